From an optimization exercise on the open Yosys and OpenROAD flow, aimed at small area and a short achievable clock period; shortcuts taken in it are not production practice. At most, simulation tests tie the RTL to the original design; equivalence was not proved. Runs are listed by start time; runs that overlapped did not see each other's results, and the first one shown may already differ from the original design. Not every run is shown, and edits may drop behaviour that the tests do not exercise. Only the layout flow was run in runs 2 to 13, 28 and 29; the RTL was not checked for function there. Power is estimated from default activity; no workload was simulated.

File: design/flow/config.mk
export PLATFORM = sky130hd
export DESIGN_NAME = poker_eval_top
export DESIGN_NICKNAME = poker_eval_top
export VERILOG_FILES = /design/flow/design.v
export SDC_FILE = /design/flow/constraint.sdc
export NUM_CORES = 4
export LEC_CHECK = 0
export CAP_MARGIN = 20
export CORE_MARGIN = 2
export CORE_UTILIZATION = 40
export SLEW_MARGIN = 20
File: design/flow/constraint.sdc
create_clock -name core_clock -period 10.0 [get_ports {clk}]
set_input_delay 2.0000 -clock core_clock [delete_from_list [all_inputs] [get_ports {clk}]]
set_output_delay 2.0000 -clock core_clock [all_outputs]
set_load 0.01 [all_outputs]
File: design/flow/design.v
package poker_pkg;
    localparam int NUM_RANKS   = 13;
    localparam int NUM_SUITS   = 4;
    localparam int HOLE_CARDS  = 2;
    localparam int BOARD_CARDS = 5;
    localparam int RUN_LEN     = 5;
    localparam logic [3:0] CARD_MIN = 4'd2;
    localparam logic [3:0] CARD_MAX = 4'd14;
    localparam logic [4:0] CAT_ROYAL          = 5'd31;
    localparam logic [4:0] CAT_STRAIGHT_FLUSH = 5'd30;
    localparam logic [4:0] CAT_FOUR           = 5'd29;
    localparam logic [4:0] CAT_FULL_HOUSE     = 5'd28;
    localparam logic [4:0] CAT_FLUSH          = 5'd27;
    localparam logic [4:0] CAT_STRAIGHT       = 5'd26;
    localparam logic [4:0] CAT_THREE          = 5'd25;
    localparam logic [4:0] CAT_TWO_PAIR       = 5'd24;
    localparam logic [4:0] CAT_HIGH           = 5'd0;
    localparam logic [4:0] PAIR_BASE          = 5'd10;   
    localparam logic [3:0] HC_ROYAL          = 4'd0;
    localparam logic [3:0] HC_STRAIGHT_FLUSH = 4'd1;
    localparam logic [3:0] HC_FOUR           = 4'd2;
    localparam logic [3:0] HC_FULL_HOUSE     = 4'd3;
    localparam logic [3:0] HC_FLUSH          = 4'd4;
    localparam logic [3:0] HC_STRAIGHT       = 4'd5;
    localparam logic [3:0] HC_THREE          = 4'd6;
    localparam logic [3:0] HC_TWO_PAIR       = 4'd7;
    localparam logic [3:0] HC_PAIR           = 4'd8;
    localparam logic [3:0] HC_HIGH           = 4'd9;
endpackage
`timescale 1ns/1ns
module card_decoder (
    input  logic        clk,
    input  logic        rst_n,
    input  logic        in_valid,
    input  logic [11:0] hole_cards,    
    input  logic [29:0] board_cards,   
    output logic [51:0] suit_masks,    
    output logic        s1_valid
);
    logic [41:0] cards;
    logic [51:0] masks_d;
    logic [3:0]  num;
    logic [1:0]  suit;
    assign cards = {board_cards, hole_cards};
    always_comb begin
        masks_d = '0;
        for (int i = 0; i < poker_pkg::HOLE_CARDS + poker_pkg::BOARD_CARDS; i++) begin
            suit = cards[6*i +: 2];
            num  = cards[6*i+2 +: 4];
            if (num >= poker_pkg::CARD_MIN && num <= poker_pkg::CARD_MAX) begin
                masks_d[13*suit + (num - poker_pkg::CARD_MIN)] = 1'b1;
            end
        end
    end
    always_ff @(posedge clk) begin
        if (in_valid) begin
            suit_masks <= masks_d;
        end
    end
    always_ff @(posedge clk or negedge rst_n) begin
        if (!rst_n) begin
            s1_valid <= 1'b0;
        end else begin
            s1_valid <= in_valid;
        end
    end
endmodule
`timescale 1ns/1ns
module rank_counter (
    input  logic [51:0] suit_masks,
    output logic [12:0] present,
    output logic [12:0] quads,
    output logic [12:0] trips,
    output logic [12:0] pairs,
    output logic [1:0]  trip_cnt,
    output logic [2:0]  pair_cnt,
    output logic [1:0]  flush_suit,
    output logic [2:0]  flush_cnt
);
    logic [2:0] rank_cnt [poker_pkg::NUM_RANKS];    
    logic [3:0] suit_cnt [poker_pkg::NUM_SUITS];    
    always_comb begin
        for (int r = 0; r < poker_pkg::NUM_RANKS; r++) begin
            rank_cnt[r] = '0;
            for (int s = 0; s < poker_pkg::NUM_SUITS; s++) begin
                rank_cnt[r] = rank_cnt[r] + {2'b0, suit_masks[13*s + r]};
            end
        end
    end
    always_comb begin
        for (int s = 0; s < poker_pkg::NUM_SUITS; s++) begin
            suit_cnt[s] = '0;
            for (int r = 0; r < poker_pkg::NUM_RANKS; r++) begin
                suit_cnt[s] = suit_cnt[s] + {3'b0, suit_masks[13*s + r]};
            end
        end
    end
    always_comb begin
        flush_suit = 2'd0;
        for (int s = poker_pkg::NUM_SUITS - 1; s >= 0; s--) begin
            if (suit_cnt[s] >= 4'd5) begin
                flush_suit = s[1:0];
            end
        end
    end
    always_comb begin
        trip_cnt = '0;
        pair_cnt = '0;
        for (int r = 0; r < poker_pkg::NUM_RANKS; r++) begin
            present[r] = |rank_cnt[r];
            quads[r]   = (rank_cnt[r] == 3'd4);
            trips[r]   = (rank_cnt[r] == 3'd3);
            pairs[r]   = (rank_cnt[r] == 3'd2);
            trip_cnt   = trip_cnt + {1'b0, trips[r]};     
            pair_cnt   = pair_cnt + {2'b0, pairs[r]};
        end
        flush_cnt = suit_cnt[flush_suit][2:0];
    end
endmodule
`timescale 1ns/1ns
module run_finder (
    input  logic [12:0] mask,
    output logic        found,
    output logic [12:0] low_onehot    
);
    logic wheel;
    assign wheel = &{mask[3:0], mask[12]};
    always_comb begin
        found      = 1'b0;
        low_onehot = '0;
        for (int lo = poker_pkg::NUM_RANKS - poker_pkg::RUN_LEN; lo >= 0; lo--) begin
            if (!found && (&mask[lo +: poker_pkg::RUN_LEN])) begin
                found      = 1'b1;
                low_onehot = 13'd1 << lo;
            end
        end
        if (!found && wheel) begin
            found = 1'b1;       
        end
    end
endmodule
`timescale 1ns/1ns
module hand_classifier (
    input  logic [12:0] quads,
    input  logic [1:0]  trip_cnt,
    input  logic [2:0]  pair_cnt,
    input  logic [2:0]  flush_cnt,
    input  logic        straight_found,
    input  logic [3:0]  suit_found,        
    input  logic [51:0] suit_low,          
    output logic [3:0]  hand_class,
    output logic        sf_found,
    output logic [12:0] sf_low
);
    logic is_royal;
    logic is_full_house;
    always_comb begin
        sf_found = 1'b0;
        sf_low   = '0;
        for (int s = 0; s < poker_pkg::NUM_SUITS; s++) begin
            if (suit_found[s] && (!sf_found || suit_low[13*s +: 13] > sf_low)) begin
                sf_found = 1'b1;
                sf_low   = suit_low[13*s +: 13];
            end
        end
    end
    assign is_royal = sf_found && sf_low[poker_pkg::NUM_RANKS - poker_pkg::RUN_LEN];
    assign is_full_house = (trip_cnt == 2'd2) ||
                           ((trip_cnt != 2'd0) && (pair_cnt != 3'd0));
    always_comb begin
        if (is_royal)                 hand_class = poker_pkg::HC_ROYAL;
        else if (sf_found)            hand_class = poker_pkg::HC_STRAIGHT_FLUSH;
        else if (|quads)              hand_class = poker_pkg::HC_FOUR;
        else if (is_full_house)       hand_class = poker_pkg::HC_FULL_HOUSE;
        else if (flush_cnt >= 3'd5)   hand_class = poker_pkg::HC_FLUSH;
        else if (straight_found)      hand_class = poker_pkg::HC_STRAIGHT;
        else if (trip_cnt != 2'd0)    hand_class = poker_pkg::HC_THREE;
        else if (pair_cnt >= 3'd2)    hand_class = poker_pkg::HC_TWO_PAIR;
        else if (pair_cnt != 3'd0)    hand_class = poker_pkg::HC_PAIR;
        else                          hand_class = poker_pkg::HC_HIGH;
    end
endmodule
`timescale 1ns/1ns
module score_encoder (
    input  logic        clk,
    input  logic        rst_n,
    input  logic        s1_valid,
    input  logic [3:0]  hand_class,
    input  logic [12:0] present,
    input  logic [12:0] quads,
    input  logic [12:0] trips,
    input  logic [12:0] pairs,
    input  logic [1:0]  trip_cnt,
    input  logic [1:0]  flush_suit,
    input  logic [2:0]  flush_cnt,
    input  logic [12:0] sf_low,
    input  logic [12:0] straight_low,
    input  logic [51:0] suit_masks,
    output logic [17:0] score,         
    output logic        out_valid
);
    function automatic logic [12:0] top_onehot(input logic [12:0] m);
        logic [12:0] top;
        top = '0;
        for (int r = 0; r < poker_pkg::NUM_RANKS; r++) begin
            if (m[r]) top = 13'd1 << r;
        end
        top_onehot = top;
    endfunction
    function automatic logic [3:0] onehot_dec(input logic [12:0] m);
        logic [3:0] dec;
        dec = '0;
        for (int r = 0; r < poker_pkg::NUM_RANKS; r++) begin
            if (m[r]) dec = 4'(r + 1);
        end
        onehot_dec = dec;
    endfunction
    function automatic logic [12:0] clr_lowest(input logic [12:0] m);
        clr_lowest = m & (m - 13'd1);
    endfunction
    logic [12:0] top_trip, second_trip;
    logic [12:0] top_pair, second_pair;
    logic [12:0] no_trip, no_pair;         
    logic [12:0] kick1, kick2, kick3;
    logic [12:0] flush_mask;
    logic [4:0]  cat_d;
    logic [12:0] tb_d;
    assign top_trip    = top_onehot(trips);
    assign second_trip = top_onehot(trips & ~top_trip);
    assign top_pair    = top_onehot(pairs);
    assign second_pair = top_onehot(pairs & ~top_pair);
    assign no_trip     = present & ~top_trip;
    assign no_pair     = present & ~top_pair;
    assign flush_mask  = suit_masks[13*flush_suit +: 13];
    assign kick1 = top_onehot(no_pair);
    assign kick2 = top_onehot(no_pair & ~kick1);
    assign kick3 = top_onehot(no_pair & ~kick1 & ~kick2);
    always_comb begin
        cat_d = '0;
        tb_d  = '0;
        case (hand_class)
            poker_pkg::HC_ROYAL: begin
                cat_d = poker_pkg::CAT_ROYAL;
            end
            poker_pkg::HC_STRAIGHT_FLUSH: begin
                cat_d = poker_pkg::CAT_STRAIGHT_FLUSH;
                tb_d  = sf_low;
            end
            poker_pkg::HC_FOUR: begin
                cat_d       = poker_pkg::CAT_FOUR;
                tb_d[12:9]  = onehot_dec(top_onehot(quads));
                tb_d[8:5]   = onehot_dec(top_onehot(present & ~quads));
            end
            poker_pkg::HC_FULL_HOUSE: begin
                cat_d       = poker_pkg::CAT_FULL_HOUSE;
                tb_d[12:9]  = onehot_dec(top_trip);
                tb_d[8:5]   = (trip_cnt == 2'd2) ? onehot_dec(second_trip)
                                                 : onehot_dec(top_pair);
            end
            poker_pkg::HC_FLUSH: begin
                cat_d = poker_pkg::CAT_FLUSH;
                case (flush_cnt)       
                    3'd7:    tb_d = clr_lowest(clr_lowest(flush_mask));
                    3'd6:    tb_d = clr_lowest(flush_mask);
                    default: tb_d = flush_mask;
                endcase
            end
            poker_pkg::HC_STRAIGHT: begin
                cat_d = poker_pkg::CAT_STRAIGHT;
                tb_d  = straight_low;
            end
            poker_pkg::HC_THREE: begin
                cat_d       = poker_pkg::CAT_THREE;
                tb_d[12:9]  = onehot_dec(top_trip);
                tb_d[8:5]   = onehot_dec(top_onehot(no_trip));
                tb_d[4:1]   = onehot_dec(top_onehot(no_trip & ~top_onehot(no_trip)));
            end
            poker_pkg::HC_TWO_PAIR: begin
                cat_d       = poker_pkg::CAT_TWO_PAIR;
                tb_d[12:9]  = onehot_dec(top_pair);
                tb_d[8:5]   = onehot_dec(second_pair);
                tb_d[4:1]   = onehot_dec(top_onehot(no_pair & ~second_pair));
            end
            poker_pkg::HC_PAIR: begin
                cat_d       = poker_pkg::PAIR_BASE + {1'b0, onehot_dec(top_pair)};
                tb_d[12:9]  = onehot_dec(kick1);
                tb_d[8:5]   = onehot_dec(kick2);
                tb_d[4:1]   = onehot_dec(kick3);
            end
            default: begin
                cat_d = poker_pkg::CAT_HIGH;
                tb_d  = clr_lowest(clr_lowest(present));
            end
        endcase
    end
    always_ff @(posedge clk or negedge rst_n) begin
        if (!rst_n) begin
            score     <= '0;
            out_valid <= 1'b0;
        end else begin
            out_valid <= s1_valid;
            if (s1_valid) begin
                score <= {cat_d, tb_d};       
            end
        end
    end
endmodule
`timescale 1ns/1ns
module poker_eval_top (
    input  logic        clk,
    input  logic        rst_n,
    input  logic        in_valid,
    input  logic [11:0] hole_cards,    
    input  logic [29:0] board_cards,   
    output logic        out_valid,
    output logic [17:0] score          
);
    logic [51:0] suit_masks;
    logic        s1_valid;
    logic [12:0] present, quads, trips, pairs;
    logic [1:0]  trip_cnt;
    logic [2:0]  pair_cnt;
    logic [1:0]  flush_suit;
    logic [2:0]  flush_cnt;
    logic        straight_found;
    logic [12:0] straight_low;
    logic [3:0]  suit_found;
    logic [51:0] suit_low;
    logic        sf_found;
    logic [12:0] sf_low;
    logic [3:0]  hand_class;
    card_decoder u_card_decoder (
        .clk         (clk),
        .rst_n       (rst_n),
        .in_valid    (in_valid),
        .hole_cards  (hole_cards),
        .board_cards (board_cards),
        .suit_masks  (suit_masks),
        .s1_valid    (s1_valid)
    );
    rank_counter u_rank_counter (
        .suit_masks (suit_masks),
        .present    (present),
        .quads      (quads),
        .trips      (trips),
        .pairs      (pairs),
        .trip_cnt   (trip_cnt),
        .pair_cnt   (pair_cnt),
        .flush_suit (flush_suit),
        .flush_cnt  (flush_cnt)
    );
    run_finder u_run_straight (
        .mask       (present),
        .found      (straight_found),
        .low_onehot (straight_low)
    );
    for (genvar s = 0; s < poker_pkg::NUM_SUITS; s++) begin : g_suit_run
        run_finder u_run_suit (
            .mask       (suit_masks[13*s +: 13]),
            .found      (suit_found[s]),
            .low_onehot (suit_low[13*s +: 13])
        );
    end
    hand_classifier u_hand_classifier (
        .quads          (quads),
        .trip_cnt       (trip_cnt),
        .pair_cnt       (pair_cnt),
        .flush_cnt      (flush_cnt),
        .straight_found (straight_found),
        .suit_found     (suit_found),
        .suit_low       (suit_low),
        .hand_class     (hand_class),
        .sf_found       (sf_found),
        .sf_low         (sf_low)
    );
    score_encoder u_score_encoder (
        .clk          (clk),
        .rst_n        (rst_n),
        .s1_valid     (s1_valid),
        .hand_class   (hand_class),
        .present      (present),
        .quads        (quads),
        .trips        (trips),
        .pairs        (pairs),
        .trip_cnt     (trip_cnt),
        .flush_suit   (flush_suit),
        .flush_cnt    (flush_cnt),
        .sf_low       (sf_low),
        .straight_low (straight_low),
        .suit_masks   (suit_masks),
        .score        (score),
        .out_valid    (out_valid)
    );
endmodule
File: design/flow/run.sh
#!/bin/bash
# synth_recipe.tcl (not shown) runs the flow's synth.tcl, then flattens the netlist and writes it again
# the make line also repeats each setting of config.mk as NAME=value (left out here)
make -C /OpenROAD-flow-scripts/flow DESIGN_CONFIG=/design/flow/config.mk WORK_HOME=/design/flow/orfs CLKGATE_MAP_FILE= SYNTH_SCRIPT=/design/flow/synth_recipe.tcl finish
==> results of run 1 <==
final cells by class:
class	instances	area [sq um]
fillers	6628	34900
inverters	270	1010
clock inverters	7	46.3
repair buffers	125	1100
clock buffers	9	225
multi-input cells	3145	21600
flip-flops and latches	72	2060
well taps	837	1050
kinds of logic (layout without fill, tap and decap cells):
kind of cell,Yosys count,after routing
and+or+nand+nor,1696,1696
AOI/OAI and AO/OA,976,976
buffers and inverters,410,411
adders and majority gates,315,315
xor gates and xnor gates,128,128
DFF,72,72
muxes,30,30
sequential cells by signal (all words and copies together) (netlist names):
name,flops
u_card_decoder.s1_valid,1
u_score_encoder.score,18
u_card_decoder.suit_masks,52
u_score_encoder.out_valid,1
worst reg2reg max path, stage by stage, from the launching register on:
cell and delay [ns]:
edfxtp_1 0.57, ha_1 0.42, fa_1 0.44, ha_1 0.37
nor3b_1 0.72, ha_1 0.37, inv_1 0.07, fa_1 0.40
inv_1 0.08, fa_1 0.42, inv_1 0.08, fa_1 0.43
fa_1 0.44, inv_1 0.07, ha_1 0.13, inv_1 0.04
fa_1 0.37, xor2_1 0.18, xnor2_1 0.41, nand3_1 0.22
nand2_1 0.25, nand3_1 0.13, or4_1 0.64, nand2b_1 0.40
o311ai_0 0.85, a211oi_1 0.12, o311a_1 0.16, a21oi_1 0.12
power by group:
group          internal (uW)  switching (uW)  leakage (uW)  total (uW)
Clock                    168             157      0.000139         325
Combinational           1330            2790       0.00956        4120
Sequential               362            52.7      0.000726         415
Total                   1860            3000        0.0104        4860
path summary, 6_finish.rpt:
path / from / end / slack (ns)
hold / removal: u_score_encoder.score[7] / u_score_encoder.score[7] / 0.52
setup / recovery: u_card_decoder.suit_masks[0] / u_score_encoder.score[3] / 1.03
setup reg to reg: u_card_decoder.suit_masks[0] / u_score_encoder.score[3] / 1.03
hold reg to reg: u_score_encoder.score[7] / u_score_encoder.score[7] / 0.52
min in group asynchronous: rst_n / u_score_encoder.score[2] / 2.14
max in group asynchronous: rst_n / u_score_encoder.score[10] / 7.29
metal layers:
layer | track usage [%] | vias to the layer above
met5 | 0 | -
met4 | 16.0 | 2
met3 | 5.42 | 368
met2 | 48.7 | 1669
met1 | 42.5 | 13700
li1 | - | 13700
metrics by stage:
stage	hold WS, ns	setup slack (ns)	power [uW]	area [sq um]
2_1_floorplan	0.387	2.46	3230	25200
3_3_place_gp	0.498	1.10	4400	26800
3_5_place_dp	0.505	1.08	4390	26800
4_1_cts	0.520	1.36	4740	27100
5_1_grt	0.555	0.567	5210	27100
6_report	0.519	1.03	4860	27100
cell usage in the layout (no fill, tap or decap), types with 31 or more instances in the layout:
cell	netlist	layout
nor3_1	189	184
a211oi_1	45	45
nand2b_1	69	69
or4_1	33	33
xnor2_1	70	69
o2111ai_1	37	37
nor2b_1	38	38
a21o_1	33	33
buf_4	1	61
o22ai_1	32	32
and3_1	51	51
o211ai_1	36	36
edfxtp_1	52	52
clkdlybuf4s50_1	0	62
xor2_1	56	55
nor3b_1	37	36
a21oi_1	216	216
o21ai_0	152	152
and2_1	31	31
nand4_1	104	104
nor4_1	86	86
inv_1	259	259
fa_1	61	61
nand3_1	165	165
or3_1	47	47
nand2_1	316	316
nor2_1	384	383
ha_1	242	242
a31oi_1	51	51
==> flow_metrics.env, run 1 <==
export IMPL_status="complete, no violations"
export IMPL_wl_per_cell_um=23.8
export IMPL_yosysSeqAreaShare_pct=8.19
export IMPL_drv_slew=0
export IMPL_numPortBuffers=63
export IMPL_ys_ff_latch=72
export IMPL_crit_path_frequent_cell="fa_1"
export IMPL_cts_hold_buffers=0
export IMPL_ant_nets=0
export IMPL_setup_tns_ns=0
export IMPL_synth_fa_ha_area_share_pct=17.4
export IMPL_grt_usage_pct=31.6
export IMPL_cts_buffers=9
export IMPL_avgSynthCellArea_sq_um=6.94
export IMPL_synth_top_area_share_pct=12.0
export IMPL_ir_drop_mv=0.166
export IMPL_drt_met1_wl_mm=44.2
export IMPL_r2r_cells=27
export IMPL_synth_largest_area_cell="ha_1"
export IMPL_worstMarginPinSlew_ns=1.11
export IMPL_p_per_area_nw_per_um2=179
export IMPL_cp_depth=27
export IMPL_io_pins=64
export IMPL_yosys_top_cells_count="nor2_1, nand2_1, inv_1"
export IMPL_final_layout_size_suffix_gt1_share_pct=5.35
export IMPL_routed_wl_met3_mm=10.5
export IMPL_highest_layer="met5"
export IMPL_worstHoldPathCells=1
export IMPL_grt_pass1_wl_mm=159
export IMPL_clk_pin_slew_ns=0.07
export IMPL_startpoint_type="flip-flop"
export IMPL_path_buf_inv=5
export IMPL_dr_first_iter_drc_count=3887
export IMPL_clock_latency_ns=0.37
export IMPL_die_x_um=255
export IMPL_gp_congestion=1.08
export IMPL_core_sq_um=61900
export IMPL_cts_resized=0
export IMPL_synth_comb_area_leader="simple AND/OR/NAND/NOR gates"
export IMPL_finalCriticalPeriod_ns=8.97
export IMPL_cp_end_kind="flip-flop"
export IMPL_ys_types=118
export IMPL_clockBufferDepth=2
export IMPL_diodes=0
export IMPL_grt_overflow_total=0
export IMPL_yosysWarnings=7
export IMPL_fin_util_pct=43.7
export IMPL_vias_per_cell=6.60
export IMPL_post_cts_buffers=0
export IMPL_crit_family="adder cells"
export IMPL_num_rows=91
export IMPL_drc=0
export IMPL_syn_nets=3975
export IMPL_start_util_pct=40.6
export IMPL_yosys_area_share_xor_xnor_pct=4.54
export IMPL_cp_required_ns=10.29
export IMPL_finalNetCount=3971
export IMPL_wl_met2_mm=45.1
export IMPL_syn_to_final_growth_pct=7.55
export IMPL_synth_cell_area_sq_um=25200
export IMPL_ys_flop_type="edfxtp_1"
export IMPL_cts_tree="done"
export IMPL_synth_async_reset_ratio_pct=27.8
export IMPL_synth_mux_area_share_pct=1.22
export IMPL_placed_cells=4449
export IMPL_fmax_mhz=112
export IMPL_drt_first_pass_iters=9
export IMPL_htreeDepth=3
export IMPL_synth_area_leaders="ha_1, edfxtp_1, nor2_1"
export IMPL_antenna_found_initial=2
export IMPL_fin_crit_sh_pct=89.7
export IMPL_cts_root_buf="clkbuf_16"
export IMPL_grt_pass1_vias=26600
export IMPL_dieArea_sq_um=64900
export IMPL_leakage_uw=0.0104
export IMPL_synth_compound_area_share_pct=27.1
export IMPL_critical_path_class="flip-flop to flip-flop"
export IMPL_synth_cells=3627
export IMPL_vias=29500
export IMPL_routed_wl_mm=106
export IMPL_dieHeight_um=255
export IMPL_cp_slowest_cell="o311ai_0"
export IMPL_slew_headroom_pct=25.6
export IMPL_cap_viol_max_count=0
export IMPL_rsz0062_at_grt="no"
export IMPL_setup_violations=0
export IMPL_hp_class="flip-flop to flip-flop"
export IMPL_synth_simple_area_share_pct=35.2
export IMPL_crit_arrival_ns=9.25
export IMPL_dp_hpwl_mm=86.2
export IMPL_synth_edf_count=52
export IMPL_cp_max_fo=10
export IMPL_synth_most_common_cell="nor2_1"
export IMPL_clock_sinks=72
export IMPL_grt_max_degree=54
export IMPL_finalNonFillerCells=4465
export IMPL_hold_viol=0
export IMPL_slowest_delay_ns=0.85
export IMPL_skew_ns=0.0136
==> inputs of run 2 (changes only) <==
==> design/flow/design.v (replaced) <==
package poker_pkg;
    localparam int NUM_RANKS   = 13;
    localparam int NUM_SUITS   = 4;
    localparam int HOLE_CARDS  = 2;
    localparam int BOARD_CARDS = 5;
    localparam int RUN_LEN     = 5;
    localparam logic [3:0] CARD_MIN = 4'd2;
    localparam logic [3:0] CARD_MAX = 4'd14;
    localparam logic [4:0] CAT_ROYAL          = 5'd31;
    localparam logic [4:0] CAT_STRAIGHT_FLUSH = 5'd30;
    localparam logic [4:0] CAT_FOUR           = 5'd29;
    localparam logic [4:0] CAT_FULL_HOUSE     = 5'd28;
    localparam logic [4:0] CAT_FLUSH          = 5'd27;
    localparam logic [4:0] CAT_STRAIGHT       = 5'd26;
    localparam logic [4:0] CAT_THREE          = 5'd25;
    localparam logic [4:0] CAT_TWO_PAIR       = 5'd24;
    localparam logic [4:0] CAT_HIGH           = 5'd0;
    localparam logic [4:0] PAIR_BASE          = 5'd10;   
    localparam logic [3:0] HC_ROYAL          = 4'd0;
    localparam logic [3:0] HC_STRAIGHT_FLUSH = 4'd1;
    localparam logic [3:0] HC_FOUR           = 4'd2;
    localparam logic [3:0] HC_FULL_HOUSE     = 4'd3;
    localparam logic [3:0] HC_FLUSH          = 4'd4;
    localparam logic [3:0] HC_STRAIGHT       = 4'd5;
    localparam logic [3:0] HC_THREE          = 4'd6;
    localparam logic [3:0] HC_TWO_PAIR       = 4'd7;
    localparam logic [3:0] HC_PAIR           = 4'd8;
    localparam logic [3:0] HC_HIGH           = 4'd9;
endpackage
`timescale 1ns/1ns
module poker_eval_top (
    input  logic        clk,
    input  logic        rst_n,
    input  logic        in_valid,
    input  logic [11:0] hole_cards,
    input  logic [29:0] board_cards,
    output logic        out_valid,
    output logic [17:0] score
);
    function automatic logic [3:0] ge4of7(input logic [6:0] x);
        logic a1, a2, a3, a4, b1, b2, b3;
        a1 = |x[3:0];
        a2 = (x[0] | x[1]) & (x[2] | x[3]) | (x[0] & x[1]) | (x[2] & x[3]);
        a3 = (x[0] & x[1]) & (x[2] | x[3]) | (x[2] & x[3]) & (x[0] | x[1]);
        a4 = &x[3:0];
        b1 = |x[6:4];
        b2 = (x[4] & x[5]) | (x[6] & (x[4] | x[5]));
        b3 = &x[6:4];
        ge4of7 = {a4 | (a3 & b1) | (a2 & b2) | (a1 & b3),
                  a3 | b3 | (a2 & b1) | (a1 & b2),
                  a2 | b2 | (a1 & b1),
                  a1 | b1};
    endfunction
    function automatic logic [2:0] ge7of7(input logic [6:0] x);
        logic a2, a3, a4, b1, b2, b3;
        a2 = (x[0] | x[1]) & (x[2] | x[3]) | (x[0] & x[1]) | (x[2] & x[3]);
        a3 = (x[0] & x[1]) & (x[2] | x[3]) | (x[2] & x[3]) & (x[0] | x[1]);
        a4 = &x[3:0];
        b1 = |x[6:4];
        b2 = (x[4] & x[5]) | (x[6] & (x[4] | x[5]));
        b3 = &x[6:4];
        ge7of7 = {a4 & b3, (a4 & b2) | (a3 & b3), (a4 & b1) | (a3 & b2) | (a2 & b3)};
    endfunction
    logic [41:0] cards;
    logic [6:0]  sh [4];                 
    logic [3:0]  fsuit;                  
    logic [3:0]  six, sev;               
    logic        flush_d, clr1_d, clr2_d;
    logic [27:0] nums_d;                 
    assign cards = {board_cards, hole_cards};
    always_comb begin
        for (int s = 0; s < 4; s++) begin
            logic [2:0] c;
            for (int i = 0; i < 7; i++) sh[s][i] = (cards[6*i +: 2] == 2'(s));
            c = ge7of7(sh[s]);
            fsuit[s] = c[0];
            six[s]   = c[1];
            sev[s]   = c[2];
        end
        flush_d = |fsuit;
        clr1_d  = !flush_d || |six;
        clr2_d  = !flush_d || |sev;
        for (int i = 0; i < 7; i++)
            nums_d[4*i +: 4] = (!flush_d || |(fsuit & {sh[3][i], sh[2][i], sh[1][i], sh[0][i]}))
                               ? cards[6*i+2 +: 4] : 4'd0;
    end
    logic [27:0] nums;
    logic        flush, clr1, clr2;
    logic        s1_valid;
    always_ff @(posedge clk) begin
        nums  <= nums_d;
        flush <= flush_d;
        clr1  <= clr1_d;
        clr2  <= clr2_d;
    end
    always_ff @(posedge clk or negedge rst_n) begin
        if (!rst_n) s1_valid <= 1'b0;
        else        s1_valid <= in_valid;
    end
    logic [12:0] m, pr, tr, qd, sg;     
    always_comb begin
        for (int k = 0; k < 13; k++) begin
            logic [6:0] x;
            logic [3:0] c;
            for (int i = 0; i < 7; i++) x[i] = (nums[4*i +: 4] == 4'(k + 2));
            c = ge4of7(x);
            m[k]  = c[0];
            sg[k] = c[0] & ~c[1];
            pr[k] = c[1] & ~c[2];
            tr[k] = c[2] & ~c[3];
            qd[k] = c[3];
        end
    end
    function automatic logic [12:0] top1(input logic [12:0] x);
        logic [12:0] t;
        for (int r = 0; r < 13; r++) t[r] = x[r] && !(|(x >> (r + 1)));
        top1 = t;
    endfunction
    function automatic logic [12:0] top2(input logic [12:0] x);
        logic [12:0] t;
        logic [12:0] one;
        for (int r = 0; r < 13; r++) one[r] = |(x >> (r + 1));
        for (int r = 0; r < 13; r++) t[r] = x[r] && one[r] && !(|((x & one) >> (r + 1)));
        top2 = t;
    endfunction
    function automatic logic [12:0] top3(input logic [12:0] x);
        logic [12:0] t;
        logic [12:0] one, two;
        for (int r = 0; r < 13; r++) one[r] = |(x >> (r + 1));
        for (int r = 0; r < 13; r++) two[r] = |((x & one) >> (r + 1));
        for (int r = 0; r < 13; r++) t[r] = x[r] && two[r] && !(|((x & two) >> (r + 1)));
        top3 = t;
    endfunction
    function automatic logic [3:0] enc(input logic [12:0] x);
        logic [3:0] e;
        e = '0;
        for (int r = 0; r < 13; r++) if (x[r]) e = e | 4'(r + 1);
        enc = e;
    endfunction
    logic [8:0]  win;
    logic        wheel, run_found;
    logic [12:0] run_low;
    always_comb begin
        for (int lo = 0; lo < 9; lo++) win[lo] = &m[lo +: 5];
        wheel     = &{m[12], m[3:0]};
        run_found = |win | wheel;
        run_low   = top1({4'b0, win});
    end
    logic [12:0] top5;
    always_comb begin
        logic [12:0] any_b, two_b;
        for (int k = 0; k < 13; k++) any_b[k] = |(m & ((13'd1 << k) - 13'd1));
        for (int k = 0; k < 13; k++) two_b[k] = |(m & any_b & ((13'd1 << k) - 13'd1));
        for (int k = 0; k < 13; k++)
            top5[k] = m[k] && !(clr1 && !any_b[k]) && !(clr2 && any_b[k] && !two_b[k]);
    end
    logic        any_q, any_t, any_p, two_t, two_p;
    logic [12:0] t1, p1, p2, p3, kmask, k1, k2, k3, fh2, tp3;
    logic [3:0]  a_dec, b_dec, c_dec, d_dec;
    logic        is_four, is_fh, is_three, is_tp, is_pair;
    always_comb begin
        any_q = |qd;
        any_t = |tr;
        any_p = |pr;
        t1    = top1(tr);
        p1    = top1(pr);
        p2    = top2(pr);
        p3    = top3(pr);
        two_t = |(tr & ~t1);
        two_p = |(pr & ~p1);
        kmask = any_q ? (m & ~qd) : sg;
        k1    = top1(kmask);
        k2    = top2(kmask);
        k3    = top3(kmask);
        fh2   = top1((tr & ~t1) | pr);
        tp3   = top1(sg | p3);
        is_four  = any_q;
        is_fh    = any_t && (two_t || any_p);
        is_three = any_t;
        is_tp    = two_p;
        is_pair  = any_p;
        a_dec = any_q ? enc(qd) : (any_t ? enc(t1) : enc(p1));
        if (is_four)      b_dec = enc(k1);
        else if (is_fh)   b_dec = enc(fh2);
        else if (is_three)b_dec = enc(k1);
        else if (is_tp)   b_dec = enc(p2);
        else              b_dec = enc(k1);
        c_dec = (is_tp && !is_three) ? enc(tp3) : enc(k2);
        d_dec = enc(k3);
    end
    logic [4:0]  cat_d;
    logic [12:0] tb_d;
    always_comb begin
        if (flush) begin
            if (win[8])          begin cat_d = 5'd31; tb_d = '0; end
            else if (run_found)  begin cat_d = 5'd30; tb_d = run_low; end
            else                 begin cat_d = 5'd27; tb_d = top5; end
        end
        else if (is_four)        begin cat_d = 5'd29; tb_d = {a_dec, b_dec, 5'd0}; end
        else if (is_fh)          begin cat_d = 5'd28; tb_d = {a_dec, b_dec, 5'd0}; end
        else if (run_found)      begin cat_d = 5'd26; tb_d = run_low; end
        else if (is_three)       begin cat_d = 5'd25; tb_d = {a_dec, b_dec, c_dec, 1'b0}; end
        else if (is_tp)          begin cat_d = 5'd24; tb_d = {a_dec, b_dec, c_dec, 1'b0}; end
        else if (is_pair)        begin cat_d = 5'd10 + {1'b0, a_dec}; tb_d = {b_dec, c_dec, d_dec, 1'b0}; end
        else                     begin cat_d = 5'd0;  tb_d = top5; end
    end
    always_ff @(posedge clk or negedge rst_n) begin
        if (!rst_n) begin
            score     <= '0;
            out_valid <= 1'b0;
        end else begin
            out_valid <= s1_valid;
            if (s1_valid) score <= {cat_d, tb_d};
        end
    end
endmodule
--- a/design/flow/config.mk
+++ b/design/flow/config.mk
@@ -5,6 +5,7 @@
 export SDC_FILE = /design/flow/constraint.sdc
 export NUM_CORES = 4
 export LEC_CHECK = 0
+export ABC_AREA = 1
 export CAP_MARGIN = 20
 export CORE_MARGIN = 2
 export CORE_UTILIZATION = 40
==> flow_metrics.env, run 2 <==
export IMPL_status="complete, no violations"
export IMPL_setup_tns_ns=0
export IMPL_syn_to_final_growth_pct=11.9
export IMPL_drv_slew=0
export IMPL_gp_congestion=1.03
export IMPL_htreeDepth=2
export IMPL_vias=12400
export IMPL_synth_async_reset_ratio_pct=39.2
export IMPL_grt_usage_pct=29.2
export IMPL_slew_headroom_pct=39.3
export IMPL_crit_arrival_ns=5.01
export IMPL_yosysSeqAreaShare_pct=11.7
export IMPL_cap_viol_max_count=0
export IMPL_finalNetCount=2093
export IMPL_layout_common_cells="nand2_1, nor2_1, inv_1"
export IMPL_grt_overflow_total=0
export IMPL_leakage_uw=0.00635
export IMPL_synth_largest_area_cell="nand2_1"
export IMPL_final_common_cell="nand2_1"
export IMPL_wl_per_cell_um=15.2
export IMPL_ys_ff_latch=51
export IMPL_ir_drop_mv=0.0634
export IMPL_synth_area_leaders="nand2_1, nor2_1, inv_1"
export IMPL_routed_wl_met3_mm=2.82
export IMPL_yosysWarnings=2
export IMPL_clock_latency_ns=0.30
export IMPL_start_util_pct=40.7
export IMPL_yosys_area_share_xor_xnor_pct=0
export IMPL_dp_hpwl_mm=31.3
export IMPL_avgSynthCellArea_sq_um=4.80
export IMPL_yosys_top_cells_count="nand2_1, nor2_1, inv_1"
export IMPL_cts_buffers=5
export IMPL_hp_class="flip-flop to flip-flop"
export IMPL_finalCriticalPeriod_ns=4.85
export IMPL_drt_first_pass_iters=6
export IMPL_largest_reg_flops=28
export IMPL_ys_types=53
export IMPL_synth_fa_ha_area_share_pct=0.131
export IMPL_cp_end_kind="flip-flop"
export IMPL_synth_most_common_cell="nand2_1"
export IMPL_routed_wl_mm=36.1
export IMPL_cts_resized=0
export IMPL_startpoint_type="input port"
export IMPL_synth_top_area_share_pct=28.8
export IMPL_synth_comb_area_leader="simple AND/OR/NAND/NOR gates"
export IMPL_syn_nets=2035
export IMPL_drc=0
export IMPL_diodes=0
export IMPL_grt_max_degree=29
export IMPL_p_per_area_nw_per_um2=128
export IMPL_io_pins=64
export IMPL_ant_nets=0
export IMPL_cp_max_fo=10
export IMPL_highest_layer="met4"
export IMPL_fmax_mhz=206
export IMPL_clockBufferDepth=2
export IMPL_critical_path_class="input port to flip-flop"
export IMPL_synth_cells=1989
export IMPL_ys_flop_type="dfxtp_1"
export IMPL_antenna_found_initial=0
export IMPL_placed_cells=2359
export IMPL_num_rows=56
export IMPL_dieArea_sq_um=25100
export IMPL_rsz0062_at_grt="no"
export IMPL_hold_viol=0
export IMPL_synth_compound_area_share_pct=11.1
export IMPL_synth_simple_area_share_pct=63.7
export IMPL_synth_mux_area_share_pct=0
export IMPL_largest_register="nums"
export IMPL_cp_required_ns=10.16
export IMPL_vias_per_cell=5.24
export IMPL_drt_met1_wl_mm=16.5
export IMPL_cts_hold_buffers=0
export IMPL_post_cts_buffers=0
export IMPL_core_sq_um=23500
export IMPL_die_x_um=158
export IMPL_grt_pass1_vias=11300
export IMPL_power_uw=1360
export IMPL_cts_tree="done"
export IMPL_setup_violations=0
export IMPL_worstMarginPinSlew_ns=0.910
export IMPL_wl_met2_mm=15.5
export IMPL_dieHeight_um=158
export IMPL_clock_sinks=51
export IMPL_dr_first_iter_drc_count=1071
export IMPL_final_layout_size_suffix_gt1_share_pct=5.76
export IMPL_synth_cell_area_sq_um=9540
export IMPL_cts_root_buf="clkbuf_16"
export IMPL_finalNonFillerCells=2367
export IMPL_synth_edf_count=0
export IMPL_grt_pass1_wl_mm=57.0
export IMPL_skew_ns=0.00831
export IMPL_clk_pin_slew_ns=0.07
export IMPL_numPortBuffers=63
export IMPL_largestRegisters="nums: 28 flops, score: 18 flops"
export IMPL_fin_crit_sh_pct=48.5
[run 2: cell types whose count changed in the layout (fill, tap and decap cells not counted), sizes merged, moves of 61 or more]
cell,delta
nand4,-73
xnor2,-70
nand2,+438
ha,-241
nor4,-85
fa,-61
nand2b,-69
a21oi,-170
o21ai,-103
nor3,-172
buf,-63
[run 2: layer usage]
layer | GRT usage [%] | up-vias
li1 | - | 6354
met1 | 40.0 | 5515
met2 | 46.1 | 482
met3 | 4.27 | 60
met4 | 11.2 | 0
met5 | 0 | -
[run 2: path summary, 6_finish.rpt]
check                               start   endpoint  slack (ns)  depth (start not counted)
setup reg to reg                 nums[18]  score[10]        5.43                         27
hold reg to reg                  score[0]   score[0]        0.49                          2
setup / recovery           board_cards[7]    nums[5]        5.15                          9
max in group asynchronous           rst_n   score[7]        7.25                          1
min in group asynchronous           rst_n  score[16]        2.20                          1
hold / removal                   score[0]   score[0]        0.49                          2
[run 2: cells by family (layout without fill, tap and decap cells)]
kind of cell | after synthesis | after routing
AO/OA/AOI/OAI | 172 | 172
buffers and inverters | 336 | 395
AND/OR/NAND/NOR | 1429 | 1429
adder cells (fa/ha/maj) | 1 | 1
flip-flops | 51 | 51
[run 2: layout make-up]
cell class	instances	area, sq um
clock buffer	5	125
clock inverter	3	43.8
timing repair buffer	63	631
inverter	324	1220
tap	319	399
fill	2782	12800
multi-input combinational	1602	7140
sequential	51	1120
[run 2: critical path, cell delays in order]
cell	delay [ns]
clkdlybuf4s50_1	0.55
nand2_1	0.13
nor4_1	0.51
o21ai_0	0.16
nand3_1	0.28
or4_1	0.39
o211ai_1	0.14
a221oi_1	0.74
nor2_1	0.09
[run 2: power by group]
group | leakage (uW) | total, uW | internal [uW] | switching, uW
Sequential | 0.000504 | 276 | 246 | 30.2
Clock | 0.0000838 | 198 | 118 | 79.8
Combinational | 0.00577 | 889 | 292 | 597
Total | 0.00635 | 1360 | 656 | 707
[run 2: metrics by stage]
step	hold slack, ns	utilization, %	setup slack, ns	area, sq um
after floorplan	0.406	-	6.10	9540
after global placement	0.473	44.8	4.82	10500
after detailed placement	0.465	44.8	4.77	10500
after CTS	0.485	45.5	5.09	10700
after global routing	0.512	45.5	4.87	10700
final	0.485	45.5	5.15	10700
==> inputs of run 3 (changes only) <==
--- a/design/flow/design.v
+++ b/design/flow/design.v
@@ -62,13 +62,16 @@
         ge7of7 = {a4 & b3, (a4 & b2) | (a3 & b3), (a4 & b1) | (a3 & b2) | (a2 & b3)};
     endfunction
     logic [41:0] cards;
+    logic [12:0] dh [7];                 
     logic [6:0]  sh [4];                 
-    logic [3:0]  fsuit;                  
-    logic [3:0]  six, sev;               
+    logic [3:0]  fsuit, six, sev;        
+    logic [6:0]  inf;                    
     logic        flush_d, clr1_d, clr2_d;
-    logic [27:0] nums_d;                 
+    logic [12:0] m_d, c0_d, c1_d, c2_d;
     assign cards = {board_cards, hole_cards};
     always_comb begin
+        for (int i = 0; i < 7; i++)
+            for (int k = 0; k < 13; k++) dh[i][k] = (cards[6*i+2 +: 4] == 4'(k + 2));
         for (int s = 0; s < 4; s++) begin
             logic [2:0] c;
             for (int i = 0; i < 7; i++) sh[s][i] = (cards[6*i +: 2] == 2'(s));
@@ -81,14 +84,29 @@
         clr1_d  = !flush_d || |six;
         clr2_d  = !flush_d || |sev;
         for (int i = 0; i < 7; i++)
-            nums_d[4*i +: 4] = (!flush_d || |(fsuit & {sh[3][i], sh[2][i], sh[1][i], sh[0][i]}))
-                               ? cards[6*i+2 +: 4] : 4'd0;
-    end
-    logic [27:0] nums;
+            inf[i] = |(fsuit & {sh[3][i], sh[2][i], sh[1][i], sh[0][i]});
+        for (int k = 0; k < 13; k++) begin
+            logic [1:0] a, b, c;
+            logic       fm;
+            a = 2'(dh[0][k]) + 2'(dh[1][k]) + 2'(dh[2][k]);
+            b = 2'(dh[3][k]) + 2'(dh[4][k]) + 2'(dh[5][k]);
+            c = 2'(a[0]) + 2'(b[0]) + 2'(dh[6][k]);
+            c0_d[k] = c[0];
+            c1_d[k] = a[1] | b[1] | c[1];
+            c2_d[k] = (a[1] & b[1]) | (a[1] & c[1]) | (b[1] & c[1]);
+            fm = 1'b0;
+            for (int i = 0; i < 7; i++) fm = fm | (dh[i][k] & inf[i]);
+            m_d[k] = flush_d ? fm : (c[0] | c1_d[k]);
+        end
+    end
+    logic [12:0] m, c0, c1, c2;
     logic        flush, clr1, clr2;
     logic        s1_valid;
     always_ff @(posedge clk) begin
-        nums  <= nums_d;
+        m     <= m_d;
+        c0    <= c0_d;
+        c1    <= c1_d;
+        c2    <= c2_d;
         flush <= flush_d;
         clr1  <= clr1_d;
         clr2  <= clr2_d;
@@ -97,39 +115,25 @@
         if (!rst_n) s1_valid <= 1'b0;
         else        s1_valid <= in_valid;
     end
-    logic [12:0] m, pr, tr, qd, sg;     
-    always_comb begin
-        for (int k = 0; k < 13; k++) begin
-            logic [6:0] x;
-            logic [3:0] c;
-            for (int i = 0; i < 7; i++) x[i] = (nums[4*i +: 4] == 4'(k + 2));
-            c = ge4of7(x);
-            m[k]  = c[0];
-            sg[k] = c[0] & ~c[1];
-            pr[k] = c[1] & ~c[2];
-            tr[k] = c[2] & ~c[3];
-            qd[k] = c[3];
-        end
-    end
+    logic [12:0] sg, pr, tr, qd;        
+    assign sg = c0 & ~c1;
+    assign pr = c1 & ~c0 & ~c2;
+    assign tr = c0 & c1;
+    assign qd = c2;
     function automatic logic [12:0] top1(input logic [12:0] x);
         logic [12:0] t;
         for (int r = 0; r < 13; r++) t[r] = x[r] && !(|(x >> (r + 1)));
         top1 = t;
     endfunction
-    function automatic logic [12:0] top2(input logic [12:0] x);
-        logic [12:0] t;
-        logic [12:0] one;
-        for (int r = 0; r < 13; r++) one[r] = |(x >> (r + 1));
-        for (int r = 0; r < 13; r++) t[r] = x[r] && one[r] && !(|((x & one) >> (r + 1)));
-        top2 = t;
-    endfunction
-    function automatic logic [12:0] top3(input logic [12:0] x);
-        logic [12:0] t;
-        logic [12:0] one, two;
+    function automatic logic [38:0] top3(input logic [12:0] x);
+        logic [12:0] one, two, thr, t1, t2, t3;
         for (int r = 0; r < 13; r++) one[r] = |(x >> (r + 1));
         for (int r = 0; r < 13; r++) two[r] = |((x & one) >> (r + 1));
-        for (int r = 0; r < 13; r++) t[r] = x[r] && two[r] && !(|((x & two) >> (r + 1)));
-        top3 = t;
+        for (int r = 0; r < 13; r++) thr[r] = |((x & two) >> (r + 1));
+        t1 = x & ~one;
+        t2 = x & one & ~two;
+        t3 = x & two & ~thr;
+        top3 = {t3, t2, t1};
     endfunction
     function automatic logic [3:0] enc(input logic [12:0] x);
         logic [3:0] e;
@@ -154,39 +158,31 @@
         for (int k = 0; k < 13; k++)
             top5[k] = m[k] && !(clr1 && !any_b[k]) && !(clr2 && any_b[k] && !two_b[k]);
     end
-    logic        any_q, any_t, any_p, two_t, two_p;
-    logic [12:0] t1, p1, p2, p3, kmask, k1, k2, k3, fh2, tp3;
+    logic        any_q, any_t, any_p, any_z;
+    logic [12:0] x, x1, z, y, y1, c_oh, d_oh;
     logic [3:0]  a_dec, b_dec, c_dec, d_dec;
     logic        is_four, is_fh, is_three, is_tp, is_pair;
     always_comb begin
         any_q = |qd;
         any_t = |tr;
         any_p = |pr;
-        t1    = top1(tr);
-        p1    = top1(pr);
-        p2    = top2(pr);
-        p3    = top3(pr);
-        two_t = |(tr & ~t1);
-        two_p = |(pr & ~p1);
-        kmask = any_q ? (m & ~qd) : sg;
-        k1    = top1(kmask);
-        k2    = top2(kmask);
-        k3    = top3(kmask);
-        fh2   = top1((tr & ~t1) | pr);
-        tp3   = top1(sg | p3);
+        x     = any_q ? qd : (any_t ? tr : pr);
+        x1    = top1(x);
+        z     = (tr | pr) & ~x1;
+        any_z = |z;
+        y     = (any_z && !any_q) ? z : (m & ~x1);
+        y1    = top1(y);
+        c_oh  = top1(m & ~x1 & ~y1);
+        d_oh  = top1(m & ~x1 & ~y1 & ~c_oh);
         is_four  = any_q;
-        is_fh    = any_t && (two_t || any_p);
+        is_fh    = any_t && any_z;
         is_three = any_t;
-        is_tp    = two_p;
+        is_tp    = any_z;
         is_pair  = any_p;
-        a_dec = any_q ? enc(qd) : (any_t ? enc(t1) : enc(p1));
-        if (is_four)      b_dec = enc(k1);
-        else if (is_fh)   b_dec = enc(fh2);
-        else if (is_three)b_dec = enc(k1);
-        else if (is_tp)   b_dec = enc(p2);
-        else              b_dec = enc(k1);
-        c_dec = (is_tp && !is_three) ? enc(tp3) : enc(k2);
-        d_dec = enc(k3);
+        a_dec = enc(x1);
+        b_dec = enc(y1);
+        c_dec = enc(c_oh);
+        d_dec = enc(d_oh);
     end
     logic [4:0]  cat_d;
     logic [12:0] tb_d;
==> flow_metrics.env, run 3 <==
export IMPL_crit_path_frequent_cell="nand2_1"
export IMPL_grt_pass1_vias=9034
export IMPL_skew_ns=0.00800
export IMPL_r2r_end="score[2]"
export IMPL_hold_viol=0
export IMPL_fin_crit_sh_pct=49.1
export IMPL_post_cts_buffers=0
export IMPL_grt_max_degree=31
export IMPL_synth_largest_area_cell="nand2_1"
export IMPL_num_rows=53
export IMPL_cts_hold_buffers=0
export IMPL_switching_share_pct=49.7
export IMPL_synth_cell_area_sq_um=8520
export IMPL_io_pins=64
export IMPL_cts_root_buf="clkbuf_16"
export IMPL_antenna_found_initial=0
export IMPL_cp_slowest_cell="inv_2"
export IMPL_yosys_top_cells_count="nand2_1, inv_1, nor2_1"
export IMPL_cts_resized=0
export IMPL_synth_top_area_share_pct=18.5
export IMPL_worstMarginPinSlew_ns=0.881
export IMPL_p_comb_share_pct=58.5
export IMPL_start_util_pct=40.6
export IMPL_routed_wl_mm=28.7
export IMPL_busiest_layer="met2"
export IMPL_clock_sinks=75
export IMPL_cp_max_fo=30
export IMPL_drv_slew=0
export IMPL_synth_area_leaders="nand2_1, dfxtp_1, inv_1"
export IMPL_yosysSeqAreaShare_pct=18.8
export IMPL_clock_latency_ns=0.33
export IMPL_critical_path_class="flip-flop to flip-flop"
export IMPL_hp_class="flip-flop to flip-flop"
export IMPL_wl_per_cell_um=16.0
export IMPL_dieHeight_um=150
export IMPL_timing_rr_start="c2[10]"
export IMPL_register_area_sq_um=1600
export IMPL_grt_usage_pct=26.1
export IMPL_synth_most_common_cell="nand2_1"
export IMPL_largest_reg_flops=18
export IMPL_fin_util_pct=46.1
export IMPL_multi_input_area_sq_um=5920
export IMPL_htreeDepth=3
export IMPL_synth_cells=1458
export IMPL_status="complete, no violations"
export IMPL_syn_to_final_growth_pct=13.5
export IMPL_dpl_instance_area_sq_um=9380
export IMPL_grt_overflow_total=0
export IMPL_startpoint_type="flip-flop"
export IMPL_r2r_slack_ns=5.09
export IMPL_finalNetCount=1593
export IMPL_clockBufferDepth=2
export IMPL_crit_arrival_ns=5.19
export IMPL_synth_edf_count=0
export IMPL_fillCellCount=2275
export IMPL_seqPwrFrac_pct=23.7
export IMPL_drt_first_pass_iters=8
export IMPL_ant_nets=0
export IMPL_ys_ff_latch=75
export IMPL_grtUsageMet3_pct=4.21
export IMPL_cts_buffers=9
export IMPL_p_int_uw=881
export IMPL_slowest_delay_ns=0.45
export IMPL_synth_async_reset_ratio_pct=26.7
export IMPL_setup_tns_ns=0
export IMPL_fmax_mhz=204
export IMPL_dr_first_iter_drc_count=780
export IMPL_avgSynthCellArea_sq_um=5.84
export IMPL_finalCriticalPeriod_ns=4.91
export IMPL_slew_headroom_pct=41.1
export IMPL_cap_viol_max_count=0
export IMPL_cp_end_kind="flip-flop"
export IMPL_core_sq_um=21000
export IMPL_dp_hpwl_mm=23.9
export IMPL_dieArea_sq_um=22500
export IMPL_cts_tree="done"
export IMPL_ys_flop_type="dfxtp_1"
export IMPL_rsz0062_at_grt="no"
export IMPL_p_per_area_nw_per_um2=181
export IMPL_final_common_cell="nand2_1"
export IMPL_vias=9440
export IMPL_cp_required_ns=10.28
export IMPL_yosysWarnings=3
export IMPL_leakage_uw=0.00471
export IMPL_clk_pin_slew_ns=0.07
export IMPL_gr_usage_met1_pct=34.0
export IMPL_gp_congestion=1.02
export IMPL_grt_pass1_wl_mm=46.3
export IMPL_r2r_cells=35
export IMPL_drc=0
export IMPL_ys_types=52
export IMPL_largest_register="score"
export IMPL_setup_violations=0
export IMPL_final_layout_size_suffix_gt1_share_pct=5.88
export IMPL_crit_path_end="score[2]"
export IMPL_layout_common_cells="nand2_1, inv_1, nor2_1"
export IMPL_switchingPower_uw=871
export IMPL_syn_nets=1543
export IMPL_grt_met2_usage_pct=43.0
export IMPL_vias_per_cell=5.28
export IMPL_fin_area_sq_um=9670
export IMPL_startpoint="c2[10]"
export IMPL_power_frac_clock_pct=17.8
export IMPL_ir_drop_mv=0.0797
export IMPL_numPortBuffers=63
export IMPL_die_x_um=150
==> run 3: through the flow <==
step                      power [uW]  cells  hold WS [ns]  setup WS, ns
after floorplan                 1120   1458         0.352          6.04
after global placement          1430   1772         0.468          5.03
after detailed placement        1430   1772         0.474          4.88
after CTS                       1750   1788         0.490          5.10
after global routing            1900   1788         0.510          4.45
final                           1750   1789         0.481          5.09
==> run 3: final cells by class <==
type                       count  area share [%]
antenna                        1          0.0259
clock buffer                   9            2.33
clock inverter                 7           0.595
inverter                     229            8.89
multi-input combinational   1126            61.2
sequential                    75            16.6
tap                          275            3.56
timing repair buffer          67            6.83
==> run 3: power by group through the flow <==
stage / registers [uW] / clock network, uW / logic (uW)
after floorplan: 415 / 0 / 705
after global placement: 421 / 0 / 1010
after detailed placement: 421 / 0 / 1010
after CTS: 415 / 317 / 1020
after global routing: 422 / 331 / 1150
final: 415 / 312 / 1030
==> run 3: cells by family (layout without fill, tap and decap cells) <==
family,after synthesis,in the layout,synth area share [%]
compound gates,222,222,15.5
fa+ha+maj,40,40,9.31
buf+inv,257,312,11.8
flops,75,75,18.8
other cells,0,1,0
simple gates,864,864,44.6
==> run 3: worst min-delay path by stage <==
stage,from,end,cells past startpoint
after global placement,score[7],score[7],2
after global routing,score[2],score[2],2
after detailed placement,score[2],score[2],2
final,score[3],score[3],2
after floorplan,s1_valid,out_valid,0
after CTS,score[3],score[3],2
==> run 3: routing by layer <==
layer / share of wire [%] / routed length (um)
met1: 44 / 12700
met2: 45 / 13000
met3: 6.5 / 1850
met4: 3.7 / 1070
met5: 0 / 0
==> run 3: critical path: cells and delay by family, from the launching register on <==
family        cells  cell delay [ns]
simple gates     33             3.92
flops             1             0.35
buf+inv           2             0.55
==> inputs of run 4 (changes only) <==
==> design/flow/design.v: back to that of run 2 <==
==> design/flow/flow/run.sh (new file) <==
#!/bin/bash
# Standard layout, with fast port buffers and timing repair aimed below the clock period.
set -euo pipefail
export BUFFER_PORTS_ARGS="-buffer_cell sky130_fd_sc_hd__buf_2"
export SETUP_SLACK_MARGIN=6
bash standard.sh > standard.log 2>&1
==> design/flow/standard.sh (new file) <==
#!/bin/bash
# synth_recipe.tcl (not shown) runs the flow's synth.tcl, then flattens the netlist and writes it again
# the make line also repeats each setting of config.mk as NAME=value (left out here)
make -C /OpenROAD-flow-scripts/flow DESIGN_CONFIG=/design/flow/config.mk WORK_HOME=/design/flow/orfs CLKGATE_MAP_FILE= SYNTH_SCRIPT=/design/flow/synth_recipe.tcl "${@:-finish}"
removed: design/flow/run.sh
==> flow_metrics.env, run 4 <==
export IMPL_cts_buffers=5
export IMPL_ys_types=53
export IMPL_synth_area_leaders="nand2_1, nor2_1, inv_1"
export IMPL_grt_usage_pct=29.8
export IMPL_hold_viol=0
export IMPL_cap_viol_max_count=0
export IMPL_gp_congestion=1.03
export IMPL_drc=0
export IMPL_dp_hpwl_mm=31.8
export IMPL_yosysWarnings=2
export IMPL_slew_headroom_pct=47.9
export IMPL_p_per_area_nw_per_um2=122
export IMPL_ys_ff_latch=51
export IMPL_largest_register="nums"
export IMPL_antenna_found_initial=0
export IMPL_final_layout_size_suffix_gt1_share_pct=20.6
export IMPL_setup_violations=0
export IMPL_cts_root_buf="clkbuf_16"
export IMPL_ys_flop_type="dfxtp_1"
export IMPL_htreeDepth=2
export IMPL_finalCriticalPeriod_ns=3.89
export IMPL_synth_edf_count=0
export IMPL_r2r_slack_ns=6.20
export IMPL_synth_cell_area_sq_um=9540
export IMPL_drv_slew=0
export IMPL_ant_nets=0
export IMPL_fin_crit_sh_pct=38.9
export IMPL_synth_async_reset_ratio_pct=39.2
export IMPL_avgSynthCellArea_sq_um=4.80
export IMPL_grt_pass1_vias=11300
export IMPL_grt_max_degree=29
export IMPL_worstMarginPinSlew_ns=0.776
export IMPL_synth_top_area_share_pct=28.8
export IMPL_clk_pin_slew_ns=0.07
export IMPL_grt_overflow_total=0
export IMPL_critical_path_class="input port to flip-flop"
export IMPL_io_pins=64
export IMPL_start_util_pct=40.7
export IMPL_placed_cells=2359
export IMPL_hp_class="flip-flop to flip-flop"
export IMPL_dr_first_iter_drc_count=1168
export IMPL_core_sq_um=23500
export IMPL_setup_tns_ns=0
export IMPL_wl_per_cell_um=16.1
export IMPL_slowest_delay_ns=0.65
export IMPL_synth_largest_area_cell="nand2_1"
export IMPL_vias=12900
export IMPL_vias_per_cell=5.37
export IMPL_grt_pass1_wl_mm=58.2
export IMPL_numPortBuffers=63
export IMPL_finalNonFillerCells=2401
export IMPL_rsz0062_at_grt="yes"
export IMPL_finalNetCount=2127
export IMPL_cts_hold_buffers=0
export IMPL_largest_reg_flops=28
export IMPL_final_common_cell="nand2_1"
export IMPL_status="complete, no violations"
export IMPL_crit_chain="buf_2, nand2_1, inv_1, o21ai_0, nor2_1, nand2_1, nand3_4, or4_4, o21ai_0, a211oi_2, buf_4, nor2_1"
export IMPL_layout_common_cells="nand2_1, nor2_1, inv_1"
export IMPL_yosysSeqAreaShare_pct=11.7
export IMPL_dieArea_sq_um=25100
export IMPL_yosys_top_cells_count="nand2_1, nor2_1, inv_1"
export IMPL_clock_latency_ns=0.31
export IMPL_synth_most_common_cell="nand2_1"
export IMPL_cp_end_kind="flip-flop"
export IMPL_clock_sinks=51
export IMPL_diodes=0
export IMPL_cp_max_fo=10
export IMPL_num_rows=56
export IMPL_die_x_um=158
export IMPL_cp_slowest_cell="or4_4"
export IMPL_cp_required_ns=10.24
export IMPL_ir_drop_mv=0.0682
export IMPL_syn_to_final_growth_pct=21.7
export IMPL_dieHeight_um=158
export IMPL_startpoint_type="input port"
export IMPL_crit_arrival_ns=4.14
export IMPL_clockBufferDepth=2
export IMPL_largestRegisters="nums: 28 flops, score: 18 flops"
export IMPL_cts_tree="done"
export IMPL_drt_first_pass_iters=5
export IMPL_synth_cells=1989
export IMPL_leakage_uw=0.00679
export IMPL_fmax_mhz=257
export IMPL_routed_wl_mm=38.5
export IMPL_syn_nets=2035
export IMPL_skew_ns=0.00636
## run 4: cell types whose count changed after synthesis, moves of 39 or more
cell,before,now
nand2_1,419,732
nand3_1,103,179
o22ai_1,45,1
fa_1,39,0
inv_1,218,288
nor2_1,204,374
## run 4: cell families after synthesis
| group | share of synthesized area (%) |
|---|---|
| buffers and inverters | 13.4 |
| AND/OR/NAND/NOR | 63.7 |
| flip-flops | 11.7 |
| adder cells (fa/ha/maj) | 0.131 |
| AO/OA/AOI/OAI | 11.1 |
## run 4: cell type report
cell class	instances	area [sq um]
Clock buffer	5	125
Sequential cell	51	1190
Clock inverter	3	22.5
Tap cell	319	399
Multi-Input combinational cell	1604	8080
Timing Repair Buffer	95	579
Inverter	324	1220
Fill cell	2571	11900
## run 4: worst paths after layout
check	start	end	cells after the start
max in group asynchronous	rst_n	score[3]	1
worst min-delay path	score[1]	score[1]	2
worst min register to register	score[1]	score[1]	2
min in group asynchronous	rst_n	score[16]	1
worst max register to register	nums[13]	score[6]	24
worst max-delay path	hole_cards[1]	nums[8]	12
## run 4: timing repair
item                       4_1_cts  5_1_grt
resized for setup               28      271
setup buffers                    4       28
setup endpoints to repair       43       46
cloned                           0        2
pin swaps                        2       50
## run 4: power by group
group / switching, uW / internal, uW / total (uW)
combinational: 647 / 301 / 948
sequential: 34.7 / 246 / 281
clock: 90.0 / 94.6 / 185
total: 771 / 642 / 1410
## run 4: through the flow
| step | hold slack (ns) | instance area (sq um) | util (%) | total power, uW | worst slack [ns] |
|---|---|---|---|---|---|
| finish | 0.484 | 11600 | 49.5 | 1410 | 6.11 |
| global route | 0.526 | 11600 | 49.5 | 1530 | 5.94 |
| CTS | 0.492 | 10500 | 44.8 | 1310 | 5.94 |
| detailed placement | 0.473 | 10200 | 43.4 | 1110 | 5.18 |
| global placement | 0.467 | 10200 | 43.4 | 1100 | 5.27 |
| floorplan | 0.406 | 9540 | - | 855 | 6.10 |
## run 4: critical path: cells and delay by family
kind | cells | cell delay (ns)
and+or+nand+nor | 6 | 1.26
AOI/OAI and AO/OA | 3 | 0.46
buffers and inverters | 3 | 0.41
## run 4: routing by layer
metal | wire length [um] | vias up | track usage (%)
met5 | 0 | - | 0
met4 | 1030 | 0 | 9.74
met3 | 2900 | 68 | 3.95
met2 | 17600 | 515 | 49.0
met1 | 17000 | 5866 | 40.2
li1 | - | 6433 | -
==> inputs of run 5 (changes only) <==
==> design/flow/flow/run.sh (replaced) <==
#!/bin/bash
# Standard layout, with fast port buffers and timing repair aimed below the clock period.
set -euo pipefail
export BUFFER_PORTS_ARGS="-buffer_cell sky130_fd_sc_hd__buf_2"
export SETUP_SLACK_MARGIN=7
bash standard.sh > standard.log 2>&1
==> flow_metrics.env, run 5 <==
export IMPL_cts_tree="done"
export IMPL_start_util_pct=40.7
export IMPL_clockBufferDepth=2
export IMPL_dieArea_sq_um=25100
export IMPL_synth_area_leaders="nand2_1, nor2_1, inv_1"
export IMPL_grt_usage_pct=33.0
export IMPL_routed_wl_mm=43.6
export IMPL_clk_pin_slew_ns=0.07
export IMPL_fillCellCount=2217
export IMPL_hold_viol=0
export IMPL_antenna_found_initial=0
export IMPL_p_int_uw=791
export IMPL_io_pins=64
export IMPL_diodes=0
export IMPL_grt_pass1_vias=12900
export IMPL_grt_overflow_total=0
export IMPL_status="complete, no violations"
export IMPL_synth_cells=1989
export IMPL_switching_share_pct=53.3
export IMPL_ys_types=53
export IMPL_p_comb_share_pct=72.9
export IMPL_numPortBuffers=63
export IMPL_grt_max_degree=21
export IMPL_syn_to_final_growth_pct=56.0
export IMPL_ys_ff_latch=51
export IMPL_seqPwrFrac_pct=16.7
export IMPL_crit_arrival_ns=4.00
export IMPL_worstMarginPinSlew_ns=0.981
export IMPL_crit_family="simple AND/OR/NAND/NOR gates"
export IMPL_final_layout_size_suffix_gt1_share_pct=43.2
export IMPL_yosysSeqAreaShare_pct=11.7
export IMPL_core_sq_um=23500
export IMPL_cp_slowest_cell="dfxtp_4"
export IMPL_htreeDepth=2
export IMPL_drv_slew=0
export IMPL_cp_required_ns=10.24
export IMPL_yosysWarnings=2
export IMPL_fin_crit_sh_pct=37.6
export IMPL_largest_reg_flops=28
export IMPL_rsz0062_at_grt="yes"
export IMPL_cp_max_fo=8
export IMPL_ir_drop_mv=0.0684
export IMPL_dr_first_iter_drc_count=1212
export IMPL_synth_cell_area_sq_um=9540
export IMPL_slew_headroom_pct=33.8
export IMPL_synth_top_area_share_pct=28.8
export IMPL_leakage_uw=0.00819
export IMPL_synth_largest_area_cell="nand2_1"
export IMPL_gp_congestion=1.07
export IMPL_layout_common_cells="nand2_1, inv_1, nor2_1"
export IMPL_largest_register="nums"
export IMPL_dieHeight_um=158
export IMPL_p_per_area_nw_per_um2=114
export IMPL_num_rows=56
export IMPL_ys_flop_type="dfxtp_1"
export IMPL_die_x_um=158
export IMPL_dpl_instance_area_sq_um=10400
export IMPL_fin_area_sq_um=14900
export IMPL_syn_nets=2035
export IMPL_drc=0
export IMPL_path_buf_inv=7
export IMPL_hp_class="flip-flop to flip-flop"
export IMPL_setup_violations=0
export IMPL_cap_viol_max_count=0
export IMPL_switchingPower_uw=901
export IMPL_vias=14000
export IMPL_fmax_mhz=266
export IMPL_cts_root_buf="clkbuf_16"
export IMPL_cts_hold_buffers=0
export IMPL_synth_edf_count=0
export IMPL_largestRegisters="nums: 28 flops, score: 18 flops"
export IMPL_synth_most_common_cell="nand2_1"
export IMPL_vias_per_cell=5.48
export IMPL_skew_ns=0.00853
export IMPL_setup_tns_ns=0
export IMPL_slowest_delay_ns=0.38
export IMPL_synth_async_reset_ratio_pct=39.2
export IMPL_ant_nets=0
export IMPL_crit_path_frequent_cell="nand2_1"
export IMPL_drt_first_pass_iters=6
export IMPL_critical_path_class="flip-flop to flip-flop"
export IMPL_power_frac_clock_pct=10.4
export IMPL_startpoint_type="flip-flop"
export IMPL_finalNetCount=2285
export IMPL_clock_latency_ns=0.31
export IMPL_avgSynthCellArea_sq_um=4.80
export IMPL_finalCriticalPeriod_ns=3.76
export IMPL_final_common_cell="nand2_1"
export IMPL_cts_buffers=5
export IMPL_cp_end_kind="flip-flop"
export IMPL_yosys_top_cells_count="nand2_1, nor2_1, inv_1"
export IMPL_wl_per_cell_um=17.0
export IMPL_grt_pass1_wl_mm=64.8
export IMPL_clock_sinks=51
export IMPL_dp_hpwl_mm=31.6
-- run 5: path summary, 6_finish.rpt --
kind / slack (ns) / end / startpoint / cells past startpoint
setup / recovery: 6.24 / score[5] / nums[1] / 32
hold / removal: 0.49 / score[13] / score[13] / 2
setup reg to reg: 6.24 / score[5] / nums[1] / 32
hold reg to reg: 0.49 / score[13] / score[13] / 2
max in group asynchronous: 8.06 / score[0] / rst_n / 1
min in group asynchronous: 1.62 / score[16] / rst_n / 1
-- run 5: worst min-delay path: stages (launching register included) --
cell and delay [ns]:
dfrtp_1 0.35, nand2_1 0.05, o31ai_1 0.06
-- run 5: stage by stage --
step | hold WS, ns | util [%] | cells | setup slack (ns) | power, uW
detailed placement | 0.477 | 44.3 | 2359 | 5.69 | 1110
global route | 0.518 | 63.4 | 2559 | 6.05 | 1810
finish | 0.493 | 63.4 | 2559 | 6.24 | 1690
floorplan | 0.406 | - | 1989 | 6.44 | 862
CTS | 0.497 | 55.8 | 2494 | 6.50 | 1480
global placement | 0.475 | 44.3 | 2359 | 5.71 | 1110
-- run 5: final cells by class --
cell class	count	area, sq um	area share [%]
timing repair buffer	252	1980	13.3
inverter	324	1270	8.57
tap	319	399	2.68
multi-input combinational	1605	9880	66.4
sequential	51	1210	8.12
clock buffer	6	129	0.866
clock inverter	2	12.5	0.0841
-- run 5: metal layers --
layer | routed length (um) | vias to the layer above | track usage, %
met5 | 0 | - | 0
met4 | 2470 | 0 | 15.7
met3 | 3640 | 181 | 4.44
met2 | 20300 | 676 | 56.2
met1 | 17300 | 6430 | 41.2
li1 | - | 6747 | -
-- run 5: kinds of logic after synthesis --
family | Yosys count | share of synthesized area, %
compound gates | 172 | 11.1
fa+ha+maj | 1 | 0.131
buf+inv | 336 | 13.4
flops | 51 | 11.7
simple gates | 1429 | 63.7
-- run 5: repair_timing --
action	CTS	global route
endpoints found under the setup margin	49	49
cloned	3	1
pin swaps	121	144
gates resized for setup	497	357
setup buffers	124	64
-- run 5: power by group through the flow --
stage	Sequential, uW	Clock, uW	Combinational, uW
CTS	281	181	1020
floorplan	292	0	570
global placement	279	0	831
detailed placement	280	0	831
global route	288	188	1330
finish	283	176	1230
==> inputs of run 6 (changes only) <==
==> design/flow/design.v: back to that of run 3 <==
==> design/flow/flow/run.sh (replaced) <==
#!/bin/bash
# Standard layout, with fast port buffers and timing repair aimed below the clock period.
set -euo pipefail
export BUFFER_PORTS_ARGS="-buffer_cell sky130_fd_sc_hd__buf_2"
export SETUP_SLACK_MARGIN=6
bash standard.sh > standard.log 2>&1
==> flow_metrics.env, run 6 <==
export IMPL_status="complete, no violations"
export IMPL_switching_share_pct=49.7
export IMPL_rsz0062_at_grt="yes"
export IMPL_num_rows=53
export IMPL_grt_usage_pct=27.2
export IMPL_dieArea_sq_um=22500
export IMPL_htreeDepth=3
export IMPL_worstMarginPinSlew_ns=0.749
export IMPL_dp_hpwl_mm=24.3
export IMPL_clock_latency_ns=0.35
export IMPL_drc=0
export IMPL_routed_wl_mm=31.6
export IMPL_p_per_area_nw_per_um2=183
export IMPL_busiest_layer="met2"
export IMPL_yosysWarnings=3
export IMPL_ir_drop_mv=0.0836
export IMPL_vias_per_cell=5.43
export IMPL_cp_slowest_cell="dfxtp_2"
export IMPL_grt_pass1_wl_mm=47.8
export IMPL_cts_buffers=9
export IMPL_setup_violations=0
export IMPL_synth_cells=1458
export IMPL_wl_per_cell_um=16.9
export IMPL_timing_rr_start="c1[3]"
export IMPL_numPortBuffers=63
export IMPL_synth_cell_area_sq_um=8520
export IMPL_p_comb_share_pct=62.3
export IMPL_antenna_found_initial=0
export IMPL_largest_register="score"
export IMPL_hp_class="flip-flop to flip-flop"
export IMPL_power_frac_clock_pct=16.4
export IMPL_synth_largest_area_cell="nand2_1"
export IMPL_synth_async_reset_ratio_pct=26.7
export IMPL_io_pins=64
export IMPL_synth_area_leaders="nand2_1, dfxtp_1, inv_1"
export IMPL_largest_reg_flops=18
export IMPL_dr_first_iter_drc_count=709
export IMPL_finalNetCount=1675
export IMPL_power_uw=1970
export IMPL_grt_max_degree=21
export IMPL_yosysSeqAreaShare_pct=18.8
export IMPL_critical_path_class="flip-flop to flip-flop"
export IMPL_layout_common_cells="nand2_1, inv_1, nor2_1"
export IMPL_grt_met2_usage_pct=45.5
export IMPL_synth_top_area_share_pct=18.5
export IMPL_die_x_um=150
export IMPL_clock_sinks=75
export IMPL_vias=10200
export IMPL_startpoint_type="flip-flop"
export IMPL_avgSynthCellArea_sq_um=5.84
export IMPL_finalNonFillerCells=1870
export IMPL_dieHeight_um=150
export IMPL_switchingPower_uw=979
export IMPL_crit_arrival_ns=4.42
export IMPL_syn_nets=1543
export IMPL_startpoint="c1[3]"
export IMPL_ys_types=52
export IMPL_grtUsageMet3_pct=3.63
export IMPL_gp_congestion=1.03
export IMPL_slowest_delay_ns=0.33
export IMPL_grt_pass1_vias=9340
export IMPL_leakage_uw=0.00529
export IMPL_clk_pin_slew_ns=0.06
export IMPL_final_common_cell="nand2_1"
export IMPL_ant_nets=0
export IMPL_drt_first_pass_iters=6
export IMPL_ys_ff_latch=75
export IMPL_p_int_uw=991
export IMPL_diodes=0
export IMPL_ys_flop_type="dfxtp_1"
export IMPL_setup_slack_ns=5.86
export IMPL_placed_cells=1772
export IMPL_synth_edf_count=0
export IMPL_worstHoldStart="score[9]"
export IMPL_hold_viol=0
export IMPL_cp_end_kind="flip-flop"
export IMPL_finalCriticalPeriod_ns=4.14
export IMPL_cap_viol_max_count=0
export IMPL_synth_most_common_cell="nand2_1"
export IMPL_fin_crit_sh_pct=41.4
export IMPL_post_place_ws_ns=5.07
export IMPL_cp_max_fo=8
export IMPL_final_layout_size_suffix_gt1_share_pct=24.6
export IMPL_cts_root_buf="clkbuf_16"
export IMPL_grt_overflow_total=0
export IMPL_cts_tree="done"
export IMPL_yosys_top_cells_count="nand2_1, inv_1, nor2_1"
export IMPL_setup_tns_ns=0
export IMPL_gr_usage_met1_pct=34.5
export IMPL_drv_slew=0
export IMPL_start_util_pct=40.6
export IMPL_seqPwrFrac_pct=21.3
export IMPL_syn_to_final_growth_pct=26.4
export IMPL_crit_path_frequent_cell="nand2_2"
export IMPL_fmax_mhz=241
export IMPL_cp_required_ns=10.28
export IMPL_clockBufferDepth=2
export IMPL_skew_ns=0.0139
export IMPL_slew_headroom_pct=49.9
export IMPL_core_sq_um=21000
[run 6: cell types whose count changed after synthesis, sizes merged, moves of 24 or more]
cell and change:
nand4 -24, o22ai +44, inv -93, nand3 -75, fa +39, nor2 -198, dfxtp +24, nand2 -307
[run 6: layer usage]
metal / wire length [um] / up-vias / part of all wire, %
met5: 0 / - / 0
met4: 1650 / 0 / 5.2
met3: 2120 / 108 / 6.7
met2: 14600 / 450 / 46
met1: 13200 / 4624 / 42
li1: - / 4971 / -
[run 6: final timing paths]
| kind | depth (start not counted) | end | slack [ns] |
|---|---|---|---|
| hold / removal | 2 | score[9] | 0.48 |
| setup / recovery | 37 | score[2] | 5.86 |
| min in group asynchronous | 1 | score[8] | 1.60 |
| hold reg to reg | 2 | score[9] | 0.48 |
| max in group asynchronous | 1 | score[0] | 8.07 |
| setup reg to reg | 37 | score[2] | 5.86 |
[run 6: layout make-up]
| cell class | count | area, sq um |
|---|---|---|
| well taps | 275 | 344 |
| flip-flops and latches | 75 | 1630 |
| multi-input cells | 1129 | 6640 |
| clock inverters | 5 | 42.5 |
| clock buffers | 11 | 264 |
| inverters | 229 | 886 |
| repair buffers | 141 | 927 |
| fillers | 2224 | 10200 |
| repair inverters | 5 | 38.8 |
[run 6: critical path, delay by kind of cell, from the launching register on]
kind	cells	cell delay, ns
DFF	1	0.33
and+or+nand+nor	34	3.33
buffers and inverters	3	0.39
[run 6: stage by stage]
step                      hold slack [ns]  cell area (sq um)  util (%)
after CTS                           0.484              10100      48.2
after floorplan                     0.352               8520         -
after global routing                0.510              10800      51.4
after global placement              0.465               9070      43.3
after detailed placement            0.466               9070      43.3
final                               0.478              10800      51.4
[run 6: power by group through the flow]
| stage | combinational, uW | sequential, uW | clock [uW] |
|---|---|---|---|
| 5_1_grt | 1340 | 426 | 337 |
| 6_report | 1230 | 419 | 322 |
| 3_5_place_dp | 971 | 421 | 0 |
| 4_1_cts | 1090 | 417 | 327 |
| 2_1_floorplan | 705 | 415 | 0 |
| 3_3_place_gp | 974 | 421 | 0 |
[run 6: repair_timing]
item,4_1_cts,5_1_grt
setup buffers,40,32
pin swaps,36,81
cloned,7,3
resized for setup,100,132
endpoints found under the setup margin,24,25
hold buffers,0,0
endpoints found under the hold margin,0,0
[run 6: cell families (layout without fill, tap and decap cells)]
group	count (synthesis)	count (layout)	share of synthesized area (%)
AND/OR/NAND/NOR	864	867	44.6
AO/OA/AOI/OAI	222	222	15.5
adder cells (fa/ha/maj)	40	40	9.31
flip-flops	75	75	18.8
buffers and inverters	257	391	11.8
==> inputs of run 7 (changes only) <==
--- a/design/flow/design.v
+++ b/design/flow/design.v
@@ -67,7 +67,7 @@
     logic [3:0]  fsuit, six, sev;        
     logic [6:0]  inf;                    
     logic        flush_d, clr1_d, clr2_d;
-    logic [12:0] m_d, c0_d, c1_d, c2_d;
+    logic [12:0] c0_d, c1_d, c2_d;
     assign cards = {board_cards, hole_cards};
     always_comb begin
         for (int i = 0; i < 7; i++)
@@ -91,19 +91,17 @@
             a = 2'(dh[0][k]) + 2'(dh[1][k]) + 2'(dh[2][k]);
             b = 2'(dh[3][k]) + 2'(dh[4][k]) + 2'(dh[5][k]);
             c = 2'(a[0]) + 2'(b[0]) + 2'(dh[6][k]);
-            c0_d[k] = c[0];
-            c1_d[k] = a[1] | b[1] | c[1];
-            c2_d[k] = (a[1] & b[1]) | (a[1] & c[1]) | (b[1] & c[1]);
             fm = 1'b0;
             for (int i = 0; i < 7; i++) fm = fm | (dh[i][k] & inf[i]);
-            m_d[k] = flush_d ? fm : (c[0] | c1_d[k]);
-        end
-    end
-    logic [12:0] m, c0, c1, c2;
+            c0_d[k] = flush_d ? fm : c[0];
+            c1_d[k] = !flush_d && (a[1] | b[1] | c[1]);
+            c2_d[k] = !flush_d && ((a[1] & b[1]) | (a[1] & c[1]) | (b[1] & c[1]));
+        end
+    end
+    logic [12:0] c0, c1, c2;
     logic        flush, clr1, clr2;
     logic        s1_valid;
     always_ff @(posedge clk) begin
-        m     <= m_d;
         c0    <= c0_d;
         c1    <= c1_d;
         c2    <= c2_d;
@@ -115,7 +113,8 @@
         if (!rst_n) s1_valid <= 1'b0;
         else        s1_valid <= in_valid;
     end
-    logic [12:0] sg, pr, tr, qd;        
+    logic [12:0] m, sg, pr, tr, qd;     
+    assign m  = c0 | c1;
     assign sg = c0 & ~c1;
     assign pr = c1 & ~c0 & ~c2;
     assign tr = c0 & c1;
==> flow_metrics.env, run 7 <==
export IMPL_status="complete, no violations"
export IMPL_ys_ff_latch=62
export IMPL_die_x_um=148
export IMPL_cp_required_ns=10.28
export IMPL_numPortBuffers=63
export IMPL_avgSynthCellArea_sq_um=5.81
export IMPL_cts_tree="done"
export IMPL_synth_top_area_share_pct=15.9
export IMPL_finalNonFillerCells=1853
export IMPL_antenna_found_initial=0
export IMPL_placed_cells=1741
export IMPL_dp_hpwl_mm=24.2
export IMPL_highest_layer="met4"
export IMPL_core_sq_um=20300
export IMPL_drc=0
export IMPL_largest_reg_flops=18
export IMPL_worstMarginPinSlew_ns=0.713
export IMPL_final_common_cell="nand2_1"
export IMPL_clockBufferDepth=2
export IMPL_cap_viol_max_count=0
export IMPL_syn_nets=1515
export IMPL_cp_end_kind="flip-flop"
export IMPL_grt_max_degree=25
export IMPL_fin_hold_ws_ns=0.473
export IMPL_vias=9940
export IMPL_layout_common_cells="nand2_1, nor2_1, inv_1"
export IMPL_fillCellCount=2104
export IMPL_synth_cell_area_sq_um=8310
export IMPL_setup_tns_ns=0
export IMPL_grt_overflow_total=0
export IMPL_routed_wl_mm=31.6
export IMPL_syn_to_final_growth_pct=34.2
export IMPL_ir_drop_mv=0.0900
export IMPL_fin_crit_sh_pct=41.1
export IMPL_finalCriticalPeriod_ns=4.11
export IMPL_dieHeight_um=148
export IMPL_synth_area_leaders="nand2_1, nor2_1, inv_1"
export IMPL_yosys_top_cells_count="nand2_1, nor2_1, inv_1"
export IMPL_dr_first_iter_drc_count=659
export IMPL_grt_pass1_vias=9163
export IMPL_ant_nets=0
export IMPL_clock_latency_ns=0.34
export IMPL_worstHoldStart="score[0]"
export IMPL_finalNetCount=1663
export IMPL_dieArea_sq_um=21900
export IMPL_cp_max_fo=6
export IMPL_drt_first_pass_iters=6
export IMPL_slew_headroom_pct=52.1
export IMPL_wl_per_cell_um=17.0
export IMPL_synth_most_common_cell="nand2_1"
export IMPL_diodes=0
export IMPL_startpoint_type="flip-flop"
export IMPL_cts_hold_buffers=0
export IMPL_fmax_mhz=244
export IMPL_wl_met2_mm=15.9
export IMPL_synth_edf_count=0
export IMPL_critical_path_class="flip-flop to flip-flop"
export IMPL_crit_arrival_ns=4.39
export IMPL_drt_met1_wl_mm=12.8
export IMPL_drv_slew=0
export IMPL_largest_register="score"
export IMPL_yosysWarnings=3
export IMPL_synth_largest_area_cell="nand2_1"
export IMPL_clk_pin_slew_ns=0.06
export IMPL_cts_buffers=9
export IMPL_num_rows=52
export IMPL_rsz0062_at_grt="yes"
export IMPL_slowest_delay_ns=0.33
export IMPL_skew_ns=0.00678
export IMPL_synth_async_reset_ratio_pct=32.3
export IMPL_gp_congestion=1.04
export IMPL_startpoint="c1[8]"
export IMPL_ys_types=51
export IMPL_synth_cells=1430
export IMPL_hp_class="flip-flop to flip-flop"
export IMPL_routed_wl_met3_mm=1.50
export IMPL_yosysSeqAreaShare_pct=16.1
export IMPL_grt_pass1_wl_mm=47.5
export IMPL_fin_util_pct=54.9
export IMPL_cp_slowest_cell="dfxtp_2"
export IMPL_cts_root_buf="clkbuf_16"
export IMPL_hold_viol=0
export IMPL_start_util_pct=40.9
export IMPL_final_layout_size_suffix_gt1_share_pct=32.2
export IMPL_io_pins=64
export IMPL_clock_sinks=62
export IMPL_leakage_uw=0.00537
export IMPL_p_per_area_nw_per_um2=175
export IMPL_timing_rr_start="c1[8]"
export IMPL_grt_usage_pct=27.4
export IMPL_setup_violations=0
export IMPL_htreeDepth=3
export IMPL_vias_per_cell=5.36
export IMPL_ys_flop_type="dfxtp_1"
[run 7: changes by cell type after synthesis, moves of 10 or more]
cell,before,now
a21oi_1,57,43
a31oi_1,7,17
dfxtp_1,55,42
inv_1,218,231
nand2_1,419,352
nand3_1,103,86
nor2_1,204,265
o221ai_1,0,18
o22ai_1,45,6
[run 7: stage by stage]
step / power, uW / setup slack (ns) / cell area [sq um]
6_report: 1950 / 5.89 / 11100
2_1_floorplan: 1030 / 6.07 / 8310
3_3_place_gp: 1280 / 4.90 / 8860
3_5_place_dp: 1290 / 4.82 / 8860
5_1_grt: 2080 / 5.64 / 11100
4_1_cts: 1720 / 5.96 / 9780
[run 7: worst max-delay path, delay by kind of cell, from the launching register on]
family	cells	cell delay (ns)
buffers and inverters	5	0.63
DFF	1	0.33
and+or+nand+nor	32	3.08
[run 7: worst paths after layout]
| kind | end | slack (ns) | cells after the start |
|---|---|---|---|
| max reg2reg | score[2] | 5.89 | 37 |
| max in group asynchronous | score[9] | 8.07 | 1 |
| min in group asynchronous | score[5] | 1.61 | 1 |
| min | score[0] | 0.47 | 2 |
| min reg2reg | score[0] | 0.47 | 2 |
| max | score[2] | 5.89 | 37 |
[run 7: cells by family (layout without fill, tap and decap cells)]
| group | after synthesis | after routing | synth area share (%) |
|---|---|---|---|
| flip-flops | 62 | 62 | 16.1 |
| buffers and inverters | 269 | 420 | 12.5 |
| AO/OA/AOI/OAI | 210 | 210 | 16.0 |
| AND/OR/NAND/NOR | 841 | 843 | 44.8 |
| adder cells (fa/ha/maj) | 48 | 48 | 10.5 |
[run 7: report_power, final]
part	internal [uW]	switching (uW)
clock	201	118
sequential	299	38.9
combinational	461	830
total	960	986
[run 7: timing repair]
item,in CTS,in global routing
setup buffers,35,55
resized for setup,93,294
pin swaps,31,124
setup endpoints to repair,54,54
cloned,4,2
endpoints found under the hold margin,0,0
[run 7: layout make-up]
type	instances	area, sq um	share of cell area [%]
clock buffer	10	239	2.14
clock inverter	6	67.6	0.606
inverter	243	935	8.38
multi-input combinational	1101	6990	62.7
sequential	62	1400	12.5
tap	270	338	3.03
timing repair buffer	158	1160	10.4
timing repair inverter	3	21.3	0.191
[run 7: metal layers]
layer  up-vias  global-route usage, %
met5         -                      0
met1      4587                   33.5
met2       355                   48.8
li1       4900                      -
met4         0                   12.3
met3        98                   2.76
==> inputs of run 8 (changes only) <==
--- a/design/flow/design.v
+++ b/design/flow/design.v
@@ -157,31 +157,35 @@
         for (int k = 0; k < 13; k++)
             top5[k] = m[k] && !(clr1 && !any_b[k]) && !(clr2 && any_b[k] && !two_b[k]);
     end
-    logic        any_q, any_t, any_p, any_z;
-    logic [12:0] x, x1, z, y, y1, c_oh, d_oh;
+    logic        any_q, any_t, any_p, h2;
+    logic [12:0] p2, h, h1, hs, lw, l1, l2, l3;
     logic [3:0]  a_dec, b_dec, c_dec, d_dec;
     logic        is_four, is_fh, is_three, is_tp, is_pair;
     always_comb begin
+        logic [38:0] pt, lt;
         any_q = |qd;
         any_t = |tr;
         any_p = |pr;
-        x     = any_q ? qd : (any_t ? tr : pr);
-        x1    = top1(x);
-        z     = (tr | pr) & ~x1;
-        any_z = |z;
-        y     = (any_z && !any_q) ? z : (m & ~x1);
-        y1    = top1(y);
-        c_oh  = top1(m & ~x1 & ~y1);
-        d_oh  = top1(m & ~x1 & ~y1 & ~c_oh);
+        pt    = top3(pr);
+        p2    = pt[12:0] | pt[25:13];
+        h     = any_q ? qd : (any_t ? tr : p2);
+        h1    = top1(h);
+        hs    = h & ~h1;
+        h2    = |hs;
         is_four  = any_q;
-        is_fh    = any_t && any_z;
+        is_fh    = any_t && (h2 || any_p);
         is_three = any_t;
-        is_tp    = any_z;
+        is_tp    = h2;
         is_pair  = any_p;
-        a_dec = enc(x1);
-        b_dec = enc(y1);
-        c_dec = enc(c_oh);
-        d_dec = enc(d_oh);
+        lw    = (is_fh && !any_q ? pr : m) & ~h;
+        lt    = top3(lw);
+        l1    = lt[12:0];
+        l2    = lt[25:13];
+        l3    = lt[38:26];
+        a_dec = enc(h1);
+        b_dec = h2 ? enc(hs) : enc(l1);
+        c_dec = h2 ? enc(l1) : enc(l2);
+        d_dec = enc(l3);
     end
     logic [4:0]  cat_d;
     logic [12:0] tb_d;
==> flow_metrics.env, run 8 <==
export IMPL_status="complete, no violations"
export IMPL_core_sq_um=20900
export IMPL_yosysSeqAreaShare_pct=15.9
export IMPL_yosys_top_cells_count="nand2_1, nor2_1, inv_1"
export IMPL_layout_common_cells="nand2_1, nor2_1, inv_1"
export IMPL_fin_area_sq_um=11300
export IMPL_cp_end_kind="flip-flop"
export IMPL_die_x_um=149
export IMPL_clock_latency_ns=0.36
export IMPL_wl_per_cell_um=17.5
export IMPL_cts_root_buf="clkbuf_16"
export IMPL_r2r_cells=34
export IMPL_cp_required_ns=10.29
export IMPL_largest_register="score"
export IMPL_antenna_found_initial=0
export IMPL_vias=10200
export IMPL_timing_rr_start="c1[7]"
export IMPL_cap_viol_max_count=0
export IMPL_placed_cells=1774
export IMPL_r2r_end="score[10]"
export IMPL_rsz0062_at_grt="yes"
export IMPL_setup_violations=0
export IMPL_final_layout_size_suffix_gt1_share_pct=30.2
export IMPL_hold_viol=0
export IMPL_final_common_cell="nand2_1"
export IMPL_drc=0
export IMPL_r2r_slack_ns=5.79
export IMPL_cts_hold_buffers=0
export IMPL_grt_max_degree=21
export IMPL_cp_slowest_cell="dfxtp_4"
export IMPL_crit_family="simple AND/OR/NAND/NOR gates"
export IMPL_start_util_pct=40.5
export IMPL_path_buf_inv=4
export IMPL_diodes=0
export IMPL_crit_path_frequent_cell="nand2_1"
export IMPL_synth_cell_area_sq_um=8460
export IMPL_syn_to_final_growth_pct=34.0
export IMPL_slew_headroom_pct=62.3
export IMPL_clock_sinks=62
export IMPL_grt_pass1_vias=9747
export IMPL_synth_async_reset_ratio_pct=32.3
export IMPL_num_rows=53
export IMPL_largest_reg_flops=18
export IMPL_slowest_delay_ns=0.35
export IMPL_dieArea_sq_um=22300
export IMPL_cts_buffers=9
export IMPL_worstMarginPinSlew_ns=0.561
export IMPL_avgSynthCellArea_sq_um=5.81
export IMPL_ys_ff_latch=62
export IMPL_synth_edf_count=0
export IMPL_synth_top_area_share_pct=16.0
export IMPL_dp_hpwl_mm=24.5
export IMPL_startpoint="c1[7]"
export IMPL_setup_slack_ns=5.79
export IMPL_drv_slew=0
export IMPL_finalNetCount=1677
export IMPL_numPortBuffers=63
export IMPL_ant_nets=0
export IMPL_post_place_ws_ns=4.76
export IMPL_dpl_instance_area_sq_um=9040
export IMPL_clk_pin_slew_ns=0.06
export IMPL_ir_drop_mv=0.112
export IMPL_grt_pass1_wl_mm=50.3
export IMPL_vias_per_cell=5.47
export IMPL_dr_first_iter_drc_count=804
export IMPL_ys_flop_type="dfxtp_1"
export IMPL_worstHoldStart="score[13]"
export IMPL_clockBufferDepth=2
export IMPL_ys_types=57
export IMPL_syn_nets=1541
export IMPL_htreeDepth=3
export IMPL_finalNonFillerCells=1872
export IMPL_setup_tns_ns=0
export IMPL_fillCellCount=2061
export IMPL_dieHeight_um=149
export IMPL_routed_wl_mm=32.7
export IMPL_crit_arrival_ns=4.50
export IMPL_critical_path_class="flip-flop to flip-flop"
export IMPL_startpoint_type="flip-flop"
export IMPL_min_to="score[13]"
export IMPL_cp_max_fo=7
export IMPL_leakage_uw=0.00551
export IMPL_grt_usage_pct=28.8
export IMPL_finalCriticalPeriod_ns=4.21
export IMPL_synth_cells=1456
export IMPL_fmax_mhz=237
export IMPL_cts_tree="done"
export IMPL_p_per_area_nw_per_um2=189
export IMPL_synth_largest_area_cell="nand2_1"
export IMPL_fin_crit_sh_pct=42.1
export IMPL_grt_overflow_total=0
export IMPL_skew_ns=0.0193
export IMPL_synth_area_leaders="nand2_1, nor2_1, inv_1"
export IMPL_synth_most_common_cell="nand2_1"
export IMPL_gp_congestion=0.985
export IMPL_io_pins=64
export IMPL_yosysWarnings=3
export IMPL_worstHoldPathCells=1
export IMPL_hp_class="flip-flop to flip-flop"
export IMPL_drt_first_pass_iters=5
run 8: routing by layer:
layer	GRT usage, %	wire length, um	vias up
met2	50.0	15800	397
li1	-	-	4991
met4	16.8	2190	0
met3	3.02	1630	133
met1	34.3	13100	4714
met5	0	0	-
run 8: area by class of cell:
class / count / area, sq um / area share (%)
Timing Repair inverter: 6 / 38.8 / 0.342
Clock inverter: 4 / 47.5 / 0.419
Multi-Input combinational cell: 1104 / 7150 / 63.1
Sequential cell: 62 / 1380 / 12.1
Clock buffer: 12 / 246 / 2.17
Timing Repair Buffer: 141 / 1060 / 9.35
Tap cell: 275 / 344 / 3.04
Inverter: 268 / 1070 / 9.43
run 8: worst max path at each step:
stage,end,slack (ns),depth (start not counted)
floorplan,c0[3],6.01,15
global placement,c0[12],4.81,12
detailed placement,c0[1],4.76,12
CTS,score[2],5.87,37
global route,score[1],5.50,38
finish,score[10],5.79,34
run 8: metrics by stage:
| stage | util, % | hold slack [ns] | total power (uW) |
|---|---|---|---|
| floorplan | - | 0.475 | 1170 |
| global placement | 43.3 | 0.460 | 1480 |
| detailed placement | 43.3 | 0.464 | 1480 |
| CTS | 49.3 | 0.476 | 1970 |
| global route | 54.3 | 0.514 | 2290 |
| finish | 54.3 | 0.471 | 2140 |
run 8: timing repair:
action / CTS / global route
endpoints found under the setup margin: 55 / 42
setup buffers: 43 / 30
pin swaps: 46 / 84
gates cloned: 7 / 2
gates resized for setup: 154 / 237
run 8: power breakdown:
| part | leakage [uW] | switching, uW | internal (uW) |
|---|---|---|---|
| registers | 0.000591 | 34.2 | 299 |
| logic | 0.00477 | 962 | 522 |
| clock network | 0.000143 | 124 | 199 |
| total | 0.00551 | 1120 | 1020 |
run 8: cell families (layout without fill, tap and decap cells):
| logic type | Yosys count | in the layout | synth area share [%] |
|---|---|---|---|
| AOI/OAI and AO/OA | 214 | 214 | 16.7 |
| adders and majority gates | 48 | 48 | 10.3 |
| buffers and inverters | 292 | 431 | 13.2 |
| DFF | 62 | 62 | 15.9 |
| and+or+nand+nor | 840 | 842 | 43.9 |
==> inputs of run 9 (changes only) <==
--- a/design/flow/design.v
+++ b/design/flow/design.v
@@ -63,48 +63,49 @@
     endfunction
     logic [41:0] cards;
     logic [12:0] dh [7];                 
-    logic [6:0]  sh [4];                 
-    logic [3:0]  fsuit, six, sev;        
+    logic [1:0]  fs;                     
     logic [6:0]  inf;                    
+    logic [2:0]  fcnt;                   
     logic        flush_d, clr1_d, clr2_d;
-    logic [12:0] c0_d, c1_d, c2_d;
+    logic [12:0] c0_d, c1_d, c2_d, fm_d;
     assign cards = {board_cards, hole_cards};
     always_comb begin
+        logic [6:0] b0, b1;
+        logic [3:0] g0, g1;
         for (int i = 0; i < 7; i++)
             for (int k = 0; k < 13; k++) dh[i][k] = (cards[6*i+2 +: 4] == 4'(k + 2));
-        for (int s = 0; s < 4; s++) begin
-            logic [2:0] c;
-            for (int i = 0; i < 7; i++) sh[s][i] = (cards[6*i +: 2] == 2'(s));
-            c = ge7of7(sh[s]);
-            fsuit[s] = c[0];
-            six[s]   = c[1];
-            sev[s]   = c[2];
-        end
-        flush_d = |fsuit;
-        clr1_d  = !flush_d || |six;
-        clr2_d  = !flush_d || |sev;
-        for (int i = 0; i < 7; i++)
-            inf[i] = |(fsuit & {sh[3][i], sh[2][i], sh[1][i], sh[0][i]});
+        for (int i = 0; i < 7; i++) begin
+            b0[i] = cards[6*i];
+            b1[i] = cards[6*i+1];
+        end
+        g0    = ge4of7(b0);
+        g1    = ge4of7(b1);
+        fs    = {g1[3], g0[3]};
+        for (int i = 0; i < 7; i++) inf[i] = (cards[6*i +: 2] == fs);
+        fcnt    = ge7of7(inf);
+        flush_d = fcnt[0];
+        clr1_d  = !flush_d || fcnt[1];
+        clr2_d  = !flush_d || fcnt[2];
         for (int k = 0; k < 13; k++) begin
             logic [1:0] a, b, c;
-            logic       fm;
             a = 2'(dh[0][k]) + 2'(dh[1][k]) + 2'(dh[2][k]);
             b = 2'(dh[3][k]) + 2'(dh[4][k]) + 2'(dh[5][k]);
             c = 2'(a[0]) + 2'(b[0]) + 2'(dh[6][k]);
-            fm = 1'b0;
-            for (int i = 0; i < 7; i++) fm = fm | (dh[i][k] & inf[i]);
-            c0_d[k] = flush_d ? fm : c[0];
-            c1_d[k] = !flush_d && (a[1] | b[1] | c[1]);
-            c2_d[k] = !flush_d && ((a[1] & b[1]) | (a[1] & c[1]) | (b[1] & c[1]));
-        end
-    end
-    logic [12:0] c0, c1, c2;
+            fm_d[k] = (dh[0][k] & inf[0]) | (dh[1][k] & inf[1]) | (dh[2][k] & inf[2]) | (dh[3][k] & inf[3]) |
+                      (dh[4][k] & inf[4]) | (dh[5][k] & inf[5]) | (dh[6][k] & inf[6]);
+            c0_d[k] = c[0];
+            c1_d[k] = a[1] | b[1] | c[1];
+            c2_d[k] = (a[1] & b[1]) | (a[1] & c[1]) | (b[1] & c[1]);
+        end
+    end
+    logic [12:0] c0, c1, c2, fm;     
     logic        flush, clr1, clr2;
     logic        s1_valid;
     always_ff @(posedge clk) begin
         c0    <= c0_d;
         c1    <= c1_d;
         c2    <= c2_d;
+        fm    <= fm_d;
         flush <= flush_d;
         clr1  <= clr1_d;
         clr2  <= clr2_d;
@@ -114,25 +115,22 @@
         else        s1_valid <= in_valid;
     end
     logic [12:0] m, sg, pr, tr, qd;     
-    assign m  = c0 | c1;
+    assign m  = flush ? fm : (c0 | c1);   
     assign sg = c0 & ~c1;
     assign pr = c1 & ~c0 & ~c2;
     assign tr = c0 & c1;
     assign qd = c2;
-    function automatic logic [12:0] top1(input logic [12:0] x);
-        logic [12:0] t;
-        for (int r = 0; r < 13; r++) t[r] = x[r] && !(|(x >> (r + 1)));
-        top1 = t;
-    endfunction
-    function automatic logic [38:0] top3(input logic [12:0] x);
-        logic [12:0] one, two, thr, t1, t2, t3;
-        for (int r = 0; r < 13; r++) one[r] = |(x >> (r + 1));
-        for (int r = 0; r < 13; r++) two[r] = |((x & one) >> (r + 1));
-        for (int r = 0; r < 13; r++) thr[r] = |((x & two) >> (r + 1));
-        t1 = x & ~one;
-        t2 = x & one & ~two;
-        t3 = x & two & ~thr;
-        top3 = {t3, t2, t1};
+    function automatic logic [3:0] hi_enc(input logic [12:0] x);
+        logic [3:0] e;
+        e = '0;
+        for (int r = 0; r < 13; r++) if (x[r]) e = 4'(r + 1);
+        hi_enc = e;
+    endfunction
+    function automatic logic [3:0] lo_enc(input logic [12:0] x);
+        logic [3:0] e;
+        e = '0;
+        for (int r = 12; r >= 0; r--) if (x[r]) e = 4'(r + 1);
+        lo_enc = e;
     endfunction
     function automatic logic [3:0] enc(input logic [12:0] x);
         logic [3:0] e;
@@ -140,14 +138,20 @@
         for (int r = 0; r < 13; r++) if (x[r]) e = e | 4'(r + 1);
         enc = e;
     endfunction
+    function automatic logic [38:0] above3(input logic [12:0] x);
+        logic [12:0] one, two, thr;
+        for (int r = 0; r < 13; r++) one[r] = |(x >> (r + 1));
+        for (int r = 0; r < 13; r++) two[r] = |((x & one) >> (r + 1));
+        for (int r = 0; r < 13; r++) thr[r] = |((x & two) >> (r + 1));
+        above3 = {thr, two, one};
+    endfunction
     logic [8:0]  win;
-    logic        wheel, run_found;
+    logic        run_found;
     logic [12:0] run_low;
     always_comb begin
         for (int lo = 0; lo < 9; lo++) win[lo] = &m[lo +: 5];
-        wheel     = &{m[12], m[3:0]};
-        run_found = |win | wheel;
-        run_low   = top1({4'b0, win});
+        run_found = |win | (&{m[12], m[3:0]});
+        run_low   = {4'b0, win & ~{1'b0, win[8:1]}};
     end
     logic [12:0] top5;
     always_comb begin
@@ -157,33 +161,38 @@
         for (int k = 0; k < 13; k++)
             top5[k] = m[k] && !(clr1 && !any_b[k]) && !(clr2 && any_b[k] && !two_b[k]);
     end
-    logic        any_q, any_t, any_p, h2;
-    logic [12:0] p2, h, h1, hs, lw, l1, l2, l3;
-    logic [3:0]  a_dec, b_dec, c_dec, d_dec;
+    logic        any_q, any_t, any_p, two_t, two_p, h2;
+    logic [12:0] p2, h, lw, l1, l2, l3;
+    logic [3:0]  a_dec, hs_dec, b_dec, c_dec, d_dec;
     logic        is_four, is_fh, is_three, is_tp, is_pair;
     always_comb begin
-        logic [38:0] pt, lt;
+        logic [38:0] pa, la;
         any_q = |qd;
         any_t = |tr;
         any_p = |pr;
-        pt    = top3(pr);
-        p2    = pt[12:0] | pt[25:13];
+        pa    = above3(pr);
+        p2    = pr & ~pa[25:13];               
+        two_p = |(pr & pa[12:0]);
+        begin
+            logic [38:0] ta;
+            ta    = above3(tr);
+            two_t = |(tr & ta[12:0]);
+        end
+        is_four  = any_q;
+        is_fh    = !any_q && any_t && (two_t || any_p);
+        is_three = any_t;
+        is_tp    = two_p;
+        is_pair  = any_p;
+        h2       = any_q ? 1'b0 : (any_t ? two_t : two_p);
         h     = any_q ? qd : (any_t ? tr : p2);
-        h1    = top1(h);
-        hs    = h & ~h1;
-        h2    = |hs;
-        is_four  = any_q;
-        is_fh    = any_t && (h2 || any_p);
-        is_three = any_t;
-        is_tp    = h2;
-        is_pair  = any_p;
-        lw    = (is_fh && !any_q ? pr : m) & ~h;
-        lt    = top3(lw);
-        l1    = lt[12:0];
-        l2    = lt[25:13];
-        l3    = lt[38:26];
-        a_dec = enc(h1);
-        b_dec = h2 ? enc(hs) : enc(l1);
+        lw    = any_q ? (m & ~qd) : (is_fh ? pr : (m & ~tr & ~p2));
+        la    = above3(lw);
+        l1    = lw & ~la[12:0];
+        l2    = lw & la[12:0] & ~la[25:13];
+        l3    = lw & la[25:13] & ~la[38:26];
+        a_dec  = hi_enc(h);
+        hs_dec = lo_enc(h);
+        b_dec = h2 ? hs_dec : enc(l1);
         c_dec = h2 ? enc(l1) : enc(l2);
         d_dec = enc(l3);
     end
==> flow_metrics.env, run 9 <==
export IMPL_synth_area_leaders="nand2_1, dfxtp_1, inv_1"
export IMPL_gp_congestion=0.997
export IMPL_cts_buffers=9
export IMPL_clk_pin_slew_ns=0.07
export IMPL_cp_required_ns=10.20
export IMPL_avgSynthCellArea_sq_um=5.98
export IMPL_numPortBuffers=63
export IMPL_switchingPower_uw=958
export IMPL_p_per_area_nw_per_um2=194
export IMPL_ant_nets=0
export IMPL_finalNetCount=1588
export IMPL_hold_viol=0
export IMPL_io_pins=64
export IMPL_fin_crit_sh_pct=39.0
export IMPL_ys_types=57
export IMPL_switching_share_pct=51.3
export IMPL_diodes=0
export IMPL_synth_top_area_share_pct=17.6
export IMPL_cts_root_buf="clkbuf_16"
export IMPL_yosysSeqAreaShare_pct=18.5
export IMPL_r2r_end="score[10]"
export IMPL_r2r_cells=21
export IMPL_grt_usage_pct=27.4
export IMPL_crit_path_end="fm[11]"
export IMPL_clockBufferDepth=2
export IMPL_syn_to_final_growth_pct=11.4
export IMPL_clock_sinks=75
export IMPL_grt_max_degree=38
export IMPL_startpoint="board_cards[13]"
export IMPL_die_x_um=151
export IMPL_vias_per_cell=5.34
export IMPL_drv_slew=0
export IMPL_final_layout_size_suffix_gt1_share_pct=14.0
export IMPL_grt_overflow_total=0
export IMPL_synth_most_common_cell="nand2_1"
export IMPL_power_frac_clock_pct=18.1
export IMPL_ir_drop_mv=0.0939
export IMPL_routed_wl_mm=30.8
export IMPL_power_uw=1870
export IMPL_largest_register="score"
export IMPL_critical_path_class="input port to flip-flop"
export IMPL_ys_ff_latch=75
export IMPL_clock_latency_ns=0.35
export IMPL_num_rows=53
export IMPL_synth_cell_area_sq_um=8650
export IMPL_register_area_sq_um=1600
export IMPL_worstMarginPinSlew_ns=0.731
export IMPL_vias=9519
export IMPL_htreeDepth=3
export IMPL_yosys_top_cells_count="nand2_1, inv_1, nor2_1"
export IMPL_antenna_found_initial=1
export IMPL_drc=0
export IMPL_cts_tree="done"
export IMPL_final_common_cell="nand2_1"
export IMPL_cts_hold_buffers=0
export IMPL_start_util_pct=40.9
export IMPL_layout_common_cells="nand2_1, inv_1, nor2_1"
export IMPL_grt_pass1_vias=8990
export IMPL_drt_first_pass_iters=7
export IMPL_multi_input_area_sq_um=6100
export IMPL_cp_end_kind="flip-flop"
export IMPL_largest_reg_flops=18
export IMPL_startpoint_type="input port"
export IMPL_r2r_slack_ns=6.24
export IMPL_syn_nets=1532
export IMPL_synth_async_reset_ratio_pct=26.7
export IMPL_hp_class="flip-flop to flip-flop"
export IMPL_grt_pass1_wl_mm=47.8
export IMPL_slew_headroom_pct=50.9
export IMPL_crit_arrival_ns=4.10
export IMPL_p_comb_share_pct=61.2
export IMPL_p_int_uw=909
export IMPL_synth_edf_count=0
export IMPL_status="complete, no violations"
export IMPL_rsz0062_at_grt="yes"
export IMPL_ys_flop_type="dfxtp_1"
export IMPL_leakage_uw=0.00496
export IMPL_dr_first_iter_drc_count=742
export IMPL_setup_tns_ns=0
export IMPL_yosysWarnings=2
export IMPL_core_sq_um=21200
export IMPL_fmax_mhz=257
export IMPL_synth_cells=1447
export IMPL_setup_violations=0
export IMPL_dieHeight_um=151
export IMPL_seqPwrFrac_pct=20.7
export IMPL_synth_largest_area_cell="nand2_1"
export IMPL_fin_util_pct=45.6
export IMPL_wl_per_cell_um=17.3
export IMPL_cp_max_fo=13
export IMPL_dieArea_sq_um=22800
export IMPL_finalCriticalPeriod_ns=3.90
export IMPL_dp_hpwl_mm=25.8
export IMPL_fillCellCount=2271
export IMPL_cap_viol_max_count=0
export IMPL_skew_ns=0.00973
export IMPL_timing_rr_start="flush"
==> run 9: cell count changes in the layout (fill, tap and decap cells not counted), sizes merged, moves of 17 or more <==
cell,delta
o21ai,+19
buf,-70
nand2,+45
inv,-17
nand3,+35
nor2,-64
==> run 9: layout make-up <==
type / instances / area share (%)
clock buffers: 9 / 2.34
inverters: 241 / 9.50
repair inverters: 1 / 0.0519
clock inverters: 7 / 0.844
flip-flops and latches: 75 / 16.6
well taps: 275 / 3.57
multi-input cells: 1105 / 63.3
repair buffers: 70 / 3.82
==> run 9: logic make-up after synthesis <==
logic type | synth area share (%)
AOI/OAI and AO/OA | 14.4
xor gates and xnor gates | 1.42
adders and majority gates | 9.17
buffers and inverters | 12.2
DFF | 18.5
and+or+nand+nor | 44.3
==> run 9: power groups by stage <==
| stage | registers, uW | clock network, uW | logic (uW) |
|---|---|---|---|
| 2_1_floorplan | 401 | 0 | 796 |
| 4_1_cts | 386 | 345 | 1120 |
| 6_report | 386 | 338 | 1140 |
| 3_3_place_gp | 392 | 0 | 1120 |
| 3_5_place_dp | 392 | 0 | 1110 |
| 5_1_grt | 394 | 358 | 1270 |
==> run 9: timing repair <==
item	4_1_cts	5_1_grt
pin swaps	1	4
setup buffers	1	2
gates resized for setup	10	15
cloned	1	0
setup endpoints to repair	27	23
==> run 9: routing by layer <==
metal	track usage, %	wire length [um]	share of wire, %	vias to the layer above
li1	-	-	-	4734
met1	33.8	13100	43	4281
met2	46.4	14200	46	412
met3	2.53	1640	5.3	92
met4	16.4	1860	6.0	0
met5	0	0	0	-
==> run 9: per-stage QoR <==
stage	cells	worst slack, ns	cell area, sq um	hold WS (ns)
final	1783	6.10	9640	0.477
after global routing	1783	5.93	9640	0.518
after CTS	1781	6.00	9560	0.478
after detailed placement	1763	5.42	9210	0.464
after global placement	1763	5.42	9210	0.460
after floorplan	1447	6.01	8670	0.390
==> run 9: how the worst min path moves through the flow <==
stage	depth (start not counted)	endpoint	slack [ns]	start
after floorplan	0	out_valid	0.39	s1_valid
after global placement	2	score[13]	0.46	score[13]
after detailed placement	2	score[10]	0.46	score[10]
after CTS	2	score[10]	0.48	score[10]
after global routing	2	score[10]	0.52	score[10]
final	2	score[10]	0.48	score[10]
==> run 9: critical path: stages <==
cell and delay [ns]:
buf_2 0.12, o311ai_0 0.39, o2111ai_2 0.18, buf_4 0.20, xnor2_1 0.14, nand2_2 0.27
inv_1 0.14, nand3_1 0.13, o221ai_1 0.19, nor3_1 0.18, o221ai_1 0.16
==> inputs of run 10 (changes only) <==
--- a/design/flow/design.v
+++ b/design/flow/design.v
@@ -120,17 +120,20 @@
     assign pr = c1 & ~c0 & ~c2;
     assign tr = c0 & c1;
     assign qd = c2;
-    function automatic logic [3:0] hi_enc(input logic [12:0] x);
-        logic [3:0] e;
-        e = '0;
-        for (int r = 0; r < 13; r++) if (x[r]) e = 4'(r + 1);
-        hi_enc = e;
-    endfunction
-    function automatic logic [3:0] lo_enc(input logic [12:0] x);
-        logic [3:0] e;
-        e = '0;
-        for (int r = 12; r >= 0; r--) if (x[r]) e = 4'(r + 1);
-        lo_enc = e;
+    function automatic logic [12:0] top1(input logic [12:0] x);
+        logic [12:0] t;
+        for (int r = 0; r < 13; r++) t[r] = x[r] && !(|(x >> (r + 1)));
+        top1 = t;
+    endfunction
+    function automatic logic [38:0] top3(input logic [12:0] x);
+        logic [12:0] one, two, thr, t1, t2, t3;
+        for (int r = 0; r < 13; r++) one[r] = |(x >> (r + 1));
+        for (int r = 0; r < 13; r++) two[r] = |((x & one) >> (r + 1));
+        for (int r = 0; r < 13; r++) thr[r] = |((x & two) >> (r + 1));
+        t1 = x & ~one;
+        t2 = x & one & ~two;
+        t3 = x & two & ~thr;
+        top3 = {t3, t2, t1};
     endfunction
     function automatic logic [3:0] enc(input logic [12:0] x);
         logic [3:0] e;
@@ -138,20 +141,14 @@
         for (int r = 0; r < 13; r++) if (x[r]) e = e | 4'(r + 1);
         enc = e;
     endfunction
-    function automatic logic [38:0] above3(input logic [12:0] x);
-        logic [12:0] one, two, thr;
-        for (int r = 0; r < 13; r++) one[r] = |(x >> (r + 1));
-        for (int r = 0; r < 13; r++) two[r] = |((x & one) >> (r + 1));
-        for (int r = 0; r < 13; r++) thr[r] = |((x & two) >> (r + 1));
-        above3 = {thr, two, one};
-    endfunction
     logic [8:0]  win;
-    logic        run_found;
+    logic        wheel, run_found;
     logic [12:0] run_low;
     always_comb begin
         for (int lo = 0; lo < 9; lo++) win[lo] = &m[lo +: 5];
-        run_found = |win | (&{m[12], m[3:0]});
-        run_low   = {4'b0, win & ~{1'b0, win[8:1]}};
+        wheel     = &{m[12], m[3:0]};
+        run_found = |win | wheel;
+        run_low   = top1({4'b0, win});
     end
     logic [12:0] top5;
     always_comb begin
@@ -161,38 +158,33 @@
         for (int k = 0; k < 13; k++)
             top5[k] = m[k] && !(clr1 && !any_b[k]) && !(clr2 && any_b[k] && !two_b[k]);
     end
-    logic        any_q, any_t, any_p, two_t, two_p, h2;
-    logic [12:0] p2, h, lw, l1, l2, l3;
-    logic [3:0]  a_dec, hs_dec, b_dec, c_dec, d_dec;
+    logic        any_q, any_t, any_p, h2;
+    logic [12:0] p2, h, h1, hs, lw, l1, l2, l3;
+    logic [3:0]  a_dec, b_dec, c_dec, d_dec;
     logic        is_four, is_fh, is_three, is_tp, is_pair;
     always_comb begin
-        logic [38:0] pa, la;
+        logic [38:0] pt, lt;
         any_q = |qd;
         any_t = |tr;
         any_p = |pr;
-        pa    = above3(pr);
-        p2    = pr & ~pa[25:13];               
-        two_p = |(pr & pa[12:0]);
-        begin
-            logic [38:0] ta;
-            ta    = above3(tr);
-            two_t = |(tr & ta[12:0]);
-        end
+        pt    = top3(pr);
+        p2    = pt[12:0] | pt[25:13];
+        h     = any_q ? qd : (any_t ? tr : p2);
+        h1    = top1(h);
+        hs    = h & ~h1;
+        h2    = |hs;
         is_four  = any_q;
-        is_fh    = !any_q && any_t && (two_t || any_p);
+        is_fh    = any_t && (h2 || any_p);
         is_three = any_t;
-        is_tp    = two_p;
+        is_tp    = h2;
         is_pair  = any_p;
-        h2       = any_q ? 1'b0 : (any_t ? two_t : two_p);
-        h     = any_q ? qd : (any_t ? tr : p2);
-        lw    = any_q ? (m & ~qd) : (is_fh ? pr : (m & ~tr & ~p2));
-        la    = above3(lw);
-        l1    = lw & ~la[12:0];
-        l2    = lw & la[12:0] & ~la[25:13];
-        l3    = lw & la[25:13] & ~la[38:26];
-        a_dec  = hi_enc(h);
-        hs_dec = lo_enc(h);
-        b_dec = h2 ? hs_dec : enc(l1);
+        lw    = (is_fh && !any_q ? pr : m) & ~h;
+        lt    = top3(lw);
+        l1    = lt[12:0];
+        l2    = lt[25:13];
+        l3    = lt[38:26];
+        a_dec = enc(h1);
+        b_dec = h2 ? enc(hs) : enc(l1);
         c_dec = h2 ? enc(l1) : enc(l2);
         d_dec = enc(l3);
     end
==> flow_metrics.env, run 10 <==
export IMPL_status="complete, no violations"
export IMPL_setup_violations=0
export IMPL_cp_end_kind="flip-flop"
export IMPL_final_common_cell="nand2_1"
export IMPL_synth_most_common_cell="nand2_1"
export IMPL_largest_reg_flops=18
export IMPL_start_util_pct=40.9
export IMPL_worstHoldStart="score[13]"
export IMPL_cts_buffers=9
export IMPL_die_x_um=148
export IMPL_wl_per_cell_um=18.3
export IMPL_crit_arrival_ns=4.69
export IMPL_dr_first_iter_drc_count=961
export IMPL_slew_headroom_pct=31.4
export IMPL_grt_max_degree=21
export IMPL_clockBufferDepth=2
export IMPL_ys_flop_type="dfxtp_1"
export IMPL_grt_pass1_wl_mm=50.9
export IMPL_yosysWarnings=2
export IMPL_crit_family="simple AND/OR/NAND/NOR gates"
export IMPL_cts_hold_buffers=0
export IMPL_post_place_ws_ns=4.63
export IMPL_path_buf_inv=4
export IMPL_numPortBuffers=63
export IMPL_cap_viol_max_count=0
export IMPL_worstMarginPinSlew_ns=1.02
export IMPL_worstHoldPathCells=2
export IMPL_leakage_uw=0.00551
export IMPL_fin_crit_sh_pct=44.1
export IMPL_r2r_slack_ns=5.59
export IMPL_startpoint_type="flip-flop"
export IMPL_synth_top_area_share_pct=17.8
export IMPL_power_uw=2370
export IMPL_skew_ns=0.0156
export IMPL_drv_slew=0
export IMPL_syn_nets=1483
export IMPL_setup_slack_ns=5.59
export IMPL_clock_sinks=75
export IMPL_cp_required_ns=10.27
export IMPL_yosysSeqAreaShare_pct=19.3
export IMPL_finalCriticalPeriod_ns=4.41
export IMPL_drc=0
export IMPL_htreeDepth=3
export IMPL_final_layout_size_suffix_gt1_share_pct=26.5
export IMPL_synth_largest_area_cell="nand2_1"
export IMPL_synth_cell_area_sq_um=8310
export IMPL_io_pins=64
export IMPL_hold_viol=0
export IMPL_synth_async_reset_ratio_pct=26.7
export IMPL_ant_nets=0
export IMPL_rsz0062_at_grt="yes"
export IMPL_r2r_cells=35
export IMPL_cts_tree="done"
export IMPL_ys_ff_latch=75
export IMPL_ir_drop_mv=0.0889
export IMPL_cts_root_buf="clkbuf_16"
export IMPL_clock_latency_ns=0.35
export IMPL_core_sq_um=20300
export IMPL_drt_first_pass_iters=6
export IMPL_ys_types=53
export IMPL_vias=10100
export IMPL_synth_edf_count=0
export IMPL_setup_tns_ns=0
export IMPL_vias_per_cell=5.53
export IMPL_min_to="score[13]"
export IMPL_critical_path_class="flip-flop to flip-flop"
export IMPL_timing_rr_start="c2[11]"
export IMPL_hp_class="flip-flop to flip-flop"
export IMPL_dieHeight_um=148
export IMPL_cp_max_fo=8
export IMPL_grt_pass1_vias=9498
export IMPL_finalNetCount=1629
export IMPL_slowest_delay_ns=0.36
export IMPL_dp_hpwl_mm=25.5
export IMPL_syn_to_final_growth_pct=31.4
export IMPL_num_rows=52
export IMPL_dieArea_sq_um=21900
export IMPL_diodes=0
export IMPL_yosys_top_cells_count="nand2_1, inv_1, nor2_1"
export IMPL_r2r_end="score[6]"
export IMPL_cp_slowest_cell="dfxtp_4"
export IMPL_largest_register="score"
export IMPL_avgSynthCellArea_sq_um=5.94
export IMPL_grt_usage_pct=29.6
export IMPL_synth_area_leaders="nand2_1, dfxtp_1, inv_1"
export IMPL_gp_congestion=0.974
export IMPL_clk_pin_slew_ns=0.07
export IMPL_antenna_found_initial=0
export IMPL_p_per_area_nw_per_um2=217
export IMPL_layout_common_cells="nand2_1, inv_1, nor2_1"
export IMPL_fmax_mhz=227
export IMPL_synth_cells=1398
export IMPL_routed_wl_mm=33.3
export IMPL_fin_util_pct=53.8
export IMPL_grt_overflow_total=0
-- run 10: changes by cell type after synthesis, moves of 6 or more --
cell	delta
nand3_1	-25
inv_1	+19
o21ai_0	-17
inv_2	-15
nand2_1	-11
nand3_2	-11
a31oi_1	+9
nor2_2	-7
nor2_1	+6
-- run 10: power breakdown --
part           switching (uW)  internal [uW]  leakage [uW]  total (uW)
clock                     130            191      0.000141         322
combinational            1060            591       0.00467        1650
sequential               35.6            355      0.000700         390
-- run 10: cells by family (layout without fill, tap and decap cells) --
group,count (synthesis),in the layout,synth area share (%)
xor gates and xnor gates,15,15,1.58
buffers and inverters,268,416,12.3
AOI/OAI and AO/OA,205,205,15.6
and+or+nand+nor,795,798,41.7
adders and majority gates,40,40,9.55
DFF,75,75,19.3
-- run 10: final cells by class --
class                      count  area (sq um)
clock buffer                  12           268
inverter                     244           930
tap                          270           338
clock inverter                 4          32.5
fill                        2044          9380
timing repair buffer         155          1100
multi-input combinational   1058          6600
timing repair inverter         1          7.51
sequential                    75          1640
-- run 10: worst max-delay path by stage --
stage | start | cells after the start | end
2_1_floorplan | board_cards[13] | 7 | fm[7]
3_3_place_gp | c2[11] | 31 | score[3]
3_5_place_dp | c2[11] | 31 | score[3]
4_1_cts | c2[10] | 33 | score[2]
5_1_grt | c2[11] | 37 | score[1]
6_report | c2[11] | 35 | score[6]
-- run 10: metal layers --
layer	routed length, um	up-vias	global-route usage (%)
met5	0	-	0
met4	2100	0	16.0
met3	2500	139	3.71
met2	15100	533	47.8
met1	13600	4617	38.7
li1	-	4778	-
-- run 10: per-stage QoR --
step | area [sq um] | hold WS [ns] | cells
floorplan | 8320 | 0.439 | 1398
global placement | 8860 | 0.460 | 1707
detailed placement | 8860 | 0.467 | 1707
CTS | 10200 | 0.481 | 1792
global route | 10900 | 0.508 | 1819
finish | 10900 | 0.478 | 1819
-- run 10: what timing repair did --
action / CTS / global route
resized for setup: 146 / 119
pin swaps: 40 / 67
gates cloned: 4 / 0
setup buffers: 65 / 27
setup endpoints to repair: 26 / 22
-- run 10: tightest hold or removal path, delay by kind of cell, from the launching register on --
family / cells / cell delay [ns]
and+or+nand+nor: 2 / 0.11
DFF: 1 / 0.34
==> inputs of run 11 (changes only) <==
==> design/flow/design.v: back to that of run 9 <==
==> design/flow/flow/run.sh (replaced) <==
#!/bin/bash
# Standard layout, with fast port buffers and timing repair aimed below the clock period.
set -euo pipefail
export BUFFER_PORTS_ARGS="-buffer_cell sky130_fd_sc_hd__buf_2"
export SETUP_SLACK_MARGIN=6.5
bash standard.sh > standard.log 2>&1
==> flow_metrics.env, run 11 <==
export IMPL_status="complete, no violations"
export IMPL_fin_crit_sh_pct=36.2
export IMPL_synth_async_reset_ratio_pct=26.7
export IMPL_cap_viol_max_count=0
export IMPL_clock_latency_ns=0.35
export IMPL_path_buf_inv=3
export IMPL_leakage_uw=0.00580
export IMPL_htreeDepth=3
export IMPL_power_uw=2250
export IMPL_wl_per_cell_um=19.3
export IMPL_dp_hpwl_mm=27.2
export IMPL_cts_buffers=9
export IMPL_synth_largest_area_cell="nand2_1"
export IMPL_cp_end_kind="flip-flop"
export IMPL_busiest_layer="met2"
export IMPL_critical_path_class="input port to flip-flop"
export IMPL_rsz0062_at_grt="yes"
export IMPL_p_per_area_nw_per_um2=190
export IMPL_seqPwrFrac_pct=17.4
export IMPL_grt_pass1_wl_mm=52.3
export IMPL_yosysSeqAreaShare_pct=18.5
export IMPL_largest_reg_flops=18
export IMPL_cts_hold_buffers=0
export IMPL_setup_violations=0
export IMPL_antenna_found_initial=0
export IMPL_final_common_cell="nand2_1"
export IMPL_vias_per_cell=5.47
export IMPL_register_area_sq_um=1630
export IMPL_synth_area_leaders="nand2_1, dfxtp_1, inv_1"
export IMPL_slowest_delay_ns=0.53
export IMPL_switching_share_pct=51.5
export IMPL_fmax_mhz=276
export IMPL_yosys_top_cells_count="nand2_1, inv_1, nor2_1"
export IMPL_crit_family="simple AND/OR/NAND/NOR gates"
export IMPL_dr_first_iter_drc_count=848
export IMPL_synth_cells=1447
export IMPL_routed_wl_mm=36.5
export IMPL_cp_required_ns=10.22
export IMPL_syn_nets=1532
export IMPL_ys_flop_type="dfxtp_1"
export IMPL_numPortBuffers=63
export IMPL_gp_congestion=1.01
export IMPL_cts_root_buf="clkbuf_16"
export IMPL_p_comb_share_pct=68.6
export IMPL_start_util_pct=40.9
export IMPL_power_frac_clock_pct=13.9
export IMPL_crit_chain="buf_6, nor2_4, nand2_1, nand4_1, o2111ai_4, buf_6, xnor2_4, nand2_4, buf_12, o22ai_2, or4_1"
export IMPL_vias=10300
export IMPL_final_layout_size_suffix_gt1_share_pct=30.8
export IMPL_crit_path_frequent_cell="buf_6"
export IMPL_drc=0
export IMPL_grt_pass1_vias=9503
export IMPL_synth_edf_count=0
export IMPL_startpoint_type="input port"
export IMPL_cp_slowest_cell="or4_1"
export IMPL_grt_max_degree=38
export IMPL_hold_viol=0
export IMPL_die_x_um=151
export IMPL_finalNetCount=1692
export IMPL_grtUsageMet3_pct=3.52
export IMPL_clk_pin_slew_ns=0.07
export IMPL_layout_common_cells="nand2_1, inv_1, nor2_1"
export IMPL_slew_headroom_pct=52.3
export IMPL_yosysWarnings=2
export IMPL_io_pins=64
export IMPL_grt_overflow_total=0
export IMPL_multi_input_area_sq_um=7310
export IMPL_drv_slew=0
export IMPL_syn_to_final_growth_pct=37.3
export IMPL_synth_cell_area_sq_um=8650
export IMPL_cp_max_fo=8
export IMPL_skew_ns=0.0116
export IMPL_worstMarginPinSlew_ns=0.715
export IMPL_setup_tns_ns=0
export IMPL_switchingPower_uw=1160
export IMPL_grt_usage_pct=30.4
export IMPL_synth_most_common_cell="nand2_1"
export IMPL_ir_drop_mv=0.0767
export IMPL_finalCriticalPeriod_ns=3.62
export IMPL_clock_sinks=75
export IMPL_dieArea_sq_um=22800
export IMPL_diodes=0
export IMPL_grt_met2_usage_pct=52.4
export IMPL_num_rows=53
export IMPL_p_int_uw=1090
export IMPL_ys_ff_latch=75
export IMPL_dieHeight_um=151
export IMPL_synth_top_area_share_pct=17.6
export IMPL_avgSynthCellArea_sq_um=5.98
export IMPL_fillCellCount=2034
export IMPL_drt_first_pass_iters=7
export IMPL_ant_nets=0
export IMPL_hp_class="flip-flop to flip-flop"
export IMPL_ys_types=57
export IMPL_cts_tree="done"
export IMPL_core_sq_um=21200
export IMPL_clockBufferDepth=2
export IMPL_largest_register="score"
export IMPL_crit_arrival_ns=3.84
export IMPL_gr_usage_met1_pct=36.1
==> run 11: changes by cell type in the layout (fill, tap and decap cells not counted), moves of 18 or more <==
cell,change
nor2_1,-32
inv_1,-24
nand3_1,+32
inv_2,+18
nor2_2,+21
==> run 11: cell type report <==
class | count | area share (%)
inverter | 241 | 7.97
sequential | 75 | 13.7
timing repair buffer | 168 | 11.4
timing repair inverter | 2 | 0.137
tap | 275 | 2.90
multi-input combinational | 1110 | 61.5
clock inverter | 7 | 0.495
clock buffer | 9 | 1.90
==> run 11: per-stage QoR <==
stage               utilization, %  hold slack [ns]  instance area (sq um)  instances  setup slack [ns]
finish                        56.2            0.467                  11900       1887              6.38
global route                  56.2            0.502                  11900       1887              6.29
CTS                           49.6            0.480                  10500       1829              6.46
detailed placement            44.1            0.463                   9320       1763              5.69
global placement              44.1            0.462                   9320       1763              5.70
floorplan                        -            0.390                   8830       1447              6.31
==> run 11: layer usage <==
metal,vias up,share of wire [%],routed length (um)
met5,-,0,0
met4,0,7.0,2540
met3,146,4.9,1790
met2,435,49,17800
met1,4780,39,14300
li1,4961,-,-
==> run 11: worst register-to-register path, delay by kind of cell (launching register included) <==
| family | cells | cell delay (ns) |
|---|---|---|
| and+or+nand+nor | 18 | 2.13 |
| buffers and inverters | 3 | 0.37 |
| DFF | 1 | 0.43 |
| AOI/OAI and AO/OA | 3 | 0.48 |
==> run 11: power by group through the flow <==
stage / Sequential (uW) / Combinational [uW] / Clock (uW)
5_1_grt: 399 / 1670 / 332
3_5_place_dp: 392 / 1130 / 0
6_report: 393 / 1550 / 314
4_1_cts: 387 / 1250 / 321
2_1_floorplan: 401 / 809 / 0
3_3_place_gp: 392 / 1130 / 0
==> run 11: path summary, 6_finish.rpt <==
| kind | from | to | slack, ns | depth (start not counted) |
|---|---|---|---|---|
| min in group asynchronous | rst_n | score[12] | 1.59 | 1 |
| max in group asynchronous | rst_n | score[3] | 8.10 | 1 |
| setup reg to reg | c2[2] | score[3] | 6.50 | 24 |
| hold reg to reg | score[1] | score[1] | 0.47 | 2 |
| hold / removal | score[1] | score[1] | 0.47 | 2 |
| setup / recovery | hole_cards[7] | fm[1] | 6.38 | 11 |
==> run 11: logic make-up (layout without fill, tap and decap cells) <==
| logic type | Yosys count | count (layout) | share of synthesized area [%] |
|---|---|---|---|
| adder cells (fa/ha/maj) | 40 | 40 | 9.17 |
| AO/OA/AOI/OAI | 204 | 204 | 14.4 |
| flip-flops | 75 | 75 | 18.5 |
| buffers and inverters | 267 | 427 | 12.2 |
| XOR/XNOR | 14 | 14 | 1.42 |
| AND/OR/NAND/NOR | 847 | 852 | 44.3 |
==> run 11: what timing repair did <==
item,in CTS,in global routing
setup buffers,47,54
gates resized for setup,123,228
pin swaps,38,79
endpoints found under the setup margin,50,54
hold endpoints to repair,0,0
cloned,3,4
==> inputs of run 12 (changes only) <==
==> design/flow/flow/run.sh (replaced) <==
#!/bin/bash
# Standard layout, with fast port buffers and timing repair aimed below the clock period.
set -euo pipefail
export BUFFER_PORTS_ARGS="-buffer_cell sky130_fd_sc_hd__buf_2"
export SETUP_SLACK_MARGIN=6
bash standard.sh > standard.log 2>&1
--- a/design/flow/config.mk
+++ b/design/flow/config.mk
@@ -8,5 +8,5 @@
 export ABC_AREA = 1
 export CAP_MARGIN = 20
 export CORE_MARGIN = 2
-export CORE_UTILIZATION = 40
+export CORE_UTILIZATION = 60
 export SLEW_MARGIN = 20
==> flow_metrics.env, run 12 <==
export IMPL_status="complete, no violations"
export IMPL_largest_reg_flops=18
export IMPL_synth_most_common_cell="nand2_1"
export IMPL_wl_per_cell_um=18.4
export IMPL_core_sq_um=14000
export IMPL_cts_buffers=9
export IMPL_grt_overflow_total=0
export IMPL_final_layout_size_suffix_gt1_share_pct=15.1
export IMPL_diodes=0
export IMPL_slew_headroom_pct=33.9
export IMPL_grtUsageMet3_pct=7.92
export IMPL_ys_types=57
export IMPL_clk_pin_slew_ns=0.06
export IMPL_grt_met2_usage_pct=61.9
export IMPL_fmax_mhz=261
export IMPL_vias=10100
export IMPL_fin_crit_sh_pct=38.3
export IMPL_routed_wl_mm=31.3
export IMPL_synth_area_leaders="nand2_1, dfxtp_1, inv_1"
export IMPL_largest_register="score"
export IMPL_cts_root_buf="clkbuf_16"
export IMPL_drt_first_pass_iters=6
export IMPL_crit_arrival_ns=4.05
export IMPL_numPortBuffers=63
export IMPL_avgSynthCellArea_sq_um=5.98
export IMPL_crit_chain="buf_2, inv_1, nor2_1, nand3_1, fa_1, fa_1, o21ai_0"
export IMPL_ant_nets=0
export IMPL_cap_viol_max_count=0
export IMPL_dr_first_iter_drc_count=1422
export IMPL_grt_usage_pct=40.4
export IMPL_drv_slew=0
export IMPL_leakage_uw=0.00504
export IMPL_htreeDepth=3
export IMPL_start_util_pct=61.8
export IMPL_antenna_found_initial=0
export IMPL_cts_tree="done"
export IMPL_die_x_um=124
export IMPL_hp_class="flip-flop to flip-flop"
export IMPL_hold_viol=0
export IMPL_skew_ns=0.00729
export IMPL_synth_simple_area_share_pct=44.3
export IMPL_dieArea_sq_um=15400
export IMPL_yosysWarnings=2
export IMPL_setup_tns_ns=0
export IMPL_io_pins=64
export IMPL_cp_required_ns=10.22
export IMPL_gp_congestion=1.08
export IMPL_final_common_cell="nand2_1"
export IMPL_busiest_layer="met2"
export IMPL_syn_nets=1532
export IMPL_dieHeight_um=124
export IMPL_finalNetCount=1600
export IMPL_layout_common_cells="nand2_1, inv_1, nor2_1"
export IMPL_finalCriticalPeriod_ns=3.83
export IMPL_setup_violations=0
export IMPL_synth_comb_area_leader="simple AND/OR/NAND/NOR gates"
export IMPL_rsz0062_at_grt="yes"
export IMPL_grt_pass1_vias=9045
export IMPL_ys_flop_type="dfxtp_1"
export IMPL_grt_pass1_wl_mm=46.8
export IMPL_clockBufferDepth=2
export IMPL_startpoint_type="input port"
export IMPL_drc=0
export IMPL_synth_async_reset_ratio_pct=26.7
export IMPL_synth_edf_count=0
export IMPL_vias_per_cell=5.94
export IMPL_cp_max_fo=5
export IMPL_synth_cells=1447
export IMPL_critical_path_class="input port to flip-flop"
export IMPL_fin_hold_ws_ns=0.474
export IMPL_gr_usage_met1_pct=52.6
export IMPL_cts_hold_buffers=0
export IMPL_r2r_slack_ns=6.21
export IMPL_yosys_top_cells_count="nand2_1, inv_1, nor2_1"
export IMPL_synth_compound_area_share_pct=14.4
export IMPL_ys_ff_latch=75
export IMPL_synth_fa_ha_area_share_pct=9.17
export IMPL_p_per_area_nw_per_um2=198
export IMPL_syn_to_final_growth_pct=11.4
export IMPL_crit_path_frequent_cell="fa_1"
export IMPL_clock_sinks=75
export IMPL_num_rows=43
export IMPL_slowest_delay_ns=0.58
export IMPL_synth_top_area_share_pct=17.6
export IMPL_grt_max_degree=38
export IMPL_yosysSeqAreaShare_pct=18.5
export IMPL_synth_mux_area_share_pct=0
export IMPL_dp_hpwl_mm=25.2
export IMPL_ir_drop_mv=0.110
export IMPL_cp_slowest_cell="fa_1"
export IMPL_cp_end_kind="flip-flop"
export IMPL_synth_largest_area_cell="nand2_1"
export IMPL_synth_cell_area_sq_um=8650
export IMPL_worstMarginPinSlew_ns=0.987
export IMPL_clock_latency_ns=0.34
export IMPL_yosys_area_share_xor_xnor_pct=1.42
[run 12: path summary, 6_finish.rpt]
path,to,from,cells after the start
worst max-delay path,c2[0],hole_cards[3],7
worst min-delay path,score[13],score[13],2
worst max register to register,score[10],flush,23
worst min register to register,score[13],score[13],2
max in group asynchronous,score[0],rst_n,1
min in group asynchronous,score[17],rst_n,1
[run 12: power by group]
group	internal, uW	total, uW	switching (uW)	leakage, uW
Sequential	354	386	32.6	0.000689
Clock	175	319	144	0.000145
Combinational	377	1200	823	0.00421
Total	906	1910	1000	0.00504
[run 12: final cells by class]
cell class / instances / area (sq um)
multi-input combinational: 1105 / 6130
fill: 1321 / 4350
sequential: 75 / 1600
inverter: 241 / 916
timing repair buffer: 82 / 470
clock buffer: 9 / 225
tap: 180 / 225
clock inverter: 7 / 63.8
timing repair inverter: 1 / 5.00
[run 12: worst max-delay path, delay by kind of cell]
kind,cells,cell delay (ns)
adders and majority gates,2,1.03
and+or+nand+nor,2,0.54
AOI/OAI and AO/OA,1,0.32
buffers and inverters,2,0.15
[run 12: layer usage]
metal  vias up  wire length [um]
met5         -                 0
met4         0              1900
met3       110              3590
met2       647             13600
met1      4566             12200
li1       4777                 -
[run 12: per-stage QoR]
stage / util (%) / instance area, sq um / total power (uW) / std cells / worst slack, ns
2_1_floorplan: - / 8670 / 1200 / 1447 / 6.01
3_3_place_gp: 64.9 / 9070 / 1480 / 1666 / 5.64
5_1_grt: 68.9 / 9640 / 2040 / 1700 / 5.87
6_report: 68.9 / 9640 / 1910 / 1700 / 6.17
3_5_place_dp: 64.9 / 9070 / 1500 / 1666 / 5.47
4_1_cts: 67.1 / 9390 / 1820 / 1683 / 6.12
[run 12: what timing repair did]
action,in CTS,in global routing
pin swaps,1,7
gates cloned,0,1
resized for setup,7,27
endpoints found under the setup margin,16,27
setup buffers,1,16
[run 12: cell families (layout without fill, tap and decap cells)]
kind of cell / count (synthesis) / in the layout
adder cells (fa/ha/maj): 40 / 40
buffers and inverters: 267 / 340
flip-flops: 75 / 75
AND/OR/NAND/NOR: 847 / 847
AO/OA/AOI/OAI: 204 / 204
XOR/XNOR: 14 / 14
==> inputs of run 13 (changes only) <==
--- a/design/flow/design.v
+++ b/design/flow/design.v
@@ -61,6 +61,14 @@
         b3 = &x[6:4];
         ge7of7 = {a4 & b3, (a4 & b2) | (a3 & b3), (a4 & b1) | (a3 & b2) | (a2 & b3)};
     endfunction
+    function automatic logic [12:0] rank_hot(input logic [3:0] n);
+        logic [12:0] h;
+        for (int k = 0; k < 13; k++) h[k] = (n == 4'(k + 2));
+        h[0]  = !n[3] && !n[2] && !n[0];
+        h[1]  = !n[3] && !n[2] && n[0];
+        h[12] = n[3] && n[2] && n[1];
+        rank_hot = h;
+    endfunction
     logic [41:0] cards;
     logic [12:0] dh [7];                 
     logic [1:0]  fs;                     
@@ -73,7 +81,7 @@
         logic [6:0] b0, b1;
         logic [3:0] g0, g1;
         for (int i = 0; i < 7; i++)
-            for (int k = 0; k < 13; k++) dh[i][k] = (cards[6*i+2 +: 4] == 4'(k + 2));
+            dh[i] = rank_hot(cards[6*i+2 +: 4]);
         for (int i = 0; i < 7; i++) begin
             b0[i] = cards[6*i];
             b1[i] = cards[6*i+1];
@@ -161,56 +169,72 @@
         for (int k = 0; k < 13; k++)
             top5[k] = m[k] && !(clr1 && !any_b[k]) && !(clr2 && any_b[k] && !two_b[k]);
     end
-    logic        any_q, any_t, any_p, two_t, two_p, h2;
-    logic [12:0] p2, h, lw, l1, l2, l3;
-    logic [3:0]  a_dec, hs_dec, b_dec, c_dec, d_dec;
+    function automatic logic [3:0] xor_enc(input logic [12:0] x);
+        logic [3:0] e;
+        for (int b = 0; b < 4; b++) begin
+            logic [12:0] sel;
+            for (int r = 0; r < 13; r++) sel[r] = ((r + 1) >> b) & 1;
+            e[b] = ^(x & sel);
+        end
+        xor_enc = e;
+    endfunction
+    logic        any_q, any_t, any_p, two_t, two_p, three_p;
+    logic [3:0]  q_e, t_hi, t_lo, p_hi, p_lo, p_mid, k4, s1, s2, s3, tp_c;
+    logic [3:0]  a_dec, b_dec, c_dec, d_dec;
     logic        is_four, is_fh, is_three, is_tp, is_pair;
     always_comb begin
-        logic [38:0] pa, la;
+        logic [38:0] sa, pa;
         any_q = |qd;
         any_t = |tr;
         any_p = |pr;
+        q_e   = enc(qd);
+        t_hi  = hi_enc(tr);
+        t_lo  = lo_enc(tr);
+        p_hi  = hi_enc(pr);
+        p_lo  = lo_enc(pr);
+        p_mid = xor_enc(pr) ^ p_hi ^ p_lo;
+        k4    = hi_enc(m & ~qd);
+        two_t   = (t_hi != t_lo);
+        two_p   = (p_hi != p_lo);
+        three_p = (p_mid != 4'd0);
+        sa    = above3(sg);
+        s1    = enc(sg & ~sa[12:0]);
+        s2    = enc(sg & sa[12:0] & ~sa[25:13]);
+        s3    = enc(sg & sa[25:13] & ~sa[38:26]);
         pa    = above3(pr);
-        p2    = pr & ~pa[25:13];               
-        two_p = |(pr & pa[12:0]);
-        begin
-            logic [38:0] ta;
-            ta    = above3(tr);
-            two_t = |(tr & ta[12:0]);
-        end
+        tp_c  = hi_enc(sg | (pr & pa[25:13]));
         is_four  = any_q;
         is_fh    = !any_q && any_t && (two_t || any_p);
         is_three = any_t;
         is_tp    = two_p;
         is_pair  = any_p;
-        h2       = any_q ? 1'b0 : (any_t ? two_t : two_p);
-        h     = any_q ? qd : (any_t ? tr : p2);
-        lw    = any_q ? (m & ~qd) : (is_fh ? pr : (m & ~tr & ~p2));
-        la    = above3(lw);
-        l1    = lw & ~la[12:0];
-        l2    = lw & la[12:0] & ~la[25:13];
-        l3    = lw & la[25:13] & ~la[38:26];
-        a_dec  = hi_enc(h);
-        hs_dec = lo_enc(h);
-        b_dec = h2 ? hs_dec : enc(l1);
-        c_dec = h2 ? enc(l1) : enc(l2);
-        d_dec = enc(l3);
     end
     logic [4:0]  cat_d;
     logic [12:0] tb_d;
     always_comb begin
-        if (flush) begin
-            if (win[8])          begin cat_d = 5'd31; tb_d = '0; end
-            else if (run_found)  begin cat_d = 5'd30; tb_d = run_low; end
-            else                 begin cat_d = 5'd27; tb_d = top5; end
-        end
-        else if (is_four)        begin cat_d = 5'd29; tb_d = {a_dec, b_dec, 5'd0}; end
-        else if (is_fh)          begin cat_d = 5'd28; tb_d = {a_dec, b_dec, 5'd0}; end
-        else if (run_found)      begin cat_d = 5'd26; tb_d = run_low; end
-        else if (is_three)       begin cat_d = 5'd25; tb_d = {a_dec, b_dec, c_dec, 1'b0}; end
-        else if (is_tp)          begin cat_d = 5'd24; tb_d = {a_dec, b_dec, c_dec, 1'b0}; end
-        else if (is_pair)        begin cat_d = 5'd10 + {1'b0, a_dec}; tb_d = {b_dec, c_dec, d_dec, 1'b0}; end
-        else                     begin cat_d = 5'd0;  tb_d = top5; end
+        logic nf, s_roy, s_sf, s_fl, s_four, s_fh, s_st, s_three, s_tp, s_pair, s_hi;
+        nf      = !flush;
+        s_roy   = flush && win[8];
+        s_sf    = flush && run_found && !win[8];
+        s_fl    = flush && !run_found;
+        s_four  = nf && is_four;
+        s_fh    = nf && is_fh;
+        s_st    = nf && !is_four && !is_fh && run_found;
+        s_three = nf && !is_four && !is_fh && !run_found && is_three;
+        s_tp    = nf && !run_found && !any_t && is_tp;
+        s_pair  = nf && !any_q && !run_found && !any_t && !two_p && any_p;
+        s_hi    = nf && !run_found && !any_t && !any_p && !any_q;
+        cat_d = ({5{s_roy}}   & 5'd31) | ({5{s_sf}}  & 5'd30) | ({5{s_four}} & 5'd29) |
+                ({5{s_fh}}    & 5'd28) | ({5{s_fl}}  & 5'd27) | ({5{s_st}}   & 5'd26) |
+                ({5{s_three}} & 5'd25) | ({5{s_tp}}  & 5'd24) |
+                ({5{s_pair}}  & (5'd10 + {1'b0, p_hi}));
+        tb_d  = ({13{s_sf | s_st}}  & run_low) |
+                ({13{s_fl | s_hi}}  & top5) |
+                ({13{s_four}}       & {q_e, k4, 5'd0}) |
+                ({13{s_fh}}         & {t_hi, two_t ? t_lo : p_hi, 5'd0}) |
+                ({13{s_three}}      & {t_hi, s1, s2, 1'b0}) |
+                ({13{s_tp}}         & {p_hi, three_p ? p_mid : p_lo, tp_c, 1'b0}) |
+                ({13{s_pair}}       & {s1, s2, s3, 1'b0});
     end
     always_ff @(posedge clk or negedge rst_n) begin
         if (!rst_n) begin
--- a/design/flow/config.mk
+++ b/design/flow/config.mk
@@ -8,5 +8,5 @@
 export ABC_AREA = 1
 export CAP_MARGIN = 20
 export CORE_MARGIN = 2
-export CORE_UTILIZATION = 60
+export CORE_UTILIZATION = 40
 export SLEW_MARGIN = 20
==> flow_metrics.env, run 13 <==
export IMPL_setup_tns_ns=0
export IMPL_core_sq_um=20200
export IMPL_ys_ff_latch=75
export IMPL_r2r_slack_ns=6.50
export IMPL_start_util_pct=40.8
export IMPL_fillCellCount=2184
export IMPL_dpl_instance_area_sq_um=8780
export IMPL_crit_chain="buf_2, nand2_1, nand2_1, o21ai_0, o2111ai_4, xnor2_1, nand2_2, o22ai_1, or4_1"
export IMPL_antenna_found_initial=0
export IMPL_rsz0062_at_grt="yes"
export IMPL_ir_drop_mv=0.0733
export IMPL_finalCriticalPeriod_ns=3.84
export IMPL_timing_rr_start="c2[10]"
export IMPL_hold_viol=0
export IMPL_clock_sinks=75
export IMPL_gp_congestion=0.965
export IMPL_dr_first_iter_drc_count=692
export IMPL_vias_per_cell=5.38
export IMPL_htreeDepth=3
export IMPL_worstHoldStart="score[15]"
export IMPL_synth_cells=1321
export IMPL_synth_compound_area_share_pct=16.2
export IMPL_cts_tree="done"
export IMPL_leakage_uw=0.00445
export IMPL_worstHoldPathCells=2
export IMPL_fmax_mhz=261
export IMPL_setup_violations=0
export IMPL_multi_input_area_sq_um=5820
export IMPL_vias=8903
export IMPL_largest_register="score"
export IMPL_yosys_top_cells_count="nand2_1, inv_1, nor2_1"
export IMPL_synth_simple_area_share_pct=39.2
export IMPL_ys_flop_type="dfxtp_1"
export IMPL_grt_max_degree=32
export IMPL_crit_path_frequent_cell="nand2_1"
export IMPL_worstMarginPinSlew_ns=0.772
export IMPL_synth_async_reset_ratio_pct=26.7
export IMPL_dieHeight_um=147
export IMPL_synth_edf_count=0
export IMPL_synth_fa_ha_area_share_pct=11.2
export IMPL_grt_pass1_vias=8555
export IMPL_fin_crit_sh_pct=38.4
export IMPL_drt_first_pass_iters=5
export IMPL_cp_required_ns=10.21
export IMPL_r2r_cells=17
export IMPL_routed_wl_mm=29.6
export IMPL_synth_top_area_share_pct=16.3
export IMPL_placed_cells=1639
export IMPL_synth_area_leaders="nand2_1, dfxtp_1, fa_1"
export IMPL_cp_end_kind="flip-flop"
export IMPL_numPortBuffers=63
export IMPL_synth_mux_area_share_pct=0
export IMPL_final_layout_size_suffix_gt1_share_pct=12.1
export IMPL_ant_nets=0
export IMPL_layout_common_cells="nand2_1, inv_1, nor2_1"
export IMPL_crit_family="simple AND/OR/NAND/NOR gates"
export IMPL_slowest_delay_ns=0.52
export IMPL_cts_hold_buffers=0
export IMPL_setup_slack_ns=6.16
export IMPL_io_pins=64
export IMPL_post_place_ws_ns=5.61
export IMPL_skew_ns=0.0143
export IMPL_clockBufferDepth=2
export IMPL_clk_pin_slew_ns=0.06
export IMPL_diodes=0
export IMPL_dp_hpwl_mm=24.9
export IMPL_largest_reg_flops=18
export IMPL_finalNonFillerCells=1655
export IMPL_cap_viol_max_count=0
export IMPL_die_x_um=147
export IMPL_drc=0
export IMPL_dieArea_sq_um=21700
export IMPL_cts_root_buf="clkbuf_16"
export IMPL_clock_latency_ns=0.35
export IMPL_r2r_end="score[7]"
export IMPL_syn_to_final_growth_pct=11.0
export IMPL_p_per_area_nw_per_um2=177
export IMPL_num_rows=52
export IMPL_synth_most_common_cell="nand2_1"
export IMPL_final_common_cell="nand2_1"
export IMPL_grt_pass1_wl_mm=46.3
export IMPL_crit_arrival_ns=4.05
export IMPL_avgSynthCellArea_sq_um=6.22
export IMPL_synth_comb_area_leader="simple AND/OR/NAND/NOR gates"
export IMPL_finalNetCount=1475
export IMPL_grt_overflow_total=0
export IMPL_synth_cell_area_sq_um=8220
export IMPL_ys_types=57
export IMPL_hp_class="flip-flop to flip-flop"
export IMPL_cp_max_fo=15
export IMPL_startpoint_type="input port"
export IMPL_critical_path_class="input port to flip-flop"
export IMPL_fin_area_sq_um=9130
export IMPL_yosysSeqAreaShare_pct=19.5
export IMPL_cts_buffers=9
export IMPL_grt_usage_pct=27.6
export IMPL_syn_nets=1416
export IMPL_slew_headroom_pct=48.3
export IMPL_path_buf_inv=1
export IMPL_cp_slowest_cell="or4_1"
export IMPL_register_area_sq_um=1600
export IMPL_yosysWarnings=2
export IMPL_synth_largest_area_cell="nand2_1"
export IMPL_min_to="score[15]"
export IMPL_yosys_area_share_xor_xnor_pct=3.41
export IMPL_wl_per_cell_um=17.9
export IMPL_drv_slew=0
export IMPL_status="complete, no violations"
==> run 13: changes by cell type after synthesis, moves of 8 or more <==
cell,delta
nand2_1,-48
inv_1,-33
nor2_1,-25
nand2_2,-11
xor2_1,+11
ha_1,+10
nand3_1,-10
nand3_2,-10
o221ai_1,-8
==> run 13: cell type report <==
type                       count  share of cell area [%]
clock inverter                 5                   0.411
sequential                    75                    17.5
tap                          270                    3.70
inverter                     199                    8.27
multi-input combinational   1030                    63.8
timing repair buffer          65                    3.62
clock buffer                  11                    2.66
==> run 13: cell families after synthesis <==
family / Yosys count
simple gates: 739
buf+inv: 216
compound gates: 209
flops: 75
fa+ha+maj: 50
xor+xnor: 32
==> run 13: tightest hold or removal path: stages, from the launching register on <==
cell	delay, ns
dfrtp_1	0.34
o21ai_0	0.07
inv_1	0.05
==> run 13: repair_timing <==
item	4_1_cts	5_1_grt
pin swaps	0	1
gates resized for setup	2	13
setup buffers	0	0
setup endpoints to repair	3	16
gates cloned	0	0
==> run 13: routing by layer <==
metal	share of wire [%]	up-vias	GRT usage, %
li1	-	4423	-
met1	43	4073	35.1
met2	48	320	47.1
met3	4.9	87	2.98
met4	4.4	0	12.5
met5	0	-	0
==> run 13: worst max path at each step <==
stage | cells after the start | to | start
finish | 9 | fm[0] | hole_cards[7]
global route | 13 | clr1 | board_cards[1]
CTS | 9 | fm[0] | hole_cards[1]
detailed placement | 9 | fm[8] | hole_cards[1]
global placement | 9 | fm[11] | hole_cards[1]
floorplan | 9 | fm[1] | board_cards[1]
==> run 13: stage by stage <==
stage	power (uW)	hold slack [ns]	util, %
after floorplan	1030	0.390	-
after global placement	1280	0.467	43.5
after detailed placement	1280	0.472	43.5
after CTS	1600	0.489	45.0
after global routing	1740	0.549	45.3
final	1610	0.487	45.3
==> run 13: power breakdown <==
part	switching [uW]	total, uW	internal [uW]
logic	631	913	282
registers	33.3	388	355
clock network	137	313	176
total	801	1610	813
==> inputs of run 14 (changes only) <==
--- a/design/flow/design.v
+++ b/design/flow/design.v
@@ -178,31 +178,28 @@
         end
         xor_enc = e;
     endfunction
-    logic        any_q, any_t, any_p, two_t, two_p, three_p;
-    logic [3:0]  q_e, t_hi, t_lo, p_hi, p_lo, p_mid, k4, s1, s2, s3, tp_c;
-    logic [3:0]  a_dec, b_dec, c_dec, d_dec;
+    logic        any_q, any_t, any_p, two_t, two_p;
+    logic [3:0]  q_e, t_hi, t_2, p_hi, p_2, k4, s1, s2, s3;
     logic        is_four, is_fh, is_three, is_tp, is_pair;
     always_comb begin
-        logic [38:0] sa, pa;
+        logic [38:0] sa, pa, ta;
         any_q = |qd;
         any_t = |tr;
         any_p = |pr;
+        ta    = above3(tr);
+        pa    = above3(pr);
+        sa    = above3(sg);
         q_e   = enc(qd);
         t_hi  = hi_enc(tr);
-        t_lo  = lo_enc(tr);
+        t_2   = enc(tr & ta[12:0]);                      
         p_hi  = hi_enc(pr);
-        p_lo  = lo_enc(pr);
-        p_mid = xor_enc(pr) ^ p_hi ^ p_lo;
+        p_2   = enc(pr & pa[12:0] & ~pa[25:13]);         
         k4    = hi_enc(m & ~qd);
-        two_t   = (t_hi != t_lo);
-        two_p   = (p_hi != p_lo);
-        three_p = (p_mid != 4'd0);
-        sa    = above3(sg);
-        s1    = enc(sg & ~sa[12:0]);
+        two_t = |(tr & ta[12:0]);
+        two_p = |(pr & pa[12:0]);
+        s1    = hi_enc(sg | (pr & pa[25:13]));
         s2    = enc(sg & sa[12:0] & ~sa[25:13]);
         s3    = enc(sg & sa[25:13] & ~sa[38:26]);
-        pa    = above3(pr);
-        tp_c  = hi_enc(sg | (pr & pa[25:13]));
         is_four  = any_q;
         is_fh    = !any_q && any_t && (two_t || any_p);
         is_three = any_t;
@@ -231,9 +228,9 @@
         tb_d  = ({13{s_sf | s_st}}  & run_low) |
                 ({13{s_fl | s_hi}}  & top5) |
                 ({13{s_four}}       & {q_e, k4, 5'd0}) |
-                ({13{s_fh}}         & {t_hi, two_t ? t_lo : p_hi, 5'd0}) |
+                ({13{s_fh}}         & {t_hi, two_t ? t_2 : p_hi, 5'd0}) |
                 ({13{s_three}}      & {t_hi, s1, s2, 1'b0}) |
-                ({13{s_tp}}         & {p_hi, three_p ? p_mid : p_lo, tp_c, 1'b0}) |
+                ({13{s_tp}}         & {p_hi, p_2, s1, 1'b0}) |
                 ({13{s_pair}}       & {s1, s2, s3, 1'b0});
     end
     always_ff @(posedge clk or negedge rst_n) begin
==> flow_metrics.env, run 14 <==
export IMPL_diodes=0
export IMPL_crit_arrival_ns=4.07
export IMPL_wl_per_cell_um=18.0
export IMPL_synth_largest_area_cell="nand2_1"
export IMPL_fillCellCount=2016
export IMPL_clockBufferDepth=2
export IMPL_cts_tree="done"
export IMPL_synth_async_reset_ratio_pct=26.7
export IMPL_status="complete, no violations"
export IMPL_numPortBuffers=63
export IMPL_clock_sinks=75
export IMPL_synth_area_leaders="nand2_1, dfxtp_1, fa_1"
export IMPL_r2r_end="score[9]"
export IMPL_yosysWarnings=2
export IMPL_drt_first_pass_iters=5
export IMPL_core_sq_um=18700
export IMPL_ant_nets=0
export IMPL_num_rows=50
export IMPL_finalCriticalPeriod_ns=3.87
export IMPL_worstHoldPathCells=2
export IMPL_cap_viol_max_count=0
export IMPL_fin_crit_sh_pct=38.7
export IMPL_power_uw=1500
export IMPL_grt_overflow_total=0
export IMPL_antenna_found_initial=0
export IMPL_layout_common_cells="nand2_1, inv_1, nor2_1"
export IMPL_synth_top_area_share_pct=15.6
export IMPL_synth_most_common_cell="nand2_1"
export IMPL_critical_path_class="input port to flip-flop"
export IMPL_dp_hpwl_mm=23.2
export IMPL_grt_pass1_vias=7808
export IMPL_final_layout_size_suffix_gt1_share_pct=12.1
export IMPL_cp_max_fo=11
export IMPL_skew_ns=0.0128
export IMPL_timing_rr_start="flush"
export IMPL_grt_pass1_wl_mm=42.4
export IMPL_clk_pin_slew_ns=0.06
export IMPL_grt_max_degree=30
export IMPL_hp_class="flip-flop to flip-flop"
export IMPL_dieHeight_um=142
export IMPL_synth_edf_count=0
export IMPL_clock_latency_ns=0.35
export IMPL_synth_cell_area_sq_um=7620
export IMPL_leakage_uw=0.00411
export IMPL_avgSynthCellArea_sq_um=6.27
export IMPL_die_x_um=142
export IMPL_synth_cells=1215
export IMPL_hold_viol=0
export IMPL_worstMarginPinSlew_ns=0.961
export IMPL_startpoint_type="input port"
export IMPL_syn_to_final_growth_pct=13.1
export IMPL_post_place_ws_ns=5.59
export IMPL_finalNetCount=1363
export IMPL_setup_tns_ns=0
export IMPL_syn_nets=1300
export IMPL_ys_ff_latch=75
export IMPL_ys_flop_type="dfxtp_1"
export IMPL_start_util_pct=40.7
export IMPL_ir_drop_mv=0.0754
export IMPL_yosys_top_cells_count="nand2_1, inv_1, nor2_1"
export IMPL_drv_slew=0
export IMPL_vias_per_cell=5.43
export IMPL_cts_hold_buffers=0
export IMPL_dr_first_iter_drc_count=672
export IMPL_grt_usage_pct=27.5
export IMPL_dieArea_sq_um=20200
export IMPL_setup_slack_ns=6.13
export IMPL_gp_congestion=0.966
export IMPL_rsz0062_at_grt="yes"
export IMPL_cts_buffers=9
export IMPL_setup_violations=0
export IMPL_htreeDepth=3
export IMPL_routed_wl_mm=27.3
export IMPL_slew_headroom_pct=35.9
export IMPL_io_pins=64
export IMPL_cts_root_buf="clkbuf_16"
export IMPL_r2r_cells=15
export IMPL_r2r_slack_ns=6.29
export IMPL_vias=8237
export IMPL_ys_types=59
export IMPL_cp_end_kind="flip-flop"
export IMPL_fmax_mhz=258
export IMPL_cp_required_ns=10.20
export IMPL_drc=0
export IMPL_largest_register="score"
export IMPL_startpoint="board_cards[7]"
export IMPL_final_common_cell="nand2_1"
export IMPL_p_per_area_nw_per_um2=174
export IMPL_largest_reg_flops=18
export IMPL_yosysSeqAreaShare_pct=21.0
export IMPL_crit_path_end="fm[5]"
[run 14: changes by cell type after synthesis, sizes merged, moves of 6 or more]
cell     delta
nand2      -40
o21ai      -28
nor2       -13
xor2       -12
inv        -11
o2111ai    +11
ha         -10
a31o        +6
or2         -6
[run 14: worst max-delay path, cell delays in order]
cell	delay, ns
buf_2	0.12
nand2_1	0.13
nand2_1	0.08
o21ai_0	0.30
o2111ai_4	0.28
xnor2_1	0.21
nand2_2	0.23
buf_12	0.15
o22ai_1	0.07
or4_1	0.49
[run 14: worst min path at each step]
stage | start | endpoint | slack [ns]
2_1_floorplan | s1_valid | out_valid | 0.35
3_3_place_gp | score[11] | score[11] | 0.45
3_5_place_dp | score[11] | score[11] | 0.46
4_1_cts | score[11] | score[11] | 0.48
5_1_grt | score[11] | score[11] | 0.52
6_report | score[11] | score[11] | 0.48
[run 14: power by group]
group | leakage, uW | internal, uW | switching (uW)
combinational | 0.00328 | 246 | 528
clock | 0.000143 | 206 | 124
sequential | 0.000684 | 357 | 35.9
total | 0.00411 | 809 | 688
[run 14: timing repair]
| item | in CTS | in global routing |
|---|---|---|
| pin swaps | 0 | 5 |
| resized for setup | 3 | 14 |
| gates cloned | 0 | 0 |
| setup endpoints to repair | 2 | 14 |
| setup buffers | 0 | 7 |
[run 14: cell type report]
| class | instances | area (sq um) | share of cell area [%] |
|---|---|---|---|
| Multi-Input combinational cell | 932 | 5300 | 61.5 |
| Clock inverter | 4 | 50.0 | 0.581 |
| Inverter | 190 | 716 | 8.31 |
| Tap cell | 234 | 293 | 3.40 |
| Sequential cell | 75 | 1600 | 18.6 |
| Clock buffer | 11 | 254 | 2.95 |
| Timing Repair Buffer | 70 | 405 | 4.70 |
[run 14: kinds of logic (layout without fill, tap and decap cells)]
family	after synthesis	count (layout)	synth area share [%]
buffers and inverters	208	275	10.6
DFF	75	75	21.0
AOI/OAI and AO/OA	198	198	17.4
and+or+nand+nor	679	679	38.9
xor gates and xnor gates	15	15	1.72
adders and majority gates	40	40	10.4
[run 14: metrics by stage]
step / util, % / cell area (sq um) / instances / hold slack [ns]
finish: 46.1 / 8620 / 1516 / 0.475
CTS: 45.2 / 8450 / 1509 / 0.479
floorplan: - / 7620 / 1215 / 0.352
detailed placement: 43.5 / 8140 / 1494 / 0.465
global route: 46.1 / 8620 / 1516 / 0.519
global placement: 43.5 / 8140 / 1494 / 0.454
[run 14: per-layer routing]
metal	routed length, um	GRT usage, %
met1	11800	34.8
met3	1390	2.93
met4	1820	16.3
met5	0	0
met2	12400	45.6
==> inputs of run 15 (changes only) <==
==> design/flow/flow/run.sh (replaced) <==
#!/bin/bash
# Standard layout, with fast port buffers and timing repair aimed below the clock period.
set -euo pipefail
export BUFFER_PORTS_ARGS="-buffer_cell sky130_fd_sc_hd__buf_2"
export SETUP_SLACK_MARGIN=6.3
bash standard.sh > standard.log 2>&1
==> flow_metrics.env, run 15 <==
export IMPL_multi_input_area_sq_um=5510
export IMPL_crit_arrival_ns=3.93
export IMPL_clock_sinks=75
export IMPL_synth_cells=1215
export IMPL_cp_slowest_cell="or4_1"
export IMPL_final_layout_size_suffix_gt1_share_pct=16.1
export IMPL_placed_cells=1495
export IMPL_ys_ff_latch=75
export IMPL_critical_path_class="input port to flip-flop"
export IMPL_vias_per_cell=5.47
export IMPL_synth_top_area_share_pct=15.6
export IMPL_finalNonFillerCells=1541
export IMPL_yosysSeqAreaShare_pct=21.0
export IMPL_dieArea_sq_um=20200
export IMPL_setup_violations=0
export IMPL_gr_usage_met1_pct=34.5
export IMPL_cp_max_fo=13
export IMPL_hp_class="flip-flop to flip-flop"
export IMPL_yosys_top_cells_count="nand2_1, inv_1, nor2_1"
export IMPL_cp_required_ns=10.22
export IMPL_grt_pass1_wl_mm=41.6
export IMPL_largest_reg_flops=18
export IMPL_yosysWarnings=2
export IMPL_fin_area_sq_um=9020
export IMPL_cap_viol_max_count=0
export IMPL_synth_most_common_cell="nand2_1"
export IMPL_clockBufferDepth=2
export IMPL_core_sq_um=18700
export IMPL_vias=8431
export IMPL_fillCellCount=1926
export IMPL_crit_chain="buf_2, nor2_2, nor2_1, o311ai_2, o2111ai_4, buf_12, xor2_1, inv_1, nand2_4, o22ai_1, or4_1"
export IMPL_busiest_layer="met2"
export IMPL_synth_async_reset_ratio_pct=26.7
export IMPL_p_per_area_nw_per_um2=172
export IMPL_cts_root_buf="clkbuf_16"
export IMPL_crit_family="simple AND/OR/NAND/NOR gates"
export IMPL_synth_edf_count=0
export IMPL_drc=0
export IMPL_finalCriticalPeriod_ns=3.71
export IMPL_ir_drop_mv=0.0807
export IMPL_numPortBuffers=63
export IMPL_rsz0062_at_grt="yes"
export IMPL_final_common_cell="nand2_1"
export IMPL_leakage_uw=0.00428
export IMPL_synth_largest_area_cell="nand2_1"
export IMPL_syn_nets=1300
export IMPL_io_pins=64
export IMPL_ys_flop_type="dfxtp_1"
export IMPL_path_buf_inv=3
export IMPL_ys_types=59
export IMPL_ant_nets=0
export IMPL_hold_viol=0
export IMPL_cp_end_kind="flip-flop"
export IMPL_startpoint_type="input port"
export IMPL_syn_to_final_growth_pct=18.4
export IMPL_skew_ns=0.00791
export IMPL_slowest_delay_ns=0.47
export IMPL_largest_register="score"
export IMPL_finalNetCount=1387
export IMPL_htreeDepth=3
export IMPL_fin_crit_sh_pct=37.1
export IMPL_wl_per_cell_um=18.0
export IMPL_diodes=0
export IMPL_grt_usage_pct=27.0
export IMPL_synth_area_leaders="nand2_1, dfxtp_1, fa_1"
export IMPL_worstMarginPinSlew_ns=0.732
export IMPL_grt_overflow_total=0
export IMPL_cts_buffers=9
export IMPL_cts_tree="done"
export IMPL_setup_tns_ns=0
export IMPL_dpl_instance_area_sq_um=8200
export IMPL_status="complete, no violations"
export IMPL_routed_wl_mm=27.7
export IMPL_avgSynthCellArea_sq_um=6.27
export IMPL_grt_max_degree=30
export IMPL_grt_met2_usage_pct=44.7
export IMPL_dieHeight_um=142
export IMPL_gp_congestion=1.01
export IMPL_die_x_um=142
export IMPL_grt_pass1_vias=7651
export IMPL_register_area_sq_um=1600
export IMPL_drt_first_pass_iters=7
export IMPL_layout_common_cells="nand2_1, inv_1, nor2_1"
export IMPL_clock_latency_ns=0.34
export IMPL_fmax_mhz=270
export IMPL_antenna_found_initial=0
export IMPL_drv_slew=0
export IMPL_dp_hpwl_mm=22.9
export IMPL_num_rows=50
export IMPL_synth_cell_area_sq_um=7620
export IMPL_dr_first_iter_drc_count=669
export IMPL_grtUsageMet3_pct=2.69
export IMPL_start_util_pct=40.7
export IMPL_clk_pin_slew_ns=0.06
export IMPL_slew_headroom_pct=50.6
-- run 15: per-layer routing --
metal	up-vias	routed length (um)
met5	-	0
met4	0	1660
met3	83	1360
met2	348	12800
met1	3830	11900
li1	4170	-
-- run 15: power breakdown --
group | switching [uW] | internal (uW) | total [uW]
Combinational | 548 | 274 | 822
Sequential | 34.0 | 357 | 391
Clock | 123 | 218 | 341
Total | 706 | 849 | 1550
-- run 15: worst paths after layout --
path | startpoint | endpoint | slack, ns | cells past startpoint
max | hole_cards[1] | fm[5] | 6.29 | 11
min | score[11] | score[11] | 0.47 | 2
max reg2reg | flush | score[6] | 6.55 | 16
min reg2reg | score[11] | score[11] | 0.47 | 2
max in group asynchronous | rst_n | score[10] | 8.09 | 1
min in group asynchronous | rst_n | score[17] | 1.60 | 1
-- run 15: stage by stage --
| step | util, % | hold WS, ns | setup slack, ns | total power [uW] |
|---|---|---|---|---|
| 6_report | 48.2 | 0.474 | 6.29 | 1550 |
| 4_1_cts | 45.7 | 0.475 | 6.29 | 1490 |
| 3_3_place_gp | 43.8 | 0.463 | 5.78 | 1140 |
| 5_1_grt | 48.2 | 0.523 | 6.24 | 1660 |
| 3_5_place_dp | 43.8 | 0.462 | 5.77 | 1140 |
| 2_1_floorplan | - | 0.352 | 6.29 | 913 |
-- run 15: final cells by class --
| type | instances | area share, % |
|---|---|---|
| multi-input cells | 934 | 61.1 |
| inverters | 190 | 8.00 |
| well taps | 234 | 3.25 |
| clock buffers | 11 | 2.58 |
| clock inverters | 5 | 0.860 |
| repair buffers | 92 | 6.46 |
| flip-flops and latches | 75 | 17.8 |
-- run 15: cell families after synthesis --
logic type	after synthesis	synth area share (%)
and+or+nand+nor	679	38.9
buffers and inverters	208	10.6
AOI/OAI and AO/OA	198	17.4
DFF	75	21.0
adders and majority gates	40	10.4
xor gates and xnor gates	15	1.72
-- run 15: what timing repair did --
item                       4_1_cts  5_1_grt
pin swaps                        0       18
gates cloned                     0        2
resized for setup                9       39
setup buffers                    0       28
setup endpoints to repair       14       24
hold buffers                     0        0
-- run 15: tightest hold or removal path, cell delays in order, from the launching register on --
cell	delay (ns)
dfrtp_1	0.35
o21ai_1	0.06
inv_1	0.04
==> inputs of run 16 (changes only) <==
==> design/flow/flow/run.sh (replaced) <==
#!/bin/bash
# Standard layout, with fast port buffers and timing repair aimed below the clock period.
set -euo pipefail
export BUFFER_PORTS_ARGS="-buffer_cell sky130_fd_sc_hd__buf_2"
export SETUP_SLACK_MARGIN=6
bash standard.sh > standard.log 2>&1
--- a/design/flow/config.mk
+++ b/design/flow/config.mk
@@ -9,4 +9,5 @@
 export CAP_MARGIN = 20
 export CORE_MARGIN = 2
 export CORE_UTILIZATION = 40
+export PLACE_DENSITY = 0.7
 export SLEW_MARGIN = 20
==> flow_metrics.env, run 16 <==
export IMPL_status="complete, no violations"
export IMPL_grt_met2_usage_pct=43.5
export IMPL_skew_ns=0.00684
export IMPL_grt_overflow_total=0
export IMPL_setup_tns_ns=0
export IMPL_clockBufferDepth=2
export IMPL_num_rows=50
export IMPL_fin_area_sq_um=8500
export IMPL_crit_arrival_ns=3.96
export IMPL_final_common_cell="nand2_1"
export IMPL_worstHoldPathCells=2
export IMPL_drc=0
export IMPL_syn_nets=1300
export IMPL_cp_end_kind="flip-flop"
export IMPL_startpoint_type="input port"
export IMPL_grt_usage_pct=25.8
export IMPL_timing_rr_start="flush"
export IMPL_synth_async_reset_ratio_pct=26.7
export IMPL_synth_cells=1215
export IMPL_yosysSeqAreaShare_pct=21.0
export IMPL_clock_latency_ns=0.35
export IMPL_ys_ff_latch=75
export IMPL_hp_class="flip-flop to flip-flop"
export IMPL_gp_congestion=1.03
export IMPL_drt_first_pass_iters=6
export IMPL_synth_largest_area_cell="nand2_1"
export IMPL_finalNetCount=1360
export IMPL_synth_area_leaders="nand2_1, dfxtp_1, fa_1"
export IMPL_dieHeight_um=142
export IMPL_yosys_top_cells_count="nand2_1, inv_1, nor2_1"
export IMPL_grt_max_degree=30
export IMPL_r2r_cells=14
export IMPL_dieArea_sq_um=20200
export IMPL_ant_nets=0
export IMPL_wl_per_cell_um=16.9
export IMPL_syn_to_final_growth_pct=11.6
export IMPL_worstMarginPinSlew_ns=1.02
export IMPL_fmax_mhz=267
export IMPL_ys_types=59
export IMPL_largest_register="score"
export IMPL_fin_crit_sh_pct=37.4
export IMPL_die_x_um=142
export IMPL_r2r_slack_ns=6.34
export IMPL_core_sq_um=18700
export IMPL_ys_flop_type="dfxtp_1"
export IMPL_routed_wl_mm=25.5
export IMPL_fin_hold_ws_ns=0.475
export IMPL_numPortBuffers=63
export IMPL_largest_reg_flops=18
export IMPL_cp_required_ns=10.22
export IMPL_p_per_area_nw_per_um2=170
export IMPL_synth_top_area_share_pct=15.6
export IMPL_diodes=0
export IMPL_htreeDepth=3
export IMPL_rsz0062_at_grt="yes"
export IMPL_min_to="score[11]"
export IMPL_cts_tree="done"
export IMPL_slew_headroom_pct=31.7
export IMPL_clk_pin_slew_ns=0.06
export IMPL_antenna_found_initial=0
export IMPL_dr_first_iter_drc_count=853
export IMPL_busiest_layer="met2"
export IMPL_critical_path_class="input port to flip-flop"
export IMPL_finalCriticalPeriod_ns=3.74
export IMPL_yosysWarnings=2
export IMPL_synth_cell_area_sq_um=7620
export IMPL_cap_viol_max_count=0
export IMPL_synth_most_common_cell="nand2_1"
export IMPL_leakage_uw=0.00405
export IMPL_r2r_end="score[6]"
export IMPL_start_util_pct=40.7
export IMPL_cts_hold_buffers=0
export IMPL_setup_violations=0
export IMPL_drv_slew=0
export IMPL_final_layout_size_suffix_gt1_share_pct=11.9
export IMPL_cp_max_fo=7
export IMPL_vias_per_cell=5.48
export IMPL_fillCellCount=1969
export IMPL_cts_buffers=9
export IMPL_synth_edf_count=0
export IMPL_dp_hpwl_mm=21.7
export IMPL_cts_root_buf="clkbuf_16"
export IMPL_dpl_instance_area_sq_um=8140
export IMPL_grtUsageMet3_pct=2.99
export IMPL_startpoint="hole_cards[7]"
export IMPL_avgSynthCellArea_sq_um=6.27
export IMPL_power_uw=1440
export IMPL_worstHoldStart="score[11]"
export IMPL_layout_common_cells="nand2_1, inv_1, nor2_1"
export IMPL_grt_pass1_wl_mm=40.5
export IMPL_grt_pass1_vias=7780
export IMPL_ir_drop_mv=0.0648
export IMPL_io_pins=64
export IMPL_clock_sinks=75
export IMPL_gr_usage_met1_pct=33.8
export IMPL_vias=8295
export IMPL_hold_viol=0
## run 16: changes by cell type in the layout (fill, tap and decap cells not counted), moves of 4 or more
cell,delta
nor2_1,+12
nand2_1,+4
xnor2_1,+7
xnor2_2,-5
buf_4,-21
buf_12,-4
nor2_2,-11
## run 16: how the worst max path moves through the flow
stage	to	slack, ns	cells past startpoint
floorplan	fm[5]	6.03	7
global placement	fm[5]	5.71	7
detailed placement	fm[5]	5.60	7
CTS	fm[5]	6.05	7
global route	clr1	5.98	13
finish	fm[8]	6.26	10
## run 16: report_power, final
part / switching, uW / total [uW] / leakage (uW) / internal, uW
Combinational: 514 / 749 / 0.00323 / 236
Sequential: 37.6 / 395 / 0.000684 / 357
Clock: 131 / 300 / 0.000129 / 169
## run 16: worst max-delay path: stages
cell	delay, ns
buf_2	0.12
nand2_1	0.13
nand2_1	0.09
o21ai_1	0.22
o2111ai_4	0.25
xor2_1	0.23
nand2_2	0.16
buf_4	0.18
o22ai_1	0.08
or4_1	0.50
## run 16: logic make-up after synthesis
logic type      after synthesis  share of synthesized area (%)
compound gates              198                           17.4
fa+ha+maj                    40                           10.4
flops                        75                           21.0
buf+inv                     208                           10.6
xor+xnor                     15                           1.72
simple gates                679                           38.9
## run 16: metrics by stage
step | setup slack, ns | cells | util (%)
2_1_floorplan | 6.03 | 1215 | -
4_1_cts | 6.05 | 1510 | 45.0
5_1_grt | 5.98 | 1514 | 45.4
3_3_place_gp | 5.71 | 1494 | 43.5
3_5_place_dp | 5.60 | 1494 | 43.5
6_report | 6.26 | 1514 | 45.4
## run 16: cell type report
cell class,instances,area [sq um],share of cell area (%)
well taps,234,293,3.44
repair buffers,67,345,4.06
inverters,190,716,8.42
clock inverters,7,51.3,0.603
clock buffers,9,225,2.65
multi-input cells,932,5270,62.0
flip-flops and latches,75,1600,18.8
## run 16: repair_timing
| item | in CTS | in global routing |
|---|---|---|
| setup buffers | 0 | 4 |
| pin swaps | 0 | 1 |
| gates resized for setup | 5 | 11 |
| gates cloned | 0 | 0 |
| endpoints found under the setup margin | 3 | 14 |
## run 16: layer usage
metal / share of wire (%) / wire length, um
met5: 0 / 0
met4: 3.7 / 952
met3: 6.0 / 1530
met2: 46 / 11900
met1: 44 / 11200
==> inputs of run 17 (changes only) <==
==> design/flow/flow/run.sh (replaced) <==
#!/bin/bash
# Standard layout, with fast port buffers and timing repair aimed below the clock period.
set -euo pipefail
export BUFFER_PORTS_ARGS="-buffer_cell sky130_fd_sc_hd__buf_2"
export SETUP_SLACK_MARGIN=5.7
bash standard.sh > standard.log 2>&1
--- a/design/flow/config.mk
+++ b/design/flow/config.mk
@@ -9,5 +9,4 @@
 export CAP_MARGIN = 20
 export CORE_MARGIN = 2
 export CORE_UTILIZATION = 40
-export PLACE_DENSITY = 0.7
 export SLEW_MARGIN = 20
==> flow_metrics.env, run 17 <==
export IMPL_multi_input_area_sq_um=5220
export IMPL_finalNetCount=1356
export IMPL_cts_tree="done"
export IMPL_avgSynthCellArea_sq_um=6.27
export IMPL_hold_viol=0
export IMPL_leakage_uw=0.00402
export IMPL_grt_usage_pct=27.5
export IMPL_register_area_sq_um=1600
export IMPL_grt_pass1_vias=7808
export IMPL_timing_rr_start="flush"
export IMPL_setup_tns_ns=0
export IMPL_ant_nets=0
export IMPL_cp_slowest_cell="nand2_1"
export IMPL_clock_latency_ns=0.34
export IMPL_placed_cells=1494
export IMPL_largest_register="score"
export IMPL_dr_first_iter_drc_count=653
export IMPL_cts_hold_buffers=0
export IMPL_gp_congestion=0.966
export IMPL_skew_ns=0.0100
export IMPL_die_x_um=142
export IMPL_cts_root_buf="clkbuf_16"
export IMPL_cts_resized=0
export IMPL_layout_common_cells="nand2_1, inv_1, nor2_1"
export IMPL_routed_wl_mm=27.2
export IMPL_min_to="score[11]"
export IMPL_fmax_mhz=243
export IMPL_crit_chain="buf_2, o311ai_0, o2111ai_2, xor2_1, nand2_1, inv_1, nand3_1, nor4b_1, o221ai_1"
export IMPL_finalCriticalPeriod_ns=4.11
export IMPL_clock_sinks=75
export IMPL_largest_reg_flops=18
export IMPL_cts_buffers=9
export IMPL_post_cts_buffers=0
export IMPL_dieHeight_um=142
export IMPL_rsz0062_at_grt="no"
export IMPL_cap_viol_max_count=0
export IMPL_r2r_slack_ns=6.31
export IMPL_clk_pin_slew_ns=0.06
export IMPL_num_rows=50
export IMPL_cp_end_kind="flip-flop"
export IMPL_clockBufferDepth=2
export IMPL_drt_met1_wl_mm=12.0
export IMPL_power_frac_clock_pct=22.4
export IMPL_synth_largest_area_cell="nand2_1"
export IMPL_setup_violations=0
export IMPL_r2r_cells=15
export IMPL_startpoint_type="input port"
export IMPL_vias_per_cell=5.44
export IMPL_yosysWarnings=2
export IMPL_syn_to_final_growth_pct=10.9
export IMPL_start_util_pct=40.7
export IMPL_wl_met2_mm=12.3
export IMPL_crit_arrival_ns=4.30
export IMPL_yosys_top_cells_count="nand2_1, inv_1, nor2_1"
export IMPL_ys_ff_latch=75
export IMPL_vias=8207
export IMPL_routed_wl_met3_mm=1.16
export IMPL_ir_drop_mv=0.0750
export IMPL_fin_crit_sh_pct=41.1
export IMPL_r2r_end="score[9]"
export IMPL_drt_first_pass_iters=6
export IMPL_ys_flop_type="dfxtp_1"
export IMPL_switching_share_pct=46.2
export IMPL_startpoint="board_cards[12]"
export IMPL_dp_hpwl_mm=23.2
export IMPL_hp_class="flip-flop to flip-flop"
export IMPL_ys_types=59
export IMPL_diodes=0
export IMPL_path_buf_inv=2
export IMPL_grt_overflow_total=0
export IMPL_synth_area_leaders="nand2_1, dfxtp_1, fa_1"
export IMPL_synth_cells=1215
export IMPL_critical_path_class="input port to flip-flop"
export IMPL_slowest_delay_ns=0.40
export IMPL_p_int_uw=794
export IMPL_yosysSeqAreaShare_pct=21.0
export IMPL_synth_most_common_cell="nand2_1"
export IMPL_grt_max_degree=30
export IMPL_worstMarginPinSlew_ns=0.960
export IMPL_wl_per_cell_um=18.0
export IMPL_worstHoldStart="score[11]"
export IMPL_switchingPower_uw=680
export IMPL_seqPwrFrac_pct=26.7
export IMPL_htreeDepth=3
export IMPL_slew_headroom_pct=36.0
export IMPL_synth_edf_count=0
export IMPL_worstHoldPathCells=2
export IMPL_synth_top_area_share_pct=15.6
export IMPL_cp_required_ns=10.19
export IMPL_p_per_area_nw_per_um2=175
export IMPL_crit_family="compound AO/OA/AOI/OAI gates"
export IMPL_synth_cell_area_sq_um=7620
export IMPL_numPortBuffers=63
export IMPL_syn_nets=1300
export IMPL_cp_max_fo=12
export IMPL_p_comb_share_pct=50.9
export IMPL_drc=0
export IMPL_finalNonFillerCells=1509
export IMPL_synth_async_reset_ratio_pct=26.7
export IMPL_drv_slew=0
export IMPL_dieArea_sq_um=20200
export IMPL_final_common_cell="nand2_1"
export IMPL_highest_layer="met4"
export IMPL_grt_pass1_wl_mm=42.4
export IMPL_final_layout_size_suffix_gt1_share_pct=10.7
export IMPL_fillCellCount=2026
export IMPL_antenna_found_initial=0
export IMPL_io_pins=64
export IMPL_core_sq_um=18700
export IMPL_status="complete, no violations"
run 17: cell counts after synthesis:
Identical to the previous run, type by type.
run 17: power groups by stage:
stage                     registers [uW]  logic, uW  clock network (uW)
after floorplan                      408        499                   0
after global placement               398        738                   0
after detailed placement             399        738                   0
after CTS                            393        742                 336
after global routing                 400        830                 346
final                                393        751                 330
run 17: layer usage:
| layer | vias to the layer above | GRT usage (%) |
|---|---|---|
| li1 | 4102 | - |
| met1 | 3752 | 34.8 |
| met2 | 268 | 45.6 |
| met3 | 85 | 2.93 |
| met4 | 0 | 16.3 |
| met5 | - | 0 |
run 17: cells by family after synthesis:
| group | synth area share [%] |
|---|---|
| fa+ha+maj | 10.4 |
| flops | 21.0 |
| compound gates | 17.4 |
| buf+inv | 10.6 |
| xor+xnor | 1.72 |
| simple gates | 38.9 |
run 17: tightest hold or removal path: stages, from the launching register on:
cell	delay, ns
dfrtp_1	0.35
o21ai_1	0.06
inv_1	0.04
run 17: how the worst max path moves through the flow:
stage / end / slack, ns / cells past startpoint
detailed placement: fm[5] / 5.59 / 7
floorplan: fm[5] / 6.03 / 7
global placement: fm[5] / 5.65 / 7
CTS: fm[5] / 5.94 / 7
finish: fm[3] / 5.89 / 9
global route: clr1 / 5.72 / 13
run 17: final cells by class:
type,instances,area share [%]
multi-input cells,932,61.8
flip-flops and latches,75,19.0
inverters,190,8.47
repair buffers,63,3.73
well taps,234,3.47
clock buffers,11,3.01
clock inverters,4,0.592
run 17: through the flow:
step / setup slack, ns / hold WS (ns) / total power, uW / cell area [sq um] / utilization (%)
final: 5.89 / 0.476 / 1470 / 8450 / 45.2
after global routing: 5.72 / 0.519 / 1580 / 8450 / 45.2
after CTS: 5.94 / 0.479 / 1470 / 8440 / 45.1
after detailed placement: 5.59 / 0.465 / 1140 / 8140 / 43.5
after global placement: 5.65 / 0.454 / 1140 / 8140 / 43.5
after floorplan: 6.03 / 0.352 / 907 / 7620 / -
==> inputs of run 18 (changes only) <==
==> design/flow/flow/run.sh (replaced) <==
#!/bin/bash
# Standard layout, with fast port buffers and timing repair aimed below the clock period.
set -euo pipefail
export BUFFER_PORTS_ARGS="-buffer_cell sky130_fd_sc_hd__buf_2"
export SETUP_SLACK_MARGIN=6
bash standard.sh > standard.log 2>&1
--- a/design/flow/config.mk
+++ b/design/flow/config.mk
@@ -9,4 +9,5 @@
 export CAP_MARGIN = 20
 export CORE_MARGIN = 2
 export CORE_UTILIZATION = 40
+export PLACE_DENSITY = 0.85
 export SLEW_MARGIN = 20
==> flow_metrics.env, run 18 <==
export IMPL_status="complete, no violations"
export IMPL_final_common_cell="nand2_1"
export IMPL_skew_ns=0.00775
export IMPL_die_x_um=142
export IMPL_post_place_ws_ns=5.62
export IMPL_crit_chain="buf_2, nand2_1, nand2_1, o21ai_1, o2111ai_4, xor2_1, nand2_2, inv_1, nand3_1, nor4b_1, o221ai_1"
export IMPL_core_sq_um=18700
export IMPL_leakage_uw=0.00405
export IMPL_placed_cells=1494
export IMPL_cts_root_buf="clkbuf_16"
export IMPL_synth_largest_area_cell="nand2_1"
export IMPL_slew_headroom_pct=30.7
export IMPL_cts_hold_buffers=0
export IMPL_synth_most_common_cell="nand2_1"
export IMPL_finalCriticalPeriod_ns=3.86
export IMPL_grt_overflow_total=0
export IMPL_num_rows=50
export IMPL_cp_required_ns=10.20
export IMPL_final_layout_size_suffix_gt1_share_pct=11.5
export IMPL_largest_register="score"
export IMPL_antenna_found_initial=0
export IMPL_fin_util_pct=45.4
export IMPL_ant_nets=0
export IMPL_layout_common_cells="nand2_1, inv_1, nor2_1"
export IMPL_cp_max_fo=12
export IMPL_synth_cell_area_sq_um=7620
export IMPL_ys_ff_latch=75
export IMPL_diodes=0
export IMPL_wl_per_cell_um=17.6
export IMPL_power_uw=1470
export IMPL_worstHoldStart="score[11]"
export IMPL_p_int_uw=783
export IMPL_finalNetCount=1357
export IMPL_clock_latency_ns=0.35
export IMPL_synth_async_reset_ratio_pct=26.7
export IMPL_yosys_top_cells_count="nand2_1, inv_1, nor2_1"
export IMPL_timing_rr_start="flush"
export IMPL_vias=8447
export IMPL_largest_reg_flops=18
export IMPL_ir_drop_mv=0.0745
export IMPL_ys_flop_type="dfxtp_1"
export IMPL_power_frac_clock_pct=21.7
export IMPL_drv_slew=0
export IMPL_grt_pass1_vias=8021
export IMPL_cts_tree="done"
export IMPL_io_pins=64
export IMPL_switchingPower_uw=682
export IMPL_cp_slowest_cell="nor4b_1"
export IMPL_setup_tns_ns=0
export IMPL_dieHeight_um=142
export IMPL_routed_wl_mm=26.6
export IMPL_cp_end_kind="flip-flop"
export IMPL_grt_pass1_wl_mm=41.7
export IMPL_clock_sinks=75
export IMPL_grt_usage_pct=26.8
export IMPL_grt_max_degree=30
export IMPL_setup_violations=0
export IMPL_cap_viol_max_count=0
export IMPL_clockBufferDepth=2
export IMPL_setup_slack_ns=6.14
export IMPL_syn_nets=1300
export IMPL_hold_viol=0
export IMPL_yosysSeqAreaShare_pct=21.0
export IMPL_hp_class="flip-flop to flip-flop"
export IMPL_seqPwrFrac_pct=27.0
export IMPL_synth_area_leaders="nand2_1, dfxtp_1, fa_1"
export IMPL_critical_path_class="input port to flip-flop"
export IMPL_crit_arrival_ns=4.05
export IMPL_htreeDepth=3
export IMPL_drc=0
export IMPL_cts_buffers=9
export IMPL_slowest_delay_ns=0.31
export IMPL_start_util_pct=40.7
export IMPL_synth_cells=1215
export IMPL_startpoint="hole_cards[7]"
export IMPL_drt_first_pass_iters=5
export IMPL_startpoint_type="input port"
export IMPL_finalNonFillerCells=1511
export IMPL_dieArea_sq_um=20200
export IMPL_gp_congestion=1.03
export IMPL_ys_types=59
export IMPL_fmax_mhz=259
export IMPL_clk_pin_slew_ns=0.06
export IMPL_avgSynthCellArea_sq_um=6.27
export IMPL_dp_hpwl_mm=22.2
export IMPL_rsz0062_at_grt="no"
export IMPL_synth_top_area_share_pct=15.6
export IMPL_yosysWarnings=2
export IMPL_p_per_area_nw_per_um2=173
export IMPL_fin_crit_sh_pct=38.6
export IMPL_switching_share_pct=46.5
export IMPL_path_buf_inv=2
export IMPL_crit_path_frequent_cell="nand2_1"
export IMPL_dr_first_iter_drc_count=811
export IMPL_worstMarginPinSlew_ns=1.03
export IMPL_synth_edf_count=0
export IMPL_syn_to_final_growth_pct=11.4
export IMPL_crit_family="simple AND/OR/NAND/NOR gates"
export IMPL_numPortBuffers=63
export IMPL_p_comb_share_pct=51.3
export IMPL_vias_per_cell=5.59
-- run 18: cell counts after synthesis --
Identical to the previous run, type by type.
-- run 18: routing by layer --
metal | up-vias | track usage, % | routed length [um]
met3 | 78 | 5.89 | 2150
met1 | 3846 | 33.6 | 11200
met5 | - | 0 | 0
li1 | 4103 | - | -
met2 | 420 | 43.1 | 11800
met4 | 0 | 14.7 | 1470
-- run 18: final timing paths --
path | cells past startpoint | slack [ns] | end
min in group asynchronous | 1 | 1.60 | score[15]
min reg2reg | 2 | 0.48 | score[11]
max reg2reg | 14 | 6.30 | score[7]
max | 11 | 6.14 | fm[3]
min | 2 | 0.48 | score[11]
max in group asynchronous | 1 | 8.08 | score[0]
-- run 18: cells by family after synthesis --
family / Yosys count / share of synthesized area (%)
buf+inv: 208 / 10.6
xor+xnor: 15 / 1.72
fa+ha+maj: 40 / 10.4
simple gates: 679 / 38.9
flops: 75 / 21.0
compound gates: 198 / 17.4
-- run 18: power groups by stage --
| stage | clock, uW | sequential [uW] | combinational [uW] |
|---|---|---|---|
| after global routing | 332 | 401 | 834 |
| after floorplan | 0 | 408 | 499 |
| final | 318 | 396 | 751 |
| after CTS | 322 | 395 | 730 |
| after detailed placement | 0 | 400 | 724 |
| after global placement | 0 | 397 | 715 |
-- run 18: timing repair --
item,in CTS,in global routing
hold endpoints to repair,0,0
gates resized for setup,4,11
setup buffers,0,1
setup endpoints to repair,2,16
pin swaps,0,4
-- run 18: layout make-up --
class	instances	area, sq um
sequential	75	1600
tap	234	293
multi-input combinational	932	5270
fill	1904	10200
clock buffer	11	233
timing repair buffer	64	323
inverter	190	716
clock inverter	5	53.8
-- run 18: through the flow --
stage          hold slack (ns)  cell area (sq um)
5_1_grt                  0.526               8490
2_1_floorplan            0.352               7620
6_report                 0.482               8490
3_3_place_gp             0.454               8140
3_5_place_dp             0.474               8140
4_1_cts                  0.487               8430
-- run 18: worst register-to-register path: stages, from the launching register on --
cell and delay (ns):
dfxtp_1 0.66, inv_4 0.31, nor2_1 0.26, a31oi_2 0.13
inv_2 0.15, nor2_1 0.10, nand3_1 0.18, nand2_1 0.09
nor3_2 0.17, nand3_4 0.15, nor4_2 0.80, o21ai_0 0.24
o2111ai_1 0.17, nor2_1 0.07, a21oi_1 0.14
==> inputs of run 19 (changes only) <==
--- a/design/flow/flow/run.sh
+++ b/design/flow/flow/run.sh
@@ -3,4 +3,5 @@
 set -euo pipefail
 export BUFFER_PORTS_ARGS="-buffer_cell sky130_fd_sc_hd__buf_2"
 export SETUP_SLACK_MARGIN=6
+export RECOVER_POWER=100
 bash standard.sh > standard.log 2>&1
--- a/design/flow/config.mk
+++ b/design/flow/config.mk
@@ -9,5 +9,5 @@
 export CAP_MARGIN = 20
 export CORE_MARGIN = 2
 export CORE_UTILIZATION = 40
-export PLACE_DENSITY = 0.85
+export PLACE_DENSITY = 0.7
 export SLEW_MARGIN = 20
==> flow_metrics.env, run 19 <==
export IMPL_status="finished with violations"
export IMPL_so_violations="max-capacitance violations, max-slew violations"
export IMPL_power_frac_clock_pct=21.0
export IMPL_worstMarginPinSlew_ns=1.56
export IMPL_cts_buffers=9
export IMPL_die_x_um=142
export IMPL_ys_ff_latch=75
export IMPL_drt_first_pass_iters=5
export IMPL_p_int_uw=749
export IMPL_crit_arrival_ns=6.28
export IMPL_grt_usage_pct=25.8
export IMPL_yosysSeqAreaShare_pct=21.0
export IMPL_setup_tns_ns=0
export IMPL_p_per_area_nw_per_um2=170
export IMPL_io_pins=64
export IMPL_grt_max_degree=30
export IMPL_cp_end_kind="flip-flop"
export IMPL_startpoint_type="flip-flop"
export IMPL_cts_root_buf="clkbuf_16"
export IMPL_ant_nets=0
export IMPL_vias=8314
export IMPL_hold_viol=0
export IMPL_largest_register="score"
export IMPL_dr_first_iter_drc_count=839
export IMPL_start_util_pct=40.7
export IMPL_finalCriticalPeriod_ns=6.02
export IMPL_synth_largest_area_cell="nand2_1"
export IMPL_fin_area_sq_um=8410
export IMPL_synth_area_leaders="nand2_1, dfxtp_1, fa_1"
export IMPL_synth_edf_count=0
export IMPL_synth_async_reset_ratio_pct=26.7
export IMPL_cp_required_ns=10.26
export IMPL_grt_overflow_total=0
export IMPL_clk_pin_slew_ns=0.06
export IMPL_grt_pass1_wl_mm=40.5
export IMPL_synth_cells=1215
export IMPL_htreeDepth=3
export IMPL_syn_nets=1300
export IMPL_avgSynthCellArea_sq_um=6.27
export IMPL_skew_ns=0.00714
export IMPL_cap_viol_max_count=2
export IMPL_crit_path_frequent_cell="nor2_1"
export IMPL_rsz0062_at_grt="yes"
export IMPL_diodes=0
export IMPL_switchingPower_uw=681
export IMPL_yosysWarnings=2
export IMPL_fmax_mhz=166
export IMPL_synth_top_area_share_pct=15.6
export IMPL_clockBufferDepth=2
export IMPL_final_common_cell="nand2_1"
export IMPL_clock_sinks=75
export IMPL_numPortBuffers=63
export IMPL_slew_headroom_pct=-5.41
export IMPL_dieArea_sq_um=20200
export IMPL_num_rows=50
export IMPL_core_sq_um=18700
export IMPL_largest_reg_flops=18
export IMPL_path_buf_inv=2
export IMPL_yosys_top_cells_count="nand2_1, inv_1, nor2_1"
export IMPL_vias_per_cell=5.49
export IMPL_fin_util_pct=45.0
export IMPL_routed_wl_mm=25.6
export IMPL_layout_common_cells="nand2_1, inv_1, nor2_1"
export IMPL_clock_latency_ns=0.34
export IMPL_dieHeight_um=142
export IMPL_critical_path_class="flip-flop to flip-flop"
export IMPL_cts_tree="done"
export IMPL_cts_hold_buffers=0
export IMPL_hp_class="flip-flop to flip-flop"
export IMPL_ir_drop_mv=0.0642
export IMPL_fin_crit_sh_pct=60.2
export IMPL_p_comb_share_pct=51.3
export IMPL_ys_types=59
export IMPL_crit_chain="clkinvlp_2, nor2_1, a31oi_1, clkinv_1, nor2_1, nand3_1, nand2_1, nor3_1, nand3_1, nor2_1, nand2_2, o21ai_0, o311ai_0, a41oi_1"
export IMPL_seqPwrFrac_pct=27.7
export IMPL_gp_congestion=1.03
export IMPL_setup_violations=0
export IMPL_finalNetCount=1360
export IMPL_drv_slew=14
export IMPL_antenna_found_initial=0
export IMPL_switching_share_pct=47.6
export IMPL_drc=0
export IMPL_slowest_delay_ns=1.26
export IMPL_cp_slowest_cell="clkinvlp_2"
export IMPL_dpl_instance_area_sq_um=8140
export IMPL_synth_most_common_cell="nand2_1"
export IMPL_r2r_slack_ns=3.98
export IMPL_grt_pass1_vias=7780
export IMPL_wl_per_cell_um=16.9
export IMPL_power_uw=1430
export IMPL_final_layout_size_suffix_gt1_share_pct=9.14
export IMPL_synth_cell_area_sq_um=7620
export IMPL_cp_max_fo=28
export IMPL_syn_to_final_growth_pct=10.4
export IMPL_leakage_uw=0.00395
export IMPL_crit_family="compound AO/OA/AOI/OAI gates"
export IMPL_dp_hpwl_mm=21.7
export IMPL_ys_flop_type="dfxtp_1"
==> run 19: metrics by stage <==
step                      worst slack, ns  hold slack [ns]  cells
after floorplan                      6.03            0.352   1215
after global placement               5.71            0.456   1494
after detailed placement             5.60            0.461   1494
after CTS                            6.05            0.481   1510
after global routing                 3.44            0.550   1514
final                                3.98            0.493   1514
==> run 19: metal layers <==
layer / vias up / track usage [%] / part of all wire (%)
met2: 361 / 43.5 / 46
li1: 4106 / - / -
met5: - / 0 / 0
met3: 66 / 2.99 / 6.2
met4: 0 / 10.6 / 3.8
met1: 3781 / 33.8 / 44
==> run 19: power groups by stage <==
| stage | Clock, uW | Combinational (uW) | Sequential [uW] |
|---|---|---|---|
| 2_1_floorplan | 0 | 499 | 408 |
| 3_3_place_gp | 0 | 720 | 399 |
| 3_5_place_dp | 0 | 725 | 401 |
| 4_1_cts | 305 | 730 | 395 |
| 5_1_grt | 319 | 816 | 403 |
| 6_report | 300 | 733 | 396 |
==> run 19: tightest hold or removal path, stage by stage, from the launching register on <==
cell and delay, ns:
dfrtp_1 0.35, o21ai_0 0.07, inv_1 0.05
==> run 19: final timing paths <==
check,start,to,depth (start not counted)
min in group asynchronous,rst_n,score[3],1
worst max-delay path,flush,score[4],14
worst min register to register,score[11],score[11],2
max in group asynchronous,rst_n,score[13],1
worst max register to register,flush,score[4],14
worst min-delay path,score[11],score[11],2
==> run 19: cells by family after synthesis <==
logic type | after synthesis | synth area share, %
flip-flops | 75 | 21.0
AND/OR/NAND/NOR | 679 | 38.9
buffers and inverters | 208 | 10.6
AO/OA/AOI/OAI | 198 | 17.4
adder cells (fa/ha/maj) | 40 | 10.4
XOR/XNOR | 15 | 1.72
==> run 19: what timing repair did <==
item	4_1_cts	5_1_grt
resized for setup	5	11
endpoints found under the setup margin	3	14
setup buffers	0	4
pin swaps	0	1
==> run 19: final cells by class <==
type / count / area, sq um
repair buffers: 67 / 312
inverters: 190 / 714
multi-input cells: 932 / 5210
flip-flops and latches: 75 / 1600
fillers: 1997 / 10300
well taps: 234 / 293
clock buffers: 9 / 225
clock inverters: 7 / 51.3
==> inputs of run 20 (changes only) <==
==> design/flow/flow/run.sh (replaced) <==
#!/bin/bash
# Standard layout, with fast port buffers and timing repair aimed below the clock period.
set -euo pipefail
export BUFFER_PORTS_ARGS="-buffer_cell sky130_fd_sc_hd__buf_1"
export SETUP_SLACK_MARGIN=6
bash standard.sh > standard.log 2>&1
--- a/design/flow/config.mk
+++ b/design/flow/config.mk
@@ -9,5 +9,6 @@
 export CAP_MARGIN = 20
 export CORE_MARGIN = 2
 export CORE_UTILIZATION = 40
+export CTS_BUF_LIST = sky130_fd_sc_hd__clkbuf_8
 export PLACE_DENSITY = 0.7
 export SLEW_MARGIN = 20
==> flow_metrics.env, run 20 <==
export IMPL_worstHoldStart="score[11]"
export IMPL_finalNonFillerCells=1511
export IMPL_cp_required_ns=10.26
export IMPL_r2r_cells=14
export IMPL_clk_pin_slew_ns=0.09
export IMPL_clock_latency_ns=0.37
export IMPL_synth_edf_count=0
export IMPL_grt_overflow_total=0
export IMPL_vias_per_cell=5.53
export IMPL_start_util_pct=40.7
export IMPL_skew_ns=0.0225
export IMPL_ir_drop_mv=0.0613
export IMPL_cts_root_buf="clkbuf_8"
export IMPL_num_rows=50
export IMPL_dieHeight_um=142
export IMPL_fin_util_pct=44.4
export IMPL_numPortBuffers=63
export IMPL_synth_area_leaders="nand2_1, dfxtp_1, fa_1"
export IMPL_clock_sinks=75
export IMPL_synth_largest_area_cell="nand2_1"
export IMPL_crit_arrival_ns=4.11
export IMPL_startpoint_type="input port"
export IMPL_yosysSeqAreaShare_pct=21.0
export IMPL_cts_tree="done"
export IMPL_cp_end_kind="flip-flop"
export IMPL_hp_class="flip-flop to flip-flop"
export IMPL_synth_cells=1215
export IMPL_drt_first_pass_iters=5
export IMPL_dieArea_sq_um=20200
export IMPL_gp_congestion=1.03
export IMPL_min_to="score[11]"
export IMPL_slew_headroom_pct=22.3
export IMPL_placed_cells=1494
export IMPL_core_sq_um=18700
export IMPL_die_x_um=142
export IMPL_worstMarginPinSlew_ns=1.16
export IMPL_worstHoldPathCells=2
export IMPL_final_common_cell="nand2_1"
export IMPL_r2r_end="score[6]"
export IMPL_setup_violations=0
export IMPL_setup_tns_ns=0
export IMPL_io_pins=64
export IMPL_cap_viol_max_count=0
export IMPL_cts_buffers=9
export IMPL_leakage_uw=0.00381
export IMPL_grt_max_degree=30
export IMPL_drv_slew=0
export IMPL_grt_pass1_wl_mm=40.4
export IMPL_fmax_mhz=260
export IMPL_largest_reg_flops=18
export IMPL_ys_flop_type="dfxtp_1"
export IMPL_synth_async_reset_ratio_pct=26.7
export IMPL_syn_to_final_growth_pct=9.00
export IMPL_p_per_area_nw_per_um2=166
export IMPL_final_layout_size_suffix_gt1_share_pct=6.66
export IMPL_syn_nets=1300
export IMPL_clockBufferDepth=2
export IMPL_ys_ff_latch=75
export IMPL_avgSynthCellArea_sq_um=6.27
export IMPL_fin_hold_ws_ns=0.486
export IMPL_rsz0062_at_grt="no"
export IMPL_antenna_found_initial=0
export IMPL_htreeDepth=3
export IMPL_fin_crit_sh_pct=38.5
export IMPL_grt_usage_pct=25.8
export IMPL_wl_per_cell_um=17.0
export IMPL_status="complete, no violations"
export IMPL_hold_viol=0
export IMPL_vias=8355
export IMPL_synth_cell_area_sq_um=7620
export IMPL_r2r_slack_ns=6.29
export IMPL_grt_pass1_vias=7624
export IMPL_largest_register="score"
export IMPL_drc=0
export IMPL_yosysWarnings=2
export IMPL_diodes=0
export IMPL_dr_first_iter_drc_count=722
export IMPL_layout_common_cells="nand2_1, inv_1, nor2_1"
export IMPL_ys_types=59
export IMPL_ant_nets=0
export IMPL_finalCriticalPeriod_ns=3.85
export IMPL_finalNetCount=1357
export IMPL_timing_rr_start="flush"
export IMPL_routed_wl_mm=25.8
export IMPL_critical_path_class="input port to flip-flop"
export IMPL_cp_max_fo=6
export IMPL_synth_top_area_share_pct=15.6
export IMPL_yosys_top_cells_count="nand2_1, inv_1, nor2_1"
export IMPL_synth_most_common_cell="nand2_1"
export IMPL_dp_hpwl_mm=21.5
==> run 20: report_power, final <==
group,internal [uW],switching [uW]
sequential,357,40.1
combinational,220,512
clock,124,124
total,701,676
==> run 20: metal layers <==
metal  wire length, um  track usage, %  vias up
met4              1320            14.2        0
met3              1880            3.16       78
met1             11200            34.2     3767
met5                 0               0        -
li1                  -               -     4111
met2             11400            41.0      399
==> run 20: final cells by class <==
type / instances / area (sq um)
fillers: 1992 / 10400
multi-input cells: 932 / 5240
flip-flops and latches: 75 / 1600
inverters: 190 / 716
well taps: 234 / 293
repair buffers: 64 / 245
clock buffers: 10 / 138
clock inverters: 6 / 71.3
==> run 20: timing repair <==
item | CTS | global route
gates resized for setup | 4 | 6
pin swaps | 0 | 1
hold buffers | 0 | 0
endpoints found under the setup margin | 3 | 16
setup buffers | 0 | 1
==> run 20: worst max-delay path by stage <==
stage	from	end
after CTS	board_cards[13]	fm[3]
after floorplan	board_cards[13]	fm[5]
after global placement	board_cards[12]	fm[5]
after detailed placement	board_cards[13]	fm[3]
after global routing	board_cards[0]	clr1
final	board_cards[14]	c2[11]
==> run 20: logic make-up (layout without fill, tap and decap cells) <==
logic type,Yosys count,count (layout),share of synthesized area [%]
compound gates,198,198,17.4
xor+xnor,15,15,1.72
fa+ha+maj,40,40,10.4
buf+inv,208,270,10.6
flops,75,75,21.0
simple gates,679,679,38.9
==> run 20: worst max-delay path, cell delays in order <==
cell and delay (ns):
buf_1 0.21, inv_1 0.13, nor2_1 0.39, nand2_1 0.16, fa_1 0.53, fa_1 0.44
o21ai_0 0.24
==> run 20: per-stage QoR <==
stage | instance area, sq um | power, uW | setup slack, ns
after detailed placement | 8060 | 1110 | 5.58
after global routing | 8300 | 1480 | 5.98
after CTS | 8280 | 1360 | 5.99
final | 8300 | 1380 | 6.15
after global placement | 8060 | 1110 | 5.71
after floorplan | 7620 | 907 | 6.03
==> inputs of run 21 (changes only) <==
==> design/flow/flow/run.sh (replaced) <==
#!/bin/bash
# Standard layout, with fast port buffers and timing repair aimed below the clock period.
set -euo pipefail
export BUFFER_PORTS_ARGS="-buffer_cell sky130_fd_sc_hd__buf_2"
export SETUP_SLACK_MARGIN=6.2
bash standard.sh > standard.log 2>&1
==> flow_metrics.env, run 21 <==
export IMPL_drc=0
export IMPL_routed_wl_mm=26.4
export IMPL_post_place_ws_ns=5.69
export IMPL_clk_pin_slew_ns=0.09
export IMPL_cp_slowest_cell="or4_1"
export IMPL_setup_violations=0
export IMPL_final_layout_size_suffix_gt1_share_pct=13.4
export IMPL_die_x_um=142
export IMPL_final_common_cell="nand2_1"
export IMPL_r2r_slack_ns=6.54
export IMPL_largest_reg_flops=18
export IMPL_cp_depth=9
export IMPL_ant_nets=0
export IMPL_startpoint="board_cards[12]"
export IMPL_switching_share_pct=49.7
export IMPL_p_int_uw=698
export IMPL_crit_chain="buf_2, o311ai_1, o2111ai_4, buf_4, xnor2_2, nand2_4, buf_4, o22ai_1, or4_1"
export IMPL_slowest_delay_ns=0.46
export IMPL_timing_rr_start="flush"
export IMPL_crit_path_frequent_cell="buf_4"
export IMPL_startpoint_type="input port"
export IMPL_synth_area_leaders="nand2_1, dfxtp_1, fa_1"
export IMPL_rsz0062_at_grt="no"
export IMPL_r2r_cells=18
export IMPL_synth_most_common_cell="nand2_1"
export IMPL_synth_edf_count=0
export IMPL_cts_root_buf="clkbuf_8"
export IMPL_path_buf_inv=3
export IMPL_drv_slew=0
export IMPL_gp_congestion=1.00
export IMPL_htreeDepth=3
export IMPL_hp_class="flip-flop to flip-flop"
export IMPL_start_util_pct=40.7
export IMPL_setup_slack_ns=6.28
export IMPL_grt_pass1_wl_mm=41.0
export IMPL_clock_latency_ns=0.37
export IMPL_cp_required_ns=10.26
export IMPL_dieArea_sq_um=20200
export IMPL_num_rows=50
export IMPL_cts_tree="done"
export IMPL_grt_overflow_total=0
export IMPL_cp_max_fo=11
export IMPL_cap_viol_max_count=0
export IMPL_drt_first_pass_iters=6
export IMPL_r2r_end="score[3]"
export IMPL_synth_top_area_share_pct=15.6
export IMPL_layout_common_cells="nand2_1, inv_1, nor2_1"
export IMPL_yosysWarnings=2
export IMPL_ys_flop_type="dfxtp_1"
export IMPL_grt_pass1_vias=7729
export IMPL_core_sq_um=18700
export IMPL_ys_ff_latch=75
export IMPL_slew_headroom_pct=38.1
export IMPL_yosysSeqAreaShare_pct=21.0
export IMPL_yosys_top_cells_count="nand2_1, inv_1, nor2_1"
export IMPL_synth_cells=1215
export IMPL_fin_crit_sh_pct=37.2
export IMPL_worstMarginPinSlew_ns=0.928
export IMPL_largest_register="score"
export IMPL_fin_hold_ws_ns=0.478
export IMPL_crit_path_end="fm[5]"
export IMPL_avgSynthCellArea_sq_um=6.27
export IMPL_ir_drop_mv=0.0572
export IMPL_dieHeight_um=142
export IMPL_fmax_mhz=269
export IMPL_clockBufferDepth=2
export IMPL_io_pins=64
export IMPL_vias_per_cell=5.51
export IMPL_antenna_found_initial=0
export IMPL_status="complete, no violations"
export IMPL_diodes=0
export IMPL_dr_first_iter_drc_count=797
export IMPL_dp_hpwl_mm=22.1
export IMPL_power_frac_clock_pct=15.6
export IMPL_vias=8379
export IMPL_wl_per_cell_um=17.4
export IMPL_grt_max_degree=30
export IMPL_cts_buffers=9
export IMPL_numPortBuffers=63
export IMPL_setup_tns_ns=0
export IMPL_skew_ns=0.0121
export IMPL_syn_nets=1300
export IMPL_synth_async_reset_ratio_pct=26.7
export IMPL_seqPwrFrac_pct=28.4
export IMPL_syn_to_final_growth_pct=12.9
export IMPL_clock_sinks=75
export IMPL_switchingPower_uw=690
export IMPL_p_per_area_nw_per_um2=161
export IMPL_grt_usage_pct=26.4
export IMPL_synth_cell_area_sq_um=7620
export IMPL_crit_family="compound AO/OA/AOI/OAI gates"
export IMPL_leakage_uw=0.00411
export IMPL_finalNetCount=1367
export IMPL_crit_arrival_ns=3.98
export IMPL_cp_end_kind="flip-flop"
export IMPL_ys_types=59
export IMPL_synth_largest_area_cell="nand2_1"
export IMPL_finalCriticalPeriod_ns=3.72
export IMPL_critical_path_class="input port to flip-flop"
export IMPL_cts_hold_buffers=0
export IMPL_p_comb_share_pct=56.0
export IMPL_hold_viol=0
-- run 21: layout make-up --
type                            count  area (sq um)
Fill cell                        1965         10100
Multi-Input combinational cell    932          5390
Sequential cell                    75          1600
Inverter                          190           718
Timing Repair Buffer               74           423
Tap cell                          234           293
Clock buffer                        9           124
Clock inverter                      7          51.3
-- run 21: kinds of logic (layout without fill, tap and decap cells) --
logic type / Yosys count / in the layout / synth area share [%]
adders and majority gates: 40 / 40 / 10.4
buffers and inverters: 208 / 280 / 10.6
AOI/OAI and AO/OA: 198 / 198 / 17.4
DFF: 75 / 75 / 21.0
and+or+nand+nor: 679 / 679 / 38.9
xor gates and xnor gates: 15 / 15 / 1.72
-- run 21: repair_timing --
action,4_1_cts,5_1_grt
gates resized for setup,7,26
pin swaps,0,10
setup endpoints to repair,5,17
setup buffers,0,11
-- run 21: per-stage QoR --
step / cells / area (sq um) / util (%) / total power, uW
after floorplan: 1215 / 7630 / - / 909
after global placement: 1494 / 8140 / 43.5 / 1120
after detailed placement: 1494 / 8140 / 43.5 / 1130
after CTS: 1510 / 8330 / 44.5 / 1350
after global routing: 1521 / 8600 / 46.0 / 1490
final: 1521 / 8600 / 46.0 / 1390
-- run 21: layer usage --
layer	GRT usage [%]	wire, um
met4	9.53	887
met5	0	0
met2	44.7	12300
met3	3.84	1970
met1	34.3	11200
-- run 21: power by group through the flow --
stage                     combinational (uW)  sequential (uW)  clock [uW]
after floorplan                          501              408           0
after global placement                   724              398           0
after detailed placement                 728              400           0
after CTS                                734              394         220
after global routing                     857              402         231
final                                    777              395         216
-- run 21: how the worst min path moves through the flow --
stage | slack (ns) | depth (start not counted) | to | startpoint
3_3_place_gp | 0.46 | 2 | score[11] | score[11]
5_1_grt | 0.51 | 2 | score[11] | score[11]
6_report | 0.48 | 2 | score[11] | score[11]
2_1_floorplan | 0.35 | 0 | out_valid | s1_valid
3_5_place_dp | 0.47 | 2 | score[11] | score[11]
4_1_cts | 0.49 | 2 | score[11] | score[11]
-- run 21: worst register-to-register path: stages (launching register included) --
cell and delay (ns):
dfxtp_2 0.54, inv_6 0.20, nor2_1 0.20, a31oi_2 0.12
inv_2 0.15, nor2_1 0.10, nand3_1 0.18, nand2_1 0.09
nor3_2 0.19, nand3_4 0.16, nor2_4 0.14, nand2_2 0.08
o21ai_2 0.51, o2111ai_1 0.33, o21ai_0 0.16, a21oi_1 0.07
nand3_1 0.07, nand2_1 0.05, inv_1 0.05
==> inputs of run 22 (changes only) <==
==> design/flow/flow/run.sh (replaced) <==
#!/bin/bash
# Standard layout, with fast port buffers and timing repair aimed below the clock period.
set -euo pipefail
export BUFFER_PORTS_ARGS="-buffer_cell sky130_fd_sc_hd__buf_2"
export SETUP_SLACK_MARGIN=6
bash standard.sh > standard.log 2>&1
==> flow_metrics.env, run 22 <==
export IMPL_ant_nets=0
export IMPL_largest_register="score"
export IMPL_hp_class="flip-flop to flip-flop"
export IMPL_yosysWarnings=2
export IMPL_ys_ff_latch=75
export IMPL_clock_sinks=75
export IMPL_cp_slowest_cell="o311ai_0"
export IMPL_ys_flop_type="dfxtp_1"
export IMPL_post_place_ws_ns=5.60
export IMPL_dr_first_iter_drc_count=771
export IMPL_synth_largest_area_cell="nand2_1"
export IMPL_grt_max_degree=30
export IMPL_hold_viol=0
export IMPL_antenna_found_initial=0
export IMPL_setup_violations=0
export IMPL_synth_cell_area_sq_um=7620
export IMPL_p_per_area_nw_per_um2=162
export IMPL_cp_max_fo=12
export IMPL_startpoint_type="input port"
export IMPL_largest_reg_flops=18
export IMPL_crit_family="compound AO/OA/AOI/OAI gates"
export IMPL_syn_to_final_growth_pct=9.86
export IMPL_synth_edf_count=0
export IMPL_synth_most_common_cell="nand2_1"
export IMPL_crit_chain="buf_2, o311ai_0, o2111ai_2, buf_4, xor2_1, nand2_2, inv_1, nand3_1, nor4b_1, o221ai_1"
export IMPL_dieHeight_um=142
export IMPL_io_pins=64
export IMPL_cts_hold_buffers=0
export IMPL_yosys_top_cells_count="nand2_1, inv_1, nor2_1"
export IMPL_cp_end_kind="flip-flop"
export IMPL_finalCriticalPeriod_ns=3.77
export IMPL_finalNonFillerCells=1513
export IMPL_status="complete, no violations"
export IMPL_synth_cells=1215
export IMPL_num_rows=50
export IMPL_diodes=0
export IMPL_grt_usage_pct=25.8
export IMPL_dieArea_sq_um=20200
export IMPL_final_common_cell="nand2_1"
export IMPL_numPortBuffers=63
export IMPL_slew_headroom_pct=32.6
export IMPL_setup_slack_ns=6.23
export IMPL_cts_buffers=9
export IMPL_rsz0062_at_grt="no"
export IMPL_synth_top_area_share_pct=15.6
export IMPL_synth_async_reset_ratio_pct=26.7
export IMPL_start_util_pct=40.7
export IMPL_clock_latency_ns=0.36
export IMPL_avgSynthCellArea_sq_um=6.27
export IMPL_grt_pass1_wl_mm=40.5
export IMPL_cp_required_ns=10.24
export IMPL_setup_tns_ns=0
export IMPL_yosysSeqAreaShare_pct=21.0
export IMPL_htreeDepth=3
export IMPL_clockBufferDepth=2
export IMPL_placed_cells=1494
export IMPL_leakage_uw=0.00399
export IMPL_ir_drop_mv=0.0612
export IMPL_cts_root_buf="clkbuf_8"
export IMPL_crit_arrival_ns=4.01
export IMPL_cts_tree="done"
export IMPL_path_buf_inv=3
export IMPL_wl_per_cell_um=16.8
export IMPL_gp_congestion=1.03
export IMPL_vias_per_cell=5.48
export IMPL_slowest_delay_ns=0.39
export IMPL_drt_first_pass_iters=7
export IMPL_drc=0
export IMPL_final_layout_size_suffix_gt1_share_pct=11.7
export IMPL_die_x_um=142
export IMPL_ys_types=59
export IMPL_vias=8284
export IMPL_routed_wl_mm=25.5
export IMPL_fmax_mhz=265
export IMPL_clk_pin_slew_ns=0.09
export IMPL_drv_slew=0
export IMPL_layout_common_cells="nand2_1, inv_1, nor2_1"
export IMPL_grt_pass1_vias=7759
export IMPL_skew_ns=0.0126
export IMPL_critical_path_class="input port to flip-flop"
export IMPL_finalNetCount=1359
export IMPL_syn_nets=1300
export IMPL_core_sq_um=18700
export IMPL_dp_hpwl_mm=21.7
export IMPL_fin_crit_sh_pct=37.7
export IMPL_grt_overflow_total=0
export IMPL_synth_area_leaders="nand2_1, dfxtp_1, fa_1"
export IMPL_cap_viol_max_count=0
export IMPL_worstMarginPinSlew_ns=1.00
## run 22: cell count changes in the layout (fill, tap and decap cells not counted), moves of 4 or more
cell     delta
xor2_2      -4
xnor2_1     +7
nand2_4     -5
buf_4       -6
xor2_1      +4
xnor2_2     -7
nand2_2     +5
## run 22: worst register-to-register path, cell delays in order, from the launching register on
cell and delay [ns]:
dfxtp_1 0.66, inv_4 0.30, nor2_1 0.22, a31oi_2 0.12, inv_2 0.15, nor2_1 0.10
nand3_1 0.18, nand2_1 0.09, nor3_2 0.18, nand3_4 0.15, nor4_2 0.78, o31ai_1 0.24
o2111ai_1 0.20, nor3_1 0.10, a21oi_1 0.14
## run 22: area by class of cell
type | count | area [sq um]
Clock inverter | 7 | 51.3
Multi-Input combinational cell | 932 | 5250
Fill cell | 1994 | 10300
Timing Repair Buffer | 66 | 338
Inverter | 190 | 716
Clock buffer | 9 | 124
Tap cell | 234 | 293
Sequential cell | 75 | 1600
## run 22: stage by stage
step	instance area (sq um)	total power, uW	util (%)	hold WS, ns
5_1_grt	8370	1460	44.7	0.548
3_5_place_dp	8140	1130	43.5	0.461
2_1_floorplan	7620	907	-	0.352
3_3_place_gp	8140	1120	43.5	0.456
4_1_cts	8310	1340	44.4	0.487
6_report	8370	1350	44.7	0.481
## run 22: kinds of logic after synthesis
family	Yosys count	share of synthesized area, %
buffers and inverters	208	10.6
adders and majority gates	40	10.4
AOI/OAI and AO/OA	198	17.4
DFF	75	21.0
xor gates and xnor gates	15	1.72
and+or+nand+nor	679	38.9
## run 22: worst paths after layout
check / cells past startpoint / endpoint / startpoint / slack [ns]
setup / recovery: 10 / fm[3] / board_cards[12] / 6.23
hold / removal: 2 / score[11] / score[11] / 0.48
setup reg to reg: 14 / score[6] / flush / 6.33
hold reg to reg: 2 / score[11] / score[11] / 0.48
max in group asynchronous: 1 / score[14] / rst_n / 8.13
min in group asynchronous: 1 / score[3] / rst_n / 1.57
## run 22: metal layers
| layer | vias up | share of wire [%] | global-route usage [%] |
|---|---|---|---|
| met3 | 62 | 6.2 | 3.36 |
| met2 | 326 | 46 | 43.4 |
| li1 | 4104 | - | - |
| met5 | - | 0 | 0 |
| met4 | 0 | 3.8 | 10.5 |
| met1 | 3792 | 44 | 33.5 |
## run 22: what timing repair did
item / in CTS / in global routing
cloned: 0 / 0
pin swaps: 0 / 2
resized for setup: 1 / 9
setup endpoints to repair: 1 / 15
setup buffers: 0 / 3
## run 22: report_power, final
| part | switching, uW | internal [uW] |
|---|---|---|
| Clock | 121 | 91.2 |
| Combinational | 512 | 233 |
| Sequential | 37.3 | 357 |
==> inputs of run 23 (changes only) <==
==> design/flow/flow/run.sh (replaced) <==
#!/bin/bash
# Standard layout with two changes to synthesis and repair:
# - cell mapping by ABC uses flow/cells.abc (one dc2 pass before the usual
#   dch and map), everything else in synthesis is the standard flow's own script
# - fast port buffers, and timing repair aimed below the clock period
set -euo pipefail
work=$(pwd)
export BUFFER_PORTS_ARGS="-buffer_cell sky130_fd_sc_hd__buf_2"
export SETUP_SLACK_MARGIN=6

# ORFS's synth.tcl, with the ABC script swapped right after the preamble sets it
sed -e '/^source \$::env(SCRIPTS_DIR)\/synth_preamble.tcl/a set abc_args [lreplace $abc_args 1 1 '"$work"'/flow/cells.abc]' \
    "$FLOW_HOME/scripts/synth.tcl" > "$work/synth_cells.tcl"
grep -q "flow/cells.abc" "$work/synth_cells.tcl"
# The standard flow's synthesis script, sourcing that copy
sed -e 's#^source \$::env(SCRIPTS_DIR)/synth.tcl#source '"$work"'/synth_cells.tcl#' synth_recipe.tcl > "$work/synth_recipe_cells.tcl"
grep -q "synth_cells.tcl" "$work/synth_recipe_cells.tcl"
# The standard flow's layout command, with that synthesis script
sed -e 's#SYNTH_SCRIPT=[^ ]*#SYNTH_SCRIPT='"$work"'/synth_recipe_cells.tcl#' standard.sh > "$work/standard_cells.sh"
grep -q "synth_recipe_cells.tcl" "$work/standard_cells.sh"
bash "$work/standard_cells.sh" > standard.log 2>&1
==> design/flow/flow/cells.abc (new file) <==
strash
dc2
dch
map -B 0.9
topo
stime -c
buffer -c
upsize -c
dnsize -c
==> flow_metrics.env, run 23 <==
export IMPL_status="complete, no violations"
export IMPL_final_common_cell="nand2_1"
export IMPL_startpoint_type="input port"
export IMPL_final_layout_size_suffix_gt1_share_pct=12.0
export IMPL_cp_end_kind="flip-flop"
export IMPL_leakage_uw=0.00396
export IMPL_r2r_end="score[5]"
export IMPL_fin_util_pct=44.6
export IMPL_r2r_slack_ns=6.19
export IMPL_hp_class="flip-flop to flip-flop"
export IMPL_grt_pass1_vias=7712
export IMPL_synth_top_area_share_pct=14.7
export IMPL_clockBufferDepth=2
export IMPL_ir_drop_mv=0.0575
export IMPL_vias=8128
export IMPL_cap_viol_max_count=0
export IMPL_diodes=0
export IMPL_core_sq_um=18600
export IMPL_worstMarginPinSlew_ns=0.970
export IMPL_dieArea_sq_um=19900
export IMPL_drv_slew=0
export IMPL_skew_ns=0.0225
export IMPL_setup_violations=0
export IMPL_cp_max_fo=15
export IMPL_cp_required_ns=10.24
export IMPL_ys_ff_latch=75
export IMPL_finalCriticalPeriod_ns=3.85
export IMPL_dr_first_iter_drc_count=768
export IMPL_synth_async_reset_ratio_pct=26.7
export IMPL_synth_cells=1181
export IMPL_ys_flop_type="dfxtp_1"
export IMPL_r2r_cells=14
export IMPL_synth_largest_area_cell="dfxtp_1"
export IMPL_fin_crit_sh_pct=38.5
export IMPL_clk_pin_slew_ns=0.09
export IMPL_io_pins=64
export IMPL_p_per_area_nw_per_um2=169
export IMPL_grt_overflow_total=0
export IMPL_synth_cell_area_sq_um=7510
export IMPL_fmax_mhz=260
export IMPL_fillCellCount=1955
export IMPL_synth_edf_count=0
export IMPL_seqPwrFrac_pct=28.1
export IMPL_worstHoldPathCells=2
export IMPL_switching_share_pct=49.2
export IMPL_switchingPower_uw=688
export IMPL_ys_types=59
export IMPL_routed_wl_mm=25.9
export IMPL_largest_register="score"
export IMPL_grt_max_degree=29
export IMPL_clock_sinks=75
export IMPL_finalNetCount=1325
export IMPL_antenna_found_initial=0
export IMPL_timing_rr_start="flush"
export IMPL_post_cts_buffers=0
export IMPL_rsz0062_at_grt="no"
export IMPL_gp_congestion=1.00
export IMPL_avgSynthCellArea_sq_um=6.36
export IMPL_yosysSeqAreaShare_pct=21.3
export IMPL_numPortBuffers=63
export IMPL_num_rows=50
export IMPL_hold_viol=0
export IMPL_dp_hpwl_mm=21.9
export IMPL_synth_area_leaders="dfxtp_1, nand2_1, fa_1"
export IMPL_syn_to_final_growth_pct=10.3
export IMPL_p_int_uw=711
export IMPL_die_x_um=141
export IMPL_layout_common_cells="nand2_1, inv_1, nor2_1"
export IMPL_ant_nets=0
export IMPL_setup_tns_ns=0
export IMPL_htreeDepth=3
export IMPL_yosysWarnings=2
export IMPL_cts_root_buf="clkbuf_8"
export IMPL_p_comb_share_pct=54.7
export IMPL_yosys_top_cells_count="nand2_1, inv_1, nor2_1"
export IMPL_clock_latency_ns=0.37
export IMPL_min_to="score[11]"
export IMPL_power_frac_clock_pct=17.2
export IMPL_worstHoldStart="score[11]"
export IMPL_grt_usage_pct=26.1
export IMPL_drt_first_pass_iters=5
export IMPL_start_util_pct=40.4
export IMPL_largest_reg_flops=18
export IMPL_cts_buffers=9
export IMPL_syn_nets=1266
export IMPL_synth_most_common_cell="nand2_1"
export IMPL_critical_path_class="input port to flip-flop"
export IMPL_crit_arrival_ns=4.09
export IMPL_grt_pass1_wl_mm=40.6
export IMPL_drc=0
export IMPL_dieHeight_um=141
export IMPL_slew_headroom_pct=35.3
export IMPL_cts_tree="done"
export IMPL_wl_per_cell_um=17.5
export IMPL_vias_per_cell=5.50
export IMPL_cts_hold_buffers=0
==> run 23: changes by cell type in the layout (fill, tap and decap cells not counted), sizes merged, moves of 11 or more <==
| cell | delta |
|---|---|
| nand2 | -51 |
| o21ai | +14 |
| nor2 | -13 |
| a21oi | +11 |
| o2111ai | -12 |
| o22ai | +17 |
==> run 23: stage by stage <==
stage | setup WS, ns | instances | total power (uW) | instance area [sq um] | hold WS (ns)
final | 6.15 | 1479 | 1400 | 8280 | 0.485
after global placement | 5.62 | 1463 | 1140 | 8020 | 0.459
after global routing | 6.01 | 1479 | 1500 | 8280 | 0.512
after CTS | 6.00 | 1479 | 1380 | 8240 | 0.485
after detailed placement | 5.57 | 1463 | 1140 | 8020 | 0.462
after floorplan | 6.05 | 1181 | 914 | 7510 | 0.352
==> run 23: critical path, stage by stage <==
cell and delay (ns):
buf_2 0.11, inv_1 0.12, o22ai_1 0.12, o21a_1 0.18, a21o_1 0.18, nor2_4 0.21, xor2_1 0.20, nand2_2 0.25
nor2_1 0.21, nor2_1 0.07, nor2_1 0.15, a221o_1 0.21, nand3_1 0.07
==> run 23: logic make-up after synthesis <==
logic type	after synthesis	synth area share, %
xor gates and xnor gates	14	1.63
AOI/OAI and AO/OA	232	19.5
adders and majority gates	41	10.7
DFF	75	21.3
and+or+nand+nor	611	35.9
buffers and inverters	208	10.9
==> run 23: power groups by stage <==
| stage | combinational, uW | clock (uW) | sequential (uW) |
|---|---|---|---|
| after global routing | 844 | 256 | 400 |
| after CTS | 748 | 244 | 393 |
| after floorplan | 507 | 0 | 408 |
| after global placement | 738 | 0 | 398 |
| final | 764 | 241 | 393 |
| after detailed placement | 742 | 0 | 399 |
==> run 23: worst max-delay path by stage <==
stage / start / to / slack, ns / cells past startpoint
CTS: hole_cards[1] / clr1 / 6.00 / 13
finish: board_cards[1] / clr1 / 6.15 / 13
floorplan: hole_cards[1] / fm[0] / 6.05 / 10
global placement: hole_cards[1] / flush / 5.62 / 12
global route: board_cards[1] / clr1 / 6.01 / 13
detailed placement: hole_cards[1] / fm[9] / 5.57 / 10
==> run 23: timing repair <==
action	4_1_cts	5_1_grt
hold endpoints to repair	0	0
gates resized for setup	6	9
endpoints found under the setup margin	13	17
==> run 23: metal layers <==
layer	vias to the layer above	wire, um	GRT usage (%)
met2	378	11600	42.4
met1	3648	11300	33.4
met3	82	1630	3.97
met5	-	0	0
met4	0	1380	14.5
li1	4020	-	-
==> run 23: cell type report <==
type,instances,area (sq um),share of cell area [%]
Sequential cell,75,1600,19.3
Inverter,193,724,8.74
Timing Repair Buffer,63,315,3.81
Clock buffer,9,124,1.50
Clock inverter,7,77.6,0.936
Multi-Input combinational cell,898,5150,62.2
Tap cell,234,293,3.53
==> inputs of run 24 (changes only) <==
--- a/design/flow/flow/run.sh
+++ b/design/flow/flow/run.sh
@@ -1,7 +1,7 @@
 #!/bin/bash
 # Standard layout with two changes to synthesis and repair:
 # - cell mapping by ABC uses flow/cells.abc (one dc2 pass before the usual
-#   dch and map), everything else in synthesis is the standard flow's own script
+#   dch and map, and no sizing: repair sizes the cells later), everything else in synthesis is the standard flow's own script
 # - fast port buffers, and timing repair aimed below the clock period
 set -euo pipefail
 work=$(pwd)
==> design/flow/flow/cells.abc (replaced) <==
strash
dc2
dch
map -B 0.9
topo
stime -c
==> flow_metrics.env, run 24 <==
export IMPL_routed_wl_mm=27.1
export IMPL_r2r_slack_ns=6.17
export IMPL_drt_first_pass_iters=7
export IMPL_cts_tree="done"
export IMPL_ys_ff_latch=75
export IMPL_setup_violations=0
export IMPL_syn_nets=1251
export IMPL_grt_max_degree=29
export IMPL_crit_family="simple AND/OR/NAND/NOR gates"
export IMPL_die_x_um=138
export IMPL_ys_types=40
export IMPL_grt_overflow_total=0
export IMPL_cp_required_ns=10.24
export IMPL_cap_viol_max_count=0
export IMPL_synth_area_leaders="dfxtp_1, nand2_1, fa_1"
export IMPL_syn_to_final_growth_pct=14.4
export IMPL_cts_root_buf="clkbuf_8"
export IMPL_crit_arrival_ns=4.20
export IMPL_htreeDepth=3
export IMPL_cp_max_fo=13
export IMPL_vias_per_cell=5.70
export IMPL_layout_common_cells="nand2_1, clkinv_1, nor2_1"
export IMPL_setup_tns_ns=0
export IMPL_largest_register="score"
export IMPL_clk_pin_slew_ns=0.08
export IMPL_ant_nets=0
export IMPL_gp_congestion=1.00
export IMPL_finalNetCount=1333
export IMPL_clock_sinks=75
export IMPL_worstMarginPinSlew_ns=0.870
export IMPL_crit_chain="buf_2, clkinv_1, o41ai_2, nor2_4, buf_12, xor2_2, nand2_4, buf_4, o22ai_1, or4_2"
export IMPL_ir_drop_mv=0.111
export IMPL_synth_cell_area_sq_um=7230
export IMPL_grt_pass1_vias=7904
export IMPL_synth_largest_area_cell="dfxtp_1"
export IMPL_p_per_area_nw_per_um2=170
export IMPL_finalCriticalPeriod_ns=3.96
export IMPL_start_util_pct=40.5
export IMPL_synth_most_common_cell="nand2_1"
export IMPL_drc=0
export IMPL_path_buf_inv=4
export IMPL_drv_slew=0
export IMPL_final_common_cell="nand2_1"
export IMPL_grt_pass1_wl_mm=41.9
export IMPL_largest_reg_flops=18
export IMPL_grt_usage_pct=27.6
export IMPL_antenna_found_initial=0
export IMPL_ys_flop_type="dfxtp_1"
export IMPL_cp_end_kind="flip-flop"
export IMPL_wl_per_cell_um=18.3
export IMPL_clockBufferDepth=2
export IMPL_hold_viol=0
export IMPL_critical_path_class="input port to flip-flop"
export IMPL_io_pins=64
export IMPL_dieArea_sq_um=19200
export IMPL_yosys_top_cells_count="nand2_1, clkinv_1, nor2_1"
export IMPL_slowest_delay_ns=0.54
export IMPL_final_layout_size_suffix_gt1_share_pct=10.9
export IMPL_leakage_uw=0.00334
export IMPL_dp_hpwl_mm=22.6
export IMPL_cts_buffers=9
export IMPL_skew_ns=0.0139
export IMPL_synth_edf_count=0
export IMPL_dr_first_iter_drc_count=821
export IMPL_startpoint_type="input port"
export IMPL_fin_hold_ws_ns=0.484
export IMPL_dieHeight_um=138
export IMPL_status="complete, no violations"
export IMPL_vias=8452
export IMPL_fin_crit_sh_pct=39.6
export IMPL_cp_slowest_cell="or4_2"
export IMPL_fmax_mhz=252
export IMPL_diodes=0
export IMPL_rsz0062_at_grt="yes"
export IMPL_yosysSeqAreaShare_pct=22.2
export IMPL_numPortBuffers=63
export IMPL_num_rows=49
export IMPL_synth_cells=1166
export IMPL_avgSynthCellArea_sq_um=6.20
export IMPL_core_sq_um=17800
export IMPL_clock_latency_ns=0.37
export IMPL_synth_top_area_share_pct=15.2
export IMPL_hp_class="flip-flop to flip-flop"
export IMPL_fillCellCount=1926
export IMPL_yosysWarnings=2
export IMPL_synth_async_reset_ratio_pct=26.7
export IMPL_slew_headroom_pct=41.6
run 24: timing repair:
item	4_1_cts	5_1_grt
hold buffers	0	0
gates cloned	0	0
setup buffers	0	5
resized for setup	19	21
setup endpoints to repair	33	26
pin swaps	0	8
run 24: cell type report:
cell class	count	area [sq um]	area share (%)
Clock buffer	11	151	1.83
Tap cell	229	287	3.47
Sequential cell	75	1600	19.4
Multi-Input combinational cell	898	5050	61.1
Inverter	193	729	8.82
Timing Repair Buffer	71	388	4.69
Clock inverter	5	53.8	0.651
run 24: worst paths after layout:
path	to	from	cells after the start
setup / recovery	fm[0]	hole_cards[1]	10
hold reg to reg	score[11]	score[11]	2
hold / removal	score[11]	score[11]	2
setup reg to reg	score[8]	flush	15
min in group asynchronous	score[8]	rst_n	1
max in group asynchronous	score[14]	rst_n	1
run 24: logic make-up (layout without fill, tap and decap cells):
group / Yosys count / count (layout) / synth area share, %
compound gates: 232 / 232 / 19.2
xor+xnor: 14 / 14 / 1.70
fa+ha+maj: 41 / 41 / 11.1
buf+inv: 193 / 280 / 10.0
flops: 75 / 75 / 22.2
simple gates: 611 / 611 / 35.8
run 24: metrics by stage:
step	total power, uW	worst slack (ns)	cells	cell area (sq um)	utilization (%)
global placement	1130	5.05	1461	7880	44.1
detailed placement	1130	5.05	1461	7880	44.1
finish	1400	6.04	1482	8270	46.3
floorplan	878	6.00	1166	7250	-
CTS	1380	6.02	1477	8130	45.6
global route	1500	5.94	1482	8270	46.3
run 24: metal layers:
| metal | part of all wire, % | up-vias | track usage [%] |
|---|---|---|---|
| met1 | 42 | 3854 | 35.2 |
| met5 | 0 | - | 0 |
| met4 | 5.1 | 0 | 12.6 |
| li1 | - | 4063 | - |
| met2 | 46 | 434 | 46.7 |
| met3 | 6.8 | 101 | 3.36 |
run 24: worst register-to-register path, stage by stage, from the launching register on:
cell	delay (ns)
dfxtp_2	0.53
clkinv_4	0.28
o21ai_1	0.48
nor2_1	0.14
nand3_1	0.12
nor2_1	0.07
nor4_1	0.28
nand2_1	0.22
nor2_1	0.30
nand2_1	0.16
o21ai_0	0.24
buf_4	0.22
clkinv_1	0.16
nor3_1	0.28
a21oi_1	0.08
a31oi_1	0.21
run 24: where the power goes:
part / internal (uW) / switching, uW / leakage (uW) / total (uW)
logic: 239 / 532 / 0.00256 / 770
registers: 357 / 35.4 / 0.000684 / 392
clock network: 127 / 114 / 0.000103 / 241
==> inputs of run 25 (changes only) <==
--- a/design/flow/flow/run.sh
+++ b/design/flow/flow/run.sh
@@ -1,7 +1,7 @@
 #!/bin/bash
 # Standard layout with two changes to synthesis and repair:
-# - cell mapping by ABC uses flow/cells.abc (one dc2 pass before the usual
-#   dch and map, and no sizing: repair sizes the cells later), everything else in synthesis is the standard flow's own script
+# - cell mapping by ABC uses flow/cells.abc (one dc2 pass, then dch -f, before the usual
+#   map), everything else in synthesis is the standard flow's own script
 # - fast port buffers, and timing repair aimed below the clock period
 set -euo pipefail
 work=$(pwd)
==> design/flow/flow/cells.abc (replaced) <==
strash
dc2
dch -f
map -B 0.9
topo
stime -c
buffer -c
upsize -c
dnsize -c
==> flow_metrics.env, run 25 <==
export IMPL_htreeDepth=3
export IMPL_power_frac_clock_pct=19.0
export IMPL_synth_cell_area_sq_um=7420
export IMPL_numPortBuffers=63
export IMPL_avgSynthCellArea_sq_um=6.31
export IMPL_critical_path_class="input port to flip-flop"
export IMPL_final_layout_size_suffix_gt1_share_pct=10.4
export IMPL_hp_class="flip-flop to flip-flop"
export IMPL_cp_required_ns=10.25
export IMPL_skew_ns=0.0138
export IMPL_rsz0062_at_grt="no"
export IMPL_cts_root_buf="clkbuf_8"
export IMPL_ir_drop_mv=0.0739
export IMPL_crit_chain="buf_2, nor2_1, nor2_1, a311oi_1, nand2_1, xor2_1, nand2_2, or2_2, o21ai_0, or4_1"
export IMPL_fillCellCount=1916
export IMPL_slew_headroom_pct=34.5
export IMPL_synth_top_area_share_pct=14.8
export IMPL_drv_slew=0
export IMPL_switchingPower_uw=663
export IMPL_cp_end_kind="flip-flop"
export IMPL_crit_path_frequent_cell="nor2_1"
export IMPL_io_pins=64
export IMPL_gp_congestion=1.02
export IMPL_grt_usage_pct=24.9
export IMPL_ys_types=50
export IMPL_setup_slack_ns=6.18
export IMPL_clk_pin_slew_ns=0.09
export IMPL_cts_resized=0
export IMPL_num_rows=49
export IMPL_die_x_um=140
export IMPL_diodes=0
export IMPL_startpoint_type="input port"
export IMPL_layout_common_cells="nand2_1, inv_1, nor2_1"
export IMPL_dp_hpwl_mm=20.7
export IMPL_finalCriticalPeriod_ns=3.82
export IMPL_synth_edf_count=0
export IMPL_fin_hold_ws_ns=0.480
export IMPL_final_common_cell="nand2_1"
export IMPL_cts_hold_buffers=0
export IMPL_yosys_top_cells_count="nand2_1, inv_1, nor2_1"
export IMPL_synth_largest_area_cell="dfxtp_1"
export IMPL_crit_arrival_ns=4.07
export IMPL_clock_sinks=75
export IMPL_post_place_ws_ns=5.66
export IMPL_grt_pass1_vias=7626
export IMPL_routed_wl_mm=24.5
export IMPL_wl_per_cell_um=16.7
export IMPL_vias_per_cell=5.55
export IMPL_dpl_instance_area_sq_um=7950
export IMPL_syn_nets=1261
export IMPL_p_per_area_nw_per_um2=170
export IMPL_cp_max_fo=15
export IMPL_setup_tns_ns=0
export IMPL_clockBufferDepth=2
export IMPL_grt_overflow_total=0
export IMPL_syn_to_final_growth_pct=10.3
export IMPL_fmax_mhz=262
export IMPL_grt_max_degree=31
export IMPL_drc=0
export IMPL_dieHeight_um=140
export IMPL_dr_first_iter_drc_count=757
export IMPL_p_comb_share_pct=52.6
export IMPL_vias=8153
export IMPL_hold_viol=0
export IMPL_largest_register="score"
export IMPL_clock_latency_ns=0.37
export IMPL_cts_buffers=9
export IMPL_core_sq_um=18100
export IMPL_slowest_delay_ns=0.48
export IMPL_ant_nets=0
export IMPL_post_cts_buffers=0
export IMPL_fin_util_pct=45.3
export IMPL_largest_reg_flops=18
export IMPL_antenna_found_initial=0
export IMPL_leakage_uw=0.00391
export IMPL_start_util_pct=41.0
export IMPL_r2r_cells=14
export IMPL_synth_most_common_cell="nand2_1"
export IMPL_worstMarginPinSlew_ns=0.983
export IMPL_synth_area_leaders="dfxtp_1, nand2_1, fa_1"
export IMPL_synth_async_reset_ratio_pct=26.7
export IMPL_yosysWarnings=2
export IMPL_fin_crit_sh_pct=38.2
export IMPL_setup_violations=0
export IMPL_ys_ff_latch=75
export IMPL_fin_area_sq_um=8180
export IMPL_yosysSeqAreaShare_pct=21.6
export IMPL_p_int_uw=727
export IMPL_seqPwrFrac_pct=28.4
export IMPL_cp_slowest_cell="or4_1"
export IMPL_cap_viol_max_count=0
export IMPL_worstHoldPathCells=2
export IMPL_status="complete, no violations"
export IMPL_dieArea_sq_um=19700
export IMPL_finalNetCount=1320
export IMPL_drt_first_pass_iters=5
export IMPL_switching_share_pct=47.7
export IMPL_cts_tree="done"
export IMPL_synth_cells=1176
export IMPL_grt_pass1_wl_mm=38.9
export IMPL_ys_flop_type="dfxtp_1"
run 25: changes by cell type after synthesis, sizes merged, moves of 8 or more:
cell,previous run,this run
clkbuf,0,10
inv,0,182
nand4,15,7
clkinv,193,1
o21a,10,1
o21ai,58,71
run 25: through the flow:
stage                     power, uW  instances
after floorplan                 897       1176
after global placement         1110       1453
after detailed placement       1110       1453
after CTS                      1380       1469
after global routing           1490       1469
final                          1390       1469
run 25: cell families (layout without fill, tap and decap cells):
logic type,after synthesis,count (layout),synth area share [%]
and+or+nand+nor,608,608,35.6
AOI/OAI and AO/OA,240,240,20.0
buffers and inverters,198,262,10.4
DFF,75,75,21.6
adders and majority gates,40,40,10.7
xor gates and xnor gates,15,15,1.77
run 25: metal layers:
| metal | vias up | routed length, um | share of wire (%) | GRT usage (%) |
|---|---|---|---|---|
| met5 | - | 0 | 0 | 0 |
| met4 | 0 | 1090 | 4.4 | 11.3 |
| met3 | 65 | 1760 | 7.2 | 3.32 |
| met2 | 386 | 11200 | 45 | 41.1 |
| met1 | 3671 | 10500 | 43 | 32.7 |
| li1 | 4031 | - | - | - |
run 25: final timing paths:
kind	from	endpoint	slack, ns
worst max-delay path	hole_cards[0]	fm[0]	6.18
worst min-delay path	score[11]	score[11]	0.48
worst max register to register	flush	score[6]	6.52
worst min register to register	score[11]	score[11]	0.48
max in group asynchronous	rst_n	score[10]	8.13
min in group asynchronous	rst_n	score[1]	1.57
run 25: area by class of cell:
cell class	instances	area, sq um	share of cell area [%]
inverters	183	687	8.39
clock buffers	9	124	1.51
multi-input cells	903	5070	62.0
flip-flops and latches	75	1600	19.6
repair buffers	63	315	3.85
clock inverters	7	97.6	1.19
well taps	229	287	3.50
run 25: power groups by stage:
| stage | Clock, uW | Sequential (uW) | Combinational [uW] |
|---|---|---|---|
| final | 264 | 394 | 732 |
| after global routing | 276 | 402 | 814 |
| after CTS | 265 | 394 | 717 |
| after detailed placement | 0 | 401 | 714 |
| after global placement | 0 | 398 | 708 |
| after floorplan | 0 | 408 | 489 |
run 25: critical path, delay by kind of cell:
family | cells | cell delay (ns)
xor+xnor | 1 | 0.23
compound gates | 2 | 0.31
buf+inv | 1 | 0.10
simple gates | 6 | 1.42
==> inputs of run 26 (changes only) <==
--- a/design/flow/design.v
+++ b/design/flow/design.v
@@ -75,7 +75,7 @@
     logic [6:0]  inf;                    
     logic [2:0]  fcnt;                   
     logic        flush_d, clr1_d, clr2_d;
-    logic [12:0] c0_d, c1_d, c2_d, fm_d;
+    logic [12:0] x0_d, x1_d, x2_d;
     assign cards = {board_cards, hole_cards};
     always_comb begin
         logic [6:0] b0, b1;
@@ -99,21 +99,19 @@
             a = 2'(dh[0][k]) + 2'(dh[1][k]) + 2'(dh[2][k]);
             b = 2'(dh[3][k]) + 2'(dh[4][k]) + 2'(dh[5][k]);
             c = 2'(a[0]) + 2'(b[0]) + 2'(dh[6][k]);
-            fm_d[k] = (dh[0][k] & inf[0]) | (dh[1][k] & inf[1]) | (dh[2][k] & inf[2]) | (dh[3][k] & inf[3]) |
+            x0_d[k] = c[0];
+            x1_d[k] = (a[1] | b[1] | c[1]) & !((a[1] & b[1]) | (a[1] & c[1]) | (b[1] & c[1]));
+            x2_d[k] = (dh[0][k] & inf[0]) | (dh[1][k] & inf[1]) | (dh[2][k] & inf[2]) | (dh[3][k] & inf[3]) |
                       (dh[4][k] & inf[4]) | (dh[5][k] & inf[5]) | (dh[6][k] & inf[6]);
-            c0_d[k] = c[0];
-            c1_d[k] = a[1] | b[1] | c[1];
-            c2_d[k] = (a[1] & b[1]) | (a[1] & c[1]) | (b[1] & c[1]);
-        end
-    end
-    logic [12:0] c0, c1, c2, fm;     
+        end
+    end
+    logic [12:0] x0, x1, x2;         
     logic        flush, clr1, clr2;
     logic        s1_valid;
     always_ff @(posedge clk) begin
-        c0    <= c0_d;
-        c1    <= c1_d;
-        c2    <= c2_d;
-        fm    <= fm_d;
+        x0    <= x0_d;
+        x1    <= x1_d;
+        x2    <= x2_d;
         flush <= flush_d;
         clr1  <= clr1_d;
         clr2  <= clr2_d;
@@ -123,11 +121,11 @@
         else        s1_valid <= in_valid;
     end
     logic [12:0] m, sg, pr, tr, qd;     
-    assign m  = flush ? fm : (c0 | c1);   
-    assign sg = c0 & ~c1;
-    assign pr = c1 & ~c0 & ~c2;
-    assign tr = c0 & c1;
-    assign qd = c2;
+    assign m  = x2 | (~{13{flush}} & (x0 | x1));   
+    assign sg = x0 & ~x1;
+    assign pr = x1 & ~x0;
+    assign tr = x0 & x1;
+    assign qd = x2 & ~x0 & ~x1;
     function automatic logic [3:0] hi_enc(input logic [12:0] x);
         logic [3:0] e;
         e = '0;
==> flow_metrics.env, run 26 <==
export IMPL_die_x_um=140
export IMPL_leakage_uw=0.00390
export IMPL_register_area_sq_um=1340
export IMPL_ys_types=65
export IMPL_dieArea_sq_um=19600
export IMPL_status="complete, no violations"
export IMPL_layout_common_cells="nand2_1, inv_1, nor2_1"
export IMPL_grtUsageMet3_pct=4.58
export IMPL_crit_arrival_ns=4.15
export IMPL_synth_most_common_cell="nand2_1"
export IMPL_synth_top_area_share_pct=15.4
export IMPL_dr_first_iter_drc_count=763
export IMPL_synth_largest_area_cell="nand2_1"
export IMPL_synth_edf_count=0
export IMPL_final_common_cell="nand2_1"
export IMPL_p_per_area_nw_per_um2=170
export IMPL_dp_hpwl_mm=20.5
export IMPL_vias_per_cell=5.58
export IMPL_crit_chain="buf_2, inv_1, o41ai_1, nor2_4, buf_4, xor2_2, nand2_4, buf_4, nor2_1, or4_1"
export IMPL_yosysSeqAreaShare_pct=18.1
export IMPL_busiest_layer="met2"
export IMPL_startpoint_type="input port"
export IMPL_start_util_pct=40.9
export IMPL_cp_required_ns=10.24
export IMPL_synth_cell_area_sq_um=7400
export IMPL_largest_reg_flops=18
export IMPL_synth_area_leaders="nand2_1, dfxtp_1, fa_1"
export IMPL_ant_nets=0
export IMPL_core_sq_um=18100
export IMPL_htreeDepth=3
export IMPL_vias=8258
export IMPL_fin_crit_sh_pct=39.1
export IMPL_hp_class="flip-flop to flip-flop"
export IMPL_cts_buffers=9
export IMPL_critical_path_class="input port to flip-flop"
export IMPL_cp_end_kind="flip-flop"
export IMPL_r2r_slack_ns=6.37
export IMPL_gr_usage_met1_pct=31.8
export IMPL_clock_latency_ns=0.37
export IMPL_setup_violations=0
export IMPL_yosys_top_cells_count="nand2_1, inv_1, nor2_1"
export IMPL_clockBufferDepth=2
export IMPL_finalCriticalPeriod_ns=3.91
export IMPL_antenna_found_initial=0
export IMPL_cap_viol_max_count=0
export IMPL_cts_root_buf="clkbuf_8"
export IMPL_syn_nets=1266
export IMPL_synth_cells=1181
export IMPL_fin_util_pct=45.6
export IMPL_multi_input_area_sq_um=5390
export IMPL_fillCellCount=1905
export IMPL_grt_max_degree=32
export IMPL_wl_per_cell_um=16.5
export IMPL_power_uw=1400
export IMPL_cts_tree="done"
export IMPL_final_layout_size_suffix_gt1_share_pct=13.9
export IMPL_io_pins=64
export IMPL_num_rows=49
export IMPL_rsz0062_at_grt="yes"
export IMPL_syn_to_final_growth_pct=11.5
export IMPL_cp_max_fo=8
export IMPL_cts_hold_buffers=0
export IMPL_crit_path_frequent_cell="buf_4"
export IMPL_hold_viol=0
export IMPL_gp_congestion=0.996
export IMPL_ys_ff_latch=62
export IMPL_drc=0
export IMPL_ys_flop_type="dfxtp_1"
export IMPL_drt_first_pass_iters=23
export IMPL_grt_overflow_total=0
export IMPL_grt_met2_usage_pct=42.4
export IMPL_routed_wl_mm=24.4
export IMPL_yosysWarnings=2
export IMPL_dieHeight_um=140
export IMPL_finalNetCount=1330
export IMPL_path_buf_inv=4
export IMPL_ir_drop_mv=0.0726
export IMPL_diodes=0
export IMPL_largest_register="score"
export IMPL_slowest_delay_ns=0.58
export IMPL_drv_slew=0
export IMPL_fmax_mhz=256
export IMPL_clk_pin_slew_ns=0.08
export IMPL_avgSynthCellArea_sq_um=6.27
export IMPL_worstMarginPinSlew_ns=1.01
export IMPL_grt_pass1_wl_mm=39.2
export IMPL_numPortBuffers=63
export IMPL_grt_usage_pct=25.2
export IMPL_skew_ns=0.0168
export IMPL_synth_async_reset_ratio_pct=32.3
export IMPL_clock_sinks=62
export IMPL_slew_headroom_pct=30.9
export IMPL_cp_slowest_cell="o41ai_1"
export IMPL_setup_tns_ns=0
export IMPL_crit_family="simple AND/OR/NAND/NOR gates"
export IMPL_grt_pass1_vias=7682
[run 26: cell types whose count changed after synthesis, sizes merged, moves of 5 or more]
cell    previous run  this run
nand4              7        21
nand2            270       325
o41ai              0         5
a21oi             69        58
inv              182       173
dfxtp             55        42
nor3              25        14
or2               10         2
o21bai             9         2
clkbuf            10         4
a41oi              8         0
[run 26: kinds of logic (layout without fill, tap and decap cells)]
kind of cell | Yosys count | after routing | synth area share (%)
and+or+nand+nor | 654 | 654 | 40.3
AOI/OAI and AO/OA | 221 | 221 | 18.9
buffers and inverters | 189 | 258 | 10.2
DFF | 62 | 62 | 18.1
adders and majority gates | 40 | 40 | 10.7
xor gates and xnor gates | 15 | 15 | 1.77
[run 26: worst paths after layout]
path / startpoint / to / cells after the start
max: hole_cards[7] / x2[8] / 10
min: score[0] / score[0] / 2
max reg2reg: flush / score[6] / 12
min reg2reg: score[0] / score[0] / 2
max in group asynchronous: rst_n / score[9] / 1
min in group asynchronous: rst_n / score[5] / 1
[run 26: report_power, final]
part           switching [uW]  internal [uW]
Combinational             546            248
Sequential               41.4            302
Clock                     114            149
[run 26: layout make-up]
| class | count | share of cell area (%) |
|---|---|---|
| multi-input combinational | 930 | 65.3 |
| sequential | 62 | 16.2 |
| inverter | 176 | 8.08 |
| timing repair buffer | 66 | 4.09 |
| tap | 229 | 3.47 |
| clock buffer | 10 | 1.67 |
| clock inverter | 6 | 1.14 |
[run 26: layer usage]
metal  share of wire, %  up-vias
li1                   -     4048
met1                 43     3744
met2                 46      388
met3                7.2       78
met4                4.1        0
met5                  0        -
[run 26: repair_timing]
action,in CTS,in global routing
setup buffers,0,3
pin swaps,0,1
resized for setup,4,14
setup endpoints to repair,3,14
[run 26: through the flow]
step	setup WS, ns	cell area (sq um)	hold slack, ns	std cells
after floorplan	6.07	7400	0.393	1181
after global placement	5.60	7920	0.452	1460
after detailed placement	5.57	7920	0.464	1460
after CTS	6.00	8160	0.482	1476
after global routing	5.97	8250	0.522	1479
final	6.09	8250	0.469	1479
[run 26: tightest hold or removal path, delay by kind of cell (launching register included)]
kind                   cells  cell delay [ns]
DFF                        1             0.34
buffers and inverters      1             0.04
AOI/OAI and AO/OA          1             0.06
==> inputs of run 27 (changes only) <==
==> design/flow/flow/run.sh (replaced) <==
#!/bin/bash
# Standard layout, with fast port buffers and timing repair aimed below the clock period.
set -euo pipefail
export BUFFER_PORTS_ARGS="-buffer_cell sky130_fd_sc_hd__buf_2"
export SETUP_SLACK_MARGIN=6
bash standard.sh > standard.log 2>&1
removed: design/flow/flow/cells.abc
==> flow_metrics.env, run 27 <==
export IMPL_status="complete, no violations"
export IMPL_dieArea_sq_um=19600
export IMPL_ys_types=58
export IMPL_synth_edf_count=0
export IMPL_power_frac_clock_pct=17.2
export IMPL_ant_nets=0
export IMPL_final_common_cell="nand2_1"
export IMPL_seqPwrFrac_pct=24.6
export IMPL_fmax_mhz=267
export IMPL_crit_path_end="clr1"
export IMPL_cap_viol_max_count=0
export IMPL_post_cts_buffers=0
export IMPL_grt_overflow_total=0
export IMPL_highest_layer="met4"
export IMPL_multi_input_area_sq_um=5280
export IMPL_gp_congestion=1.02
export IMPL_die_x_um=140
export IMPL_hp_class="flip-flop to flip-flop"
export IMPL_leakage_uw=0.00398
export IMPL_diodes=0
export IMPL_start_util_pct=41.0
export IMPL_fin_area_sq_um=8180
export IMPL_vias_per_cell=5.52
export IMPL_grt_pass1_vias=7739
export IMPL_ys_flop_type="dfxtp_1"
export IMPL_yosys_top_cells_count="nand2_1, nor2_1, inv_1"
export IMPL_p_comb_share_pct=58.2
export IMPL_htreeDepth=3
export IMPL_wl_met2_mm=11.3
export IMPL_syn_to_final_growth_pct=10.7
export IMPL_grt_usage_pct=25.3
export IMPL_setup_tns_ns=0
export IMPL_skew_ns=0.0189
export IMPL_synth_most_common_cell="nand2_1"
export IMPL_cp_end_kind="flip-flop"
export IMPL_critical_path_class="input port to flip-flop"
export IMPL_cp_required_ns=10.25
export IMPL_drv_slew=0
export IMPL_wl_per_cell_um=16.3
export IMPL_drt_met1_wl_mm=10.4
export IMPL_largest_register="score"
export IMPL_synth_cells=1208
export IMPL_fillCellCount=1967
export IMPL_final_layout_size_suffix_gt1_share_pct=13.1
export IMPL_routed_wl_met3_mm=1.99
export IMPL_cts_tree="done"
export IMPL_yosysWarnings=2
export IMPL_startpoint="board_cards[6]"
export IMPL_setup_violations=0
export IMPL_largest_reg_flops=18
export IMPL_drc=0
export IMPL_fin_hold_ws_ns=0.471
export IMPL_setup_slack_ns=6.25
export IMPL_synth_top_area_share_pct=14.0
export IMPL_fin_util_pct=45.4
export IMPL_ys_ff_latch=62
export IMPL_antenna_found_initial=0
export IMPL_avgSynthCellArea_sq_um=6.12
export IMPL_switching_share_pct=51.4
export IMPL_routed_wl_mm=24.5
export IMPL_dp_hpwl_mm=20.9
export IMPL_ir_drop_mv=0.149
export IMPL_dieHeight_um=140
export IMPL_finalNetCount=1354
export IMPL_hold_viol=0
export IMPL_timing_rr_start="flush"
export IMPL_finalCriticalPeriod_ns=3.75
export IMPL_p_int_uw=675
export IMPL_cts_buffers=9
export IMPL_synth_async_reset_ratio_pct=32.3
export IMPL_crit_arrival_ns=4.00
export IMPL_rsz0062_at_grt="no"
export IMPL_vias=8302
export IMPL_startpoint_type="input port"
export IMPL_grt_max_degree=29
export IMPL_synth_area_leaders="nand2_1, dfxtp_1, fa_1"
export IMPL_switchingPower_uw=714
export IMPL_synth_largest_area_cell="nand2_1"
export IMPL_clockBufferDepth=2
export IMPL_clock_latency_ns=0.37
export IMPL_slew_headroom_pct=53.8
export IMPL_drt_first_pass_iters=7
export IMPL_cts_root_buf="clkbuf_8"
export IMPL_grt_pass1_wl_mm=39.8
export IMPL_core_sq_um=18000
export IMPL_dr_first_iter_drc_count=820
export IMPL_num_rows=49
export IMPL_clk_pin_slew_ns=0.08
export IMPL_worstMarginPinSlew_ns=0.684
export IMPL_numPortBuffers=63
export IMPL_syn_nets=1293
export IMPL_r2r_cells=16
export IMPL_post_place_ws_ns=5.68
export IMPL_r2r_slack_ns=6.82
export IMPL_p_per_area_nw_per_um2=170
export IMPL_r2r_end="score[8]"
export IMPL_register_area_sq_um=1340
export IMPL_cp_max_fo=15
export IMPL_dpl_instance_area_sq_um=7930
export IMPL_clock_sinks=62
export IMPL_fin_crit_sh_pct=37.5
export IMPL_io_pins=64
export IMPL_yosysSeqAreaShare_pct=18.2
export IMPL_layout_common_cells="nand2_1, nor2_1, inv_1"
export IMPL_synth_cell_area_sq_um=7390
[run 27: cell types whose count changed in the layout (fill, tap and decap cells not counted), sizes merged, moves of 6 or more]
cell | before | now
mux2i | 0 | 6
nand2 | 325 | 298
o2111ai | 5 | 12
nand3 | 106 | 90
nor3 | 14 | 25
xnor2 | 3 | 9
xor2 | 12 | 6
nor2 | 166 | 208
o22ai | 42 | 31
o221ai | 1 | 8
inv | 174 | 200
[run 27: metal layers]
metal | vias to the layer above | track usage (%)
met3 | 68 | 3.73
met4 | 0 | 8.37
met1 | 3703 | 33.3
li1 | 4086 | -
met2 | 445 | 42.6
met5 | - | 0
[run 27: worst min path at each step]
stage	cells past startpoint	endpoint	slack [ns]	from
2_1_floorplan	0	out_valid	0.35	s1_valid
3_3_place_gp	2	score[13]	0.45	score[13]
3_5_place_dp	2	score[13]	0.46	score[13]
4_1_cts	1	score[16]	0.48	score[16]
5_1_grt	2	score[13]	0.50	score[13]
6_report	1	score[16]	0.47	score[16]
[run 27: stage by stage]
stage                     cells  power, uW
final                      1503       1390
after detailed placement   1487       1140
after floorplan            1208        902
after global routing       1503       1500
after CTS                  1503       1380
after global placement     1487       1130
[run 27: power groups by stage]
stage	sequential (uW)	combinational [uW]	clock, uW
after floorplan	351	550	0
after global placement	346	783	0
after detailed placement	348	789	0
after CTS	342	792	243
after global routing	349	898	256
final	342	808	239
[run 27: kinds of logic after synthesis]
family	after synthesis	synth area share (%)
buffers and inverters	211	11.0
adder cells (fa/ha/maj)	40	10.7
AO/OA/AOI/OAI	215	18.4
AND/OR/NAND/NOR	659	39.1
multiplexers	6	0.813
flip-flops	62	18.2
XOR/XNOR	15	1.78
[run 27: worst max-delay path: stages]
cell and delay (ns):
buf_2 0.12, nand2_1 0.12, nand2_1 0.09, o21ai_1 0.21, o2111ai_4 0.23, xor2_1 0.25, nand2_2 0.25, nor2_1 0.19
inv_1 0.08, nor2_1 0.16, nand2_1 0.09, nand3_1 0.12, nand3_1 0.09
[run 27: area by class of cell]
cell class / instances / share of cell area (%)
Inverter: 197 / 9.04
Timing Repair Buffer: 64 / 3.95
Sequential cell: 62 / 16.4
Multi-Input combinational cell: 935 / 64.6
Clock inverter: 7 / 0.979
Tap cell: 229 / 3.50
Clock buffer: 9 / 1.51
[run 27: repair_timing]
action,4_1_cts,5_1_grt
resized for setup,0,10
setup endpoints to repair,0,12
hold buffers,0,0
==> inputs of run 28 (changes only) <==
--- a/design/flow/design.v
+++ b/design/flow/design.v
@@ -37,20 +37,6 @@
     output logic        out_valid,
     output logic [17:0] score
 );
-    function automatic logic [3:0] ge4of7(input logic [6:0] x);
-        logic a1, a2, a3, a4, b1, b2, b3;
-        a1 = |x[3:0];
-        a2 = (x[0] | x[1]) & (x[2] | x[3]) | (x[0] & x[1]) | (x[2] & x[3]);
-        a3 = (x[0] & x[1]) & (x[2] | x[3]) | (x[2] & x[3]) & (x[0] | x[1]);
-        a4 = &x[3:0];
-        b1 = |x[6:4];
-        b2 = (x[4] & x[5]) | (x[6] & (x[4] | x[5]));
-        b3 = &x[6:4];
-        ge4of7 = {a4 | (a3 & b1) | (a2 & b2) | (a1 & b3),
-                  a3 | b3 | (a2 & b1) | (a1 & b2),
-                  a2 | b2 | (a1 & b1),
-                  a1 | b1};
-    endfunction
     function automatic logic [2:0] ge7of7(input logic [6:0] x);
         logic a2, a3, a4, b1, b2, b3;
         a2 = (x[0] | x[1]) & (x[2] | x[3]) | (x[0] & x[1]) | (x[2] & x[3]);
@@ -78,17 +64,15 @@
     logic [12:0] x0_d, x1_d, x2_d;
     assign cards = {board_cards, hole_cards};
     always_comb begin
-        logic [6:0] b0, b1;
-        logic [3:0] g0, g1;
         for (int i = 0; i < 7; i++)
             dh[i] = rank_hot(cards[6*i+2 +: 4]);
-        for (int i = 0; i < 7; i++) begin
-            b0[i] = cards[6*i];
-            b1[i] = cards[6*i+1];
-        end
-        g0    = ge4of7(b0);
-        g1    = ge4of7(b1);
-        fs    = {g1[3], g0[3]};
+        for (int b = 0; b < 2; b++) begin
+            logic [4:0] v;
+            for (int i = 0; i < 5; i++) v[i] = cards[6*i + b];
+            fs[b] = (v[0] & v[1] & (v[2] | v[3] | v[4])) | (v[0] & v[2] & (v[3] | v[4])) |
+                    (v[0] & v[3] & v[4]) | (v[1] & v[2] & (v[3] | v[4])) | (v[1] & v[3] & v[4]) |
+                    (v[2] & v[3] & v[4]);
+        end
         for (int i = 0; i < 7; i++) inf[i] = (cards[6*i +: 2] == fs);
         fcnt    = ge7of7(inf);
         flush_d = fcnt[0];
@@ -212,9 +196,9 @@
         s_roy   = flush && win[8];
         s_sf    = flush && run_found && !win[8];
         s_fl    = flush && !run_found;
-        s_four  = nf && is_four;
-        s_fh    = nf && is_fh;
-        s_st    = nf && !is_four && !is_fh && run_found;
+        s_four  = is_four;
+        s_fh    = is_fh;
+        s_st    = nf && run_found;
         s_three = nf && !is_four && !is_fh && !run_found && is_three;
         s_tp    = nf && !run_found && !any_t && is_tp;
         s_pair  = nf && !any_q && !run_found && !any_t && !two_p && any_p;
==> flow_metrics.env, run 28 <==
export IMPL_status="complete, no violations"
export IMPL_skew_ns=0.0133
export IMPL_final_layout_size_suffix_gt1_share_pct=13.9
export IMPL_cts_hold_buffers=0
export IMPL_htreeDepth=3
export IMPL_clock_sinks=62
export IMPL_fmax_mhz=261
export IMPL_clock_latency_ns=0.36
export IMPL_hold_viol=0
export IMPL_p_int_uw=671
export IMPL_crit_path_frequent_cell="nor2_1"
export IMPL_synth_cells=1159
export IMPL_startpoint="hole_cards[7]"
export IMPL_yosys_top_cells_count="nand2_1, nor2_1, inv_1"
export IMPL_register_area_sq_um=1340
export IMPL_largest_register="score"
export IMPL_numPortBuffers=63
export IMPL_p_per_area_nw_per_um2=166
export IMPL_drc=0
export IMPL_synth_top_area_share_pct=13.7
export IMPL_cp_required_ns=10.25
export IMPL_crit_chain="buf_2, or2_2, o211ai_1, nand2_1, a21oi_4, buf_12, xor2_2, nand2_4, nor2_2, nor2_1, nor2_1, a211o_2, o21ai_0"
export IMPL_synth_area_leaders="nand2_1, dfxtp_1, fa_1"
export IMPL_cts_root_buf="clkbuf_8"
export IMPL_power_uw=1340
export IMPL_vias_per_cell=5.50
export IMPL_finalCriticalPeriod_ns=3.83
export IMPL_layout_common_cells="nand2_1, nor2_1, inv_1"
export IMPL_slew_headroom_pct=43.1
export IMPL_p_comb_share_pct=56.3
export IMPL_grt_overflow_total=0
export IMPL_fin_crit_sh_pct=38.3
export IMPL_cp_slowest_cell="or2_2"
export IMPL_switchingPower_uw=670
export IMPL_yosysSeqAreaShare_pct=18.7
export IMPL_diodes=0
export IMPL_grt_usage_pct=26.8
export IMPL_io_pins=64
export IMPL_setup_violations=0
export IMPL_setup_slack_ns=6.17
export IMPL_slowest_delay_ns=0.33
export IMPL_power_frac_clock_pct=18.5
export IMPL_dp_hpwl_mm=21.9
export IMPL_cp_max_fo=14
export IMPL_vias=8042
export IMPL_clockBufferDepth=2
export IMPL_clk_pin_slew_ns=0.08
export IMPL_drt_first_pass_iters=6
export IMPL_fillCellCount=1927
export IMPL_cts_tree="done"
export IMPL_final_common_cell="nand2_1"
export IMPL_antenna_found_initial=0
export IMPL_drv_slew=0
export IMPL_avgSynthCellArea_sq_um=6.20
export IMPL_hp_class="flip-flop to flip-flop"
export IMPL_critical_path_class="input port to flip-flop"
export IMPL_worstMarginPinSlew_ns=0.852
export IMPL_cp_end_kind="flip-flop"
export IMPL_ir_drop_mv=0.104
export IMPL_switching_share_pct=49.9
export IMPL_ys_flop_type="dfxtp_1"
export IMPL_largest_reg_flops=18
export IMPL_gp_congestion=0.957
export IMPL_grt_pass1_vias=7830
export IMPL_setup_tns_ns=0
export IMPL_routed_wl_mm=25.6
export IMPL_num_rows=49
export IMPL_worstHoldStart="score[12]"
export IMPL_start_util_pct=40.4
export IMPL_core_sq_um=17800
export IMPL_ant_nets=0
export IMPL_synth_most_common_cell="nand2_1"
export IMPL_ys_types=56
export IMPL_grt_max_degree=27
export IMPL_synth_cell_area_sq_um=7190
export IMPL_die_x_um=138
export IMPL_dieArea_sq_um=19100
export IMPL_yosysWarnings=2
export IMPL_finalNetCount=1312
export IMPL_cap_viol_max_count=0
export IMPL_grt_pass1_wl_mm=40.6
export IMPL_dieHeight_um=138
export IMPL_timing_rr_start="flush"
export IMPL_synth_async_reset_ratio_pct=32.3
export IMPL_wl_per_cell_um=17.5
export IMPL_dr_first_iter_drc_count=722
export IMPL_synth_edf_count=0
export IMPL_rsz0062_at_grt="no"
export IMPL_leakage_uw=0.00376
export IMPL_crit_arrival_ns=4.08
export IMPL_syn_nets=1244
export IMPL_synth_largest_area_cell="nand2_1"
export IMPL_seqPwrFrac_pct=25.2
export IMPL_startpoint_type="input port"
export IMPL_cts_buffers=9
export IMPL_post_place_ws_ns=5.44
export IMPL_syn_to_final_growth_pct=12.6
export IMPL_ys_ff_latch=62
export IMPL_multi_input_area_sq_um=5190
run 28: changes by cell type after synthesis, moves of 5 or more:
cell / delta
inv_2: -11
nor4_1: +9
a31oi_1: -7
nor2_1: -13
inv_1: -9
nand2_1: -13
nor3_1: -5
run 28: area by class of cell:
type,instances,area share [%]
multi-input combinational,907,64.1
sequential,62,16.6
inverter,178,8.28
timing repair buffer,69,4.76
tap,229,3.54
clock buffer,9,1.53
clock inverter,7,1.19
run 28: routing by layer:
metal	part of all wire [%]	track usage, %	up-vias
met3	6.5	4.33	74
met1	41	32.6	3636
li1	-	-	3958
met4	4.9	14.3	0
met2	47	45.7	374
met5	0	0	-
run 28: path summary, 6_finish.rpt:
check,end,slack [ns],cells after the start
hold / removal,score[12],0.48,2
hold reg to reg,score[12],0.48,2
setup reg to reg,score[5],6.34,16
max in group asynchronous,score[14],8.12,1
min in group asynchronous,score[17],1.57,1
setup / recovery,clr2,6.17,13
run 28: cell families after synthesis:
kind of cell,Yosys count,share of synthesized area (%)
compound gates,209,18.3
xor+xnor,12,1.46
fa+ha+maj,40,11.0
buf+inv,190,10.1
flops,62,18.7
mux,7,0.975
simple gates,639,39.4
run 28: power groups by stage:
stage               registers (uW)  logic (uW)  clock network (uW)
CTS                            339         730                 252
finish                         338         755                 248
global placement               343         719                   0
floorplan                      346         495                   0
detailed placement             344         725                   0
global route                   345         841                 264
run 28: timing repair:
| item | in CTS | in global routing |
|---|---|---|
| gates cloned | 0 | 0 |
| setup buffers | 0 | 5 |
| gates resized for setup | 5 | 11 |
| setup endpoints to repair | 4 | 14 |
| pin swaps | 0 | 2 |
run 28: critical path, delay by kind of cell:
kind | cells | cell delay, ns
AND/OR/NAND/NOR | 6 | 1.01
AO/OA/AOI/OAI | 4 | 0.55
buffers and inverters | 2 | 0.26
XOR/XNOR | 1 | 0.25
run 28: metrics by stage:
stage / std cells / instance area [sq um] / util, % / hold slack, ns
final: 1461 / 8100 / 45.5 / 0.479
after global routing: 1461 / 8100 / 45.5 / 0.511
after floorplan: 1159 / 7190 / - / 0.426
after CTS: 1456 / 7980 / 44.9 / 0.476
after global placement: 1440 / 7740 / 43.5 / 0.454
after detailed placement: 1440 / 7740 / 43.5 / 0.460
==> inputs of run 29 (changes only) <==
==> design/flow/flow/run.sh (replaced) <==
#!/bin/bash
# Standard layout, with fast port buffers and timing repair aimed below the clock period.
set -euo pipefail
export BUFFER_PORTS_ARGS="-buffer_cell sky130_fd_sc_hd__buf_2"
export SETUP_SLACK_MARGIN=6.3
bash standard.sh > standard.log 2>&1
==> flow_metrics.env, run 29 <==
export IMPL_status="complete, no violations"
export IMPL_cap_viol_max_count=0
export IMPL_dr_first_iter_drc_count=632
export IMPL_cp_max_fo=8
export IMPL_cp_required_ns=10.22
export IMPL_vias=8176
export IMPL_synth_edf_count=0
export IMPL_cp_end_kind="flip-flop"
export IMPL_synth_area_leaders="nand2_1, dfxtp_1, fa_1"
export IMPL_setup_tns_ns=0
export IMPL_ir_drop_mv=0.113
export IMPL_cp_slowest_cell="or4_1"
export IMPL_largest_reg_flops=18
export IMPL_ys_ff_latch=62
export IMPL_ys_flop_type="dfxtp_1"
export IMPL_core_sq_um=17800
export IMPL_die_x_um=138
export IMPL_p_int_uw=681
export IMPL_slew_headroom_pct=46.4
export IMPL_clk_pin_slew_ns=0.08
export IMPL_switchingPower_uw=665
export IMPL_hold_viol=0
export IMPL_start_util_pct=40.4
export IMPL_io_pins=64
export IMPL_fin_area_sq_um=8500
export IMPL_synth_top_area_share_pct=13.7
export IMPL_fmax_mhz=270
export IMPL_finalNetCount=1336
export IMPL_leakage_uw=0.00395
export IMPL_crit_family="simple AND/OR/NAND/NOR gates"
export IMPL_cts_tree="done"
export IMPL_skew_ns=0.0147
export IMPL_fin_hold_ws_ns=0.470
export IMPL_synth_most_common_cell="nand2_1"
export IMPL_grt_pass1_vias=7492
export IMPL_syn_nets=1244
export IMPL_yosysSeqAreaShare_pct=18.7
export IMPL_worstMarginPinSlew_ns=0.798
export IMPL_synth_cell_area_sq_um=7190
export IMPL_setup_slack_ns=6.29
export IMPL_syn_to_final_growth_pct=18.2
export IMPL_slowest_delay_ns=0.48
export IMPL_numPortBuffers=63
export IMPL_path_buf_inv=4
export IMPL_cts_buffers=9
export IMPL_clockBufferDepth=2
export IMPL_critical_path_class="input port to flip-flop"
export IMPL_clock_latency_ns=0.36
export IMPL_grt_usage_pct=25.4
export IMPL_clock_sinks=62
export IMPL_switching_share_pct=49.4
export IMPL_grt_overflow_total=0
export IMPL_antenna_found_initial=0
export IMPL_largest_register="score"
export IMPL_wl_per_cell_um=16.9
export IMPL_htreeDepth=3
export IMPL_power_frac_clock_pct=16.3
export IMPL_yosys_top_cells_count="nand2_1, nor2_1, inv_1"
export IMPL_gp_congestion=0.959
export IMPL_num_rows=49
export IMPL_p_per_area_nw_per_um2=158
export IMPL_drv_slew=0
export IMPL_layout_common_cells="nand2_1, nor2_1, inv_1"
export IMPL_avgSynthCellArea_sq_um=6.20
export IMPL_vias_per_cell=5.51
export IMPL_crit_chain="buf_8, or2_4, o211ai_1, nand2_1, a21oi_4, buf_12, xor2_2, nand2_2, buf_12, buf_8, o22ai_2, or4_1"
export IMPL_grt_max_degree=27
export IMPL_synth_cells=1159
export IMPL_fin_crit_sh_pct=37.1
export IMPL_cts_hold_buffers=0
export IMPL_dp_hpwl_mm=20.9
export IMPL_startpoint_type="input port"
export IMPL_drt_first_pass_iters=5
export IMPL_final_layout_size_suffix_gt1_share_pct=17.5
export IMPL_routed_wl_mm=25.1
export IMPL_dpl_instance_area_sq_um=7770
export IMPL_seqPwrFrac_pct=24.9
export IMPL_drc=0
export IMPL_setup_violations=0
export IMPL_post_place_ws_ns=5.55
export IMPL_diodes=0
export IMPL_p_comb_share_pct=58.8
export IMPL_finalCriticalPeriod_ns=3.71
export IMPL_dieArea_sq_um=19100
export IMPL_ant_nets=0
export IMPL_dieHeight_um=138
export IMPL_ys_types=56
export IMPL_yosysWarnings=2
export IMPL_hp_class="flip-flop to flip-flop"
export IMPL_rsz0062_at_grt="yes"
export IMPL_synth_largest_area_cell="nand2_1"
export IMPL_final_common_cell="nand2_1"
export IMPL_crit_arrival_ns=3.93
export IMPL_synth_async_reset_ratio_pct=32.3
export IMPL_grt_pass1_wl_mm=38.6
export IMPL_cts_root_buf="clkbuf_8"
## run 29: cell counts after synthesis
Identical to the previous run, type by type.
## run 29: tightest hold or removal path: stages (launching register included)
cell and delay (ns):
dfrtp_1 0.35, o21ai_1 0.06, inv_1 0.04
## run 29: final cells by class
type	instances	area (sq um)
Clock buffer	10	138
Clock inverter	6	55.1
Fill cell	1848	9280
Inverter	178	671
Multi-Input combinational cell	907	5330
Sequential cell	62	1340
Tap cell	229	287
Timing Repair Buffer	93	681
## run 29: per-layer routing
layer | part of all wire, % | track usage, % | up-vias
li1 | - | - | 4007
met1 | 41 | 32.0 | 3686
met2 | 47 | 43.2 | 394
met3 | 6.6 | 3.08 | 89
met4 | 5.2 | 12.8 | 0
met5 | 0 | 0 | -
## run 29: kinds of logic (layout without fill, tap and decap cells)
kind of cell | count (synthesis) | count (layout) | share of synthesized area, %
buf+inv | 190 | 287 | 10.1
mux | 7 | 7 | 0.975
flops | 62 | 62 | 18.7
simple gates | 639 | 639 | 39.4
xor+xnor | 12 | 12 | 1.46
compound gates | 209 | 209 | 18.3
fa+ha+maj | 40 | 40 | 11.0
## run 29: repair_timing
action,in CTS,in global routing
pin swaps,5,10
setup buffers,12,16
endpoints found under the setup margin,16,18
gates resized for setup,16,37
## run 29: final timing paths
check                      depth (start not counted)     startpoint         to  slack, ns
setup / recovery                                  12  hole_cards[7]      x2[4]       6.29
hold reg to reg                                    2      score[11]  score[11]       0.47
min in group asynchronous                          1          rst_n   score[8]       1.57
max in group asynchronous                          1          rst_n   score[5]       8.12
hold / removal                                     2      score[11]  score[11]       0.47
setup reg to reg                                  15          flush  score[10]       6.81
## run 29: power groups by stage
stage | registers, uW | clock network (uW) | logic, uW
floorplan | 346 | 0 | 501
global placement | 340 | 0 | 717
detailed placement | 341 | 0 | 719
CTS | 335 | 224 | 746
global route | 342 | 234 | 871
finish | 335 | 219 | 792
## run 29: stage by stage
step / power (uW) / cells / utilization (%)
after floorplan: 846 / 1159 / -
after detailed placement: 1060 / 1441 / 43.7
after CTS: 1310 / 1469 / 45.9
final: 1350 / 1485 / 47.8
after global placement: 1060 / 1441 / 43.7
after global routing: 1450 / 1485 / 47.8

[static timing again, ports no longer ideal]
Ports are ideal in the flow. The routed layouts listed here were re-timed in OpenROAD. Step 1 sets driving cells, clkbuf_16 on the clock port and buf_2 on the other inputs (assumed; they add their load-dependent delay and slew). Step 2 times the ports against the registers' clock, not the clock port: input delays grow and output delays shrink by t, the midpoint of the rising clock arrivals with the driver on. a / b / c = ideal / step 1 / step 2; a / b = the first two.
run	t (ns)	slack for setup (ns)	slew at the worst register clock pin (ns)	worst data-port slew with drivers (ns)	pins driven straight from the clock port
run 1	0.425	1.035 / 1.035 / 0.882	0.07 / 0.07	0.03	1
run 2	0.343	5.148 / 5.171 / 4.828	0.07 / 0.07	0.06	1
run 3	0.369	5.090 / 5.090 / 4.770	0.07 / 0.07	0.04	1
run 4	0.356	6.107 / 6.135 / 5.778	0.08 / 0.08	0.05	1
run 5	0.353	6.240 / 6.240 / 6.039	0.07 / 0.07	0.07	1
run 6	0.388	5.859 / 5.859 / 5.761	0.07 / 0.07	0.03	1
run 7	0.379	5.894 / 5.894 / 5.689	0.06 / 0.06	0.06	1
run 8	0.390	5.789 / 5.789 / 5.626	0.07 / 0.07	0.05	1
run 9	0.389	6.102 / 6.121 / 5.732	0.07 / 0.07	0.04	1
run 10	0.381	5.589 / 5.589 / 5.589	0.07 / 0.07	0.05	1
run 11	0.388	6.375 / 6.382 / 5.994	0.07 / 0.07	0.06	1
run 12	0.381	6.171 / 6.193 / 5.812	0.07 / 0.07	0.04	1
run 13	0.389	6.161 / 6.191 / 5.802	0.07 / 0.07	0.03	1
run 14	0.386	6.129 / 6.155 / 5.769	0.06 / 0.06	0.03	1
run 15	0.379	6.289 / 6.312 / 5.933	0.06 / 0.06	0.04	1
run 16	0.384	6.259 / 6.284 / 5.900	0.06 / 0.06	0.03	1
run 17	0.383	5.886 / 5.911 / 5.528	0.06 / 0.06	0.03	1
run 18	0.386	6.145 / 6.168 / 5.782	0.06 / 0.06	0.04	1
run 19	0.383	3.983 / 3.983 / 3.983	0.06 / 0.06	0.03	1
run 20	0.401	6.151 / 6.165 / 5.763	0.09 / 0.09	0.04	1
run 21	0.407	6.281 / 6.302 / 5.894	0.09 / 0.09	0.03	1
run 22	0.396	6.226 / 6.246 / 5.850	0.09 / 0.09	0.03	1
run 23	0.395	6.151 / 6.172 / 5.777	0.10 / 0.10	0.04	1
run 24	0.406	6.039 / 6.053 / 5.647	0.08 / 0.08	0.03	1
run 25	0.401	6.182 / 6.202 / 5.801	0.09 / 0.09	0.03	1
run 26	0.401	6.092 / 6.112 / 5.711	0.08 / 0.08	0.03	1
run 27	0.401	6.250 / 6.268 / 5.866	0.09 / 0.09	0.03	1
run 28	0.395	6.171 / 6.189 / 5.795	0.08 / 0.08	0.03	1
run 29	0.393	6.293 / 6.294 / 5.901	0.08 / 0.08	0.05	1
